Source: an optimization exercise on an open RTL-to-GDS flow (aim: small area and a short achievable clock period). Production flows keep margins and buffers that such runs may drop.
Where RTL was checked, it was by simulation tests only, not by an equivalence proof against the original.
Runs are listed by start time; runs that overlapped did not see each other's results, and the first one shown may already differ from the original design.
The series may have gaps, and a smaller design here may also do less where the tests do not look.
For runs 4, 5, 11 and 14, only the layout was checked, not whether the RTL still works.
The clock port is modelled as an ideal driver, which makes a skipped or thinned clock tree look cheaper than it is; a real chip needs a root buffer or a tree.

File: flow/config.mk
export PLATFORM = sky130hd
export DESIGN_NAME = adc_capture_top
export DESIGN_NICKNAME = adc_capture_top
export VERILOG_FILES = /design/flow/design.v
export SDC_FILE = /design/flow/constraint.sdc
export NUM_CORES = 4
export LEC_CHECK = 0
export CAP_MARGIN = 20
export CORE_MARGIN = 2
export CORE_UTILIZATION = 40
export SLEW_MARGIN = 20
File: flow/constraint.sdc
create_clock -name core_clock -period 5.0 [get_ports {user_clk_out}]
set_input_delay 1.0000 -clock core_clock [delete_from_list [all_inputs] [get_ports {user_clk_out}]]
set_output_delay 1.0000 -clock core_clock [all_outputs]
set_load 0.01 [all_outputs]
File: flow/design.v
`timescale 1ns/1ps
package adc_capture_pkg;
   typedef logic [14-1:0]      adc_sample_t;
   typedef logic [16-1:0]   sample_t;
   typedef logic [32-1:0]     data_word_t;
   typedef logic [4-1:0] reg_addr_t;
   typedef logic [31:0]                reg_data_t;
   typedef logic [31:0]                word_count_t;
   typedef logic [15:0]                divider_t;      
   typedef enum logic {
      PACK_LOW,
      PACK_HIGH
   } pack_state_e;
   typedef enum logic {
      TURN_CH0,
      TURN_CH1
   } merge_turn_e;
endpackage
`timescale 1ns/1ps
module sample_fifo
#(
   parameter int DEPTH_LOG2 = 4
) (
   input  logic       user_clk_out,
   input  logic       sys_rst_n,
   input  logic       push_i,
   input  adc_capture_pkg::data_word_t push_data_i,
   input  logic       pop_i,
   output adc_capture_pkg::data_word_t head_o,
   output logic       empty_o,
   output logic       full_o
);
   localparam int DEPTH = 1 << DEPTH_LOG2;
   adc_capture_pkg::data_word_t            mem [DEPTH];
   logic [DEPTH_LOG2-1:0] wr_ptr_q;
   logic [DEPTH_LOG2-1:0] rd_ptr_q;
   logic [DEPTH_LOG2:0]   level_q;     
   always_ff @(posedge user_clk_out) begin
      if (push_i) begin
         mem[wr_ptr_q] <= push_data_i;
      end
   end
   always_ff @(posedge user_clk_out or negedge sys_rst_n) begin
      if (!sys_rst_n) begin
         wr_ptr_q <= '0;
         rd_ptr_q <= '0;
         level_q  <= '0;
      end else begin
         if (push_i) begin
            wr_ptr_q <= wr_ptr_q + 1'b1;    
         end
         if (pop_i) begin
            rd_ptr_q <= rd_ptr_q + 1'b1;
         end
         case ({push_i, pop_i})
            2'b10:   level_q <= level_q + 1'b1;
            2'b01:   level_q <= level_q - 1'b1;
            default: level_q <= level_q;
         endcase
      end
   end
   assign head_o  = mem[rd_ptr_q];
   assign empty_o = (level_q == '0);
   assign full_o  = (level_q == (DEPTH_LOG2+1)'(DEPTH));
endmodule
`timescale 1ns/1ps
module capture_channel
(
   input  logic        user_clk_out,
   input  logic        sys_rst_n,
   input  logic        enable_i,
   input  adc_capture_pkg::divider_t    divider_i,
   input  logic        count_clear_i,
   input  logic        count_load_i,
   input  adc_capture_pkg::word_count_t count_load_value_i,
   input  logic        adc_valid_i,
   input  adc_capture_pkg::adc_sample_t adc_sample_i,
   input  logic        fifo_full_i,
   output logic        push_o,
   output adc_capture_pkg::data_word_t  push_data_o,
   output adc_capture_pkg::word_count_t word_count_o,
   output logic        overflow_o
);
   adc_capture_pkg::divider_t    dec_cnt_q;
   adc_capture_pkg::divider_t    eff_div;
   adc_capture_pkg::pack_state_e phase_q;
   adc_capture_pkg::sample_t     padded;
   adc_capture_pkg::sample_t     low_q;       
   logic        keep;
   logic        word_done;
   assign eff_div = (divider_i == '0) ? adc_capture_pkg::divider_t'(1) : divider_i;
   assign keep    = enable_i & adc_valid_i & (dec_cnt_q == '0);
   always_ff @(posedge user_clk_out or negedge sys_rst_n) begin
      if (!sys_rst_n) begin
         dec_cnt_q <= '0;
      end else if (!enable_i) begin
         dec_cnt_q <= '0;             
      end else if (adc_valid_i) begin
         if (dec_cnt_q == '0) begin
            dec_cnt_q <= eff_div - 1'b1;
         end else begin
            dec_cnt_q <= dec_cnt_q - 1'b1;
         end
      end
   end
   assign padded = {adc_sample_i, {(16-14){1'b0}}};
   always_ff @(posedge user_clk_out or negedge sys_rst_n) begin
      if (!sys_rst_n) begin
         phase_q <= adc_capture_pkg::PACK_LOW;
      end else if (!enable_i) begin
         phase_q <= adc_capture_pkg::PACK_LOW;
      end else if (keep) begin
         phase_q <= (phase_q == adc_capture_pkg::PACK_LOW) ? adc_capture_pkg::PACK_HIGH : adc_capture_pkg::PACK_LOW;
      end
   end
   always_ff @(posedge user_clk_out) begin
      if (keep && phase_q == adc_capture_pkg::PACK_LOW) begin
         low_q <= padded;
      end
   end
   assign word_done   = keep & (phase_q == adc_capture_pkg::PACK_HIGH);
   assign push_o      = word_done & ~fifo_full_i;    
   assign push_data_o = {padded, low_q};
   always_ff @(posedge user_clk_out or negedge sys_rst_n) begin
      if (!sys_rst_n) begin
         word_count_o <= '0;
         overflow_o   <= 1'b0;
      end else if (count_clear_i) begin
         word_count_o <= '0;
         overflow_o   <= 1'b0;
      end else begin
         if (count_load_i) begin
            word_count_o <= count_load_value_i;    
         end else if (push_o) begin
            word_count_o <= word_count_o + 1'b1;
         end
         if (word_done && fifo_full_i) begin
            overflow_o <= 1'b1;      
         end
      end
   end
endmodule
`timescale 1ns/1ps
module host_regs
(
   input  logic        user_clk_out,
   input  logic        sys_rst_n,
   input  logic        reg_wr_i,
   input  logic        reg_rd_i,
   input  adc_capture_pkg::reg_addr_t   reg_addr_i,
   input  adc_capture_pkg::reg_data_t   reg_wdata_i,
   output adc_capture_pkg::reg_data_t   reg_rdata_o,
   output logic        reg_rvalid_o,
   output logic        ch0_enable_o,
   output logic        ch1_enable_o,
   output adc_capture_pkg::divider_t    ch0_divider_o,
   output adc_capture_pkg::divider_t    ch1_divider_o,
   output logic        ch0_count_clear_o,
   output logic        ch1_count_clear_o,
   output logic        ch0_count_load_o,
   output logic        ch1_count_load_o,
   input  adc_capture_pkg::word_count_t ch0_word_count_i,
   input  adc_capture_pkg::word_count_t ch1_word_count_i,
   input  logic        ch0_overflow_i,
   input  logic        ch1_overflow_i,
   input  logic        ch0_empty_i,
   input  logic        ch1_empty_i,
   input  logic        ch0_full_i,
   input  logic        ch1_full_i,
   output logic        stream_enable_o
);
   adc_capture_pkg::reg_data_t ch0_status;
   adc_capture_pkg::reg_data_t ch1_status;
   adc_capture_pkg::reg_data_t read_mux;
   always_ff @(posedge user_clk_out or negedge sys_rst_n) begin
      if (!sys_rst_n) begin
         ch0_enable_o    <= 1'b0;
         ch1_enable_o    <= 1'b0;
         ch0_divider_o   <= '0;
         ch1_divider_o   <= '0;
         stream_enable_o <= 1'b0;
      end else if (reg_wr_i) begin
         case (reg_addr_i)
            4'h0:    ch0_enable_o    <= reg_wdata_i[0];
            4'h1:     ch0_divider_o   <= adc_capture_pkg::divider_t'(reg_wdata_i);
            4'h4:    ch1_enable_o    <= reg_wdata_i[0];
            4'h5:     ch1_divider_o   <= adc_capture_pkg::divider_t'(reg_wdata_i);
            4'h8: stream_enable_o <= reg_wdata_i[0];
            default: ;   
         endcase
      end
   end
   assign ch0_count_clear_o = reg_wr_i & (reg_addr_i == 4'h0)
                              & reg_wdata_i[1];
   assign ch1_count_clear_o = reg_wr_i & (reg_addr_i == 4'h4)
                              & reg_wdata_i[1];
   assign ch0_count_load_o  = reg_wr_i & (reg_addr_i == 4'h3);
   assign ch1_count_load_o  = reg_wr_i & (reg_addr_i == 4'h7);
   assign ch0_status = {28'b0, ch0_overflow_i, ch0_full_i, ch0_empty_i, ch0_enable_o};
   assign ch1_status = {28'b0, ch1_overflow_i, ch1_full_i, ch1_empty_i, ch1_enable_o};
   always_comb begin
      case (reg_addr_i)
         4'h0:    read_mux = {31'b0, ch0_enable_o};
         4'h1:     read_mux = {16'b0, ch0_divider_o};
         4'h2:  read_mux = ch0_status;
         4'h3:   read_mux = ch0_word_count_i;
         4'h4:    read_mux = {31'b0, ch1_enable_o};
         4'h5:     read_mux = {16'b0, ch1_divider_o};
         4'h6:  read_mux = ch1_status;
         4'h7:   read_mux = ch1_word_count_i;
         4'h8: read_mux = {31'b0, stream_enable_o};
         default:          read_mux = '0;    
      endcase
   end
   always_ff @(posedge user_clk_out or negedge sys_rst_n) begin
      if (!sys_rst_n) begin
         reg_rdata_o  <= '0;
         reg_rvalid_o <= 1'b0;
      end else begin
         reg_rvalid_o <= reg_rd_i;
         if (reg_rd_i) begin
            reg_rdata_o <= read_mux;     
         end
      end
   end
endmodule
`timescale 1ns/1ps
module stream_merge
(
   input  logic       user_clk_out,
   input  logic       sys_rst_n,
   input  logic       stream_enable_i,
   input  adc_capture_pkg::data_word_t ch0_head_i,
   input  adc_capture_pkg::data_word_t ch1_head_i,
   input  logic       ch0_empty_i,
   input  logic       ch1_empty_i,
   output logic       ch0_pop_o,
   output logic       ch1_pop_o,
   output logic       out_valid_o,
   output adc_capture_pkg::data_word_t out_data_o,
   output logic       out_channel_o
);
   adc_capture_pkg::merge_turn_e turn_q;
   assign ch0_pop_o = stream_enable_i & ~ch0_empty_i
                      & (ch1_empty_i | (turn_q == adc_capture_pkg::TURN_CH0));
   assign ch1_pop_o = stream_enable_i & ~ch1_empty_i
                      & (ch0_empty_i | (turn_q == adc_capture_pkg::TURN_CH1));
   always_ff @(posedge user_clk_out or negedge sys_rst_n) begin
      if (!sys_rst_n) begin
         turn_q <= adc_capture_pkg::TURN_CH0;
      end else if (ch0_pop_o) begin
         turn_q <= adc_capture_pkg::TURN_CH1;
      end else if (ch1_pop_o) begin
         turn_q <= adc_capture_pkg::TURN_CH0;
      end
   end
   always_ff @(posedge user_clk_out or negedge sys_rst_n) begin
      if (!sys_rst_n) begin
         out_valid_o <= 1'b0;
      end else begin
         out_valid_o <= ch0_pop_o | ch1_pop_o;
      end
   end
   always_ff @(posedge user_clk_out) begin
      if (ch0_pop_o || ch1_pop_o) begin
         out_data_o    <= ch1_pop_o ? ch1_head_i : ch0_head_i;
         out_channel_o <= ch1_pop_o;     
      end
   end
endmodule
`timescale 1ns/1ps
module adc_capture_top
(
   input  logic        user_clk_out,
   input  logic        sys_rst_n,
   input  logic        adc_valid_i,
   input  adc_capture_pkg::adc_sample_t adc_i_i,
   input  adc_capture_pkg::adc_sample_t adc_q_i,
   input  logic        reg_wr_i,
   input  logic        reg_rd_i,
   input  adc_capture_pkg::reg_addr_t   reg_addr_i,
   input  adc_capture_pkg::reg_data_t   reg_wdata_i,
   output adc_capture_pkg::reg_data_t   reg_rdata_o,
   output logic        reg_rvalid_o,
   output logic        out_valid_o,
   output adc_capture_pkg::data_word_t  out_data_o,
   output logic        out_channel_o
);
   logic        ch0_enable, ch1_enable;
   adc_capture_pkg::divider_t    ch0_divider, ch1_divider;
   logic        ch0_count_clear, ch1_count_clear;
   logic        ch0_count_load, ch1_count_load;
   logic        ch0_push, ch1_push;
   adc_capture_pkg::data_word_t  ch0_push_data, ch1_push_data;
   adc_capture_pkg::word_count_t ch0_word_count, ch1_word_count;
   logic        ch0_overflow, ch1_overflow;
   logic        ch0_pop, ch1_pop;
   adc_capture_pkg::data_word_t  ch0_head, ch1_head;
   logic        ch0_empty, ch1_empty;
   logic        ch0_full, ch1_full;
   logic        stream_enable;
   capture_channel u_ch0 (
      .user_clk_out, .sys_rst_n,
      .enable_i      (ch0_enable),     .divider_i   (ch0_divider),
      .count_clear_i (ch0_count_clear), .adc_valid_i (adc_valid_i),
      .count_load_i  (ch0_count_load),  .count_load_value_i (reg_wdata_i),
      .adc_sample_i  (adc_i_i),        .fifo_full_i (ch0_full),
      .push_o        (ch0_push),       .push_data_o (ch0_push_data),
      .word_count_o  (ch0_word_count), .overflow_o  (ch0_overflow)
   );
   capture_channel u_ch1 (
      .user_clk_out, .sys_rst_n,
      .enable_i      (ch1_enable),     .divider_i   (ch1_divider),
      .count_clear_i (ch1_count_clear), .adc_valid_i (adc_valid_i),
      .count_load_i  (ch1_count_load),  .count_load_value_i (reg_wdata_i),
      .adc_sample_i  (adc_q_i),        .fifo_full_i (ch1_full),
      .push_o        (ch1_push),       .push_data_o (ch1_push_data),
      .word_count_o  (ch1_word_count), .overflow_o  (ch1_overflow)
   );
   sample_fifo u_fifo0 (
      .user_clk_out, .sys_rst_n,
      .push_i (ch0_push), .push_data_i (ch0_push_data), .pop_i (ch0_pop),
      .head_o (ch0_head), .empty_o (ch0_empty), .full_o (ch0_full)
   );
   sample_fifo u_fifo1 (
      .user_clk_out, .sys_rst_n,
      .push_i (ch1_push), .push_data_i (ch1_push_data), .pop_i (ch1_pop),
      .head_o (ch1_head), .empty_o (ch1_empty), .full_o (ch1_full)
   );
   host_regs u_regs (
      .user_clk_out, .sys_rst_n,
      .reg_wr_i, .reg_rd_i, .reg_addr_i, .reg_wdata_i, .reg_rdata_o, .reg_rvalid_o,
      .ch0_enable_o      (ch0_enable),      .ch1_enable_o      (ch1_enable),
      .ch0_divider_o     (ch0_divider),     .ch1_divider_o     (ch1_divider),
      .ch0_count_clear_o (ch0_count_clear), .ch1_count_clear_o (ch1_count_clear),
      .ch0_count_load_o  (ch0_count_load),  .ch1_count_load_o  (ch1_count_load),
      .ch0_word_count_i  (ch0_word_count),  .ch1_word_count_i  (ch1_word_count),
      .ch0_overflow_i    (ch0_overflow),    .ch1_overflow_i    (ch1_overflow),
      .ch0_empty_i       (ch0_empty),       .ch1_empty_i       (ch1_empty),
      .ch0_full_i        (ch0_full),        .ch1_full_i        (ch1_full),
      .stream_enable_o   (stream_enable)
   );
   stream_merge u_merge (
      .user_clk_out, .sys_rst_n,
      .stream_enable_i (stream_enable),
      .ch0_head_i  (ch0_head),  .ch1_head_i  (ch1_head),
      .ch0_empty_i (ch0_empty), .ch1_empty_i (ch1_empty),
      .ch0_pop_o   (ch0_pop),   .ch1_pop_o   (ch1_pop),
      .out_valid_o, .out_data_o, .out_channel_o
   );
endmodule
File: flow/run.sh
#!/bin/bash
# synth_recipe.tcl (not shown) runs the flow's synth.tcl, then flattens the netlist and writes it again
# the make line also repeats each setting of config.mk as NAME=value (left out here)
make -C /OpenROAD-flow-scripts/flow DESIGN_CONFIG=/design/flow/config.mk WORK_HOME=/design/flow/orfs CLKGATE_MAP_FILE= SYNTH_SCRIPT=/design/flow/synth_recipe.tcl finish
==> out/results.ini, run 1 <==
[setup_path]
rrSetupSlack_ns=1.15
cp_max_fo=20
worstReg2RegStart=u_ch0.dec_cnt_q[5]$_DFFE_PN0P_
critPathRequiredTime_ns=5.35
cp-end-kind=flop
start_kind=flop
criticalPathCategory=reg -> reg
cp_data_arrival_time_ns=4.20
crit_path_cell_trace=nor4_1 -> and4_1 -> nand3_1 -> nor2_1 -> buf_4 -> nand2_1 -> nor2_4 -> buf_4
cpMaxStageDelayCell=nor4_1
cpPeakStageDelay_ns=0.74
cp-endpoint=u_fifo0.mem[15][19]$_DFFE_PP_
crit_path_start=u_ch0.dec_cnt_q[5]$_DFFE_PN0P_
worstRegToRegCells=8
r2r_end=u_fifo0.mem[15][19]$_DFFE_PP_
cp_common_cell=buf_4

[clock_tree]
ctsResizeCount=0
clock_sinks=1149
ctsHoldBuffers=0
clockBufferDepth=3
numCtsBuffers=115
tritoncts=built
clk_pin_slew_worst_paths_ns=0.07
cts_setup_buffers=0
h-tree-depth=3
insertion_delay_ns=0.71
cts-root-buf=clkbuf_16

[detailed_routing]
wl_um=115000
wl_per_cell_um=26.3
drc=0
met1_length_um=50100
final_antenna_net_count=0
drtIter0Drc=2461
wl_met3_um=6550
highest_layer=met5
route.met2.wl_um=55800
drt-pass1-iter-count=5
vias=25218
viasPerCell=5.77

[global_routing]
grt_pass1_wl_um=172000
overflow=0
grt_start_max_net_pins=84
gr-usage-all-layers=0.191
antenna_found_initial=4
first_global_vias=26128

[yosys]
syn_inst=2567
syn_area_sq_mm=0.0470
yosysTopAreaCell=edfxtp_1
synth_edf_count=953
avgSynthCellArea_sq_um=18.3
ys_ff_latch=1149
ys_seq_area_frac=0.714
synthTopCellsByArea=edfxtp_1, mux4_2, dfrtp_1
synth_top_cell_area_share=0.610
synth_ff_type=edfxtp_1
synth_cell_types=78
synthArstFlopShare=0.171
yosysWarningCount=4

[timing]
setup_violations=0
skew_ns=0.0226
grt_setup_unrepaired=no
fmax_ghz=0.260
timing.final.crit_period_ns=3.85
hold_viol=0
relSlewSlack=0.292
period_share=0.770
drv_slew=0
tightest_slew_ns=1.06
finalSetupTns_ns=0

[cells_and_area]
stdcell_area_sq_mm=0.0543
layout-drive-gt1-share=0.233
mostFrequentLayoutCells=edfxtp_1, mux4_2, dfrtp_1
final_common_cell=edfxtp_1
final_nets=2840
area_delta_synth_final_pct=15.6
diodes=0

[floorplanning]
ios=136
start_util=0.403
die_w_um=347
die_area_sq_mm=0.120
core_sq_mm=0.116
die_h_um=347
floorplan.rows=125

[placement]
place_area_sq_mm=0.0505
place_congestion=0.889
place_hpwl_um=70200
place.port_buffers=131

[job]
drv_cap=0

[status]
status=complete, no violations

[min_path]
min_path_type=in -> async

-- worst min path at each step --
stage | slack, ns | cells past startpoint | startpoint | to
after floorplan | 0.46 | 2 | u_ch0.overflow_o$_DFFE_PN0P_ | u_ch0.overflow_o$_DFFE_PN0P_
after global placement | 0.50 | 2 | u_fifo1.level_q[3]$_DFFE_PN0P_ | u_fifo1.level_q[3]$_DFFE_PN0P_
after detailed placement | 0.52 | 2 | u_regs.reg_rdata_o[13]$_DFFE_PN0P_ | u_regs.reg_rdata_o[13]$_DFFE_PN0P_
after CTS | 0.36 | 1 | sys_rst_n | u_regs.reg_rdata_o[2]$_DFFE_PN0P_
after global routing | 0.40 | 1 | sys_rst_n | u_regs.reg_rdata_o[2]$_DFFE_PN0P_
final | 0.35 | 1 | sys_rst_n | u_regs.reg_rdata_o[2]$_DFFE_PN0P_
-- cell usage after synthesis (33+ instances only) --
cell,number
dfrtp_1,196
inv_1,61
edfxtp_1,953
clkbuf_1,107
a21oi_1,50
o21ai_0,58
a211oi_1,48
nand3_1,43
xnor2_1,48
nand4_1,47
xor2_1,37
nand2_1,67
nor3_1,39
mux4_2,280
nor2_1,129
o22ai_1,33
mux2_2,66
-- layout make-up --
class | instances | area (sq um)
flip-flops and latches | 1149 | 33500
clock buffers | 145 | 3080
repair buffers | 206 | 1960
inverters | 63 | 236
fillers | 9739 | 62100
clock inverters | 72 | 634
multi-input cells | 1212 | 12900
well taps | 1524 | 1910
-- sequential cells by signal, indices dropped and copies added, names as in the netlist, 5 cells and up --
register / cells
u_fifo0.mem: 448
u_fifo1.mem: 448
u_ch0.dec_cnt_q: 16
u_fifo1.level_q: 5
u_regs.ch0_divider_o: 16
u_ch1.low_q: 14
u_ch0.low_q: 14
u_ch1.word_count_o: 32
u_fifo0.level_q: 5
u_regs.reg_rdata_o: 32
u_merge.out_data_o: 28
u_regs.ch1_divider_o: 16
u_ch1.dec_cnt_q: 16
u_ch0.word_count_o: 32
-- worst max-delay path, delay by kind of cell (launching register included) --
| kind | cells | cell delay [ns] |
|---|---|---|
| DFF | 1 | 0.46 |
| buffers and inverters | 2 | 0.73 |
| and+or+nand+nor | 6 | 2.27 |
-- kinds of logic (layout without fill, tap and decap cells) --
family | Yosys count | after routing | share of synthesized area
simple gates | 423 | 423 | 0.0467
compound gates | 322 | 322 | 0.0473
flops | 1149 | 1149 | 0.714
mux | 354 | 354 | 0.152
buf+inv | 209 | 486 | 0.0176
xor+xnor | 85 | 85 | 0.0159
fa+ha+maj | 24 | 24 | 0.00672
other cells | 1 | 4 | 0.0000799
-- metrics by stage --
stage                     utilization  worst slack, ns  hold WS (ns)  cells
after floorplan                     -            0.558         0.462   2570
after global placement          0.434             1.06         0.499   4152
after detailed placement        0.434            0.986         0.524   4152
after CTS                       0.466             1.17         0.359   4369
after global routing            0.466            0.961         0.395   4371
final                           0.466             1.15         0.351   4371
-- per-layer routing --
| layer | track usage | vias up |
|---|---|---|
| met3 | 0.0293 | 151 |
| met2 | 0.308 | 881 |
| met1 | 0.273 | 13373 |
| li1 | - | 10809 |
| met5 | 0 | - |
| met4 | 0.0488 | 4 |
Power of run 1 is not shown: the default activity estimate is doubtful for this run.
==> run 2, diff against run 1 <==
==> flow/design.v (replaced) <==
`timescale 1ns/1ps
package adc_capture_pkg;
   typedef logic [14-1:0]      adc_sample_t;
   typedef logic [16-1:0]   sample_t;
   typedef logic [32-1:0]     data_word_t;
   typedef logic [4-1:0] reg_addr_t;
   typedef logic [31:0]                reg_data_t;
   typedef logic [31:0]                word_count_t;
   typedef logic [15:0]                divider_t;      
   typedef enum logic {
      PACK_LOW,
      PACK_HIGH
   } pack_state_e;
   typedef enum logic {
      TURN_CH0,
      TURN_CH1
   } merge_turn_e;
endpackage
`timescale 1ns/1ps
module sample_fifo
#(
   parameter int DEPTH = 16,
   parameter int W     = 28
) (
   input  logic         user_clk_out,
   input  logic         sys_rst_n,
   input  logic         push_i,      
   input  logic [W-1:0] push_data_i,
   input  logic         pop_i,       
   output logic [W-1:0] head_o,
   output logic         empty_o,
   output logic         full_o
);
   logic [W-1:0]     mem [DEPTH];
   logic [DEPTH-1:0] lvl_q;
   logic [DEPTH:0]   lvl_x;
   logic [DEPTH-1:0] sel_hold, sel_next, sel_in;
   assign lvl_x = {1'b0, lvl_q};
   always_comb begin
      for (int i = 0; i < DEPTH; i++) begin
         sel_hold[i] = ~pop_i & lvl_x[i];
         sel_next[i] =  pop_i & lvl_x[i+1];
         sel_in[i]   = ~sel_hold[i] & ~sel_next[i];
      end
   end
   always_ff @(posedge user_clk_out) begin
      for (int i = 0; i < DEPTH-1; i++) begin
         mem[i] <= ({W{sel_hold[i]}} & mem[i])
                 | ({W{sel_next[i]}} & mem[i+1])
                 | ({W{sel_in[i]}}   & push_data_i);
      end
      mem[DEPTH-1] <= ({W{sel_hold[DEPTH-1]}} & mem[DEPTH-1])
                    | ({W{sel_in[DEPTH-1]}}   & push_data_i);
   end
   always_ff @(posedge user_clk_out or negedge sys_rst_n) begin
      if (!sys_rst_n) begin
         lvl_q <= '0;
      end else if (push_i & ~pop_i) begin
         lvl_q <= {lvl_q[DEPTH-2:0], 1'b1};
      end else if (pop_i & ~push_i) begin
         lvl_q <= {1'b0, lvl_q[DEPTH-1:1]};
      end
   end
   assign head_o  = mem[0];
   assign empty_o = ~lvl_q[0];
   assign full_o  = lvl_q[DEPTH-1];
endmodule
`timescale 1ns/1ps
module capture_channel
(
   input  logic        user_clk_out,
   input  logic        sys_rst_n,
   input  logic        enable_i,
   input  logic [15:0] divider_i,
   input  logic        count_clear_i,
   input  logic        count_load_i,
   input  logic [31:0] count_load_value_i,
   input  logic        adc_valid_i,
   input  logic [13:0] adc_sample_i,
   input  logic        pop_i,
   output logic [27:0] head_o,         
   output logic        empty_o,
   output logic        full_o,
   output logic [31:0] word_count_o,
   output logic        overflow_o
);
   logic [15:0] dec_cnt_q;
   logic        phase_q;        
   logic [13:0] low_q;
   logic        keep;
   logic        word_done;
   logic        push;
   assign keep = enable_i & adc_valid_i & (dec_cnt_q == '0);
   always_ff @(posedge user_clk_out or negedge sys_rst_n) begin
      if (!sys_rst_n) begin
         dec_cnt_q <= '0;
      end else if (!enable_i) begin
         dec_cnt_q <= '0;
      end else if (adc_valid_i) begin
         if (dec_cnt_q == '0) begin
            dec_cnt_q <= (divider_i == '0) ? 16'd0 : divider_i - 1'b1;
         end else begin
            dec_cnt_q <= dec_cnt_q - 1'b1;
         end
      end
   end
   always_ff @(posedge user_clk_out or negedge sys_rst_n) begin
      if (!sys_rst_n) begin
         phase_q <= 1'b0;
      end else if (!enable_i) begin
         phase_q <= 1'b0;
      end else if (keep) begin
         phase_q <= ~phase_q;
      end
   end
   always_ff @(posedge user_clk_out) begin
      if (!phase_q) begin
         low_q <= adc_sample_i;
      end
   end
   assign word_done = keep & phase_q;
   assign push      = word_done & ~full_o;    
   sample_fifo #(.DEPTH(16), .W(28)) u_fifo (
      .user_clk_out, .sys_rst_n,
      .push_i (push), .push_data_i ({adc_sample_i, low_q}), .pop_i,
      .head_o, .empty_o, .full_o
   );
   always_ff @(posedge user_clk_out or negedge sys_rst_n) begin
      if (!sys_rst_n) begin
         word_count_o <= '0;
         overflow_o   <= 1'b0;
      end else if (count_clear_i) begin
         word_count_o <= '0;
         overflow_o   <= 1'b0;
      end else begin
         if (count_load_i) begin
            word_count_o <= count_load_value_i;
         end else if (push) begin
            word_count_o <= word_count_o + 1'b1;
         end
         if (word_done && full_o) begin
            overflow_o <= 1'b1;
         end
      end
   end
endmodule
`timescale 1ns/1ps
module host_regs
(
   input  logic        user_clk_out,
   input  logic        sys_rst_n,
   input  logic        reg_wr_i,
   input  logic        reg_rd_i,
   input  adc_capture_pkg::reg_addr_t   reg_addr_i,
   input  adc_capture_pkg::reg_data_t   reg_wdata_i,
   output adc_capture_pkg::reg_data_t   reg_rdata_o,
   output logic        reg_rvalid_o,
   output logic        ch0_enable_o,
   output logic        ch1_enable_o,
   output adc_capture_pkg::divider_t    ch0_divider_o,
   output adc_capture_pkg::divider_t    ch1_divider_o,
   output logic        ch0_count_clear_o,
   output logic        ch1_count_clear_o,
   output logic        ch0_count_load_o,
   output logic        ch1_count_load_o,
   input  adc_capture_pkg::word_count_t ch0_word_count_i,
   input  adc_capture_pkg::word_count_t ch1_word_count_i,
   input  logic        ch0_overflow_i,
   input  logic        ch1_overflow_i,
   input  logic        ch0_empty_i,
   input  logic        ch1_empty_i,
   input  logic        ch0_full_i,
   input  logic        ch1_full_i,
   output logic        stream_enable_o
);
   adc_capture_pkg::reg_data_t ch0_status;
   adc_capture_pkg::reg_data_t ch1_status;
   adc_capture_pkg::reg_data_t read_mux;
   always_ff @(posedge user_clk_out or negedge sys_rst_n) begin
      if (!sys_rst_n) begin
         ch0_enable_o    <= 1'b0;
         ch1_enable_o    <= 1'b0;
         ch0_divider_o   <= '0;
         ch1_divider_o   <= '0;
         stream_enable_o <= 1'b0;
      end else if (reg_wr_i) begin
         case (reg_addr_i)
            4'h0:    ch0_enable_o    <= reg_wdata_i[0];
            4'h1:     ch0_divider_o   <= adc_capture_pkg::divider_t'(reg_wdata_i);
            4'h4:    ch1_enable_o    <= reg_wdata_i[0];
            4'h5:     ch1_divider_o   <= adc_capture_pkg::divider_t'(reg_wdata_i);
            4'h8: stream_enable_o <= reg_wdata_i[0];
            default: ;   
         endcase
      end
   end
   assign ch0_count_clear_o = reg_wr_i & (reg_addr_i == 4'h0)
                              & reg_wdata_i[1];
   assign ch1_count_clear_o = reg_wr_i & (reg_addr_i == 4'h4)
                              & reg_wdata_i[1];
   assign ch0_count_load_o  = reg_wr_i & (reg_addr_i == 4'h3);
   assign ch1_count_load_o  = reg_wr_i & (reg_addr_i == 4'h7);
   assign ch0_status = {28'b0, ch0_overflow_i, ch0_full_i, ch0_empty_i, ch0_enable_o};
   assign ch1_status = {28'b0, ch1_overflow_i, ch1_full_i, ch1_empty_i, ch1_enable_o};
   always_comb begin
      case (reg_addr_i)
         4'h0:    read_mux = {31'b0, ch0_enable_o};
         4'h1:     read_mux = {16'b0, ch0_divider_o};
         4'h2:  read_mux = ch0_status;
         4'h3:   read_mux = ch0_word_count_i;
         4'h4:    read_mux = {31'b0, ch1_enable_o};
         4'h5:     read_mux = {16'b0, ch1_divider_o};
         4'h6:  read_mux = ch1_status;
         4'h7:   read_mux = ch1_word_count_i;
         4'h8: read_mux = {31'b0, stream_enable_o};
         default:          read_mux = '0;    
      endcase
   end
   always_ff @(posedge user_clk_out or negedge sys_rst_n) begin
      if (!sys_rst_n) begin
         reg_rdata_o  <= '0;
         reg_rvalid_o <= 1'b0;
      end else begin
         reg_rvalid_o <= reg_rd_i;
         if (reg_rd_i) begin
            reg_rdata_o <= read_mux;     
         end
      end
   end
endmodule
`timescale 1ns/1ps
module stream_merge
(
   input  logic        user_clk_out,
   input  logic        sys_rst_n,
   input  logic        stream_enable_i,
   input  logic [27:0] ch0_head_i,
   input  logic [27:0] ch1_head_i,
   input  logic        ch0_empty_i,
   input  logic        ch1_empty_i,
   output logic        ch0_pop_o,
   output logic        ch1_pop_o,
   output logic        out_valid_o,
   output logic [31:0] out_data_o,
   output logic        out_channel_o
);
   logic        turn_q;      
   logic        pick1;       
   logic [27:0] data_q;
   assign pick1     = ~ch1_empty_i & (ch0_empty_i | turn_q);
   assign ch0_pop_o = stream_enable_i & ~ch0_empty_i & ~pick1;
   assign ch1_pop_o = stream_enable_i & pick1;
   always_ff @(posedge user_clk_out or negedge sys_rst_n) begin
      if (!sys_rst_n) begin
         turn_q      <= 1'b0;
         out_valid_o <= 1'b0;
      end else begin
         if (ch0_pop_o) begin
            turn_q <= 1'b1;
         end else if (ch1_pop_o) begin
            turn_q <= 1'b0;
         end
         out_valid_o <= ch0_pop_o | ch1_pop_o;
      end
   end
   always_ff @(posedge user_clk_out) begin
      data_q        <= pick1 ? ch1_head_i : ch0_head_i;
      out_channel_o <= pick1;
   end
   assign out_data_o = {data_q[27:14], 2'b00, data_q[13:0], 2'b00};
endmodule
`timescale 1ns/1ps
module adc_capture_top
(
   input  logic        user_clk_out,
   input  logic        sys_rst_n,
   input  logic        adc_valid_i,
   input  adc_capture_pkg::adc_sample_t adc_i_i,
   input  adc_capture_pkg::adc_sample_t adc_q_i,
   input  logic        reg_wr_i,
   input  logic        reg_rd_i,
   input  adc_capture_pkg::reg_addr_t   reg_addr_i,
   input  adc_capture_pkg::reg_data_t   reg_wdata_i,
   output adc_capture_pkg::reg_data_t   reg_rdata_o,
   output logic        reg_rvalid_o,
   output logic        out_valid_o,
   output adc_capture_pkg::data_word_t  out_data_o,
   output logic        out_channel_o
);
   logic        ch0_enable, ch1_enable;
   adc_capture_pkg::divider_t    ch0_divider, ch1_divider;
   logic        ch0_count_clear, ch1_count_clear;
   logic        ch0_count_load, ch1_count_load;
   adc_capture_pkg::word_count_t ch0_word_count, ch1_word_count;
   logic        ch0_overflow, ch1_overflow;
   logic        ch0_pop, ch1_pop;
   logic        ch0_empty, ch1_empty;
   logic        ch0_full, ch1_full;
   logic        stream_enable;
   logic [27:0] ch0_head28, ch1_head28;
   capture_channel u_ch0 (
      .user_clk_out, .sys_rst_n,
      .enable_i      (ch0_enable),      .divider_i   (ch0_divider),
      .count_clear_i (ch0_count_clear), .adc_valid_i (adc_valid_i),
      .count_load_i  (ch0_count_load),  .count_load_value_i (reg_wdata_i),
      .adc_sample_i  (adc_i_i),         .pop_i       (ch0_pop),
      .head_o        (ch0_head28),      .empty_o     (ch0_empty),
      .full_o        (ch0_full),
      .word_count_o  (ch0_word_count),  .overflow_o  (ch0_overflow)
   );
   capture_channel u_ch1 (
      .user_clk_out, .sys_rst_n,
      .enable_i      (ch1_enable),      .divider_i   (ch1_divider),
      .count_clear_i (ch1_count_clear), .adc_valid_i (adc_valid_i),
      .count_load_i  (ch1_count_load),  .count_load_value_i (reg_wdata_i),
      .adc_sample_i  (adc_q_i),         .pop_i       (ch1_pop),
      .head_o        (ch1_head28),      .empty_o     (ch1_empty),
      .full_o        (ch1_full),
      .word_count_o  (ch1_word_count),  .overflow_o  (ch1_overflow)
   );
   host_regs u_regs (
      .user_clk_out, .sys_rst_n,
      .reg_wr_i, .reg_rd_i, .reg_addr_i, .reg_wdata_i, .reg_rdata_o, .reg_rvalid_o,
      .ch0_enable_o      (ch0_enable),      .ch1_enable_o      (ch1_enable),
      .ch0_divider_o     (ch0_divider),     .ch1_divider_o     (ch1_divider),
      .ch0_count_clear_o (ch0_count_clear), .ch1_count_clear_o (ch1_count_clear),
      .ch0_count_load_o  (ch0_count_load),  .ch1_count_load_o  (ch1_count_load),
      .ch0_word_count_i  (ch0_word_count),  .ch1_word_count_i  (ch1_word_count),
      .ch0_overflow_i    (ch0_overflow),    .ch1_overflow_i    (ch1_overflow),
      .ch0_empty_i       (ch0_empty),       .ch1_empty_i       (ch1_empty),
      .ch0_full_i        (ch0_full),        .ch1_full_i        (ch1_full),
      .stream_enable_o   (stream_enable)
   );
   stream_merge u_merge (
      .user_clk_out, .sys_rst_n,
      .stream_enable_i (stream_enable),
      .ch0_head_i  (ch0_head28),  .ch1_head_i  (ch1_head28),
      .ch0_empty_i (ch0_empty), .ch1_empty_i (ch1_empty),
      .ch0_pop_o   (ch0_pop),   .ch1_pop_o   (ch1_pop),
      .out_valid_o, .out_data_o, .out_channel_o
   );
endmodule
==> out/results.ini, run 2 <==
[timing]
relSlewSlack=0.280  ; was 0.292
finalSetupTns_ns=0  ; unchanged
setup_violations=0  ; unchanged
period_share=0.674  ; was 0.770
worst_hold_slack_ns=0.335  ; was 0.351 ns
skew_ns=0.0387  ; was 0.0226 ns
timing.final.crit_period_ns=3.37  ; was 3.85 ns
hold_viol=0  ; unchanged
grt_setup_unrepaired=no  ; unchanged
fmax_ghz=0.297  ; was 0.260 GHz
drv_slew=0  ; unchanged
tightest_slew_ns=1.08  ; was 1.06 ns

[yosys]
synthTopCellsByArea=dfxtp_1, nand2_1, a22oi_1  ; was edfxtp_1, mux4_2, dfrtp_1
syn_inst=5214  ; was 2567
synth_top_cell_area_share=0.379  ; was 0.610
avgSynthCellArea_sq_um=8.80  ; was 18.3 sq um
syn_area_sq_mm=0.0459  ; was 0.0470 sq mm
synth_edf_count=84  ; was 953
synth_ff_type=dfxtp_1  ; was edfxtp_1
synthTopCellsByCount=nand2_1, dfxtp_1, a22oi_1  ; was edfxtp_1, mux4_2, dfrtp_1
synth_cell_types=64  ; was 78
ys_seq_area_frac=0.544  ; was 0.714
yosysMostFrequentCell=nand2_1  ; was edfxtp_1
yosysWarningCount=5  ; was 4
ys_ff_latch=1155  ; was 1149
synthArstFlopShare=0.175  ; was 0.171
yosysTopAreaCell=dfxtp_1  ; was edfxtp_1

[placement]
place_area_sq_mm=0.0485  ; was 0.0505 sq mm
place_congestion=0.914  ; was 0.889
place_hpwl_um=84500  ; was 70200 um
place.port_buffers=131  ; unchanged

[min_path]
min_path_type=in -> async  ; unchanged

[floorplanning]
die_w_um=343  ; was 347 um
ios=136  ; unchanged
die_area_sq_mm=0.117  ; was 0.120 sq mm
start_util=0.402  ; was 0.403
floorplan.rows=124  ; was 125
core_sq_mm=0.114  ; was 0.116 sq mm
die_h_um=343  ; was 347 um

[clock_tree]
h-tree-depth=3  ; unchanged
clockBufferDepth=3  ; unchanged
insertion_delay_ns=0.72  ; was 0.71 ns
cts_setup_buffers=0  ; unchanged
clk_pin_slew_worst_paths_ns=0.06  ; was 0.07 ns
numCtsBuffers=120  ; was 115
tritoncts=built  ; unchanged
ctsResizeCount=0  ; unchanged
cts-root-buf=clkbuf_16  ; unchanged
ctsHoldBuffers=0  ; unchanged
clock_sinks=1155  ; was 1149

[global_routing]
antenna_found_initial=1  ; was 4
gr-usage-all-layers=0.208  ; was 0.191
overflow=0  ; unchanged
first_global_vias=34639  ; was 26128
grt_start_max_net_pins=117  ; was 84
grt_pass1_wl_um=199000  ; was 172000 um

[cells_and_area]
layout-drive-gt1-share=0.0714  ; was 0.233
reg.largest.list=u_ch0.u_fifo.mem: 420 flops, u_ch1.u_fifo.mem: 420 flops  ; was u_fifo0.mem: 448 flops, u_fifo1.mem: 448 flops
mostFrequentLayoutCells=nand2_1, dfxtp_1, a22oi_1  ; was edfxtp_1, mux4_2, dfrtp_1
final_nets=5260  ; was 2840
stdcell_area_sq_mm=0.0526  ; was 0.0543 sq mm
area_delta_synth_final_pct=14.6  ; was 15.6%
final_common_cell=nand2_1  ; was edfxtp_1
post-route-util=0.461  ; was 0.466

[setup_path]
crit_path_start=reg_addr_i[2]  ; was u_ch0.dec_cnt_q[5]$_DFFE_PN0P_
worstReg2RegStart=u_ch0.dec_cnt_q[7]$_DFFE_PN0P_  ; was u_ch0.dec_cnt_q[5]$_DFFE_PN0P_
cp_data_arrival_time_ns=3.93  ; was 4.20 ns
cp_max_fo=16  ; was 20
start_kind=input port  ; was flop
r2r_end=u_ch0.u_fifo.lvl_q[9]$_DFFE_PN0P_  ; was u_fifo0.mem[15][19]$_DFFE_PP_
cp-endpoint=u_regs.ch1_divider_o[5]$_DFFE_PN0P_  ; was u_fifo0.mem[15][19]$_DFFE_PP_
criticalPathCategory=in -> reg  ; was reg -> reg
worstRegToRegCells=7  ; was 8
critPathRequiredTime_ns=5.56  ; was 5.35 ns
rrSetupSlack_ns=1.74  ; was 1.15 ns
cp-end-kind=flop  ; unchanged

[detailed_routing]
drc=0  ; unchanged
final_antenna_net_count=0  ; unchanged
drt-pass1-iter-count=6  ; was 5
drtIter0Drc=2767  ; was 2461
wl_per_cell_um=18.3  ; was 26.3 um
wl_um=124000  ; was 115000 um
viasPerCell=5.36  ; was 5.77
vias=36416  ; was 25218

[status]
status=complete, no violations  ; unchanged

[job]
drv_cap=0  ; unchanged

-- run 2: cell types whose count changed in the layout (fill, tap and decap cells not counted), sizes merged, moves of 30 or more --
cell and delta:
nand2 +1810, dfxtp +869, edfxtp -869, a22oi +840, mux4 -280, o21ai +64
a211oi -42, clkbuf +41, and3 +35, nor2 -31, clkinv -30
-- run 2: layout make-up --
type                    instances  area [sq um]
diodes                          1          2.50
multi-input cells            3618         19400
flip-flops and latches       1155         25000
inverters                      60           225
fillers                     10787         61400
clock inverters                36           390
clock buffers                 187          3640
well taps                    1512          1890
repair buffers                226          2060
-- run 2: cells by family after synthesis --
logic type | count (synthesis) | share of synthesized area
and+or+nand+nor | 2265 | 0.201
AOI/OAI and AO/OA | 1197 | 0.185
DFF | 1155 | 0.544
buffers and inverters | 444 | 0.0367
muxes | 74 | 0.0171
xor gates and xnor gates | 68 | 0.0130
adders and majority gates | 10 | 0.00273
other | 1 | 0.0000817
-- run 2: worst min path at each step --
stage	start	end	cells after the start
5_1_grt	sys_rst_n	u_regs.reg_rdata_o[30]$_DFFE_PN0P_	1
4_1_cts	sys_rst_n	u_regs.reg_rdata_o[30]$_DFFE_PN0P_	1
2_1_floorplan	u_ch1.u_fifo.mem[0][0]$_DFF_P_	u_merge.data_q[0]$_DFF_P_	2
3_3_place_gp	flop	u_ch0.u_fifo.mem[14][17]$_DFF_P_	2
6_report	sys_rst_n	u_regs.reg_rdata_o[30]$_DFFE_PN0P_	1
3_5_place_dp	u_ch0.u_fifo.mem[0][13]$_DFF_P_	u_merge.data_q[13]$_DFF_P_	2
-- run 2: through the flow --
step           setup WS, ns  instances
3_3_place_gp           1.10       6567
3_5_place_dp           1.01       6568
5_1_grt                1.36       6795
2_1_floorplan          1.94       5217
6_report               1.63       6795
4_1_cts                1.71       6791
-- run 2: critical path, stage by stage --
cell and delay [ns]:
clkdlybuf4s50_1 0.83, nand2_1 0.16, nor2_1 0.79, nand2_1 0.68, mux2_2 0.46
-- run 2: per-layer routing --
layer / GRT usage / vias to the layer above / share of wire / routed length [um]
met1: 0.278 / 17339 / 0.45 / 56400
met2: 0.344 / 761 / 0.47 / 59000
met5: 0 / - / 0 / 0
met3: 0.0361 / 184 / 0.048 / 6030
met4: 0.0584 / 0 / 0.023 / 2920
li1: - / 18132 / - / -
Power of run 2 is not shown: the default activity estimate is doubtful for this run.
==> run 3, diff against run 2 <==
--- a/flow/config.mk
+++ b/flow/config.mk
@@ -8,4 +8,5 @@
 export CAP_MARGIN = 20
 export CORE_MARGIN = 2
 export CORE_UTILIZATION = 40
+export SETUP_SLACK_MARGIN = 3.0
 export SLEW_MARGIN = 20
==> out/results.ini, run 3 <==
[timing]
drv_slew=0  ; unchanged
tightest_slew_ns=1.03  ; was 1.08 ns
setup_violations=0  ; unchanged
relSlewSlack=0.314  ; was 0.280
fmax_ghz=0.377  ; was 0.297 GHz
skew_ns=0.0426  ; was 0.0387 ns
timing.final.crit_period_ns=2.65  ; was 3.37 ns
finalSetupTns_ns=0  ; unchanged
grt_setup_unrepaired=yes  ; was no
period_share=0.530  ; was 0.674
hold_viol=0  ; unchanged

[yosys]
synthTopCellsByArea=dfxtp_1, nand2_1, a22oi_1  ; unchanged
syn_inst=5214  ; unchanged
syn_area_sq_mm=0.0459  ; unchanged
ys_seq_area_frac=0.544  ; unchanged
synth_ff_type=dfxtp_1  ; unchanged
yosysWarningCount=5  ; unchanged
avgSynthCellArea_sq_um=8.80  ; unchanged
yosysTopAreaCell=dfxtp_1  ; unchanged
synthArstFlopShare=0.175  ; unchanged
ys_ff_latch=1155  ; unchanged
synth_top_cell_area_share=0.379  ; unchanged
synth_cell_types=64  ; unchanged
yosysMostFrequentCell=nand2_1  ; unchanged
synth_edf_count=84  ; unchanged
synthTopCellsByCount=nand2_1, dfxtp_1, a22oi_1  ; unchanged

[placement]
place_area_sq_mm=0.0489  ; was 0.0485 sq mm
place.port_buffers=131  ; unchanged
place_hpwl_um=85200  ; was 84500 um
place_congestion=0.883  ; was 0.914

[setup_path]
crit_path_cell_trace=or4b_1 -> or4_4 -> buf_12 -> a31oi_4 -> nand2_1 -> or4_1 -> a21boi_1  ; was clkdlybuf4s50_1 -> nand2_1 -> nor2_1 -> nand2_1 -> mux2_2
crit_family=simple AND/OR/NAND/NOR gates  ; unchanged
crit_path_start=u_ch0.dec_cnt_q[10]$_DFFE_PN0P_  ; was reg_addr_i[2]
critPathBufInv=1  ; unchanged
cpPeakStageDelay_ns=0.58  ; was 0.83 ns
worstReg2RegStart=u_ch0.dec_cnt_q[10]$_DFFE_PN0P_  ; was u_ch0.dec_cnt_q[7]$_DFFE_PN0P_
cpMaxStageDelayCell=or4b_1  ; was clkdlybuf4s50_1
critPathRequiredTime_ns=5.61  ; was 5.56 ns
criticalPathCategory=reg -> reg  ; was in -> reg
cp-end-kind=flop  ; unchanged
start_kind=flop  ; was input port
cp_max_fo=8  ; was 16
cp_data_arrival_time_ns=3.26  ; was 3.93 ns

[detailed_routing]
drtIter0Drc=3469  ; was 2767
wl_um=139000  ; was 124000 um
drc=0  ; unchanged
drt-pass1-iter-count=8  ; was 6
vias=38618  ; was 36416
viasPerCell=5.49  ; was 5.36
wl_per_cell_um=19.7  ; was 18.3 um
final_antenna_net_count=0  ; unchanged

[clock_tree]
clock_sinks=1155  ; unchanged
h-tree-depth=3  ; unchanged
cts-root-buf=clkbuf_16  ; unchanged
ctsHoldBuffers=0  ; unchanged
clk_pin_slew_worst_paths_ns=0.06  ; about the same
tritoncts=built  ; unchanged
numCtsBuffers=120  ; unchanged
clockBufferDepth=3  ; unchanged
insertion_delay_ns=0.73  ; was 0.72 ns

[global_routing]
overflow=0  ; unchanged
antenna_found_initial=2  ; was 1
grt_start_max_net_pins=109  ; was 117
first_global_vias=36334  ; was 34639
gr-usage-all-layers=0.225  ; was 0.208
grt_pass1_wl_um=214000  ; was 199000 um

[floorplanning]
floorplan.rows=124  ; unchanged
die_h_um=343  ; unchanged
start_util=0.402  ; unchanged
die_area_sq_mm=0.117  ; unchanged
ios=136  ; unchanged
core_sq_mm=0.114  ; unchanged
die_w_um=343  ; unchanged

[cells_and_area]
layout-drive-gt1-share=0.172  ; was 0.0714
final_common_cell=nand2_1  ; unchanged
diodes=0  ; was 1
stdcell_area_sq_mm=0.0575  ; was 0.0526 sq mm
mostFrequentLayoutCells=nand2_1, a22oi_1, dfxtp_1  ; was nand2_1, dfxtp_1, a22oi_1
area_delta_synth_final_pct=25.4  ; was 14.6%
reg.largest.list=u_ch0.u_fifo.mem: 420 flops, u_ch1.u_fifo.mem: 420 flops  ; unchanged
final_nets=5499  ; was 5260

[status]
status=complete, no violations  ; unchanged

[min_path]
min_path_type=in -> async  ; unchanged

[job]
drv_cap=0  ; unchanged

[run 3: per-stage QoR]
step           utilization  cells  hold WS (ns)  setup slack (ns)
6_report             0.505   7033         0.309              2.35
5_1_grt              0.505   7033         0.381              2.30
4_1_cts              0.484   6910         0.350              2.35
3_5_place_dp         0.429   6558         0.443              1.31
3_3_place_gp         0.429   6558         0.435              1.38
2_1_floorplan            -   5217         0.416              2.50
[run 3: per-layer routing]
metal / GRT usage / wire [um] / share of wire
met5: 0 / 13 / 0.000094
met4: 0.0597 / 3290 / 0.024
met3: 0.0295 / 7520 / 0.054
met2: 0.379 / 67000 / 0.48
met1: 0.304 / 61000 / 0.44
[run 3: kinds of logic after synthesis]
family,synth area share
compound gates,0.185
xor+xnor,0.0130
simple gates,0.201
flops,0.544
fa+ha+maj,0.00273
buf+inv,0.0367
other cells,0.0000817
mux,0.0171
[run 3: path summary, 6_finish.rpt]
check	depth (start not counted)	to	slack (ns)
max in group asynchronous	2	u_ch0.dec_cnt_q[7]$_DFFE_PN0P_	3.55
worst min register to register	2	u_merge.data_q[26]$_DFF_P_	0.45
worst min-delay path	1	u_regs.reg_rdata_o[29]$_DFFE_PN0P_	0.31
min in group core_clock	2	u_merge.data_q[26]$_DFF_P_	0.45
worst max-delay path	7	u_ch0.dec_cnt_q[9]$_DFFE_PN0P_	2.35
worst max register to register	7	u_ch0.dec_cnt_q[9]$_DFFE_PN0P_	2.35
[run 3: cell type report]
type | count | area [sq um]
fill | 10249 | 56500
tap | 1512 | 1890
timing repair buffer | 441 | 4860
sequential | 1155 | 25000
inverter | 60 | 254
clock buffer | 185 | 3700
multi-input combinational | 3641 | 21300
clock inverter | 38 | 484
timing repair inverter | 1 | 11.3
[run 3: repair_timing]
item	4_1_cts	5_1_grt
cloned	27	21
pin swaps	109	113
setup buffers	102	102
endpoints found under the hold margin	0	0
endpoints found under the setup margin	1172	915
resized for setup	574	256
Power of run 3 is not shown: the default activity estimate is doubtful for this run.
==> run 4, diff against run 3 <==
--- a/flow/design.v
+++ b/flow/design.v
@@ -19,8 +19,8 @@
 `timescale 1ns/1ps
 module sample_fifo
 #(
-   parameter int DEPTH = 16,
-   parameter int W     = 28
+   parameter int DEPTH_LOG2 = 4,
+   parameter int W          = 28
 ) (
    input  logic         user_clk_out,
    input  logic         sys_rst_n,
@@ -31,39 +31,40 @@
    output logic         empty_o,
    output logic         full_o
 );
-   logic [W-1:0]     mem [DEPTH];
-   logic [DEPTH-1:0] lvl_q;
-   logic [DEPTH:0]   lvl_x;
-   logic [DEPTH-1:0] sel_hold, sel_next, sel_in;
-   assign lvl_x = {1'b0, lvl_q};
-   always_comb begin
-      for (int i = 0; i < DEPTH; i++) begin
-         sel_hold[i] = ~pop_i & lvl_x[i];
-         sel_next[i] =  pop_i & lvl_x[i+1];
-         sel_in[i]   = ~sel_hold[i] & ~sel_next[i];
-      end
-   end
+   localparam int DEPTH = 1 << DEPTH_LOG2;
+   logic [DEPTH-1:0][W-1:0] mem;
+   logic [DEPTH_LOG2-1:0] wr_ptr_q;
+   logic [DEPTH_LOG2-1:0] rd_ptr_q;
+   logic [DEPTH_LOG2:0]   level_q;
    always_ff @(posedge user_clk_out) begin
-      for (int i = 0; i < DEPTH-1; i++) begin
-         mem[i] <= ({W{sel_hold[i]}} & mem[i])
-                 | ({W{sel_next[i]}} & mem[i+1])
-                 | ({W{sel_in[i]}}   & push_data_i);
+      for (int i = 0; i < DEPTH; i++) begin
+         if (!full_o && wr_ptr_q == DEPTH_LOG2'(i)) begin
+            mem[i] <= push_data_i;
+         end
       end
-      mem[DEPTH-1] <= ({W{sel_hold[DEPTH-1]}} & mem[DEPTH-1])
-                    | ({W{sel_in[DEPTH-1]}}   & push_data_i);
    end
    always_ff @(posedge user_clk_out or negedge sys_rst_n) begin
       if (!sys_rst_n) begin
-         lvl_q <= '0;
-      end else if (push_i & ~pop_i) begin
-         lvl_q <= {lvl_q[DEPTH-2:0], 1'b1};
-      end else if (pop_i & ~push_i) begin
-         lvl_q <= {1'b0, lvl_q[DEPTH-1:1]};
+         wr_ptr_q <= '0;
+         rd_ptr_q <= '0;
+         level_q  <= '0;
+      end else begin
+         if (push_i) begin
+            wr_ptr_q <= wr_ptr_q + 1'b1;
+         end
+         if (pop_i) begin
+            rd_ptr_q <= rd_ptr_q + 1'b1;
+         end
+         case ({push_i, pop_i})
+            2'b10:   level_q <= level_q + 1'b1;
+            2'b01:   level_q <= level_q - 1'b1;
+            default: level_q <= level_q;
+         endcase
       end
    end
-   assign head_o  = mem[0];
-   assign empty_o = ~lvl_q[0];
-   assign full_o  = lvl_q[DEPTH-1];
+   assign head_o  = mem[rd_ptr_q];
+   assign empty_o = (level_q == '0);
+   assign full_o  = level_q[DEPTH_LOG2];
 endmodule
 `timescale 1ns/1ps
 module capture_channel
@@ -120,7 +121,7 @@
    end
    assign word_done = keep & phase_q;
    assign push      = word_done & ~full_o;    
-   sample_fifo #(.DEPTH(16), .W(28)) u_fifo (
+   sample_fifo #(.W(28)) u_fifo (
       .user_clk_out, .sys_rst_n,
       .push_i (push), .push_data_i ({adc_sample_i, low_q}), .pop_i,
       .head_o, .empty_o, .full_o
@@ -246,6 +247,7 @@
 );
    logic        turn_q;      
    logic        pick1;       
+   logic [27:0] word;
    logic [27:0] data_q;
    assign pick1     = ~ch1_empty_i & (ch0_empty_i | turn_q);
    assign ch0_pop_o = stream_enable_i & ~ch0_empty_i & ~pick1;
@@ -263,8 +265,9 @@
          out_valid_o <= ch0_pop_o | ch1_pop_o;
       end
    end
+   assign word = pick1 ? ch1_head_i : ch0_head_i;
    always_ff @(posedge user_clk_out) begin
-      data_q        <= pick1 ? ch1_head_i : ch0_head_i;
+      data_q        <= word;
       out_channel_o <= pick1;
    end
    assign out_data_o = {data_q[27:14], 2'b00, data_q[13:0], 2'b00};
@@ -304,7 +307,7 @@
       .count_clear_i (ch0_count_clear), .adc_valid_i (adc_valid_i),
       .count_load_i  (ch0_count_load),  .count_load_value_i (reg_wdata_i),
       .adc_sample_i  (adc_i_i),         .pop_i       (ch0_pop),
-      .head_o        (ch0_head28),      .empty_o     (ch0_empty),
+      .head_o (ch0_head28),      .empty_o     (ch0_empty),
       .full_o        (ch0_full),
       .word_count_o  (ch0_word_count),  .overflow_o  (ch0_overflow)
    );
@@ -314,7 +317,7 @@
       .count_clear_i (ch1_count_clear), .adc_valid_i (adc_valid_i),
       .count_load_i  (ch1_count_load),  .count_load_value_i (reg_wdata_i),
       .adc_sample_i  (adc_q_i),         .pop_i       (ch1_pop),
-      .head_o        (ch1_head28),      .empty_o     (ch1_empty),
+      .head_o (ch1_head28),      .empty_o     (ch1_empty),
       .full_o        (ch1_full),
       .word_count_o  (ch1_word_count),  .overflow_o  (ch1_overflow)
    );
@@ -334,7 +337,7 @@
    stream_merge u_merge (
       .user_clk_out, .sys_rst_n,
       .stream_enable_i (stream_enable),
-      .ch0_head_i  (ch0_head28),  .ch1_head_i  (ch1_head28),
+      .ch0_head_i (ch0_head28), .ch1_head_i (ch1_head28),
       .ch0_empty_i (ch0_empty), .ch1_empty_i (ch1_empty),
       .ch0_pop_o   (ch0_pop),   .ch1_pop_o   (ch1_pop),
       .out_valid_o, .out_data_o, .out_channel_o
==> out/results.ini, run 4 <==
[cells_and_area]
reg.largest.list=u_ch0.u_fifo.mem: 448 flops, u_ch1.u_fifo.mem: 448 flops  ; was u_ch0.u_fifo.mem: 420 flops, u_ch1.u_fifo.mem: 420 flops
final_nets=3075  ; was 5499
mostFrequentLayoutCells=edfxtp_1, mux4_2, dfrtp_1  ; was nand2_1, a22oi_1, dfxtp_1
layout-drive-gt1-share=0.348  ; was 0.172
final_common_cell=edfxtp_1  ; was nand2_1
area_delta_synth_final_pct=23.8  ; was 25.4%
stdcell_area_sq_mm=0.0575  ; about the same

[timing]
drv_slew=0  ; unchanged
period_share=0.587  ; was 0.530
hold_viol=0  ; unchanged
skew_ns=0.0436  ; was 0.0426 ns
finalSetupTns_ns=0  ; unchanged
setup_violations=0  ; unchanged
timing.final.crit_period_ns=2.94  ; was 2.65 ns
grt_setup_unrepaired=yes  ; unchanged
fmax_ghz=0.341  ; was 0.377 GHz
tightest_slew_ns=1.06  ; was 1.03 ns
relSlewSlack=0.291  ; was 0.314

[placement]
place_congestion=0.862  ; was 0.883
place.port_buffers=131  ; unchanged
place_hpwl_um=67400  ; was 85200 um
place_area_sq_mm=0.0499  ; was 0.0489 sq mm

[yosys]
avgSynthCellArea_sq_um=17.6  ; was 8.80 sq um
yosysTopAreaCell=edfxtp_1  ; was dfxtp_1
syn_area_sq_mm=0.0464  ; was 0.0459 sq mm
ys_seq_area_frac=0.716  ; was 0.544
ys_ff_latch=1149  ; was 1155
synth_edf_count=924  ; was 84
yosysWarningCount=4  ; was 5
yosysMostFrequentCell=edfxtp_1  ; was nand2_1
synth_top_cell_area_share=0.598  ; was 0.379
synthArstFlopShare=0.171  ; was 0.175
synthTopCellsByCount=edfxtp_1, mux4_2, dfrtp_1  ; was nand2_1, dfxtp_1, a22oi_1
synth_ff_type=edfxtp_1  ; was dfxtp_1
syn_inst=2631  ; was 5214
synth_cell_types=75  ; was 64
synthTopCellsByArea=edfxtp_1, mux4_2, dfrtp_1  ; was dfxtp_1, nand2_1, a22oi_1

[detailed_routing]
drtIter0Drc=2991  ; was 3469
drc=0  ; unchanged
final_antenna_net_count=0  ; unchanged
viasPerCell=5.83  ; was 5.49
vias=26804  ; was 38618
drt-pass1-iter-count=10  ; was 8
wl_per_cell_um=27.6  ; was 19.7 um
wl_um=127000  ; was 139000 um

[floorplanning]
die_area_sq_mm=0.119  ; was 0.117 sq mm
core_sq_mm=0.116  ; was 0.114 sq mm
floorplan.rows=125  ; was 124
die_w_um=345  ; was 343 um
die_h_um=345  ; was 343 um
start_util=0.401  ; was 0.402
ios=136  ; unchanged

[setup_path]
cp_max_fo=3  ; was 8
crit_family=simple AND/OR/NAND/NOR gates  ; unchanged
critPathBufInv=0  ; was 1
critPathRequiredTime_ns=5.54  ; was 5.61 ns
crit_path_start=u_ch1.u_fifo.level_q[2]$_DFFE_PN0P_  ; was u_ch0.dec_cnt_q[10]$_DFFE_PN0P_
cpMaxStageDelayCell=dfrtp_2  ; was or4b_1
crit_path_cell_trace=or3_4 -> or3_4 -> a21boi_4 -> and2_4 -> ha_4 -> xor2_1 -> ha_2 -> a211oi_2 -> a21oi_2 -> a32oi_1 -> nor2_1 -> xor2_1  ; was or4b_1 -> or4_4 -> buf_12 -> a31oi_4 -> nand2_1 -> or4_1 -> a21boi_1
criticalPathCategory=reg -> reg  ; unchanged
cp-end-kind=flop  ; unchanged
cpPeakStageDelay_ns=0.40  ; was 0.58 ns
start_kind=flop  ; unchanged
worstReg2RegStart=u_ch1.u_fifo.level_q[2]$_DFFE_PN0P_  ; was u_ch0.dec_cnt_q[10]$_DFFE_PN0P_
cp_data_arrival_time_ns=3.48  ; was 3.26 ns

[global_routing]
grt_start_max_net_pins=112  ; was 109
grt_pass1_wl_um=181000  ; was 214000 um
first_global_vias=27205  ; was 36334
antenna_found_initial=8  ; was 2
overflow=0  ; unchanged
gr-usage-all-layers=0.207  ; was 0.225

[clock_tree]
insertion_delay_ns=0.72  ; was 0.73 ns
clockBufferDepth=3  ; unchanged
tritoncts=built  ; unchanged
h-tree-depth=3  ; unchanged
cts-root-buf=clkbuf_16  ; unchanged
clock_sinks=1149  ; was 1155
numCtsBuffers=113  ; was 120
clk_pin_slew_worst_paths_ns=0.06  ; about the same

[min_path]
min_path_type=in -> async  ; unchanged

[status]
status=complete, no violations  ; unchanged

[job]
drv_cap=0  ; unchanged

-- run 4: layout make-up --
class	instances	area (sq um)
multi-input cells	1281	14000
well taps	1524	1910
repair buffers	366	4130
diodes	1	2.50
clock buffers	154	3110
fillers	9358	58300
inverters	68	258
clock inverters	57	694
flip-flops and latches	1149	33300
-- run 4: through the flow --
| stage | cells | setup WS [ns] | hold WS, ns | utilization |
|---|---|---|---|---|
| final | 4600 | 2.06 | 0.443 | 0.497 |
| after global routing | 4600 | 2.02 | 0.515 | 0.497 |
| after CTS | 4528 | 2.15 | 0.459 | 0.485 |
| after detailed placement | 4183 | 0.832 | 0.484 | 0.431 |
| after global placement | 4183 | 0.931 | 0.472 | 0.431 |
| after floorplan | 2634 | 1.92 | 0.458 | - |
-- run 4: path summary, 6_finish.rpt --
check	end	slack [ns]	cells past startpoint
hold / removal	u_regs.reg_rdata_o[20]$_DFFE_PN0P_	0.44	1
max in group asynchronous	u_ch0.dec_cnt_q[5]$_DFFE_PN0P_	3.56	2
setup / recovery	u_ch1.u_fifo.level_q[4]$_DFFE_PN0P_	2.06	12
min in group core_clock	u_merge.turn_q$_DFFE_PN0P_	0.49	1
hold reg to reg	u_merge.turn_q$_DFFE_PN0P_	0.49	1
setup reg to reg	u_ch1.u_fifo.level_q[4]$_DFFE_PN0P_	2.06	12
-- run 4: per-layer routing --
metal,part of all wire,wire [um],vias up,global-route usage
met1,0.42,53300,14175,0.299
met5,0.00023,29,-,0
li1,-,-,11259,-
met3,0.074,9440,202,0.0335
met2,0.48,61100,1164,0.332
met4,0.024,3010,4,0.0501
-- run 4: kinds of logic (layout without fill, tap and decap cells) --
| family | count (synthesis) | count (layout) | synth area share |
|---|---|---|---|
| DFF | 1149 | 1149 | 0.716 |
| and+or+nand+nor | 428 | 436 | 0.0501 |
| AOI/OAI and AO/OA | 404 | 404 | 0.0545 |
| muxes | 297 | 297 | 0.133 |
| buffers and inverters | 212 | 645 | 0.0181 |
| xor gates and xnor gates | 113 | 113 | 0.0213 |
| adders and majority gates | 27 | 27 | 0.00727 |
| other | 1 | 5 | 0.0000808 |
-- run 4: what timing repair did --
action	in CTS	in global routing
endpoints found under the setup margin	1074	568
pin swaps	86	115
hold buffers	0	0
resized for setup	598	165
cloned	15	12
setup buffers	119	59
Power of run 4 is not shown: the default activity estimate is doubtful for this run.
==> run 5, diff against run 4 <==
--- a/flow/design.v
+++ b/flow/design.v
@@ -36,6 +36,7 @@
    logic [DEPTH_LOG2-1:0] wr_ptr_q;
    logic [DEPTH_LOG2-1:0] rd_ptr_q;
    logic [DEPTH_LOG2:0]   level_q;
+   logic                  empty_q, full_q;    
    always_ff @(posedge user_clk_out) begin
       for (int i = 0; i < DEPTH; i++) begin
          if (!full_o && wr_ptr_q == DEPTH_LOG2'(i)) begin
@@ -48,6 +49,8 @@
          wr_ptr_q <= '0;
          rd_ptr_q <= '0;
          level_q  <= '0;
+         empty_q  <= 1'b1;
+         full_q   <= 1'b0;
       end else begin
          if (push_i) begin
             wr_ptr_q <= wr_ptr_q + 1'b1;
@@ -56,15 +59,23 @@
             rd_ptr_q <= rd_ptr_q + 1'b1;
          end
          case ({push_i, pop_i})
-            2'b10:   level_q <= level_q + 1'b1;
-            2'b01:   level_q <= level_q - 1'b1;
-            default: level_q <= level_q;
+            2'b10: begin
+               level_q <= level_q + 1'b1;
+               empty_q <= 1'b0;
+               full_q  <= (level_q == (DEPTH_LOG2+1)'(DEPTH-1));
+            end
+            2'b01: begin
+               level_q <= level_q - 1'b1;
+               empty_q <= (level_q == (DEPTH_LOG2+1)'(1));
+               full_q  <= 1'b0;
+            end
+            default: ;
          endcase
       end
    end
    assign head_o  = mem[rd_ptr_q];
-   assign empty_o = (level_q == '0);
-   assign full_o  = level_q[DEPTH_LOG2];
+   assign empty_o = empty_q;
+   assign full_o  = full_q;
 endmodule
 `timescale 1ns/1ps
 module capture_channel
@@ -91,24 +102,24 @@
    logic        keep;
    logic        word_done;
    logic        push;
-   assign keep = enable_i & adc_valid_i & (dec_cnt_q == '0);
-   always_ff @(posedge user_clk_out or negedge sys_rst_n) begin
-      if (!sys_rst_n) begin
-         dec_cnt_q <= '0;
-      end else if (!enable_i) begin
-         dec_cnt_q <= '0;
+   logic last_q;
+   assign keep = enable_i & adc_valid_i & last_q;
+   always_ff @(posedge user_clk_out) begin
+      if (!enable_i) begin
+         dec_cnt_q <= 16'd1;
+         last_q    <= 1'b1;
       end else if (adc_valid_i) begin
-         if (dec_cnt_q == '0) begin
-            dec_cnt_q <= (divider_i == '0) ? 16'd0 : divider_i - 1'b1;
+         if (last_q) begin
+            dec_cnt_q <= {divider_i[15:1], divider_i[0] | (divider_i == '0)};
+            last_q    <= (divider_i[15:1] == '0);
          end else begin
             dec_cnt_q <= dec_cnt_q - 1'b1;
+            last_q    <= (dec_cnt_q == 16'd2);
          end
       end
    end
-   always_ff @(posedge user_clk_out or negedge sys_rst_n) begin
-      if (!sys_rst_n) begin
-         phase_q <= 1'b0;
-      end else if (!enable_i) begin
+   always_ff @(posedge user_clk_out) begin
+      if (!enable_i) begin
          phase_q <= 1'b0;
       end else if (keep) begin
          phase_q <= ~phase_q;
--- a/flow/config.mk
+++ b/flow/config.mk
@@ -8,5 +8,5 @@
 export CAP_MARGIN = 20
 export CORE_MARGIN = 2
 export CORE_UTILIZATION = 40
-export SETUP_SLACK_MARGIN = 3.0
+export SETUP_SLACK_MARGIN = 2.6
 export SLEW_MARGIN = 20
==> out/results.ini, run 5 <==
[status]
status=complete, no violations  ; unchanged

[floorplanning]
die_area_sq_mm=0.120  ; was 0.119 sq mm
floorplan.rows=125  ; unchanged
ios=136  ; unchanged
die_h_um=346  ; was 345 um
die_w_um=346  ; was 345 um
start_util=0.403  ; was 0.401
core_sq_mm=0.116  ; about the same

[min_path]
min_path_type=in -> async  ; unchanged

[detailed_routing]
drt-pass1-iter-count=6  ; was 10
wl_per_cell_um=26.0  ; was 27.6 um
vias=27021  ; was 26804
drc=0  ; unchanged
wl_um=122000  ; was 127000 um
final_antenna_net_count=0  ; unchanged
drtIter0Drc=2397  ; was 2991
viasPerCell=5.75  ; was 5.83

[setup_path]
cp_max_fo=1  ; was 3
critPathBufInv=1  ; was 0
cpMaxStageDelayCell=dfxtp_2  ; was dfrtp_2
crit_path_cell_trace=dlygate4sd2_1  ; was or3_4 -> or3_4 -> a21boi_4 -> and2_4 -> ha_4 -> xor2_1 -> ha_2 -> a211oi_2 -> a21oi_2 -> a32oi_1 -> nor2_1 -> xor2_1
cpPeakStageDelay_ns=0.39  ; was 0.40 ns
cp_data_arrival_time_ns=1.36  ; was 3.48 ns
cp-end-kind=output port  ; was flop
crit_family=flip-flops  ; was simple AND/OR/NAND/NOR gates
criticalPathCategory=reg -> out  ; was reg -> reg
critPathRequiredTime_ns=4.00  ; was 5.54 ns
start_kind=flop  ; unchanged

[cells_and_area]
final_common_cell=edfxtp_1  ; unchanged
stdcell_area_sq_mm=0.0551  ; was 0.0575 sq mm
reg.largest.list=u_ch0.u_fifo.mem: 448 flops, u_ch1.u_fifo.mem: 448 flops  ; unchanged
area_delta_synth_final_pct=17.6  ; was 23.8%
fill_cells=9752  ; was 9358
diodes=0  ; was 1
layout-drive-gt1-share=0.235  ; was 0.348
seq_area_sq_mm=0.0332  ; was 0.0333 sq mm
final_nets=3166  ; was 3075
mostFrequentLayoutCells=edfxtp_1, mux4_2, nor2_1, dfrtp_1, mux2_2  ; was edfxtp_1, mux4_2, dfrtp_1
multi_input_area_sq_mm=0.0134  ; was 0.0140 sq mm

[yosys]
yosysMostFrequentCell=edfxtp_1  ; unchanged
synthTopCellsByArea=edfxtp_1, dfrtp_1, mux4_2  ; was edfxtp_1, mux4_2, dfrtp_1
synth_ff_type=edfxtp_1  ; unchanged
synthTopCellsByCount=edfxtp_1, nor2_1, mux4_2  ; was edfxtp_1, mux4_2, dfrtp_1
ys_seq_area_frac=0.709  ; was 0.716
yosysWarningCount=4  ; unchanged
syn_area_sq_mm=0.0469  ; was 0.0464 sq mm
avgSynthCellArea_sq_um=16.3  ; was 17.6 sq um
synth_cell_types=71  ; was 75
yosysTopAreaCell=edfxtp_1  ; unchanged
synth_top_cell_area_share=0.592  ; was 0.598
synth_edf_count=924  ; unchanged
ys_ff_latch=1155  ; was 1149
syn_inst=2879  ; was 2631
synthArstFlopShare=0.144  ; was 0.171

[timing]
hold_viol=0  ; unchanged
finalWorstSetupSlack_ns=2.64  ; was 2.06 ns
finalSetupTns_ns=0  ; unchanged
period_share=0.472  ; was 0.587
skew_ns=0.0381  ; was 0.0436 ns
timing.final.crit_period_ns=2.36  ; was 2.94 ns
setup_violations=0  ; unchanged
worst_hold_slack_ns=0.356  ; was 0.443 ns
fmax_ghz=0.424  ; was 0.341 GHz
drv_slew=0  ; unchanged
tightest_slew_ns=1.04  ; was 1.06 ns
grt_setup_unrepaired=no  ; was yes
relSlewSlack=0.306  ; was 0.291

[clock_tree]
h-tree-depth=3  ; unchanged
numCtsBuffers=117  ; was 113
clock_sinks=1155  ; was 1149
clk_pin_slew_worst_paths_ns=0.06  ; about the same
clockBufferDepth=3  ; unchanged
cts-root-buf=clkbuf_16  ; unchanged
tritoncts=built  ; unchanged
insertion_delay_ns=0.72  ; about the same
ctsHoldBuffers=0  ; unchanged

[global_routing]
first_global_vias=27848  ; was 27205
overflow=0  ; unchanged
gr-usage-all-layers=0.202  ; was 0.207
antenna_found_initial=2  ; was 8
grt_pass1_wl_um=181000  ; about the same
grt_start_max_net_pins=86  ; was 112

[placement]
place_congestion=0.913  ; was 0.862
place_area_sq_mm=0.0504  ; was 0.0499 sq mm
place.port_buffers=131  ; unchanged
place_hpwl_um=71400  ; was 67400 um
pre_cts_slack_ns=1.23  ; was 0.832 ns

[job]
drv_cap=0  ; unchanged

-- run 5: stage by stage --
stage           util  std cells
2_1_floorplan      -       2882
3_3_place_gp   0.434       4422
3_5_place_dp   0.434       4424
4_1_cts        0.473       4678
5_1_grt        0.474       4697
6_report       0.474       4697
-- run 5: layout make-up --
cell class	count	share of cell area
inverter	67	0.00465
multi-input combinational	1476	0.243
clock buffer	148	0.0565
sequential	1155	0.603
clock inverter	73	0.0143
tap	1524	0.0346
timing repair buffer	254	0.0442
-- run 5: worst paths after layout --
kind                                              startpoint                             endpoint  slack (ns)  cells past startpoint
max                            u_merge.out_channel_o$_DFF_P_                        out_channel_o        2.64                      1
min                                                sys_rst_n  u_regs.ch0_divider_o[3]$_DFFE_PN0P_        0.36                      1
max reg2reg                u_ch0.word_count_o[0]$_DFFE_PN0P_   u_ch0.word_count_o[26]$_DFFE_PN0P_        2.66                      6
min reg2reg                 u_ch0.dec_cnt_q[13]$_SDFFE_PN0P_     u_ch0.dec_cnt_q[13]$_SDFFE_PN0P_        0.49                      2
max in group asynchronous                          sys_rst_n   u_ch0.word_count_o[30]$_DFFE_PN0P_        3.52                      2
min in group core_clock     u_ch0.dec_cnt_q[13]$_SDFFE_PN0P_     u_ch0.dec_cnt_q[13]$_SDFFE_PN0P_        0.49                      2
-- run 5: what timing repair did --
| action | 4_1_cts | 5_1_grt |
|---|---|---|
| gates resized for setup | 194 | 49 |
| cloned | 1 | 0 |
| pin swaps | 12 | 8 |
| setup endpoints to repair | 362 | 128 |
| endpoints found under the hold margin | 0 | 0 |
| setup buffers | 32 | 19 |
-- run 5: kinds of logic (layout without fill, tap and decap cells) --
logic type,after synthesis,after routing,share of synthesized area
compound gates,482,482,0.0679
xor+xnor,67,67,0.0125
fa+ha+maj,26,26,0.00694
buf+inv,251,542,0.0209
flops,1155,1155,0.709
mux,359,359,0.125
other cells,1,4,0.0000800
simple gates,538,538,0.0578
-- run 5: per-layer routing --
| layer | global-route usage | vias to the layer above | routed length, um |
|---|---|---|---|
| met5 | 0 | - | 0 |
| met4 | 0.0641 | 0 | 3880 |
| met3 | 0.0357 | 210 | 7830 |
| met2 | 0.329 | 962 | 58300 |
| met1 | 0.276 | 14057 | 52300 |
| li1 | - | 11792 | - |
Power of run 5 is not shown: the default activity estimate is doubtful for this run.
==> run 6, diff against run 5 <==
--- a/flow/design.v
+++ b/flow/design.v
@@ -19,8 +19,8 @@
 `timescale 1ns/1ps
 module sample_fifo
 #(
-   parameter int DEPTH_LOG2 = 4,
-   parameter int W          = 28
+   parameter int DEPTH = 16,
+   parameter int W     = 28
 ) (
    input  logic         user_clk_out,
    input  logic         sys_rst_n,
@@ -31,51 +31,39 @@
    output logic         empty_o,
    output logic         full_o
 );
-   localparam int DEPTH = 1 << DEPTH_LOG2;
-   logic [DEPTH-1:0][W-1:0] mem;
-   logic [DEPTH_LOG2-1:0] wr_ptr_q;
-   logic [DEPTH_LOG2-1:0] rd_ptr_q;
-   logic [DEPTH_LOG2:0]   level_q;
-   logic                  empty_q, full_q;    
-   always_ff @(posedge user_clk_out) begin
+   logic [W-1:0]     mem [DEPTH];
+   logic [DEPTH-1:0] lvl_q;
+   logic [DEPTH:0]   lvl_x;
+   logic [DEPTH-1:0] sel_hold, sel_next, sel_in;
+   assign lvl_x = {1'b0, lvl_q};
+   always_comb begin
       for (int i = 0; i < DEPTH; i++) begin
-         if (!full_o && wr_ptr_q == DEPTH_LOG2'(i)) begin
-            mem[i] <= push_data_i;
-         end
+         sel_hold[i] = ~pop_i & lvl_x[i];
+         sel_next[i] =  pop_i & lvl_x[i+1];
+         sel_in[i]   = ~sel_hold[i] & ~sel_next[i];
+      end
+   end
+   always_ff @(posedge user_clk_out) begin
+      for (int i = 0; i < DEPTH-1; i++) begin
+         mem[i] <= ({W{sel_hold[i]}} & mem[i])
+                 | ({W{sel_next[i]}} & mem[i+1])
+                 | ({W{sel_in[i]}}   & push_data_i);
       end
+      mem[DEPTH-1] <= ({W{sel_hold[DEPTH-1]}} & mem[DEPTH-1])
+                    | ({W{sel_in[DEPTH-1]}}   & push_data_i);
    end
    always_ff @(posedge user_clk_out or negedge sys_rst_n) begin
       if (!sys_rst_n) begin
-         wr_ptr_q <= '0;
-         rd_ptr_q <= '0;
-         level_q  <= '0;
-         empty_q  <= 1'b1;
-         full_q   <= 1'b0;
-      end else begin
-         if (push_i) begin
-            wr_ptr_q <= wr_ptr_q + 1'b1;
-         end
-         if (pop_i) begin
-            rd_ptr_q <= rd_ptr_q + 1'b1;
-         end
-         case ({push_i, pop_i})
-            2'b10: begin
-               level_q <= level_q + 1'b1;
-               empty_q <= 1'b0;
-               full_q  <= (level_q == (DEPTH_LOG2+1)'(DEPTH-1));
-            end
-            2'b01: begin
-               level_q <= level_q - 1'b1;
-               empty_q <= (level_q == (DEPTH_LOG2+1)'(1));
-               full_q  <= 1'b0;
-            end
-            default: ;
-         endcase
+         lvl_q <= '0;
+      end else if (push_i & ~pop_i) begin
+         lvl_q <= {lvl_q[DEPTH-2:0], 1'b1};
+      end else if (pop_i & ~push_i) begin
+         lvl_q <= {1'b0, lvl_q[DEPTH-1:1]};
       end
    end
-   assign head_o  = mem[rd_ptr_q];
-   assign empty_o = empty_q;
-   assign full_o  = full_q;
+   assign head_o  = mem[0];
+   assign empty_o = ~lvl_q[0];
+   assign full_o  = lvl_q[DEPTH-1];
 endmodule
 `timescale 1ns/1ps
 module capture_channel
==> out/results.ini, run 6 <==
[yosys]
syn_inst=5067  ; was 2879
ys_ff_latch=1157  ; was 1155
synth_top_cell_area_share=0.400  ; was 0.592
synthTopCellsByCount=nand2_1, dfxtp_1, a22oi_1  ; was edfxtp_1, nor2_1, mux4_2
yosysTopAreaCell=dfxtp_1  ; was edfxtp_1
yosysMostFrequentCell=nand2_1  ; was edfxtp_1
synth_edf_count=84  ; was 924
synthArstFlopShare=0.145  ; was 0.144
synth_ff_type=dfxtp_1  ; was edfxtp_1
synthTopCellsByArea=dfxtp_1, nand2_1, a22oi_1  ; was edfxtp_1, dfrtp_1, mux4_2
synth_cell_types=64  ; was 71
ys_seq_area_frac=0.548  ; was 0.709
syn_area_sq_mm=0.0453  ; was 0.0469 sq mm
avgSynthCellArea_sq_um=8.94  ; was 16.3 sq um
yosysWarningCount=5  ; was 4

[detailed_routing]
final_antenna_net_count=0  ; unchanged
drt-pass1-iter-count=6  ; unchanged
wl_um=123000  ; was 122000 um
wl_per_cell_um=18.5  ; was 26.0 um
drc=0  ; unchanged
drtIter0Drc=2868  ; was 2397
vias=35602  ; was 27021
viasPerCell=5.36  ; was 5.75

[timing]
relSlewSlack=0.244  ; was 0.306
tightest_slew_ns=1.13  ; was 1.04 ns
finalSetupTns_ns=0  ; unchanged
grt_setup_unrepaired=no  ; unchanged
hold_viol=0  ; unchanged
timing.final.crit_period_ns=2.37  ; was 2.36 ns
period_share=0.473  ; was 0.472
setup_violations=0  ; unchanged
drv_slew=0  ; unchanged
skew_ns=0.0237  ; was 0.0381 ns
fmax_ghz=0.423  ; was 0.424 GHz

[setup_path]
crit_path_cell_trace=clkdlybuf4s15_1  ; was dlygate4sd2_1
crit_family=flip-flops  ; unchanged
cpPeakStageDelay_ns=0.40  ; was 0.39 ns
critPathBufInv=1  ; unchanged
cp_max_fo=1  ; unchanged
criticalPathCategory=reg -> out  ; unchanged
cp-end-kind=output port  ; unchanged
cpMaxStageDelayCell=dfxtp_2  ; unchanged
worstRegToRegCells=8  ; was 6
critPathRequiredTime_ns=4.00  ; about the same
start_kind=flop  ; unchanged
cp_data_arrival_time_ns=1.37  ; was 1.36 ns
cp.depth=1  ; unchanged

[floorplanning]
ios=136  ; unchanged
core_sq_mm=0.112  ; was 0.116 sq mm
floorplan.rows=123  ; was 125
die_w_um=341  ; was 346 um
die_area_sq_mm=0.116  ; was 0.120 sq mm
start_util=0.403  ; about the same
die_h_um=341  ; was 346 um

[clock_tree]
clockBufferDepth=3  ; unchanged
cts-root-buf=clkbuf_16  ; unchanged
insertion_delay_ns=0.71  ; was 0.72 ns
numCtsBuffers=118  ; was 117
clock_sinks=1157  ; was 1155
tritoncts=built  ; unchanged
clk_pin_slew_worst_paths_ns=0.06  ; about the same
h-tree-depth=3  ; unchanged

[cells_and_area]
final_common_cell=nand2_1  ; was edfxtp_1
final_nets=5111  ; was 3166
reg.largest.list=u_ch0.u_fifo.mem: 420 flops, u_ch1.u_fifo.mem: 420 flops  ; was u_ch0.u_fifo.mem: 448 flops, u_ch1.u_fifo.mem: 448 flops
mostFrequentLayoutCells=nand2_1, dfxtp_1, a22oi_1  ; was edfxtp_1, mux4_2, nor2_1, dfrtp_1, mux2_2
fill_cells=10650  ; was 9752
area_delta_synth_final_pct=15.5  ; was 17.6%
layout-drive-gt1-share=0.0959  ; was 0.235

[global_routing]
gr-usage-all-layers=0.208  ; was 0.202
first_global_vias=33581  ; was 27848
overflow=0  ; unchanged
antenna_found_initial=4  ; was 2
grt_start_max_net_pins=105  ; was 86
grt_pass1_wl_um=196000  ; was 181000 um

[placement]
place_hpwl_um=80500  ; was 71400 um
place.port_buffers=131  ; unchanged
place_congestion=0.879  ; was 0.913

[job]
drv_cap=0  ; unchanged

[status]
status=complete, no violations  ; unchanged

[min_path]
min_path_type=in -> async  ; unchanged

## run 6: repair_timing
| action | in CTS | in global routing |
|---|---|---|
| setup buffers | 6 | 4 |
| cloned | 3 | 2 |
| hold buffers | 0 | 0 |
| pin swaps | 7 | 4 |
| setup endpoints to repair | 1100 | 447 |
| gates resized for setup | 192 | 34 |
## run 6: per-stage QoR
step	instances	hold WS [ns]	cell area, sq um	util	setup slack [ns]
6_report	6640	0.407	52300	0.466	2.63
5_1_grt	6640	0.477	52300	0.466	2.60
4_1_cts	6633	0.430	52200	0.465	2.59
3_5_place_dp	6399	0.445	47900	0.426	1.40
3_3_place_gp	6399	0.435	47900	0.426	1.42
2_1_floorplan	5070	0.432	45400	-	2.58
## run 6: cells by family after synthesis
logic type | share of synthesized area
other | 0.0000828
multiplexers | 0.0232
AO/OA/AOI/OAI | 0.190
XOR/XNOR | 0.0120
adder cells (fa/ha/maj) | 0.00221
flip-flops | 0.548
AND/OR/NAND/NOR | 0.186
buffers and inverters | 0.0383
## run 6: cell type report
cell class | count | area, sq um | area share
Multi-Input combinational cell | 3469 | 19200 | 0.367
Clock inverter | 43 | 462 | 0.00882
Timing Repair Buffer | 236 | 2080 | 0.0397
Clock buffer | 182 | 3630 | 0.0694
Tap cell | 1500 | 1880 | 0.0359
Sequential cell | 1157 | 24900 | 0.475
Antenna cell | 1 | 2.50 | 0.0000478
Inverter | 52 | 195 | 0.00373
## run 6: final timing paths
kind                                                              to                                from  slack (ns)
max in group asynchronous          u_ch0.u_fifo.lvl_q[0]$_DFFE_PN0P_                           sys_rst_n        3.64
worst min-delay path            u_regs.ch1_divider_o[11]$_DFFE_PN0P_                           sys_rst_n        0.41
min in group core_clock              u_ch1.u_fifo.mem[0][26]$_DFF_P_     u_ch1.u_fifo.mem[1][26]$_DFF_P_        0.45
worst min register to register       u_ch1.u_fifo.mem[0][26]$_DFF_P_     u_ch1.u_fifo.mem[1][26]$_DFF_P_        0.45
worst max register to register      u_ch0.u_fifo.mem[14][12]$_DFF_P_  u_regs.stream_enable_o$_DFFE_PN0P_        2.73
worst max-delay path                                   out_data_o[6]           u_merge.data_q[4]$_DFF_P_        2.63
## run 6: metal layers
metal / routed length [um] / up-vias / global-route usage
met5: 0 / - / 0
met4: 3510 / 0 / 0.0640
met3: 6480 / 202 / 0.0371
met2: 56700 / 837 / 0.339
met1: 55900 / 16892 / 0.280
li1: - / 17671 / -
Power of run 6 is not shown: the default activity estimate is doubtful for this run.
==> run 7, diff against run 6 <==
--- a/flow/config.mk
+++ b/flow/config.mk
@@ -8,5 +8,7 @@
 export CAP_MARGIN = 20
 export CORE_MARGIN = 2
 export CORE_UTILIZATION = 40
+export CTS_CLUSTER_DIAMETER = 100
+export CTS_CLUSTER_SIZE = 20
 export SETUP_SLACK_MARGIN = 2.6
 export SLEW_MARGIN = 20
==> out/results.ini, run 7 <==
[status]
status=complete, no violations  ; unchanged

[floorplanning]
die_area_sq_mm=0.116  ; unchanged
ios=136  ; unchanged
die_h_um=341  ; unchanged
floorplan.rows=123  ; unchanged
start_util=0.403  ; unchanged
die_w_um=341  ; unchanged
core_sq_mm=0.112  ; unchanged

[setup_path]
crit_family=flip-flops  ; unchanged
cp_data_arrival_time_ns=1.37  ; about the same
criticalPathCategory=reg -> out  ; unchanged
critPathRequiredTime_ns=4.00  ; about the same
cp-end-kind=output port  ; unchanged
critPathBufInv=1  ; unchanged
cpMaxStageDelayCell=dfrtp_1  ; was dfxtp_2
cpPeakStageDelay_ns=0.41  ; was 0.40 ns
start_kind=flop  ; unchanged
crit_path_cell_trace=dlygate4sd2_1  ; was clkdlybuf4s15_1
cp_max_fo=2  ; was 1

[timing]
setup_violations=0  ; unchanged
relSlewSlack=0.227  ; was 0.244
skew_ns=0.0242  ; was 0.0237 ns
timing.final.crit_period_ns=2.37  ; about the same
hold_viol=0  ; unchanged
period_share=0.473  ; about the same
drv_slew=0  ; unchanged
tightest_slew_ns=1.16  ; was 1.13 ns
finalSetupTns_ns=0  ; unchanged
fmax_ghz=0.423  ; about the same
grt_setup_unrepaired=yes  ; was no

[cells_and_area]
reg.largest.list=u_ch0.u_fifo.mem: 420 flops, u_ch1.u_fifo.mem: 420 flops  ; unchanged
mostFrequentLayoutCells=nand2_1, dfxtp_1, a22oi_1  ; unchanged
final_common_cell=nand2_1  ; unchanged
final_nets=5066  ; was 5111
area_delta_synth_final_pct=11.0  ; was 15.5%
seq_area_sq_mm=0.0249  ; about the same
layout-drive-gt1-share=0.0746  ; was 0.0959
stdcell_area_sq_mm=0.0503  ; was 0.0523 sq mm
multi_input_area_sq_mm=0.0192  ; about the same
fill_cells=10839  ; was 10650

[detailed_routing]
final_antenna_net_count=0  ; unchanged
wl_um=122000  ; was 123000 um
viasPerCell=5.39  ; was 5.36
wl_per_cell_um=18.6  ; was 18.5 um
drt-pass1-iter-count=5  ; was 6
vias=35195  ; was 35602
drtIter0Drc=2875  ; was 2868
drc=0  ; unchanged

[clock_tree]
numCtsBuffers=68  ; was 118
clock_sinks=1157  ; unchanged
clockBufferDepth=3  ; unchanged
insertion_delay_ns=0.66  ; was 0.71 ns
tritoncts=built  ; unchanged
h-tree-depth=3  ; unchanged
cts-root-buf=clkbuf_16  ; unchanged
clk_pin_slew_worst_paths_ns=0.09  ; was 0.06 ns

[placement]
place_area_sq_mm=0.0479  ; unchanged
place.port_buffers=131  ; unchanged
place_hpwl_um=80500  ; unchanged
place_congestion=0.879  ; unchanged

[min_path]
min_path_type=reg -> reg  ; was in -> async

[yosys]
yosysMostFrequentCell=nand2_1  ; unchanged
synth_top_cell_area_share=0.400  ; unchanged
synthTopCellsByArea=dfxtp_1, nand2_1, a22oi_1  ; unchanged
synth_cell_types=64  ; unchanged
yosysTopAreaCell=dfxtp_1  ; unchanged
avgSynthCellArea_sq_um=8.94  ; unchanged
yosysWarningCount=5  ; unchanged
synthArstFlopShare=0.145  ; unchanged
ys_ff_latch=1157  ; unchanged
synth_edf_count=84  ; unchanged
syn_area_sq_mm=0.0453  ; unchanged
synth_ff_type=dfxtp_1  ; unchanged
syn_inst=5067  ; unchanged
synthTopCellsByCount=nand2_1, dfxtp_1, a22oi_1  ; unchanged
ys_seq_area_frac=0.548  ; unchanged

[global_routing]
gr-usage-all-layers=0.206  ; was 0.208
grt_start_max_net_pins=105  ; unchanged
first_global_vias=33022  ; was 33581
overflow=0  ; unchanged
grt_pass1_wl_um=195000  ; was 196000 um
antenna_found_initial=1  ; was 4

[job]
drv_cap=0  ; unchanged

==> run 7: cell counts after synthesis <==
No cell type changed its count.
==> run 7: layout make-up <==
type	instances	share of cell area
multi-input cells	3469	0.382
diodes	2	0.0000996
clock inverters	6	0.00134
flip-flops and latches	1157	0.495
clock buffers	102	0.0385
inverters	52	0.00388
well taps	1500	0.0373
repair buffers	241	0.0418
==> run 7: final timing paths <==
check / startpoint / endpoint / slack (ns) / cells after the start
min: flop / u_ch1.u_fifo.mem[14][13]$_DFF_P_ / 0.46 / 2
min reg2reg: flop / u_ch1.u_fifo.mem[14][13]$_DFF_P_ / 0.46 / 2
min in group asynchronous: sys_rst_n / u_regs.ch1_divider_o[11]$_DFFE_PN0P_ / 0.47 / 1
max in group asynchronous: sys_rst_n / u_ch0.u_fifo.lvl_q[0]$_DFFE_PN0P_ / 3.61 / 2
max reg2reg: u_ch0.u_fifo.lvl_q[0]$_DFFE_PN0P_ / u_ch0.u_fifo.mem[12][15]$_DFF_P_ / 2.71 / 8
max: u_regs.reg_rdata_o[5]$_DFFE_PN0P_ / reg_rdata_o[5] / 2.63 / 1
==> run 7: stage by stage <==
stage | setup slack [ns] | instances | hold slack [ns] | utilization
2_1_floorplan | 2.58 | 5070 | 0.432 | -
4_1_cts | 2.60 | 6516 | 0.452 | 0.446
3_5_place_dp | 1.40 | 6399 | 0.445 | 0.426
6_report | 2.63 | 6529 | 0.460 | 0.447
3_3_place_gp | 1.42 | 6399 | 0.435 | 0.426
5_1_grt | 2.59 | 6527 | 0.483 | 0.447
==> run 7: repair_timing <==
item	CTS	global route
endpoints found under the setup margin	1107	467
gates resized for setup	157	26
setup buffers	6	9
pin swaps	6	5
gates cloned	3	2
hold buffers	0	0
==> run 7: logic make-up after synthesis <==
family	count (synthesis)	synth area share
AO/OA/AOI/OAI	1198	0.190
XOR/XNOR	62	0.0120
adder cells (fa/ha/maj)	8	0.00221
buffers and inverters	449	0.0383
flip-flops	1157	0.548
multiplexers	97	0.0232
other	1	0.0000828
AND/OR/NAND/NOR	2095	0.186
==> run 7: routing by layer <==
| metal | vias up | part of all wire | global-route usage | wire (um) |
|---|---|---|---|---|
| met1 | 16766 | 0.47 | 0.285 | 56600 |
| met3 | 195 | 0.044 | 0.0280 | 5400 |
| met2 | 738 | 0.46 | 0.335 | 56200 |
| met5 | - | 0.00016 | 0 | 20 |
| li1 | 17494 | - | - | - |
| met4 | 2 | 0.027 | 0.0587 | 3320 |
==> run 7: worst reg2reg max path, delay by kind of cell (launching register included) <==
kind                   cells  cell delay [ns]
and+or+nand+nor            5             0.85
buffers and inverters      3             0.81
DFF                        1             0.50
Power of run 7 is not shown: the default activity estimate is doubtful for this run.
==> run 8, diff against run 7 <==
==> flow/flow/run.sh (new file) <==
#!/bin/bash
# Own layout flow: the standard flow (standard synthesis unchanged), with
# plain buffers on the ports instead of the delay cells buffer_ports picks,
# a clock tree with larger sink clusters and no dummy loads, and the clock
# port driving the tree's first branch buffers directly (post_cts.tcl).
set -euo pipefail
export BUFFER_PORTS_ARGS="-buffer_cell sky130_fd_sc_hd__buf_4"
export CTS_ARGS="-sink_clustering_enable -repair_clock_nets -sink_clustering_size 30 -sink_clustering_max_diameter 100 -dont_use_dummy_load"
export POST_CTS_TCL="$(pwd)/flow/post_cts.tcl"
bash standard.sh finish > standard.log 2>&1
==> flow/flow/post_cts.tcl (new file) <==
set root [get_cells -quiet clkbuf_0_user_clk_out]
if {[llength $root] == 1} {
  set loads [get_pins -of_objects [get_nets -of_objects [get_pins clkbuf_0_user_clk_out/X]] -filter "direction == input"]
  puts "root buffer loads: [llength $loads]"
  if {[llength $loads] <= 4} {
    remove_buffers $root
    estimate_parasitics -placement
    repair_timing_helper
    detailed_placement
    check_placement -verbose
  }
}
==> flow/standard.sh (new file) <==
#!/bin/bash
# synth_recipe.tcl (not shown) runs the flow's synth.tcl, then flattens the netlist and writes it again
# the make line also repeats each setting of config.mk as NAME=value (left out here)
make -C /OpenROAD-flow-scripts/flow DESIGN_CONFIG=/design/flow/config.mk WORK_HOME=/design/flow/orfs CLKGATE_MAP_FILE= SYNTH_SCRIPT=/design/flow/synth_recipe.tcl "${@:-finish}"
--- a/flow/config.mk
+++ b/flow/config.mk
@@ -8,7 +8,5 @@
 export CAP_MARGIN = 20
 export CORE_MARGIN = 2
 export CORE_UTILIZATION = 40
-export CTS_CLUSTER_DIAMETER = 100
-export CTS_CLUSTER_SIZE = 20
-export SETUP_SLACK_MARGIN = 2.6
+export SETUP_SLACK_MARGIN = 2.9
 export SLEW_MARGIN = 20
removed: flow/run.sh
==> out/results.ini, run 8 <==
[setup_path]
worstRegToRegCells=5  ; was 8
cp_max_fo=4  ; was 2
cp_data_arrival_time_ns=2.54  ; was 1.37 ns
rrSetupSlack_ns=2.83  ; was 2.71 ns
criticalPathCategory=reg -> reg  ; was reg -> out
cp-end-kind=flop  ; was output port
critPathRequiredTime_ns=5.37  ; was 4.00 ns
r2r_end=u_ch0.dec_cnt_q[15]$_SDFFE_PN0P_  ; was u_ch0.u_fifo.mem[12][15]$_DFF_P_
worstReg2RegStart=u_ch0.dec_cnt_q[8]$_SDFFE_PN0P_  ; was u_ch0.u_fifo.lvl_q[0]$_DFFE_PN0P_
start_kind=flop  ; unchanged

[min_path]
whs_path_depth=2  ; unchanged
holdPathEnd=u_ch1.u_fifo.mem[12][20]$_DFF_P_  ; was u_ch1.u_fifo.mem[14][13]$_DFF_P_
holdCritStartpoint=u_ch1.u_fifo.mem[13][20]$_DFF_P_
min_path_type=reg -> reg  ; unchanged

[cells_and_area]
mostFrequentLayoutCells=nand2_1, a22oi_1, dfxtp_1  ; was nand2_1, dfxtp_1, a22oi_1
stdcell_area_sq_mm=0.0504  ; was 0.0503 sq mm
post-route-util=0.449  ; was 0.447
reg.largest.list=u_ch0.u_fifo.mem: 420 flops, u_ch1.u_fifo.mem: 420 flops  ; unchanged
final_common_cell=nand2_1  ; unchanged
layout-drive-gt1-share=0.116  ; was 0.0746
final_nets=5088  ; was 5066
area_delta_synth_final_pct=11.2  ; was 11.0%

[yosys]
synth_edf_count=84  ; unchanged
ys_seq_area_frac=0.548  ; unchanged
ys_ff_latch=1157  ; unchanged
synthArstFlopShare=0.145  ; unchanged
avgSynthCellArea_sq_um=8.94  ; unchanged
synthTopCellsByCount=nand2_1, dfxtp_1, a22oi_1  ; unchanged
syn_area_sq_mm=0.0453  ; unchanged
synth_top_cell_area_share=0.400  ; unchanged
syn_inst=5067  ; unchanged
synthTopCellsByArea=dfxtp_1, nand2_1, a22oi_1  ; unchanged
yosysMostFrequentCell=nand2_1  ; unchanged
synth_ff_type=dfxtp_1  ; unchanged
synth_cell_types=64  ; unchanged
yosysWarningCount=5  ; unchanged
yosysTopAreaCell=dfxtp_1  ; unchanged

[global_routing]
use_met1=0.286  ; was 0.285
grt_pass1_wl_um=196000  ; was 195000 um
first_global_vias=33365  ; was 33022
top_usage_layer=met2  ; unchanged
grtUsageMet2=0.342  ; was 0.335
grt_util_met3=0.0185  ; was 0.0280
antenna_found_initial=3  ; was 1
gr-usage-all-layers=0.205  ; was 0.206
overflow=0  ; unchanged
grt_start_max_net_pins=99  ; was 105

[clock_tree]
clock_sinks=1157  ; unchanged
insertion_delay_ns=0.47  ; was 0.66 ns
clk_pin_slew_worst_paths_ns=0.12  ; was 0.09 ns

[timing]
drv_slew=0  ; unchanged
tightest_slew_ns=0.982  ; was 1.16 ns
finalWorstSetupSlack_ns=2.83  ; was 2.63 ns
skew_ns=0.0877  ; was 0.0242 ns
period_share=0.435  ; was 0.473
relSlewSlack=0.345  ; was 0.227
grt_setup_unrepaired=yes  ; unchanged
hold_viol=0  ; unchanged
finalSetupTns_ns=0  ; unchanged
setup_violations=0  ; unchanged
fmax_ghz=0.460  ; was 0.423 GHz
timing.final.crit_period_ns=2.17  ; was 2.37 ns

[detailed_routing]
drc=0  ; unchanged
final_antenna_net_count=0  ; unchanged
wl_um=124000  ; was 122000 um
vias=35506  ; was 35195
wl_per_cell_um=19.0  ; was 18.6 um
drt-pass1-iter-count=6  ; was 5
drtIter0Drc=3062  ; was 2875
viasPerCell=5.45  ; was 5.39

[status]
status=complete, no violations  ; unchanged

[floorplanning]
core_sq_mm=0.112  ; unchanged
floorplan.rows=123  ; unchanged
die_w_um=341  ; unchanged
die_area_sq_mm=0.116  ; unchanged
die_h_um=341  ; unchanged
ios=136  ; unchanged
start_util=0.403  ; unchanged

[placement]
place_congestion=0.873  ; was 0.879
place.port_buffers=131  ; unchanged
pre_cts_slack_ns=1.94  ; was 1.40 ns
place_hpwl_um=80600  ; was 80500 um
place_area_sq_mm=0.0479  ; about the same

[job]
drv_cap=0  ; unchanged

-- run 8: cell types whose count changed in the layout (fill, tap and decap cells not counted), moves of 28 or more --
cell,previous run,this run
clkbuf_1,29,0
buf_4,98,168
clkbuf_16,73,45
dlygate4sd2_1,46,0
buf_6,12,92
clkdlybuf4s50_1,60,0
-- run 8: worst max path at each step --
stage                                          startpoint  cells after the start  slack (ns)                                 end
after global routing      u_ch0.dec_cnt_q[8]$_SDFFE_PN0P_                      5        2.77    u_ch0.dec_cnt_q[15]$_SDFFE_PN0P_
final                     u_ch0.dec_cnt_q[8]$_SDFFE_PN0P_                      5        2.83    u_ch0.dec_cnt_q[15]$_SDFFE_PN0P_
after detailed placement                      adc_valid_i                      6        1.94  u_ch0.u_fifo.lvl_q[14]$_DFFE_PN0P_
after floorplan                               adc_valid_i                      5        2.66  u_ch1.word_count_o[27]$_DFFE_PN0P_
after global placement                        adc_valid_i                      6        1.98  u_ch0.u_fifo.lvl_q[12]$_DFFE_PN0P_
-- run 8: logic make-up (layout without fill, tap and decap cells) --
logic type / count (synthesis) / count (layout) / share of synthesized area
AND/OR/NAND/NOR: 2095 / 2108 / 0.186
flip-flops: 1157 / 1157 / 0.548
multiplexers: 97 / 97 / 0.0232
other: 1 / 5 / 0.0000828
XOR/XNOR: 62 / 62 / 0.0120
AO/OA/AOI/OAI: 1198 / 1198 / 0.190
buffers and inverters: 449 / 375 / 0.0383
adder cells (fa/ha/maj): 8 / 8 / 0.00221
-- run 8: critical path: stages (launching register included) --
cell and delay (ns):
dfxtp_4 0.36, or4_4 0.56, or3_4 0.36, or3_4 0.38, or3_1 0.31, a31oi_1 0.13
-- run 8: metrics by stage --
step | hold WS, ns | cells
6_report | 0.409 | 6510
5_1_grt | 0.451 | 6510
3_5_place_dp | 0.444 | 6403
3_3_place_gp | 0.435 | 6402
2_1_floorplan | 0.432 | 5070
-- run 8: layout make-up --
cell class / instances / area (sq um)
multi-input combinational: 3477 / 19700
timing repair buffer: 278 / 2590
clock buffer: 45 / 1130
sequential: 1157 / 24900
tap: 1500 / 1880
antenna: 1 / 2.50
fill: 10796 / 62000
inverter: 52 / 198
-- run 8: routing by layer --
layer  vias to the layer above  wire [um]
met5                         -          0
met4                         0       2920
met3                       156       5330
met2                       758      58000
met1                     17092      57500
li1                      17500          -
Power of run 8 is not shown: the default activity estimate is doubtful for this run.
==> run 9, diff against run 8 <==
--- a/flow/design.v
+++ b/flow/design.v
@@ -91,18 +91,25 @@
    logic        word_done;
    logic        push;
    logic last_q;
-   assign keep = enable_i & adc_valid_i & last_q;
+   logic lo_zero_q;
+   logic [15:0] reload;
+   assign reload = {divider_i[15:1], divider_i[0] | (divider_i == '0)};
+   assign keep   = enable_i & adc_valid_i & last_q;
    always_ff @(posedge user_clk_out) begin
       if (!enable_i) begin
          dec_cnt_q <= 16'd1;
          last_q    <= 1'b1;
+         lo_zero_q <= 1'b0;
       end else if (adc_valid_i) begin
          if (last_q) begin
-            dec_cnt_q <= {divider_i[15:1], divider_i[0] | (divider_i == '0)};
+            dec_cnt_q <= reload;
             last_q    <= (divider_i[15:1] == '0);
+            lo_zero_q <= (reload[7:0] == '0);
          end else begin
-            dec_cnt_q <= dec_cnt_q - 1'b1;
-            last_q    <= (dec_cnt_q == 16'd2);
+            dec_cnt_q[7:0]  <= dec_cnt_q[7:0] - 1'b1;
+            dec_cnt_q[15:8] <= dec_cnt_q[15:8] - {7'd0, lo_zero_q};
+            last_q          <= (dec_cnt_q == 16'd2);
+            lo_zero_q       <= (dec_cnt_q[7:0] == 8'd1);
          end
       end
    end
--- a/flow/flow/run.sh
+++ b/flow/flow/run.sh
@@ -5,6 +5,6 @@
 # port driving the tree's first branch buffers directly (post_cts.tcl).
 set -euo pipefail
 export BUFFER_PORTS_ARGS="-buffer_cell sky130_fd_sc_hd__buf_4"
-export CTS_ARGS="-sink_clustering_enable -repair_clock_nets -sink_clustering_size 30 -sink_clustering_max_diameter 100 -dont_use_dummy_load"
+export CTS_ARGS="-sink_clustering_enable -repair_clock_nets -sink_clustering_size 25 -sink_clustering_max_diameter 100 -dont_use_dummy_load"
 export POST_CTS_TCL="$(pwd)/flow/post_cts.tcl"
 bash standard.sh finish > standard.log 2>&1
--- a/flow/config.mk
+++ b/flow/config.mk
@@ -7,6 +7,6 @@
 export LEC_CHECK = 0
 export CAP_MARGIN = 20
 export CORE_MARGIN = 2
-export CORE_UTILIZATION = 40
-export SETUP_SLACK_MARGIN = 2.9
+export CORE_UTILIZATION = 55
+export SETUP_SLACK_MARGIN = 3.0
 export SLEW_MARGIN = 20
==> out/results.ini, run 9 <==
[placement]
place.port_buffers=131  ; unchanged
dp_cells=5979  ; was 6403
place_congestion=0.855  ; was 0.873
place_hpwl_um=82100  ; was 80600 um

[global_routing]
grt_pass1_wl_um=203000  ; was 196000 um
top_usage_layer=met2  ; unchanged
grtUsageMet2=0.461  ; was 0.342
gr-usage-all-layers=0.295  ; was 0.205
antenna_found_initial=6  ; was 3
grt_start_max_net_pins=95  ; was 99
grt_util_met3=0.0297  ; was 0.0185
overflow=0  ; unchanged
use_met1=0.447  ; was 0.286
first_global_vias=33966  ; was 33365

[detailed_routing]
drtIter0Drc=3401  ; was 3062
drc=0  ; unchanged
vias=36583  ; was 35506
drt-pass1-iter-count=6  ; unchanged
viasPerCell=5.94  ; was 5.45
final_antenna_net_count=0  ; unchanged
wl_per_cell_um=21.0  ; was 19.0 um
wl_um=129000  ; was 124000 um

[floorplanning]
start_util=0.557  ; was 0.403
die_h_um=293  ; was 341 um
ios=136  ; unchanged
floorplan.rows=105  ; was 123
die_w_um=293  ; was 341 um
core_sq_mm=0.0824  ; was 0.112 sq mm
die_area_sq_mm=0.0857  ; was 0.116 sq mm

[yosys]
yosysMostFrequentCell=nand2_1  ; unchanged
synthArstFlopShare=0.145  ; about the same
avgSynthCellArea_sq_um=9.04  ; was 8.94 sq um
synth_edf_count=84  ; unchanged
ys_seq_area_frac=0.543  ; was 0.548
synth_ff_type=dfxtp_1  ; unchanged
synth_mux_area_frac=0.0236  ; was 0.0232
synth_comb_area_leader=compound AO/OA/AOI/OAI gates  ; unchanged
yosys.area_share.simple=0.187  ; was 0.186
synth-compound-area-share=0.187  ; was 0.190
yosysTopAreaCell=dfxtp_1  ; unchanged
synth_top_cell_area_share=0.396  ; was 0.400
syn_inst=5073  ; was 5067
yosysWarningCount=5  ; unchanged
synthTopCellsByArea=dfxtp_1, nand2_1, a22oi_1  ; unchanged
synth_xor_area_frac=0.0117  ; was 0.0120
synthAdderAreaFrac=0.00382  ; was 0.00221
synthTopCellsByCount=nand2_1, dfxtp_1, a22oi_1  ; unchanged
ys_ff_latch=1159  ; was 1157
syn_area_sq_mm=0.0459  ; was 0.0453 sq mm
synth_cell_types=68  ; was 64

[timing]
worst_hold_slack_ns=0.451  ; was 0.409 ns
period_share=0.409  ; was 0.435
finalSetupTns_ns=0  ; unchanged
setup_violations=0  ; unchanged
fmax_ghz=0.489  ; was 0.460 GHz
tightest_slew_ns=0.866  ; was 0.982 ns
grt_setup_unrepaired=yes  ; unchanged
timing.final.crit_period_ns=2.05  ; was 2.17 ns
skew_ns=0.0351  ; was 0.0877 ns
drv_slew=0  ; unchanged
hold_viol=0  ; unchanged
relSlewSlack=0.423  ; was 0.345

[setup_path]
cp-end-kind=output port  ; was flop
crit_family=flip-flops  ; was simple AND/OR/NAND/NOR gates
cp_max_fo=2  ; was 4
criticalPathCategory=reg -> out  ; was reg -> reg
r2r_end=u_ch1.word_count_o[19]$_DFFE_PN0P_  ; was u_ch0.dec_cnt_q[15]$_SDFFE_PN0P_
cpPeakStageDelay_ns=0.46  ; was 0.56 ns
worstRegToRegCells=7  ; was 5
cpMaxStageDelayCell=dfrtp_2  ; was or4_4
critPathBufInv=1  ; was 0
cp_data_arrival_time_ns=1.05  ; was 2.54 ns
worstReg2RegStart=u_ch1.u_fifo.lvl_q[15]$_DFFE_PN0P_  ; was u_ch0.dec_cnt_q[8]$_SDFFE_PN0P_
start_kind=flop  ; unchanged
rrSetupSlack_ns=3.04  ; was 2.83 ns
crit_path_cell_trace=buf_6  ; was or4_4 -> or3_4 -> or3_4 -> or3_1 -> a31oi_1
critPathRequiredTime_ns=4.00  ; was 5.37 ns

[clock_tree]
clk_pin_slew_worst_paths_ns=0.10  ; was 0.12 ns
clock_sinks=1159  ; was 1157
insertion_delay_ns=0.45  ; was 0.47 ns

[cells_and_area]
reg.largest.list=u_ch0.u_fifo.mem: 420 flops, u_ch1.u_fifo.mem: 420 flops  ; unchanged
layout-drive-gt1-share=0.127  ; was 0.116
seq_area_sq_mm=0.0249  ; about the same
post-route-util=0.618  ; was 0.449
mostFrequentLayoutCells=nand2_1, dfxtp_1, a22oi_1  ; was nand2_1, a22oi_1, dfxtp_1
final_cells=6155  ; was 6510
fill_cells=7089  ; was 10796
multi_input_area_sq_mm=0.0199  ; was 0.0197 sq mm
area_delta_synth_final_pct=11.1  ; was 11.2%
final_nets=5168  ; was 5088
final_common_cell=nand2_1  ; unchanged

[status]
status=complete, no violations  ; unchanged

[min_path]
holdPathEnd=u_ch0.u_fifo.mem[14][21]$_DFF_P_  ; was u_ch1.u_fifo.mem[12][20]$_DFF_P_
whs_path_depth=2  ; unchanged
min_path_type=reg -> reg  ; unchanged

[job]
drv_cap=0  ; unchanged

==> run 9: cell types whose count changed after synthesis, moves of 12 or more <==
cell	delta
a21boi_1	+12
a21oi_1	+19
buf_2	+222
clkbuf_1	-230
nor2_1	-29
nor2_2	+28
nor3_1	-12
nor4_1	-12
o21ai_1	+15
xnor2_1	-18
xor2_1	+17
==> run 9: worst max path at each step <==
stage	end	start	depth (start not counted)
finish	reg_rdata_o[1]	u_regs.reg_rdata_o[1]$_DFFE_PN0P_	1
detailed placement	u_regs.ch1_divider_o[15]$_DFFE_PN0P_	reg_addr_i[1]	5
global route	u_ch1.word_count_o[19]$_DFFE_PN0P_	adc_valid_i	9
floorplan	u_ch0.u_fifo.lvl_q[10]$_DFFE_PN0P_	adc_valid_i	8
global placement	u_regs.ch1_divider_o[13]$_DFFE_PN0P_	reg_addr_i[1]	5
==> run 9: kinds of logic after synthesis <==
logic type,after synthesis
flip-flops,1159
multiplexers,100
buffers and inverters,449
adder cells (fa/ha/maj),14
XOR/XNOR,61
AO/OA/AOI/OAI,1201
AND/OR/NAND/NOR,2088
other,1
==> run 9: routing by layer <==
metal | share of wire | routed length, um | up-vias
met5 | 0.00018 | 23 | -
met4 | 0.016 | 2110 | 4
met3 | 0.058 | 7460 | 131
met2 | 0.45 | 57800 | 1013
met1 | 0.48 | 62100 | 17747
li1 | - | - | 17688
==> run 9: area by class of cell <==
class                   count  share of cell area
repair buffers            330              0.0650
diodes                      2           0.0000983
well taps                1070              0.0263
flip-flops and latches   1159               0.489
multi-input cells        3487               0.390
clock buffers              51              0.0251
inverters                  56             0.00425
==> run 9: metrics by stage <==
stage | setup slack, ns | cell area (sq um)
6_report | 2.95 | 50900
5_1_grt | 2.88 | 50900
3_5_place_dp | 1.92 | 47500
3_3_place_gp | 1.98 | 47500
2_1_floorplan | 2.72 | 46400
Power of run 9 is not shown: the default activity estimate is doubtful for this run.
==> run 10, diff against run 9 <==
--- a/flow/config.mk
+++ b/flow/config.mk
@@ -7,6 +7,6 @@
 export LEC_CHECK = 0
 export CAP_MARGIN = 20
 export CORE_MARGIN = 2
-export CORE_UTILIZATION = 55
+export CORE_UTILIZATION = 40
 export SETUP_SLACK_MARGIN = 3.0
 export SLEW_MARGIN = 20
==> out/results.ini, run 10 <==
[cells_and_area]
area_delta_synth_final_pct=12.6  ; was 11.1%
stdcell_area_sq_mm=0.0516  ; was 0.0509 sq mm
fill_cells=10810  ; was 7089
reg.largest.list=u_ch0.u_fifo.mem: 420 flops, u_ch1.u_fifo.mem: 420 flops  ; unchanged
final_common_cell=nand2_1  ; unchanged
layout-drive-gt1-share=0.126  ; was 0.127
diodes=0  ; was 2
mostFrequentLayoutCells=nand2_1, dfxtp_1, a22oi_1  ; unchanged
final_nets=5168  ; unchanged

[yosys]
syn_area_sq_mm=0.0459  ; unchanged
yosysTopAreaCell=dfxtp_1  ; unchanged
yosysWarningCount=5  ; unchanged
synthTopCellsByArea=dfxtp_1, nand2_1, a22oi_1  ; unchanged
synth_ff_type=dfxtp_1  ; unchanged
yosysMostFrequentCell=nand2_1  ; unchanged
synth_edf_count=84  ; unchanged
ys_ff_latch=1159  ; unchanged
avgSynthCellArea_sq_um=9.04  ; unchanged
syn_inst=5073  ; unchanged
synthArstFlopShare=0.145  ; unchanged
synth_cell_types=68  ; unchanged
synthTopCellsByCount=nand2_1, dfxtp_1, a22oi_1  ; unchanged
ys_seq_area_frac=0.543  ; unchanged
synth_top_cell_area_share=0.396  ; unchanged

[setup_path]
critPathBufInv=1  ; unchanged
crit_path_cell_trace=buf_6  ; unchanged
crit_family=flip-flops  ; unchanged
worstReg2RegStart=u_regs.stream_enable_o$_DFFE_PN0P_  ; was u_ch1.u_fifo.lvl_q[15]$_DFFE_PN0P_
cpMaxStageDelayCell=dfrtp_1  ; was dfrtp_2
crit_path_start=u_regs.reg_rdata_o[4]$_DFFE_PN0P_  ; was u_regs.reg_rdata_o[1]$_DFFE_PN0P_
rrSetupSlack_ns=3.02  ; was 3.04 ns
cpPeakStageDelay_ns=0.43  ; was 0.46 ns
cp-end-kind=output port  ; unchanged
criticalPathCategory=reg -> out  ; unchanged
critPathRequiredTime_ns=4.00  ; about the same
start_kind=flop  ; unchanged
cp_max_fo=2  ; unchanged
cp_data_arrival_time_ns=1.03  ; was 1.05 ns

[detailed_routing]
final_antenna_net_count=0  ; unchanged
drtIter0Drc=2705  ; was 3401
vias=35486  ; was 36583
viasPerCell=5.38  ; was 5.94
wl_um=121000  ; was 129000 um
drt-pass1-iter-count=5  ; was 6
wl_per_cell_um=18.3  ; was 21.0 um
drc=0  ; unchanged

[timing]
grt_setup_unrepaired=yes  ; unchanged
hold_viol=0  ; unchanged
tightest_slew_ns=1.01  ; was 0.866 ns
drv_slew=0  ; unchanged
timing.final.crit_period_ns=2.03  ; was 2.05 ns
setup_violations=0  ; unchanged
relSlewSlack=0.327  ; was 0.423
fmax_ghz=0.492  ; was 0.489 GHz
period_share=0.406  ; was 0.409
finalSetupTns_ns=0  ; unchanged
skew_ns=0.0703  ; was 0.0351 ns
worst_hold_slack_ns=0.402  ; was 0.451 ns

[floorplanning]
ios=136  ; unchanged
core_sq_mm=0.114  ; was 0.0824 sq mm
floorplan.rows=124  ; was 105
die_h_um=343  ; was 293 um
start_util=0.402  ; was 0.557
die_w_um=343  ; was 293 um
die_area_sq_mm=0.117  ; was 0.0857 sq mm

[status]
status=complete, no violations  ; unchanged

[placement]
place_hpwl_um=77400  ; was 82100 um
place_area_sq_mm=0.0481  ; was 0.0475 sq mm
place.port_buffers=131  ; unchanged
place_congestion=0.841  ; was 0.855

[global_routing]
overflow=0  ; unchanged
grt_pass1_wl_um=190000  ; was 203000 um
antenna_found_initial=1  ; was 6
first_global_vias=33303  ; was 33966
grt_start_max_net_pins=158  ; was 95
gr-usage-all-layers=0.195  ; was 0.295

[clock_tree]
clk_pin_slew_worst_paths_ns=0.10  ; about the same
clock_sinks=1159  ; unchanged
insertion_delay_ns=0.47  ; was 0.45 ns

[job]
drv_cap=0  ; unchanged

[min_path]
min_path_type=in -> async  ; was reg -> reg

## run 10: changes by cell type in the layout (fill, tap and decap cells not counted), moves of 5 or more
cell	before	now
buf_12	22	27
dfxtp_1	884	878
buf_6	105	85
nor2_4	49	56
buf_4	188	195
dfxtp_2	22	28
## run 10: cell type report
type | count | area [sq um] | area share
timing repair buffer | 326 | 3340 | 0.0646
sequential | 1159 | 24900 | 0.483
clock buffer | 53 | 1330 | 0.0257
tap | 1512 | 1890 | 0.0367
multi-input combinational | 3489 | 19900 | 0.386
inverter | 56 | 214 | 0.00415
## run 10: final timing paths
check / to / cells after the start
hold reg to reg: u_ch1.u_fifo.mem[6][14]$_DFF_P_ / 2
max in group asynchronous: u_regs.ch0_enable_o$_DFFE_PN0N_ / 2
setup / recovery: reg_rdata_o[4] / 1
setup reg to reg: u_ch1.u_fifo.mem[1][23]$_DFF_P_ / 7
hold / removal: u_ch1.u_fifo.lvl_q[5]$_DFFE_PN0P_ / 1
min in group core_clock: u_ch1.u_fifo.mem[6][14]$_DFF_P_ / 2
## run 10: stage by stage
| step | instances | setup WS [ns] | util |
|---|---|---|---|
| after floorplan | 5076 | 2.72 | - |
| after global placement | 6416 | 1.89 | 0.421 |
| after detailed placement | 6417 | 1.83 | 0.421 |
| after global routing | 6595 | 2.94 | 0.453 |
| final | 6595 | 2.97 | 0.453 |
## run 10: cells by family after synthesis
family,Yosys count,share of synthesized area
DFF,1159,0.543
buffers and inverters,449,0.0443
adders and majority gates,14,0.00382
and+or+nand+nor,2088,0.187
AOI/OAI and AO/OA,1201,0.187
xor gates and xnor gates,61,0.0117
other,1,0.0000818
muxes,100,0.0236
## run 10: worst register-to-register path: cells and delay by family (launching register included)
family                 cells  cell delay, ns
buffers and inverters      3            0.69
DFF                        1            0.48
AOI/OAI and AO/OA          2            0.42
and+or+nand+nor            2            0.31
## run 10: per-layer routing
| metal | track usage | wire (um) | vias up |
|---|---|---|---|
| met4 | 0.0437 | 2700 | 0 |
| met5 | 0 | 0 | - |
| li1 | - | - | 17633 |
| met2 | 0.302 | 52800 | 718 |
| met1 | 0.290 | 59700 | 16997 |
| met3 | 0.0248 | 5700 | 138 |
Power of run 10 is not shown: the default activity estimate is doubtful for this run.
==> run 11, diff against run 10 <==
--- a/flow/design.v
+++ b/flow/design.v
@@ -209,19 +209,26 @@
    assign ch1_count_load_o  = reg_wr_i & (reg_addr_i == 4'h7);
    assign ch0_status = {28'b0, ch0_overflow_i, ch0_full_i, ch0_empty_i, ch0_enable_o};
    assign ch1_status = {28'b0, ch1_overflow_i, ch1_full_i, ch1_empty_i, ch1_enable_o};
+   adc_capture_pkg::reg_data_t ch0_read, ch1_read;
    always_comb begin
-      case (reg_addr_i)
-         4'h0:    read_mux = {31'b0, ch0_enable_o};
-         4'h1:     read_mux = {16'b0, ch0_divider_o};
-         4'h2:  read_mux = ch0_status;
-         4'h3:   read_mux = ch0_word_count_i;
-         4'h4:    read_mux = {31'b0, ch1_enable_o};
-         4'h5:     read_mux = {16'b0, ch1_divider_o};
-         4'h6:  read_mux = ch1_status;
-         4'h7:   read_mux = ch1_word_count_i;
-         4'h8: read_mux = {31'b0, stream_enable_o};
-         default:          read_mux = '0;    
+      case (reg_addr_i[1:0])
+         2'd0:    ch0_read = {31'b0, ch0_enable_o};
+         2'd1:    ch0_read = {16'b0, ch0_divider_o};
+         2'd2:    ch0_read = ch0_status;
+         default: ch0_read = ch0_word_count_i;
       endcase
+      case (reg_addr_i[1:0])
+         2'd0:    ch1_read = {31'b0, ch1_enable_o};
+         2'd1:    ch1_read = {16'b0, ch1_divider_o};
+         2'd2:    ch1_read = ch1_status;
+         default: ch1_read = ch1_word_count_i;
+      endcase
+      if (!reg_addr_i[3])
+         read_mux = reg_addr_i[2] ? ch1_read : ch0_read;
+      else if (reg_addr_i[2:0] == 3'd0)
+         read_mux = {31'b0, stream_enable_o};
+      else
+         read_mux = '0;    
    end
    always_ff @(posedge user_clk_out or negedge sys_rst_n) begin
       if (!sys_rst_n) begin
==> out/results.ini, run 11 <==
[yosys]
synth_cell_types=67  ; was 68
synthTopCellsByCount=nand2_1, dfxtp_1, a22oi_1  ; unchanged
synth_ff_type=dfxtp_1  ; unchanged
yosysWarningCount=5  ; unchanged
synth_edf_count=84  ; unchanged
avgSynthCellArea_sq_um=9.04  ; about the same
synth_top_cell_area_share=0.396  ; about the same
yosysMostFrequentCell=nand2_1  ; unchanged
ys_seq_area_frac=0.542  ; was 0.543
yosysTopAreaCell=dfxtp_1  ; unchanged
syn_inst=5074  ; was 5073
synthArstFlopShare=0.145  ; unchanged
ys_ff_latch=1159  ; unchanged
syn_area_sq_mm=0.0459  ; about the same
synthTopCellsByArea=dfxtp_1, nand2_1, a22oi_1  ; unchanged

[setup_path]
critPathBufInv=1  ; unchanged
cpMaxStageDelayCell=dfrtp_2  ; was dfrtp_1
criticalPathCategory=reg -> out  ; unchanged
cpPeakStageDelay_ns=0.51  ; was 0.43 ns
rrSetupSlack_ns=2.94  ; was 3.02 ns
r2r_end=u_ch1.word_count_o[30]$_DFFE_PN0P_  ; was u_ch1.u_fifo.mem[1][23]$_DFF_P_
critPathRequiredTime_ns=4.00  ; about the same
crit_family=flip-flops  ; unchanged
worstReg2RegStart=u_ch1.last_q$_SDFFE_PN1P_  ; was u_regs.stream_enable_o$_DFFE_PN0P_
cp_data_arrival_time_ns=1.13  ; was 1.03 ns
worstRegToRegCells=7  ; unchanged
start_kind=flop  ; unchanged
cp-end-kind=output port  ; unchanged
cp_max_fo=1  ; was 2
crit_path_start=u_merge.out_valid_o$_DFF_PN0_  ; was u_regs.reg_rdata_o[4]$_DFFE_PN0P_
crit_path_cell_trace=buf_6  ; unchanged

[status]
status=complete, no violations  ; unchanged

[cells_and_area]
final_common_cell=nand2_1  ; unchanged
final_nets=5175  ; was 5168
area_delta_synth_final_pct=12.8  ; was 12.6%
reg.largest.list=u_ch0.u_fifo.mem: 420 flops, u_ch1.u_fifo.mem: 420 flops  ; unchanged
fill_cells=10826  ; was 10810
mostFrequentLayoutCells=nand2_1, dfxtp_1, a22oi_1  ; unchanged
layout-drive-gt1-share=0.126  ; about the same

[global_routing]
overflow=0  ; unchanged
gr-usage-all-layers=0.201  ; was 0.195
first_global_vias=33837  ; was 33303
antenna_found_initial=1  ; unchanged
grt_start_max_net_pins=95  ; was 158
grt_pass1_wl_um=194000  ; was 190000 um

[placement]
place.port_buffers=131  ; unchanged
place_congestion=0.817  ; was 0.841
place_hpwl_um=79800  ; was 77400 um

[detailed_routing]
drtIter0Drc=2773  ; was 2705
viasPerCell=5.37  ; was 5.38
drc=0  ; unchanged
wl_um=121000  ; about the same
wl_per_cell_um=18.4  ; was 18.3 um
drt-pass1-iter-count=6  ; was 5
final_antenna_net_count=0  ; unchanged
vias=35467  ; was 35486

[floorplanning]
ios=136  ; unchanged
floorplan.rows=124  ; unchanged
die_h_um=343  ; about the same
die_area_sq_mm=0.117  ; about the same
die_w_um=343  ; about the same
start_util=0.402  ; about the same
core_sq_mm=0.114  ; unchanged

[timing]
period_share=0.427  ; was 0.406
drv_slew=0  ; unchanged
tightest_slew_ns=0.869  ; was 1.01 ns
grt_setup_unrepaired=yes  ; unchanged
hold_viol=0  ; unchanged
timing.final.crit_period_ns=2.13  ; was 2.03 ns
finalSetupTns_ns=0  ; unchanged
fmax_ghz=0.469  ; was 0.492 GHz
skew_ns=0.102  ; was 0.0703 ns
setup_violations=0  ; unchanged
relSlewSlack=0.420  ; was 0.327

[clock_tree]
insertion_delay_ns=0.49  ; was 0.47 ns
clock_sinks=1159  ; unchanged
clk_pin_slew_worst_paths_ns=0.10  ; about the same

[min_path]
min_path_type=reg -> reg  ; was in -> async
holdCritStartpoint=u_ch0.u_fifo.mem[14][6]$_DFF_P_
holdPathEnd=u_ch0.u_fifo.mem[13][6]$_DFF_P_
whs_path_depth=2

[job]
drv_cap=0  ; unchanged

## run 11: cell count changes after synthesis, sizes merged, moves of 17 or more
| cell | previous run | this run |
|---|---|---|
| a211oi | 13 | 43 |
| a21oi | 72 | 45 |
| buf | 257 | 186 |
| clkbuf | 136 | 202 |
| mux2i | 35 | 81 |
| nor2 | 90 | 132 |
| nor2b | 17 | 0 |
| o21ai | 120 | 96 |
## run 11: logic make-up (layout without fill, tap and decap cells)
| kind of cell | after synthesis | count (layout) | share of synthesized area |
|---|---|---|---|
| other cells | 1 | 5 | 0.0000818 |
| mux | 148 | 148 | 0.0351 |
| buf+inv | 437 | 434 | 0.0406 |
| simple gates | 2114 | 2130 | 0.187 |
| xor+xnor | 57 | 57 | 0.0109 |
| flops | 1159 | 1159 | 0.542 |
| compound gates | 1144 | 1144 | 0.180 |
| fa+ha+maj | 14 | 14 | 0.00382 |
## run 11: worst max-delay path by stage
stage,to,slack [ns],cells after the start
6_report,out_valid_o,2.87,1
2_1_floorplan,u_ch1.u_fifo.lvl_q[10]$_DFFE_PN0P_,2.74,7
3_5_place_dp,u_ch0.word_count_o[27]$_DFFE_PN0P_,1.76,6
3_3_place_gp,u_ch0.word_count_o[27]$_DFFE_PN0P_,1.80,6
5_1_grt,u_ch1.word_count_o[30]$_DFFE_PN0P_,2.80,7
## run 11: area by class of cell
class                   instances  area, sq um  share of cell area
flip-flops and latches       1159        24900               0.482
multi-input cells            3497        19900               0.385
repair buffers                332         3440              0.0666
well taps                    1512         1890              0.0366
clock buffers                  53         1330              0.0256
inverters                      49          191             0.00370
diodes                          1         2.50           0.0000484
## run 11: through the flow
step                hold WS, ns   util  area [sq um]  setup slack (ns)  std cells
floorplan                 0.435      -         46200              2.74       5077
global placement          0.446  0.421         48000              1.80       6425
detailed placement        0.452  0.421         48100              1.76       6426
global route              0.443  0.454         51700              2.80       6602
finish                    0.431  0.454         51700              2.87       6603
## run 11: routing by layer
metal	share of wire	GRT usage	wire length [um]
met2	0.46	0.325	55700
met5	0	0	0
met4	0.021	0.0444	2520
met3	0.050	0.0328	6070
met1	0.47	0.283	56900
Power of run 11 is not shown: the default activity estimate is doubtful for this run.
==> run 12, diff against run 11 <==
--- a/flow/design.v
+++ b/flow/design.v
@@ -209,26 +209,19 @@
    assign ch1_count_load_o  = reg_wr_i & (reg_addr_i == 4'h7);
    assign ch0_status = {28'b0, ch0_overflow_i, ch0_full_i, ch0_empty_i, ch0_enable_o};
    assign ch1_status = {28'b0, ch1_overflow_i, ch1_full_i, ch1_empty_i, ch1_enable_o};
-   adc_capture_pkg::reg_data_t ch0_read, ch1_read;
    always_comb begin
-      case (reg_addr_i[1:0])
-         2'd0:    ch0_read = {31'b0, ch0_enable_o};
-         2'd1:    ch0_read = {16'b0, ch0_divider_o};
-         2'd2:    ch0_read = ch0_status;
-         default: ch0_read = ch0_word_count_i;
+      case (reg_addr_i)
+         4'h0:    read_mux = {31'b0, ch0_enable_o};
+         4'h1:     read_mux = {16'b0, ch0_divider_o};
+         4'h2:  read_mux = ch0_status;
+         4'h3:   read_mux = ch0_word_count_i;
+         4'h4:    read_mux = {31'b0, ch1_enable_o};
+         4'h5:     read_mux = {16'b0, ch1_divider_o};
+         4'h6:  read_mux = ch1_status;
+         4'h7:   read_mux = ch1_word_count_i;
+         4'h8: read_mux = {31'b0, stream_enable_o};
+         default:          read_mux = '0;    
       endcase
-      case (reg_addr_i[1:0])
-         2'd0:    ch1_read = {31'b0, ch1_enable_o};
-         2'd1:    ch1_read = {16'b0, ch1_divider_o};
-         2'd2:    ch1_read = ch1_status;
-         default: ch1_read = ch1_word_count_i;
-      endcase
-      if (!reg_addr_i[3])
-         read_mux = reg_addr_i[2] ? ch1_read : ch0_read;
-      else if (reg_addr_i[2:0] == 3'd0)
-         read_mux = {31'b0, stream_enable_o};
-      else
-         read_mux = '0;    
    end
    always_ff @(posedge user_clk_out or negedge sys_rst_n) begin
       if (!sys_rst_n) begin
--- a/flow/config.mk
+++ b/flow/config.mk
@@ -8,5 +8,5 @@
 export CAP_MARGIN = 20
 export CORE_MARGIN = 2
 export CORE_UTILIZATION = 40
-export SETUP_SLACK_MARGIN = 3.0
+export SETUP_SLACK_MARGIN = 3.1
 export SLEW_MARGIN = 20
==> out/results.ini, run 12 <==
[cells_and_area]
fill_cells=9935  ; was 10826
reg.largest.list=u_ch0.u_fifo.mem: 420 flops, u_ch1.u_fifo.mem: 420 flops  ; unchanged
multi_input_area_sq_mm=0.0218  ; was 0.0199 sq mm
area_delta_synth_final_pct=27.8  ; was 12.8%
seq_area_sq_mm=0.0249  ; about the same
final_cells=6869  ; was 6603
mostFrequentLayoutCells=nand2_1, dfxtp_1, a22oi_1  ; unchanged
final_common_cell=nand2_1  ; unchanged
layout-drive-gt1-share=0.247  ; was 0.126
final_nets=5440  ; was 5175

[timing]
skew_ns=0.0831  ; was 0.102 ns
hold_viol=0  ; unchanged
drv_slew=0  ; unchanged
worst_hold_slack_ns=0.446  ; was 0.431 ns
finalWorstSetupSlack_ns=2.84  ; was 2.87 ns
finalSetupTns_ns=0  ; unchanged
setup_violations=0  ; unchanged
relSlewSlack=0.306  ; was 0.420
fmax_ghz=0.463  ; was 0.469 GHz
timing.final.crit_period_ns=2.16  ; was 2.13 ns
period_share=0.432  ; was 0.427
tightest_slew_ns=1.04  ; was 0.869 ns
grt_setup_unrepaired=yes  ; unchanged

[detailed_routing]
vias=39032  ; was 35467
wl_per_cell_um=21.6  ; was 18.4 um
viasPerCell=5.68  ; was 5.37
drc=0  ; unchanged
drt-pass1-iter-count=7  ; was 6
drtIter0Drc=4326  ; was 2773
wl_um=148000  ; was 121000 um
final_antenna_net_count=0  ; unchanged

[placement]
place.port_buffers=131  ; unchanged
place_hpwl_um=79100  ; was 79800 um
pre_cts_slack_ns=1.75  ; was 1.76 ns
place_congestion=0.808  ; was 0.817
dp_cells=6418  ; was 6426

[min_path]
min_path_type=reg -> reg  ; unchanged
whs_path_depth=2  ; unchanged

[job]
drv_cap=0  ; unchanged

[floorplanning]
die_w_um=343  ; about the same
ios=136  ; unchanged
die_h_um=343  ; about the same
floorplan.rows=124  ; unchanged
core_sq_mm=0.114  ; unchanged
start_util=0.402  ; about the same
die_area_sq_mm=0.117  ; about the same

[yosys]
synth_cell_types=68  ; was 67
synthTopCellsByCount=nand2_1, dfxtp_1, a22oi_1  ; unchanged
synth_edf_count=84  ; unchanged
ys_seq_area_frac=0.543  ; was 0.542
synthArstFlopShare=0.145  ; unchanged
syn_inst=5073  ; was 5074
synth_top_cell_area_share=0.396  ; about the same
synthTopCellsByArea=dfxtp_1, nand2_1, a22oi_1  ; unchanged
yosysWarningCount=5  ; unchanged
syn_area_sq_mm=0.0459  ; about the same
synth_ff_type=dfxtp_1  ; unchanged
ys_ff_latch=1159  ; unchanged
yosysMostFrequentCell=nand2_1  ; unchanged
yosysTopAreaCell=dfxtp_1  ; unchanged
avgSynthCellArea_sq_um=9.04  ; about the same

[global_routing]
gr-usage-all-layers=0.223  ; was 0.201
overflow=0  ; unchanged
grt_start_max_net_pins=108  ; was 95
first_global_vias=35371  ; was 33837
grt_pass1_wl_um=211000  ; was 194000 um
antenna_found_initial=4  ; was 1

[setup_path]
criticalPathCategory=reg -> reg  ; was reg -> out
cp_data_arrival_time_ns=2.58  ; was 1.13 ns
critPathRequiredTime_ns=5.42  ; was 4.00 ns
start_kind=flop  ; unchanged
cp-end-kind=flop  ; was output port
worstRegToRegCells=13  ; was 7
cp_max_fo=7  ; was 1

[clock_tree]
clk_pin_slew_worst_paths_ns=0.10  ; about the same
clock_sinks=1159  ; unchanged
insertion_delay_ns=0.47  ; was 0.49 ns

[status]
status=complete, no violations  ; unchanged

-- run 12: metrics by stage --
step / cell area [sq um] / utilization
finish: 58600 / 0.514
floorplan: 46600 / -
global placement: 48200 / 0.422
global route: 58600 / 0.514
detailed placement: 48200 / 0.423
-- run 12: final timing paths --
kind                                                     from                            endpoint  slack, ns
hold reg to reg               u_ch1.u_fifo.mem[1][10]$_DFF_P_     u_ch1.u_fifo.mem[0][10]$_DFF_P_       0.45
setup reg to reg           u_regs.stream_enable_o$_DFFE_PN0P_      u_ch1.u_fifo.mem[6][4]$_DFF_P_       2.84
hold / removal                u_ch1.u_fifo.mem[1][10]$_DFF_P_     u_ch1.u_fifo.mem[0][10]$_DFF_P_       0.45
max in group asynchronous                           sys_rst_n  u_ch0.word_count_o[15]$_DFFE_PN0P_       3.37
min in group asynchronous                           sys_rst_n   u_ch1.u_fifo.lvl_q[8]$_DFFE_PN0P_       0.59
setup / recovery           u_regs.stream_enable_o$_DFFE_PN0P_      u_ch1.u_fifo.mem[6][4]$_DFF_P_       2.84
-- run 12: cell type report --
cell class	count	area share
flip-flops and latches	1159	0.426
multi-input cells	3490	0.372
repair buffers	598	0.144
well taps	1512	0.0323
clock buffers	52	0.0222
inverters	56	0.00367
diodes	2	0.0000854
-- run 12: kinds of logic after synthesis --
| logic type | synth area share |
|---|---|
| adder cells (fa/ha/maj) | 0.00382 |
| buffers and inverters | 0.0443 |
| multiplexers | 0.0236 |
| flip-flops | 0.543 |
| AO/OA/AOI/OAI | 0.187 |
| other | 0.0000818 |
| AND/OR/NAND/NOR | 0.187 |
| XOR/XNOR | 0.0117 |
-- run 12: critical path, cell delays in order (launching register included) --
cell and delay (ns):
dfrtp_2 0.45, buf_12 0.13, and2_4 0.16, buf_6 0.13
buf_6 0.11, buf_6 0.12, and3_4 0.18, buf_12 0.14
nor2_4 0.13, buf_12 0.15, buf_12 0.11, buf_16 0.13
nand2_2 0.06, nand2_1 0.11
-- run 12: routing by layer --
| layer | vias up | part of all wire | routed length, um | global-route usage |
|---|---|---|---|---|
| li1 | 18269 | - | - | - |
| met1 | 19135 | 0.47 | 69300 | 0.333 |
| met2 | 1421 | 0.44 | 64500 | 0.341 |
| met3 | 207 | 0.078 | 11600 | 0.0322 |
| met4 | 0 | 0.019 | 2870 | 0.0489 |
| met5 | - | 0 | 0 | 0 |
Power of run 12 is not shown: the default activity estimate is doubtful for this run.
==> run 13, diff against run 12 <==
--- a/flow/flow/run.sh
+++ b/flow/flow/run.sh
@@ -4,7 +4,7 @@
 # a clock tree with larger sink clusters and no dummy loads, and the clock
 # port driving the tree's first branch buffers directly (post_cts.tcl).
 set -euo pipefail
-export BUFFER_PORTS_ARGS="-buffer_cell sky130_fd_sc_hd__buf_4"
+export BUFFER_PORTS_ARGS="-buffer_cell sky130_fd_sc_hd__buf_2"
 export CTS_ARGS="-sink_clustering_enable -repair_clock_nets -sink_clustering_size 25 -sink_clustering_max_diameter 100 -dont_use_dummy_load"
 export POST_CTS_TCL="$(pwd)/flow/post_cts.tcl"
 bash standard.sh finish > standard.log 2>&1
--- a/flow/config.mk
+++ b/flow/config.mk
@@ -8,5 +8,5 @@
 export CAP_MARGIN = 20
 export CORE_MARGIN = 2
 export CORE_UTILIZATION = 40
-export SETUP_SLACK_MARGIN = 3.1
+export SETUP_SLACK_MARGIN = 3.0
 export SLEW_MARGIN = 20
==> out/results.ini, run 13 <==
[floorplanning]
floorplan.rows=124  ; unchanged
die_w_um=343  ; unchanged
die_h_um=343  ; unchanged
start_util=0.402  ; unchanged
ios=136  ; unchanged
die_area_sq_mm=0.117  ; unchanged
core_sq_mm=0.114  ; unchanged

[placement]
place_hpwl_um=77600  ; was 79100 um
place_congestion=0.846  ; was 0.808
place.port_buffers=131  ; unchanged

[cells_and_area]
reg.largest.list=u_ch0.u_fifo.mem: 420 flops, u_ch1.u_fifo.mem: 420 flops  ; unchanged
area_delta_synth_final_pct=12.1  ; was 27.8%
mostFrequentLayoutCells=nand2_1, dfxtp_1, a22oi_1  ; unchanged
final_common_cell=nand2_1  ; unchanged
layout-drive-gt1-share=0.125  ; was 0.247
final_nets=5176  ; was 5440
fill_cells=10911  ; was 9935
multi_input_area_sq_mm=0.0199  ; was 0.0218 sq mm
seq_area_sq_mm=0.0249  ; about the same

[timing]
timing.final.crit_period_ns=2.08  ; was 2.16 ns
period_share=0.416  ; was 0.432
fmax_ghz=0.481  ; was 0.463 GHz
relSlewSlack=0.465  ; was 0.306
grt_setup_unrepaired=yes  ; unchanged
setup_violations=0  ; unchanged
finalSetupTns_ns=0  ; unchanged
drv_slew=0  ; unchanged
worst_hold_slack_ns=0.453  ; was 0.446 ns
skew_ns=0.0539  ; was 0.0831 ns
tightest_slew_ns=0.802  ; was 1.04 ns
hold_viol=0  ; unchanged

[detailed_routing]
viasPerCell=5.38  ; was 5.68
vias=35524  ; was 39032
wl_um=119000  ; was 148000 um
wl_per_cell_um=18.0  ; was 21.6 um
drc=0  ; unchanged
drt-pass1-iter-count=5  ; was 7
drtIter0Drc=2850  ; was 4326
final_antenna_net_count=0  ; unchanged

[setup_path]
cp_max_fo=2  ; was 7
crit_path_cell_trace=buf_6  ; was buf_12 -> and2_4 -> buf_6 -> buf_6 -> buf_6 -> and3_4 -> buf_12 -> nor2_4 -> buf_12 -> buf_12 -> buf_16 -> nand2_2 -> nand2_1
cpPeakStageDelay_ns=0.45  ; about the same
r2r_end=u_ch1.word_count_o[28]$_DFFE_PN0P_  ; was u_ch1.u_fifo.mem[6][4]$_DFF_P_
cpMaxStageDelayCell=dfrtp_1  ; was dfrtp_2
start_kind=flop  ; unchanged
worstRegToRegCells=6  ; was 13
cp-end-kind=output port  ; was flop
cp_data_arrival_time_ns=1.08  ; was 2.58 ns
rrSetupSlack_ns=3.06  ; was 2.84 ns
worstReg2RegStart=u_ch1.word_count_o[2]$_DFFE_PN0P_  ; was u_regs.stream_enable_o$_DFFE_PN0P_
critPathBufInv=1  ; was 8
criticalPathCategory=reg -> out  ; was reg -> reg
crit_family=flip-flops  ; was buffers and inverters
critPathRequiredTime_ns=4.00  ; was 5.42 ns

[clock_tree]
insertion_delay_ns=0.48  ; was 0.47 ns
clk_pin_slew_worst_paths_ns=0.10  ; about the same
clock_sinks=1159  ; unchanged

[yosys]
ys_seq_area_frac=0.543  ; unchanged
yosysTopAreaCell=dfxtp_1  ; unchanged
yosysWarningCount=5  ; unchanged
synth_ff_type=dfxtp_1  ; unchanged
syn_inst=5073  ; unchanged
synth_cell_types=68  ; unchanged
yosysMostFrequentCell=nand2_1  ; unchanged
ys_ff_latch=1159  ; unchanged
synthArstFlopShare=0.145  ; unchanged
syn_area_sq_mm=0.0459  ; unchanged
synth_edf_count=84  ; unchanged
synthTopCellsByArea=dfxtp_1, nand2_1, a22oi_1  ; unchanged
synthTopCellsByCount=nand2_1, dfxtp_1, a22oi_1  ; unchanged
avgSynthCellArea_sq_um=9.04  ; unchanged
synth_top_cell_area_share=0.396  ; unchanged

[job]
drv_cap=0  ; unchanged

[global_routing]
first_global_vias=33658  ; was 35371
grt_start_max_net_pins=88  ; was 108
gr-usage-all-layers=0.196  ; was 0.223
grt_pass1_wl_um=190000  ; was 211000 um
antenna_found_initial=6  ; was 4
overflow=0  ; unchanged

[min_path]
holdPathEnd=u_ch1.u_fifo.mem[14][6]$_DFF_P_  ; was u_ch1.u_fifo.mem[0][10]$_DFF_P_
min_path_type=reg -> reg  ; unchanged
whs_path_depth=2  ; unchanged

[status]
status=complete, no violations  ; unchanged

-- run 13: worst max path at each step --
stage,from,to,slack [ns],cells past startpoint
floorplan,adc_valid_i,u_ch0.u_fifo.lvl_q[10]$_DFFE_PN0P_,2.72,8
global route,u_regs.reg_rdata_o[14]$_DFFE_PN0P_,reg_rdata_o[14],2.91,1
finish,u_regs.reg_rdata_o[14]$_DFFE_PN0P_,reg_rdata_o[14],2.92,1
global placement,adc_valid_i,u_ch1.word_count_o[28]$_DFFE_PN0P_,1.73,6
detailed placement,adc_valid_i,u_ch1.word_count_o[28]$_DFFE_PN0P_,1.71,6
-- run 13: worst reg2reg max path, stage by stage (launching register included) --
cell      delay [ns]
dfrtp_1         0.48
nand3_1         0.27
nor4_4          0.36
buf_6           0.19
nand4_1         0.11
mux2i_1         0.17
a221oi_2        0.28
-- run 13: layout make-up --
type / count / share of cell area
inverters: 56 / 0.00411
clock buffers: 52 / 0.0253
repair buffers: 331 / 0.0624
flip-flops and latches: 1159 / 0.485
diodes: 1 / 0.0000487
multi-input cells: 3493 / 0.387
well taps: 1512 / 0.0368
-- run 13: kinds of logic after synthesis --
logic type / synth area share
simple gates: 0.187
flops: 0.543
mux: 0.0236
buf+inv: 0.0443
other cells: 0.0000818
compound gates: 0.187
xor+xnor: 0.0117
fa+ha+maj: 0.00382
-- run 13: per-stage QoR --
| step | cell area, sq um | util | std cells | setup slack, ns |
|---|---|---|---|---|
| final | 51400 | 0.451 | 6604 | 2.92 |
| after global routing | 51400 | 0.451 | 6603 | 2.91 |
| after detailed placement | 47700 | 0.418 | 6412 | 1.71 |
| after global placement | 47700 | 0.418 | 6411 | 1.73 |
| after floorplan | 46400 | - | 5076 | 2.72 |
-- run 13: metal layers --
metal  up-vias  GRT usage  share of wire
li1      17660          -              -
met1     17051      0.287           0.49
met2       667      0.310           0.45
met3       144     0.0227          0.041
met4         2     0.0394          0.019
met5         -          0        0.00013
Power of run 13 is not shown: the default activity estimate is doubtful for this run.
==> run 14, diff against run 13 <==
--- a/flow/design.v
+++ b/flow/design.v
@@ -32,10 +32,13 @@
    output logic         full_o
 );
    logic [W-1:0]     mem [DEPTH];
-   logic [DEPTH-1:0] lvl_q;
-   logic [DEPTH:0]   lvl_x;
+   logic [4:0]       level_q;      
+   logic             empty_q, full_q;
+   logic [DEPTH:0]   lvl_x;        
    logic [DEPTH-1:0] sel_hold, sel_next, sel_in;
-   assign lvl_x = {1'b0, lvl_q};
+   always_comb begin
+      for (int i = 0; i <= DEPTH; i++) lvl_x[i] = (level_q > 5'(i));
+   end
    always_comb begin
       for (int i = 0; i < DEPTH; i++) begin
          sel_hold[i] = ~pop_i & lvl_x[i];
@@ -54,16 +57,22 @@
    end
    always_ff @(posedge user_clk_out or negedge sys_rst_n) begin
       if (!sys_rst_n) begin
-         lvl_q <= '0;
+         level_q <= '0;
+         empty_q <= 1'b1;
+         full_q  <= 1'b0;
       end else if (push_i & ~pop_i) begin
-         lvl_q <= {lvl_q[DEPTH-2:0], 1'b1};
+         level_q <= level_q + 1'b1;
+         empty_q <= 1'b0;
+         full_q  <= (level_q == 5'(DEPTH-1));
       end else if (pop_i & ~push_i) begin
-         lvl_q <= {1'b0, lvl_q[DEPTH-1:1]};
+         level_q <= level_q - 1'b1;
+         empty_q <= (level_q == 5'd1);
+         full_q  <= 1'b0;
       end
    end
    assign head_o  = mem[0];
-   assign empty_o = ~lvl_q[0];
-   assign full_o  = lvl_q[DEPTH-1];
+   assign empty_o = empty_q;
+   assign full_o  = full_q;
 endmodule
 `timescale 1ns/1ps
 module capture_channel
--- a/flow/flow/run.sh
+++ b/flow/flow/run.sh
@@ -4,7 +4,7 @@
 # a clock tree with larger sink clusters and no dummy loads, and the clock
 # port driving the tree's first branch buffers directly (post_cts.tcl).
 set -euo pipefail
-export BUFFER_PORTS_ARGS="-buffer_cell sky130_fd_sc_hd__buf_2"
+export BUFFER_PORTS_ARGS="-buffer_cell sky130_fd_sc_hd__buf_4"
 export CTS_ARGS="-sink_clustering_enable -repair_clock_nets -sink_clustering_size 25 -sink_clustering_max_diameter 100 -dont_use_dummy_load"
 export POST_CTS_TCL="$(pwd)/flow/post_cts.tcl"
 bash standard.sh finish > standard.log 2>&1
==> out/results.ini, run 14 <==
[job]
drv_cap=0  ; unchanged

[yosys]
synth_edf_count=28  ; was 84
synth_cell_types=82  ; was 68
synth_top_cell_area_share=0.425  ; was 0.396
syn_area_sq_mm=0.0454  ; was 0.0459 sq mm
synthTopCellsByArea=dfxtp_1, a22oi_1, dfrtp_1  ; was dfxtp_1, nand2_1, a22oi_1
ys_seq_area_frac=0.526  ; was 0.543
synthArstFlopShare=0.131  ; was 0.145
syn_inst=4813  ; was 5073
synth_ff_type=dfxtp_1  ; unchanged
ys_ff_latch=1141  ; was 1159
avgSynthCellArea_sq_um=9.43  ; was 9.04 sq um
yosysMostFrequentCell=dfxtp_1  ; was nand2_1
synthTopCellsByCount=dfxtp_1, nand2_1, a22oi_1  ; was nand2_1, dfxtp_1, a22oi_1
yosysWarningCount=5  ; unchanged
yosysTopAreaCell=dfxtp_1  ; unchanged

[global_routing]
grt_start_max_net_pins=93  ; was 88
grt_pass1_wl_um=258000  ; was 190000 um
gr-usage-all-layers=0.285  ; was 0.196
antenna_found_initial=5  ; was 6
first_global_vias=39972  ; was 33658
overflow=0  ; unchanged

[timing]
tightest_slew_ns=1.01  ; was 0.802 ns
grt_setup_unrepaired=yes  ; unchanged
drv_slew=0  ; unchanged
finalSetupTns_ns=0  ; unchanged
fmax_ghz=0.422  ; was 0.481 GHz
period_share=0.474  ; was 0.416
hold_viol=0  ; unchanged
relSlewSlack=0.327  ; was 0.465
skew_ns=0.0622  ; was 0.0539 ns
setup_violations=0  ; unchanged
timing.final.crit_period_ns=2.37  ; was 2.08 ns

[setup_path]
r2r_end=u_ch0.u_fifo.mem[1][11]$_DFF_P_  ; was u_ch1.word_count_o[28]$_DFFE_PN0P_
cp-end-kind=flop  ; was output port
worstRegToRegCells=10  ; was 6
rrSetupSlack_ns=2.63  ; was 3.06 ns
critPathRequiredTime_ns=5.39  ; was 4.00 ns
criticalPathCategory=reg -> reg  ; was reg -> out
worstReg2RegStart=u_ch1.u_fifo.empty_q$_DFFE_PN1P_  ; was u_ch1.word_count_o[2]$_DFFE_PN0P_
cp_max_fo=7  ; was 2
cp_data_arrival_time_ns=2.76  ; was 1.08 ns
start_kind=flop  ; unchanged

[detailed_routing]
wl_um=197000  ; was 119000 um
viasPerCell=6.51  ; was 5.38
final_antenna_net_count=0  ; unchanged
vias=44654  ; was 35524
route.met2.wl_um=86300  ; was 53300 um
wl_met3_um=23900  ; was 4860 um
drc=0  ; unchanged
drt-pass1-iter-count=8  ; was 5
highest_layer=met5  ; unchanged
met1_length_um=77300  ; was 58300 um
wl_per_cell_um=28.7  ; was 18.0 um
drtIter0Drc=6308  ; was 2850

[floorplanning]
die_area_sq_mm=0.116  ; was 0.117 sq mm
die_w_um=341  ; was 343 um
core_sq_mm=0.112  ; was 0.114 sq mm
start_util=0.403  ; was 0.402
die_h_um=341  ; was 343 um
floorplan.rows=123  ; was 124
ios=136  ; unchanged

[clock_tree]
clock_sinks=1141  ; was 1159
clk_pin_slew_worst_paths_ns=0.12  ; was 0.10 ns
insertion_delay_ns=0.49  ; was 0.48 ns

[min_path]
holdCritStartpoint=u_ch1.u_fifo.mem[0][15]$_DFF_P_
whs_path_depth=2  ; unchanged
min_path_type=reg -> reg  ; unchanged
holdPathEnd=u_merge.data_q[15]$_DFF_P_  ; was u_ch1.u_fifo.mem[14][6]$_DFF_P_

[cells_and_area]
reg.largest.list=u_ch0.u_fifo.mem: 448 flops, u_ch1.u_fifo.mem: 448 flops  ; was u_ch0.u_fifo.mem: 420 flops, u_ch1.u_fifo.mem: 420 flops
seq_area_sq_mm=0.0240  ; was 0.0249 sq mm
post-route-util=0.585  ; was 0.451
mostFrequentLayoutCells=dfxtp_1, nand2_1, a22oi_1  ; was nand2_1, dfxtp_1, a22oi_1
layout-drive-gt1-share=0.384  ; was 0.125
area_delta_synth_final_pct=45.0  ; was 12.1%
diodes=0  ; was 1
multi_input_area_sq_mm=0.0252  ; was 0.0199 sq mm
final_common_cell=dfxtp_1  ; was nand2_1
final_nets=5458  ; was 5176
fill_cells=8592  ; was 10911

[placement]
place.port_buffers=131  ; unchanged
place_hpwl_um=83700  ; was 77600 um
place_congestion=0.837  ; was 0.846

[status]
status=complete, no violations  ; unchanged

## run 14: area by class of cell
type                            count  share of cell area
Timing Repair Buffer              873               0.197
Inverter                          116             0.00740
Multi-Input combinational cell   3179               0.383
Tap cell                         1500              0.0285
Timing Repair inverter              3            0.000532
Sequential cell                  1141               0.364
Clock buffer                       51              0.0194
## run 14: cells by family (layout without fill, tap and decap cells)
kind of cell | after synthesis | in the layout | synth area share
AOI/OAI and AO/OA | 1496 | 1510 | 0.241
xor gates and xnor gates | 66 | 66 | 0.0127
adders and majority gates | 24 | 24 | 0.00662
buffers and inverters | 548 | 1043 | 0.0549
DFF | 1141 | 1141 | 0.526
muxes | 61 | 64 | 0.0147
other | 1 | 4 | 0.0000826
and+or+nand+nor | 1476 | 1511 | 0.144
## run 14: how the worst max path moves through the flow
stage                                          start                                 end  slack [ns]  cells past startpoint
floorplan                                   reg_wr_i  u_ch0.word_count_o[29]$_DFFE_PN0P_        2.75                      7
global placement    u_ch0.u_fifo.empty_q$_DFFE_PN1P_     u_ch1.u_fifo.mem[11][1]$_DFF_P_        1.61                      7
detailed placement  u_ch0.u_fifo.empty_q$_DFFE_PN1P_     u_ch1.u_fifo.mem[11][1]$_DFF_P_        1.50                      7
global route        u_ch1.u_fifo.empty_q$_DFFE_PN1P_     u_ch0.u_fifo.mem[1][11]$_DFF_P_        2.61                     10
finish              u_ch1.u_fifo.empty_q$_DFFE_PN1P_     u_ch0.u_fifo.mem[1][11]$_DFF_P_        2.63                     10
## run 14: per-stage QoR
step	setup WS (ns)	instances	instance area, sq um	hold WS [ns]
final	2.63	6863	65800	0.451
after global routing	2.61	6863	65800	0.469
after detailed placement	1.50	6103	47600	0.432
after global placement	1.61	6101	47500	0.433
after floorplan	2.75	4816	45900	0.416
## run 14: critical path, stage by stage, from the launching register on
cell	delay, ns
dfstp_2	0.57
and2b_4	0.23
nor2_8	0.22
buf_6	0.17
inv_12	0.05
a21oi_4	0.24
buf_12	0.20
buf_12	0.12
buf_16	0.12
nor3_2	0.06
a221o_1	0.32
## run 14: per-layer routing
metal | vias up | global-route usage
met5 | - | 0
met4 | 4 | 0.0904
met3 | 702 | 0.0583
met2 | 3095 | 0.441
met1 | 22088 | 0.398
li1 | 18765 | -
Power of run 14 is not shown: the default activity estimate is doubtful for this run.
==> run 15, diff against run 14 <==
--- a/flow/design.v
+++ b/flow/design.v
@@ -32,13 +32,10 @@
    output logic         full_o
 );
    logic [W-1:0]     mem [DEPTH];
-   logic [4:0]       level_q;      
-   logic             empty_q, full_q;
-   logic [DEPTH:0]   lvl_x;        
+   logic [DEPTH-1:0] lvl_q;
+   logic [DEPTH:0]   lvl_x;
    logic [DEPTH-1:0] sel_hold, sel_next, sel_in;
-   always_comb begin
-      for (int i = 0; i <= DEPTH; i++) lvl_x[i] = (level_q > 5'(i));
-   end
+   assign lvl_x = {1'b0, lvl_q};
    always_comb begin
       for (int i = 0; i < DEPTH; i++) begin
          sel_hold[i] = ~pop_i & lvl_x[i];
@@ -57,22 +54,16 @@
    end
    always_ff @(posedge user_clk_out or negedge sys_rst_n) begin
       if (!sys_rst_n) begin
-         level_q <= '0;
-         empty_q <= 1'b1;
-         full_q  <= 1'b0;
+         lvl_q <= '0;
       end else if (push_i & ~pop_i) begin
-         level_q <= level_q + 1'b1;
-         empty_q <= 1'b0;
-         full_q  <= (level_q == 5'(DEPTH-1));
+         lvl_q <= {lvl_q[DEPTH-2:0], 1'b1};
       end else if (pop_i & ~push_i) begin
-         level_q <= level_q - 1'b1;
-         empty_q <= (level_q == 5'd1);
-         full_q  <= 1'b0;
+         lvl_q <= {1'b0, lvl_q[DEPTH-1:1]};
       end
    end
    assign head_o  = mem[0];
-   assign empty_o = empty_q;
-   assign full_o  = full_q;
+   assign empty_o = ~lvl_q[0];
+   assign full_o  = lvl_q[DEPTH-1];
 endmodule
 `timescale 1ns/1ps
 module capture_channel
--- a/flow/flow/run.sh
+++ b/flow/flow/run.sh
@@ -5,6 +5,6 @@
 # port driving the tree's first branch buffers directly (post_cts.tcl).
 set -euo pipefail
 export BUFFER_PORTS_ARGS="-buffer_cell sky130_fd_sc_hd__buf_4"
-export CTS_ARGS="-sink_clustering_enable -repair_clock_nets -sink_clustering_size 25 -sink_clustering_max_diameter 100 -dont_use_dummy_load"
+export CTS_ARGS="-sink_clustering_enable -repair_clock_nets -sink_clustering_size 30 -sink_clustering_max_diameter 100 -dont_use_dummy_load"
 export POST_CTS_TCL="$(pwd)/flow/post_cts.tcl"
 bash standard.sh finish > standard.log 2>&1
==> out/results.ini, run 15 <==
[status]
status=complete, no violations  ; unchanged

[setup_path]
worstReg2RegStart=u_ch1.u_fifo.lvl_q[0]$_DFFE_PN0P_  ; was u_ch1.u_fifo.empty_q$_DFFE_PN1P_
cp-endpoint=reg_rdata_o[4]  ; was u_ch0.u_fifo.mem[1][11]$_DFF_P_
crit_family=flip-flops  ; was buffers and inverters
rrSetupSlack_ns=3.04  ; was 2.63 ns
critPathBufInv=1  ; was 5
worstRegToRegCells=8  ; was 10
start_kind=flop  ; unchanged
critPathRequiredTime_ns=4.00  ; was 5.39 ns
cp-end-kind=output port  ; was flop
cp.depth=1  ; was 10
criticalPathCategory=reg -> out  ; was reg -> reg
crit_path_cell_trace=buf_6  ; was and2b_4 -> nor2_8 -> buf_6 -> inv_12 -> a21oi_4 -> buf_12 -> buf_12 -> buf_16 -> nor3_2 -> a221o_1
cpMaxStageDelayCell=dfrtp_1  ; was dfstp_2
cpPeakStageDelay_ns=0.44  ; was 0.57 ns
crit_path_start=u_regs.reg_rdata_o[4]$_DFFE_PN0P_  ; was u_ch1.u_fifo.empty_q$_DFFE_PN1P_
cp_max_fo=2  ; was 7
r2r_end=u_ch1.u_fifo.mem[1][11]$_DFF_P_  ; was u_ch0.u_fifo.mem[1][11]$_DFF_P_
cp_data_arrival_time_ns=1.04  ; was 2.76 ns

[timing]
hold_viol=0  ; unchanged
fmax_ghz=0.489  ; was 0.422 GHz
setup_violations=0  ; unchanged
period_share=0.409  ; was 0.474
skew_ns=0.106  ; was 0.0622 ns
timing.final.crit_period_ns=2.04  ; was 2.37 ns
grt_setup_unrepaired=yes  ; unchanged
relSlewSlack=0.309  ; was 0.327
finalSetupTns_ns=0  ; unchanged
drv_slew=0  ; unchanged
tightest_slew_ns=1.04  ; was 1.01 ns

[cells_and_area]
reg.largest.list=u_ch0.u_fifo.mem: 420 flops, u_ch1.u_fifo.mem: 420 flops  ; was u_ch0.u_fifo.mem: 448 flops, u_ch1.u_fifo.mem: 448 flops
diodes=0  ; unchanged
final_common_cell=nand2_1  ; was dfxtp_1
mostFrequentLayoutCells=nand2_1, dfxtp_1, a22oi_1  ; was dfxtp_1, nand2_1, a22oi_1
layout-drive-gt1-share=0.127  ; was 0.384
stdcell_area_sq_mm=0.0516  ; was 0.0658 sq mm
final_nets=5168  ; was 5458
area_delta_synth_final_pct=12.5  ; was 45.0%

[clock_tree]
insertion_delay_ns=0.47  ; was 0.49 ns
clk_pin_slew_worst_paths_ns=0.12  ; about the same
clock_sinks=1159  ; was 1141

[yosys]
synthTopCellsByCount=nand2_1, dfxtp_1, a22oi_1  ; was dfxtp_1, nand2_1, a22oi_1
yosysMostFrequentCell=nand2_1  ; was dfxtp_1
synth_edf_count=84  ; was 28
yosysWarningCount=5  ; unchanged
syn_inst=5073  ; was 4813
yosysTopAreaCell=dfxtp_1  ; unchanged
synth_top_cell_area_share=0.396  ; was 0.425
synthArstFlopShare=0.145  ; was 0.131
avgSynthCellArea_sq_um=9.04  ; was 9.43 sq um
synth_ff_type=dfxtp_1  ; unchanged
ys_ff_latch=1159  ; was 1141
syn_area_sq_mm=0.0459  ; was 0.0454 sq mm
ys_seq_area_frac=0.543  ; was 0.526
synthTopCellsByArea=dfxtp_1, nand2_1, a22oi_1  ; was dfxtp_1, a22oi_1, dfrtp_1
synth_cell_types=68  ; was 82

[floorplanning]
die_w_um=343  ; was 341 um
die_area_sq_mm=0.117  ; was 0.116 sq mm
core_sq_mm=0.114  ; was 0.112 sq mm
ios=136  ; unchanged
floorplan.rows=124  ; was 123
die_h_um=343  ; was 341 um
start_util=0.402  ; was 0.403

[placement]
place_congestion=0.841  ; was 0.837
place.port_buffers=131  ; unchanged
place_area_sq_mm=0.0481  ; was 0.0476 sq mm
place_hpwl_um=77400  ; was 83700 um

[detailed_routing]
final_antenna_net_count=0  ; unchanged
wl_per_cell_um=18.3  ; was 28.7 um
viasPerCell=5.38  ; was 6.51
drtIter0Drc=2854  ; was 6308
wl_um=120000  ; was 197000 um
vias=35507  ; was 44654
drc=0  ; unchanged
drt-pass1-iter-count=5  ; was 8

[global_routing]
grt_pass1_wl_um=190000  ; was 258000 um
first_global_vias=33220  ; was 39972
overflow=0  ; unchanged
antenna_found_initial=1  ; was 5
grt_start_max_net_pins=158  ; was 93
gr-usage-all-layers=0.196  ; was 0.285

[min_path]
min_path_type=in -> async  ; was reg -> reg

[job]
drv_cap=0  ; unchanged

-- run 15: cell types whose count changed after synthesis, moves of 56 or more --
cell      change
inv_1        -57
edfxtp_1     +56
o21ai_0     -207
a22oi_1     +222
nand2_1     +847
dfxtp_1      -56
a221o_1     -225
clkbuf_1     -59
buf_2        +60
nor3_1      -239
-- run 15: cells by family (layout without fill, tap and decap cells) --
kind of cell / after synthesis / count (layout) / synth area share
AOI/OAI and AO/OA: 1201 / 1201 / 0.187
xor gates and xnor gates: 61 / 61 / 0.0117
adders and majority gates: 14 / 14 / 0.00382
buffers and inverters: 449 / 435 / 0.0443
DFF: 1159 / 1159 / 0.543
muxes: 100 / 100 / 0.0236
other: 1 / 4 / 0.0000818
and+or+nand+nor: 2088 / 2109 / 0.187
-- run 15: worst min path at each step --
stage	end	slack [ns]	start
after floorplan	u_ch0.u_fifo.mem[14][0]$_DFF_P_	0.43	flop
after global placement	u_ch0.u_fifo.mem[14][7]$_DFF_P_	0.43	flop
after detailed placement	u_ch0.u_fifo.mem[14][4]$_DFF_P_	0.44	flop
after global routing	u_ch1.u_fifo.lvl_q[5]$_DFFE_PN0P_	0.36	sys_rst_n
final	u_ch1.u_fifo.lvl_q[5]$_DFFE_PN0P_	0.38	sys_rst_n
-- run 15: layout make-up --
| type | instances | area, sq um |
|---|---|---|
| inverter | 56 | 214 |
| clock buffer | 46 | 1150 |
| sequential | 1159 | 24900 |
| tap | 1512 | 1890 |
| multi-input combinational | 3489 | 19900 |
| fill | 10784 | 62400 |
| timing repair buffer | 333 | 3500 |
-- run 15: metrics by stage --
stage / std cells / hold WS [ns] / worst slack, ns / utilization
2_1_floorplan: 5076 / 0.432 / 2.72 / -
3_3_place_gp: 6416 / 0.433 / 1.89 / 0.421
3_5_place_dp: 6417 / 0.441 / 1.83 / 0.421
5_1_grt: 6595 / 0.359 / 2.93 / 0.452
6_report: 6595 / 0.382 / 2.96 / 0.452
-- run 15: per-layer routing --
metal  global-route usage  vias to the layer above  share of wire
met5                    0                        -              0
met4               0.0404                        0          0.020
met3               0.0221                      116          0.047
met2                0.304                      698           0.44
met1                0.293                    17053           0.49
li1                     -                    17640              -
Power of run 15 is not shown: the default activity estimate is doubtful for this run.
==> run 16, diff against run 15 <==
--- a/flow/flow/run.sh
+++ b/flow/flow/run.sh
@@ -5,6 +5,6 @@
 # port driving the tree's first branch buffers directly (post_cts.tcl).
 set -euo pipefail
 export BUFFER_PORTS_ARGS="-buffer_cell sky130_fd_sc_hd__buf_4"
-export CTS_ARGS="-sink_clustering_enable -repair_clock_nets -sink_clustering_size 30 -sink_clustering_max_diameter 100 -dont_use_dummy_load"
+export CTS_ARGS="-sink_clustering_enable -repair_clock_nets -sink_clustering_size 25 -sink_clustering_max_diameter 100 -dont_use_dummy_load"
 export POST_CTS_TCL="$(pwd)/flow/post_cts.tcl"
 bash standard.sh finish > standard.log 2>&1
--- a/flow/config.mk
+++ b/flow/config.mk
@@ -8,5 +8,5 @@
 export CAP_MARGIN = 20
 export CORE_MARGIN = 2
 export CORE_UTILIZATION = 40
-export SETUP_SLACK_MARGIN = 3.0
+export SETUP_SLACK_MARGIN = 2.95
 export SLEW_MARGIN = 20
==> out/results.ini, run 16 <==
[status]
status=complete, no violations  ; unchanged

[floorplanning]
core_sq_mm=0.114  ; unchanged
ios=136  ; unchanged
die_area_sq_mm=0.117  ; unchanged
start_util=0.402  ; unchanged
floorplan.rows=124  ; unchanged
die_w_um=343  ; unchanged
die_h_um=343  ; unchanged

[placement]
place_congestion=0.812  ; was 0.841
place_hpwl_um=79100  ; was 77400 um
dp_cells=6413  ; was 6417
pre_cts_slack_ns=1.72  ; was 1.83 ns
place_area_sq_mm=0.0479  ; was 0.0481 sq mm
place.port_buffers=131  ; unchanged

[yosys]
synth_comb_area_leader=compound AO/OA/AOI/OAI gates  ; unchanged
synthAdderAreaFrac=0.00382  ; unchanged
ys_ff_latch=1159  ; unchanged
yosys.area_share.simple=0.187  ; unchanged
synthTopCellsByCount=nand2_1, dfxtp_1, a22oi_1  ; unchanged
synth_cell_types=68  ; unchanged
synthTopCellsByArea=dfxtp_1, nand2_1, a22oi_1  ; unchanged
yosysMostFrequentCell=nand2_1  ; unchanged
synth_ff_type=dfxtp_1  ; unchanged
synth_edf_count=84  ; unchanged
avgSynthCellArea_sq_um=9.04  ; unchanged
yosysWarningCount=5  ; unchanged
synthArstFlopShare=0.145  ; unchanged
synth-compound-area-share=0.187  ; unchanged
syn_area_sq_mm=0.0459  ; unchanged
synth_mux_area_frac=0.0236  ; unchanged
yosysTopAreaCell=dfxtp_1  ; unchanged
synth_top_cell_area_share=0.396  ; unchanged
synth_xor_area_frac=0.0117  ; unchanged
syn_inst=5073  ; unchanged
ys_seq_area_frac=0.543  ; unchanged

[detailed_routing]
viasPerCell=5.43  ; was 5.38
final_antenna_net_count=0  ; unchanged
drc=0  ; unchanged
wl_um=123000  ; was 120000 um
drtIter0Drc=2994  ; was 2854
vias=35578  ; was 35507
drt-pass1-iter-count=5  ; unchanged
wl_per_cell_um=18.8  ; was 18.3 um

[global_routing]
gr-usage-all-layers=0.205  ; was 0.196
grt_start_max_net_pins=110  ; was 158
overflow=0  ; unchanged
antenna_found_initial=9  ; was 1
grt_pass1_wl_um=196000  ; was 190000 um
first_global_vias=32920  ; was 33220

[setup_path]
critPathRequiredTime_ns=5.31  ; was 4.00 ns
start_kind=input port  ; was flop
cp_data_arrival_time_ns=2.35  ; was 1.04 ns
cp_max_fo=17  ; was 2
cp-end-kind=flop  ; was output port
criticalPathCategory=in -> reg  ; was reg -> out

[timing]
period_share=0.406  ; was 0.409
fmax_ghz=0.492  ; was 0.489 GHz
tightest_slew_ns=0.929  ; was 1.04 ns
skew_ns=0.0958  ; was 0.106 ns
finalSetupTns_ns=0  ; unchanged
relSlewSlack=0.380  ; was 0.309
timing.final.crit_period_ns=2.03  ; was 2.04 ns
hold_viol=0  ; unchanged
grt_setup_unrepaired=yes  ; unchanged
drv_slew=0  ; unchanged
finalWorstSetupSlack_ns=2.97  ; was 2.96 ns
setup_violations=0  ; unchanged

[min_path]
min_path_type=reg -> reg  ; was in -> async

[cells_and_area]
final_common_cell=nand2_1  ; unchanged
mostFrequentLayoutCells=nand2_1, dfxtp_1, a22oi_1  ; unchanged
final_cells=6551  ; was 6595
layout-drive-gt1-share=0.114  ; was 0.127
area_delta_synth_final_pct=10.9  ; was 12.5%
final_nets=5120  ; was 5168
stdcell_area_sq_mm=0.0508  ; was 0.0516 sq mm
reg.largest.list=u_ch0.u_fifo.mem: 420 flops, u_ch1.u_fifo.mem: 420 flops  ; unchanged

[clock_tree]
clock_sinks=1159  ; unchanged
insertion_delay_ns=0.46  ; was 0.47 ns
clk_pin_slew_worst_paths_ns=0.10  ; was 0.12 ns

[job]
drv_cap=0  ; unchanged

## run 16: cell counts after synthesis
Identical to the previous run, type by type.
## run 16: through the flow
step           utilization  hold WS, ns
3_5_place_dp         0.420        0.443
3_3_place_gp         0.420        0.433
2_1_floorplan            -        0.432
6_report             0.446        0.432
5_1_grt              0.446        0.455
## run 16: area by class of cell
cell class / count / area, sq um
Fill cell: 10962 / 63200
Sequential cell: 1159 / 24900
Antenna cell: 4 / 10.0
Clock buffer: 53 / 1330
Timing Repair Buffer: 278 / 2700
Inverter: 56 / 214
Tap cell: 1512 / 1890
Multi-Input combinational cell: 3489 / 19800
## run 16: path summary, 6_finish.rpt
check | start | to | slack, ns | cells after the start
max | reg_addr_i[2] | u_regs.reg_rdata_o[4]$_DFFE_PN0P_ | 2.97 | 7
min | u_ch1.u_fifo.mem[1][17]$_DFF_P_ | u_ch1.u_fifo.mem[0][17]$_DFF_P_ | 0.43 | 2
max reg2reg | u_ch0.u_fifo.lvl_q[0]$_DFFE_PN0P_ | u_ch0.u_fifo.mem[5][1]$_DFF_P_ | 3.04 | 6
min reg2reg | u_ch1.u_fifo.mem[1][17]$_DFF_P_ | u_ch1.u_fifo.mem[0][17]$_DFF_P_ | 0.43 | 2
max in group asynchronous | sys_rst_n | u_merge.out_valid_o$_DFF_PN0_ | 3.42 | 2
min in group asynchronous | sys_rst_n | u_regs.reg_rdata_o[8]$_DFFE_PN0P_ | 0.66 | 1
## run 16: critical path, cell delays in order
cell and delay (ns):
buf_4 0.18, nor2b_4 0.16, and3_4 0.17, buf_6 0.18, a22o_1 0.28, a221oi_2 0.26
o22ai_1 0.11
## run 16: cell families after synthesis
group,count (synthesis)
muxes,100
other,1
xor gates and xnor gates,61
and+or+nand+nor,2088
buffers and inverters,449
DFF,1159
adders and majority gates,14
AOI/OAI and AO/OA,1201
## run 16: layer usage
metal	vias up	global-route usage	routed length, um
met3	119	0.0194	5420
met4	2	0.0428	2150
met5	-	0	13
li1	17589	-	-
met2	756	0.318	54500
met1	17112	0.308	61100
Power of run 16 is not shown: the default activity estimate is doubtful for this run.

-- re-timing with driven ports --
How much do the figures lean on ideal ports? The routed layouts below were timed once more, with nothing changed but the port constraints.
Step 1 assumes that a clkbuf_16 drives the clock port and a buf_2 every other input.
Step 2 also shifts input and output timing later by t, the mid clock arrival at the registers, as if the neighbouring blocks saw the same clock.
Three values: ideal, step 1, step 2; two values: the first two.
run | t, ns | setup WS [ns] | worst data-port slew with drivers (ns)
run 1 | 0.773 | 1.149 / 1.149 / 1.030 | 0.13
run 2 | 0.774 | 1.629 / 1.676 / 0.902 | 0.12
run 3 | 0.778 | 2.348 / 2.348 / 1.796 | 0.10
run 4 | 0.759 | 2.063 / 2.063 / 1.735 | 0.13
run 5 | 0.768 | 2.642 / 2.570 / 1.954 | 0.11
run 6 | 0.766 | 2.635 / 2.565 / 2.029 | 0.10
run 7 | 0.722 | 2.634 / 2.566 / 2.039 | 0.10
run 8 | 0.576 | 2.827 / 2.751 / 2.413 | 0.12
run 9 | 0.580 | 2.954 / 2.816 / 2.349 | 0.19
run 10 | 0.585 | 2.969 / 2.821 / 2.424 | 0.20
run 11 | 0.590 | 2.867 / 2.719 / 2.284 | 0.15
run 12 | 0.597 | 2.840 / 2.779 / 2.475 | 0.18
run 13 | 0.599 | 2.921 / 2.774 / 2.423 | 0.14
run 14 | 0.607 | 2.629 / 2.629 / 2.297 | 0.28
run 15 | 0.557 | 2.955 / 2.816 / 2.384 | 0.24
run 16 | 0.575 | 2.968 / 2.840 / 2.486 | 0.09
After both steps setup and hold are still met in every run listed. The setup slack of run 2, which loses most, moves by +0.047 ns with the drivers and by -0.727 ns with both steps.
